From an optimization exercise on the open Yosys and OpenROAD flow, aimed at small area, a short achievable clock period and few clock cycles per item; shortcuts taken in it are not production practice.
Where RTL was checked, it was by simulation tests only, not by an equivalence proof against the original.
Runs are listed by start time; runs that overlapped did not see each other's results, and the first one shown may already differ from the original design.
Not every run is shown, and edits may drop behaviour that the tests do not exercise.
Only the layout flow was run in runs 3, 4, 9 to 11, 14 to 16 and 20 to 23; the RTL was not checked for function there.
No activity file was given, so power comes from the tool's default toggle rates.

===== flow/config.mk =====
export PLATFORM = sky130hd
export DESIGN_NAME = voice_gen
export DESIGN_NICKNAME = voice_gen
export VERILOG_FILES = /design/flow/design.v
export SDC_FILE = /design/flow/constraint.sdc
export NUM_CORES = 4
export LEC_CHECK = 0
export CAP_MARGIN = 20
export CORE_MARGIN = 2
export CORE_UTILIZATION = 40
export SLEW_MARGIN = 20

===== flow/constraint.sdc =====
create_clock -name core_clock -period 6.5 [get_ports {clk_i}]
set_input_delay 1.3000 -clock core_clock [delete_from_list [all_inputs] [get_ports {clk_i}]]
set_output_delay 1.3000 -clock core_clock [all_outputs]
set_load 0.01 [all_outputs]

===== flow/design.v =====
module voice_gen #(
    parameter int unsigned NUM_VOICES = 16,
    parameter logic [22:0] LFSR_SEED  = 23'h7FFFF8
) (
    input  logic        clk_i,
    input  logic        rst_i,
    input  logic        start_i,
    input  logic [3:0]  voice_idx_i,
    input  logic [15:0] freq_i,
    input  logic [11:0] pw_i,
    input  logic [3:0]  wave_i,
    output logic        ready_o,
    output logic [9:0]  wave_o
);
    typedef enum logic [1:0] {IDLE, UPDATE, OUTPUT} state_t;
    state_t      state_q, state_d;
    logic [3:0]  idx_q, idx_d;
    logic [15:0] freq_q, freq_d;
    logic [11:0] pw_q, pw_d;
    logic [3:0]  wave_sel_q, wave_sel_d;
    logic        ready_q, ready_d;
    logic [9:0]  wave_q, wave_d;
    logic [23:0] acc_q  [NUM_VOICES];
    logic [22:0] lfsr_q [NUM_VOICES];
    logic        voice_valid;
    logic [23:0] acc_rd, acc_sum;
    logic [22:0] lfsr_rd, lfsr_next;
    logic        state_we;
    logic [9:0]  saw, tri_w, pulse, noise, shaped;
    assign voice_valid = 32'(idx_q) < NUM_VOICES;
    assign acc_rd      = voice_valid ? acc_q[idx_q]  : '0;
    assign lfsr_rd     = voice_valid ? lfsr_q[idx_q] : LFSR_SEED;
    assign acc_sum     = acc_rd + {8'd0, freq_q};
    assign lfsr_next = (!acc_rd[19] && acc_sum[19])
                     ? {lfsr_rd[21:0], lfsr_rd[22] ^ lfsr_rd[17]}
                     : lfsr_rd;
    assign saw   = acc_rd[23:14];
    assign tri_w = acc_rd[23] ? ~acc_rd[22:13] : acc_rd[22:13];
    assign pulse = (acc_rd[23:12] >= pw_q) ? '1 : '0;
    assign noise = {lfsr_rd[22], lfsr_rd[20], lfsr_rd[16], lfsr_rd[13],
                    lfsr_rd[11], lfsr_rd[7],  lfsr_rd[4],  lfsr_rd[2], 2'b00};
    always_comb begin
        shaped = '1;
        if (wave_sel_q[0]) shaped = shaped & tri_w;
        if (wave_sel_q[1]) shaped = shaped & saw;
        if (wave_sel_q[2]) shaped = shaped & pulse;
        if (wave_sel_q[3]) shaped = shaped & noise;
        if (wave_sel_q == 4'd0) shaped = '0;
    end
    always_comb begin
        state_d    = state_q;
        idx_d      = idx_q;
        freq_d     = freq_q;
        pw_d       = pw_q;
        wave_sel_d = wave_sel_q;
        ready_d    = 1'b0;
        wave_d     = wave_q;
        state_we   = 1'b0;
        case (state_q)
            IDLE: begin
                if (start_i) begin
                    idx_d      = voice_idx_i;
                    freq_d     = freq_i;
                    pw_d       = pw_i;
                    wave_sel_d = wave_i;
                    state_d    = UPDATE;
                end
            end
            UPDATE: begin
                state_we = voice_valid;
                state_d  = OUTPUT;
            end
            OUTPUT: begin
                ready_d = 1'b1;
                wave_d  = voice_valid ? shaped : '0;
                state_d = IDLE;
            end
            default: state_d = IDLE;
        endcase
    end
    always_ff @(posedge clk_i or posedge rst_i) begin
        if (rst_i) begin
            state_q    <= IDLE;
            idx_q      <= '0;
            freq_q     <= '0;
            pw_q       <= '0;
            wave_sel_q <= '0;
            ready_q    <= 1'b0;
            wave_q     <= '0;
            for (int unsigned v = 0; v < NUM_VOICES; v++) begin
                acc_q[v]  <= '0;
                lfsr_q[v] <= LFSR_SEED;
            end
        end else begin
            state_q    <= state_d;
            idx_q      <= idx_d;
            freq_q     <= freq_d;
            pw_q       <= pw_d;
            wave_sel_q <= wave_sel_d;
            ready_q    <= ready_d;
            wave_q     <= wave_d;
            if (state_we) begin
                acc_q[idx_q]  <= acc_sum;
                lfsr_q[idx_q] <= lfsr_next;
            end
        end
    end
    assign ready_o = ready_q;
    assign wave_o  = wave_q;
endmodule

===== flow/run.sh =====
#!/bin/bash
# synth_recipe.tcl (not shown) runs the flow's synth.tcl, then flattens the netlist and writes it again
# the make line also repeats each setting of config.mk as NAME=value (left out here)
make -C /OpenROAD-flow-scripts/flow DESIGN_CONFIG=/design/flow/config.mk WORK_HOME=/design/flow/orfs CLKGATE_MAP_FILE= SYNTH_SCRIPT=/design/flow/synth_recipe.tcl finish

==> flow_metrics.tcl, run 1 <==
set metrics [dict create \
    placed_cells 4610 \
    place.gp.congestion 0.840 \
    drive_above_1_share 0.201 \
    dieHeight_microns 303 \
    cp_max_fo 29 \
    synth.avg_cell_area_sq_um 9.95 \
    swShare 0.376 \
    start_util 0.404 \
    grt_pass1_vias 26743 \
    h-tree-depth 3 \
    combPwrFrac 0.322 \
    n_antenna_cell 0 \
    tritoncts "done" \
    ys_seq_area_frac 0.572 \
    regToRegStartpoint "idx_q[1]" \
    overflow 0 \
    synth_ff_type "dfrtp_1" \
    p_leak_nw 16.7 \
    cap_violations 0 \
    slowest_stage "dfrtp_2" \
    routed_wl_mm 117 \
    avgRoutedWirePerCell_microns 24.5 \
    worst_skew_pair.late_latency_ns 0.68 \
    synth_top_area_frac 0.337 \
    synth_edf_count 0 \
    cp-end-kind "flop" \
    hold_viol 0 \
    clkTransAtPathRegs_ns 0.06 \
    grt_pass1_wl_mm 176 \
    drc 0 \
    worst_pin_slew_ns 1.09 \
    r2r_slack_ns 0.47 \
    fp.dieW_microns 303 \
    powerDensity_nw_per_um2 490 \
    fill_cells 8388 \
    worstSetupEndpoint "lfsr_q[4][17]" \
    via_count 27361 \
    ys_ff_latch 801 \
    critPathKind "flop to flop" \
    period_share 0.928 \
    clockPowerShare 0.253 \
    cp.required_ns 7.03 \
    post-cts-setup-buffer-count 0 \
    worst-r2r-cell-count 19 \
    status "complete, no violations" \
    grt_use_total 0.257 \
    cp_cell_sequence "nand2b_1, nor2_4, a22o_1, a221oi_1, nand3_1, o22a_1, ha_1, o21ai_0, o21bai_1, o21ai_1, o31ai_1, a31oi_2, nor3_1, ha_1, clkinv_1, buf_4, nand2_1, o21a_1, o21ai_0" \
    ir_drop_uv 241 \
    clockRootBuffer "clkbuf_16" \
    syn_area_sq_um 35700 \
    hp-class "flop to flop" \
    final_cells 4764 \
    cts.path.max_buffers 3 \
    post-route-util 0.456 \
    rows 109 \
    whs_ns 0.466 \
    grt_max_degree 141 \
    cts_made_buffers 84 \
    syn_to_final_growth_pct 13.0 \
    final_cell_mix "819 x nand2_1, 700 x o21ai_0, 477 x dfrtp_1" \
    synthArstFlopShare 1.00 \
    cts_sinks 801 \
    yosys-top-cells-area "dfrtp_1 34%, dfstp_2 24%, o21ai_0 9.8%" \
    coreArea_sq_um 88500 \
    syn-instance-count 3594 \
    drt_iter0_markers 2408 \
    p_sw_mw 7.45 \
    ant_nets 0 \
    start_kind "flop" \
    skew_ns 0.0392 \
    seqPwrFrac 0.425 \
    vias_per_cell 5.74 \
    hpwl_mm 69.4 \
    synth_nets 3663 \
    period_needed_ns 6.03 \
    yosysWarningCount 3 \
    portBuffers 49 \
    ios 50 \
    dieArea_sq_um 91800 \
    finalSetupViolCount 0 \
    timing.rr.end "lfsr_q[4][17]" \
    clock.fmax_mhz 166 \
    ctsHoldBuffers 0 \
    yosysTopAreaCell "dfrtp_1" \
    layout_commonest_cell "nand2_1" \
    arrival_ns 6.56 \
    nets 3600 \
    synth_cell_types 97 \
    first_pass_iters 8 \
    slew_violations 0 \
    p_int_mw 12.3 \
    rsz0062_at_grt "false" \
    max_stage_delay_ns 0.84 \
    crit_start "idx_q[1]" \
    relSlewSlack 0.274 \
    antenna_found_initial 2 \
    cts_resized 0 \
]
worst max-delay path: cells and delay by family, from the launching register on:
kind	cells	cell delay [ns]
and+or+nand+nor	5	1.21
adders and majority gates	2	0.84
DFF	1	0.84
AOI/OAI and AO/OA	10	2.57
buffers and inverters	2	0.42
power groups by stage:
stage,clock [mW],combinational (mW),sequential (mW)
floorplan,0,4.26,8.13
global placement,0,6.17,8.42
detailed placement,0,6.28,8.46
CTS,5.07,6.29,8.39
global route,5.27,7.10,8.63
finish,5.01,6.38,8.41
cell families after synthesis:
kind of cell    after synthesis  synth area share
compound gates             1251             0.217
xor+xnor                     29           0.00795
fa+ha+maj                    30            0.0107
buf+inv                     352            0.0437
flops                       801             0.572
mux                          75            0.0229
simple gates               1056             0.126
state kept, by name (all words and copies together), names as in the netlist:
signal / count
pw_q: 12
idx_q: 4
lfsr_q: 368
wave_sel_q: 4
acc_q: 384
freq_q: 16
ready_q: 1
wave_q: 10
state_q: 2
through the flow:
step | setup WS [ns] | power, mW | cell area (sq um) | TNS (ns)
after global placement | 0.608 | 14.6 | 37500 | 0
after floorplan | -5.53 | 12.4 | 35700 | -3454.70
after CTS | 0.413 | 19.8 | 40300 | 0
final | 0.468 | 19.8 | 40400 | 0
after detailed placement | 0.438 | 14.7 | 37500 | 0
after global routing | 0.0193 | 21.0 | 40400 | 0
worst min-delay path by stage:
stage	endpoint	start	slack, ns	cells past startpoint
after floorplan	acc_q[4][16]	acc_q[4][16]	0.44	2
after global placement	lfsr_q[5][18]	lfsr_q[5][18]	0.45	2
after detailed placement	lfsr_q[5][18]	lfsr_q[5][18]	0.46	2
after CTS	lfsr_q[5][18]	lfsr_q[5][18]	0.47	2
after global routing	lfsr_q[10][18]	lfsr_q[10][18]	0.48	2
final	lfsr_q[5][18]	lfsr_q[5][18]	0.47	2
cells in the mapped netlist (22+ instances only):
library cell,instances
nand2_1,836
a22oi_1,150
o21ai_0,700
a221oi_1,55
o21ai_2,30
mux2i_1,22
clkbuf_1,240
nand3_1,57
dfstp_2,320
o21ai_1,40
a21oi_1,63
nor2_1,50
dfrtp_1,481
buf_2,32
a22o_1,52
ha_1,29
inv_1,29
mux2_2,47
per-layer routing:
metal	share of wire	global-route usage	routed length (microns)
met5	0.00011	0	13
met4	0.033	0.0880	3850
met3	0.069	0.0425	8080
met2	0.45	0.398	53000
met1	0.44	0.368	51800
cell type report:
cell class | count | area, sq um | area share
clock buffers | 132 | 2550 | 0.0631
flip-flops and latches | 801 | 20400 | 0.506
clock inverters | 22 | 294 | 0.00728
inverters | 32 | 124 | 0.00307
multi-input cells | 2441 | 14000 | 0.347
well taps | 1165 | 1460 | 0.0361
repair buffers | 171 | 1510 | 0.0373
Testbench counts, summed over its fixed seeds: cycles 96,000, items 32,000.
==> run 2: changes to the inputs <==
==> flow/design.v (replaced) <==
module voice_gen #(
    parameter int unsigned NUM_VOICES = 16,
    parameter logic [22:0] LFSR_SEED  = 23'h7FFFF8
) (
    input  logic        clk_i,
    input  logic        rst_i,
    input  logic        start_i,
    input  logic [3:0]  voice_idx_i,
    input  logic [15:0] freq_i,
    input  logic [11:0] pw_i,
    input  logic [3:0]  wave_i,
    output logic        ready_o,
    output logic [9:0]  wave_o
);
    logic [23:0] acc_m  [NUM_VOICES];
    logic [22:0] lfsr_m [NUM_VOICES];
    logic [NUM_VOICES-1:0] vld_q;
    logic        ready_q;
    logic [3:0]  idx_q;
    logic [15:0] freq_q;
    logic [11:0] pw_q;
    logic [3:0]  sel_q;
    logic [23:0] acc_q;
    logic [22:0] lfsr_q;
    logic [23:0] acc_sum;
    logic        lfsr_step;
    logic [22:0] lfsr_next;
    logic [9:0]  saw, tri_w, pulse, noise, shaped;
    assign acc_sum   = acc_q + {8'd0, freq_q};
    assign lfsr_step = !acc_q[19] && acc_sum[19];
    assign lfsr_next = lfsr_step ? {lfsr_q[21:0], lfsr_q[22] ^ lfsr_q[17]} : lfsr_q;
    assign saw   = acc_sum[23:14];
    assign tri_w = acc_sum[23] ? ~acc_sum[22:13] : acc_sum[22:13];
    assign pulse = (acc_sum[23:12] >= pw_q) ? '1 : '0;
    assign noise = {lfsr_next[22], lfsr_next[20], lfsr_next[16], lfsr_next[13],
                    lfsr_next[11], lfsr_next[7],  lfsr_next[4],  lfsr_next[2], 2'b00};
    always_comb begin
        shaped = '1;
        if (sel_q[0]) shaped = shaped & tri_w;
        if (sel_q[1]) shaped = shaped & saw;
        if (sel_q[2]) shaped = shaped & pulse;
        if (sel_q[3]) shaped = shaped & noise;
        if (sel_q == 4'd0) shaped = '0;
    end
    logic        fwd;
    logic        vld_rd;
    logic [23:0] acc_rd;
    logic [22:0] lfsr_rd;
    assign fwd     = ready_q && (voice_idx_i == idx_q);
    assign vld_rd  = vld_q[voice_idx_i];
    assign acc_rd  = vld_rd ? acc_m[voice_idx_i]  : '0;
    assign lfsr_rd = vld_rd ? lfsr_m[voice_idx_i] : LFSR_SEED;
    always_ff @(posedge clk_i) begin
        idx_q  <= voice_idx_i;
        freq_q <= freq_i;
        pw_q   <= pw_i;
        sel_q  <= wave_i;
        acc_q  <= fwd ? acc_sum   : acc_rd;
        lfsr_q <= fwd ? lfsr_next : lfsr_rd;
        for (int unsigned v = 0; v < NUM_VOICES; v++) begin
            if (ready_q && idx_q == 4'(v)) begin
                acc_m[v]  <= acc_sum;
                lfsr_m[v] <= lfsr_next;
            end
        end
    end
    always_ff @(posedge clk_i or posedge rst_i) begin
        if (rst_i) begin
            ready_q <= 1'b0;
            vld_q   <= '0;
        end else begin
            ready_q <= start_i;
            if (ready_q) vld_q[idx_q] <= 1'b1;
        end
    end
    assign ready_o = ready_q;
    assign wave_o  = shaped;
endmodule
==> flow_metrics.tcl, run 2 <==
set metrics [dict create \
    status "complete, no violations" \
    syn-instance-count 2024 \
    min-delay-start "vld_q[7]" \
    ios 50 \
    whs_ns 0.457 \
    p_leak_nw 12.3 \
    clkTransAtPathRegs_ns 0.06 \
    ant_nets 0 \
    critPathKind "flop to output pin" \
    fp.dieW_microns 289 \
    grt_pass1_wl_mm 144 \
    dieHeight_microns 289 \
    cp_cell_sequence "ha_1, fa_2, a211oi_4, o21ai_2, a21o_1, a21oi_4, nor2_1, nor2_1, xor2_1, ha_1, nand2b_1, a21oi_1, nor2b_1, o21ai_1, a21oi_2, o211ai_1, a311oi_2, o2111a_1, clkdlybuf4s50_1" \
    top_regs "acc_m: 384 flops, lfsr_m: 368 flops, acc_q: 24 flops" \
    hold_viol 0 \
    vias_per_cell 6.22 \
    largest-register "acc_m" \
    first_pass_iters 7 \
    skew_ns 0.0327 \
    swShare 0.260 \
    overflow 0 \
    drt_iter0_markers 2864 \
    yosysTopAreaCell "edfxtp_1" \
    nets 2211 \
    synth.avg_cell_area_sq_um 16.1 \
    cts_made_buffers 83 \
    cp.required_ns 5.20 \
    whs_path_depth 1 \
    finalSetupViolCount 0 \
    max_stage_delay_ns 0.54 \
    ir_drop_uv 229 \
    clock.fmax_mhz 159 \
    start_kind "flop" \
    routed_wl_mm 103 \
    avgRoutedWirePerCell_microns 31.4 \
    regToRegStartpoint "acc_q[2]" \
    hold_path_end "vld_q[7]" \
    relSlewSlack 0.241 \
    drive_above_1_share 0.148 \
    grt_max_degree 49 \
    slowest_stage "clkdlybuf4s50_1" \
    fill_cells 6787 \
    largest_reg_flops 384 \
    synth_nets 2098 \
    portBuffers 49 \
    clockRootBuffer "clkbuf_16" \
    cts.path.max_buffers 3 \
    cts_sinks 852 \
    yosysWarningCount 3 \
    slew_violations 0 \
    seqPwrFrac 0.510 \
    final_cell_mix "752 x edfxtp_1, 163 x a22oi_1, 92 x buf_4" \
    cp_max_fo 4 \
    synth_cell_types 77 \
    start_util 0.405 \
    arrival_ns 5.01 \
    n_antenna_cell 0 \
    via_count 20323 \
    syn_to_final_growth_pct 15.5 \
    combPwrFrac 0.140 \
    synthArstFlopShare 0.0200 \
    p_int_mw 9.87 \
    p_total_mw 13.3 \
    p_sw_mw 3.47 \
    period_share 0.970 \
    synth_top_area_frac 0.693 \
    yosys-top-cells-area "edfxtp_1 69%, dfxtp_1 5.1%, a22oi_1 3.8%" \
    grt_use_total 0.245 \
    place.gp.congestion 0.877 \
    powerDensity_nw_per_um2 354 \
    grt_pass1_vias 19645 \
    tritoncts "done" \
    worst_skew_pair.late_latency_ns 0.65 \
    worst-r2r-cell-count 11 \
    clockPowerShare 0.351 \
    ys_seq_area_frac 0.757 \
    r2r_slack_ns 2.42 \
    syn_area_sq_um 32600 \
    timing.rr.end "lfsr_m[15][7]" \
    rows 104 \
    hpwl_mm 58.0 \
    cp-end-kind "output pin" \
    period_needed_ns 6.31 \
    synth_ff_type "edfxtp_1" \
    antenna_found_initial 1 \
    layout_commonest_cell "edfxtp_1" \
    yosysMostFrequentCell "edfxtp_1" \
    synth_edf_count 752 \
    ys_ff_latch 852 \
    ys_top_cells_by_count "752 x edfxtp_1, 163 x a22oi_1, 89 x nor2_1, 83 x dfxtp_1, 83 x nand2_1" \
    h-tree-depth 3 \
    coreArea_sq_um 80500 \
    worst_pin_slew_ns 1.14 \
    hp-class "flop to flop" \
    dieArea_sq_um 83800 \
    ctsHoldBuffers 0 \
    drc 0 \
    cap_violations 0 \
]
## run 2: through the flow
stage               setup slack (ns)   util  area, sq um   TNS, ns  std cells
finish                         0.193  0.467        37600         0       3267
global route                -0.00330  0.467        37600  -0.00330       3267
CTS                           0.0218  0.466        37500         0       3263
detailed placement             0.388  0.433        34900         0       3107
global placement               0.430  0.432        34800         0       3106
floorplan                       1.33      -        32600         0       2024
## run 2: area by class of cell
type                       count  area (sq um)  area share
inverter                      35           131     0.00349
clock buffer                 111          2270      0.0603
clock inverter                44           347     0.00921
timing repair buffer         145          1260      0.0335
multi-input combinational   1020          7620       0.203
tap                         1060          1330      0.0353
sequential                   852         24700       0.656
## run 2: kinds of logic after synthesis
kind of cell,count (synthesis),share of synthesized area
DFF,852,0.757
AOI/OAI and AO/OA,558,0.129
and+or+nand+nor,329,0.0477
buffers and inverters,152,0.0198
muxes,64,0.0226
adders and majority gates,35,0.0137
xor gates and xnor gates,34,0.00979
## run 2: worst max path at each step
| stage | slack, ns | end | cells after the start | start |
|---|---|---|---|---|
| 2_1_floorplan | 1.33 | wave_o[9] | 15 | freq_q[0] |
| 3_3_place_gp | 0.43 | wave_o[9] | 19 | freq_q[0] |
| 3_5_place_dp | 0.39 | wave_o[9] | 19 | freq_q[0] |
| 4_1_cts | 0.02 | wave_o[5] | 19 | freq_q[0] |
| 5_1_grt | -0.003 | wave_o[0] | 20 | freq_q[0] |
| 6_report | 0.19 | wave_o[4] | 19 | freq_q[0] |
## run 2: what timing repair did
| item | in CTS | in global routing |
|---|---|---|
| endpoints found under the hold margin | 0 | 0 |
| endpoints found under the setup margin | 10 | 10 |
| setup buffers | 1 | 2 |
| pin swaps | 1 | 7 |
| gates resized for setup | 11 | 9 |
| cloned | 0 | 0 |
## run 2: critical path, delay by kind of cell, from the launching register on
| kind | cells | cell delay (ns) |
|---|---|---|
| adder cells (fa/ha/maj) | 3 | 0.92 |
| XOR/XNOR | 1 | 0.11 |
| AND/OR/NAND/NOR | 4 | 0.40 |
| AO/OA/AOI/OAI | 10 | 2.09 |
| flip-flops | 1 | 0.30 |
| buffers and inverters | 1 | 0.54 |
## run 2: per-layer routing
metal,global-route usage,vias up,part of all wire
li1,-,8425,-
met1,0.334,10533,0.39
met2,0.393,1191,0.47
met3,0.0508,172,0.11
met4,0.0786,2,0.028
met5,0,-,0.00013
## run 2: power by group through the flow
stage / clock, mW / combinational, mW / sequential (mW)
after floorplan: 0 / 1.03 / 6.87
after global placement: 0 / 1.74 / 6.90
after detailed placement: 0 / 1.79 / 6.91
after CTS: 4.72 / 1.81 / 6.80
after global routing: 4.94 / 1.99 / 6.81
final: 4.68 / 1.86 / 6.79
Testbench counts for the RTL of run 2, summed over its fixed seeds: cycles 32,000, items 32,000.
==> run 3: changes to the inputs <==
==> flow/design.v (replaced) <==
module voice_gen #(
    parameter int unsigned NUM_VOICES = 16,
    parameter logic [22:0] LFSR_SEED  = 23'h7FFFF8
) (
    input  logic        clk_i,
    input  logic        rst_i,
    input  logic        start_i,
    input  logic [3:0]  voice_idx_i,
    input  logic [15:0] freq_i,
    input  logic [11:0] pw_i,
    input  logic [3:0]  wave_i,
    output logic        ready_o,
    output logic [9:0]  wave_o
);
    logic [23:0] acc_m  [NUM_VOICES];
    logic [22:0] lfsr_m [NUM_VOICES];
    logic [NUM_VOICES-1:0] vld_q;
    logic        ready_q;
    logic [3:0]  idx_q;
    logic [11:0] pw_q;
    logic [3:0]  sel_q;
    logic [23:0] acc_q;     
    logic [22:0] lfsr_q;    
    logic        step_q;    
    logic        fwd;
    logic        vld_rd;
    logic [23:0] acc_rd, acc_old, acc_sum;
    logic [22:0] lfsr_rd, lfsr_old, lfsr_next;
    assign fwd      = ready_q && (voice_idx_i == idx_q);
    assign vld_rd   = vld_q[voice_idx_i];
    assign acc_rd   = vld_rd ? acc_m[voice_idx_i]  : '0;
    assign lfsr_rd  = vld_rd ? lfsr_m[voice_idx_i] : LFSR_SEED;
    assign acc_old  = fwd ? acc_q     : acc_rd;
    assign lfsr_old = fwd ? lfsr_next : lfsr_rd;
    assign acc_sum  = acc_old + {8'd0, freq_i};
    logic [9:0]  saw, tri_w, pulse, noise, shaped;
    assign lfsr_next = step_q ? {lfsr_q[21:0], lfsr_q[22] ^ lfsr_q[17]} : lfsr_q;
    assign saw   = acc_q[23:14];
    assign tri_w = acc_q[23] ? ~acc_q[22:13] : acc_q[22:13];
    assign pulse = (acc_q[23:12] >= pw_q) ? '1 : '0;
    assign noise = {lfsr_next[22], lfsr_next[20], lfsr_next[16], lfsr_next[13],
                    lfsr_next[11], lfsr_next[7],  lfsr_next[4],  lfsr_next[2], 2'b00};
    always_comb begin
        shaped = '1;
        if (sel_q[0]) shaped = shaped & tri_w;
        if (sel_q[1]) shaped = shaped & saw;
        if (sel_q[2]) shaped = shaped & pulse;
        if (sel_q[3]) shaped = shaped & noise;
        if (sel_q == 4'd0) shaped = '0;
    end
    always_ff @(posedge clk_i) begin
        idx_q  <= voice_idx_i;
        pw_q   <= pw_i;
        sel_q  <= wave_i;
        acc_q  <= acc_sum;
        lfsr_q <= lfsr_old;
        step_q <= !acc_old[19] && acc_sum[19];
        for (int unsigned v = 0; v < NUM_VOICES; v++) begin
            if (ready_q && idx_q == 4'(v)) begin
                acc_m[v]  <= acc_q;
                lfsr_m[v] <= lfsr_next;
            end
        end
    end
    always_ff @(posedge clk_i or posedge rst_i) begin
        if (rst_i) begin
            ready_q <= 1'b0;
            vld_q   <= '0;
        end else begin
            ready_q <= start_i;
            if (ready_q) vld_q[idx_q] <= 1'b1;
        end
    end
    assign ready_o = ready_q;
    assign wave_o  = shaped;
endmodule
--- a/flow/config.mk
+++ b/flow/config.mk
@@ -8,4 +8,5 @@
 export CAP_MARGIN = 20
 export CORE_MARGIN = 2
 export CORE_UTILIZATION = 40
+export SETUP_SLACK_MARGIN = 2.0
 export SLEW_MARGIN = 20
==> flow_metrics.tcl, run 3 <==
set metrics [dict create \
    synthArstFlopShare 0.0203 \
    via_count 19472 \
    final_cell_mix "752 x edfxtp_1, 125 x a22oi_1, 116 x buf_4" \
    slew_violations 0 \
    synth_edf_count 752 \
    powerDensity_nw_per_um2 345 \
    layout_commonest_cell "edfxtp_1" \
    grt_pass1_vias 19099 \
    skew_ns 0.0374 \
    syn_area_sq_um 31600 \
    cts.path.max_buffers 3 \
    yosys-top-cells-area "edfxtp_1 71%, dfxtp_1 4.3%, a22oi_1 3.0%" \
    largest_reg_flops 384 \
    yosysMostFrequentCell "edfxtp_1" \
    start_util 0.403 \
    cp-end-kind "flop" \
    hold_viol 0 \
    synth.avg_cell_area_sq_um 16.7 \
    rows 103 \
    synth_nets 1972 \
    max_stage_delay_ns 0.48 \
    coreArea_sq_um 78600 \
    ys_top_cells_by_count "752 x edfxtp_1, 125 x a22oi_1, 100 x a22o_1, 97 x a221oi_1, 77 x clkbuf_1" \
    cp_max_fo 21 \
    pre_cts_ws_ns 0.619 \
    syn-instance-count 1897 \
    postLayoutCellArea_sq_um 37700 \
    hp-class "flop to flop" \
    clkTransAtPathRegs_ns 0.06 \
    routed_wl_mm 93.6 \
    tns_ns 0 \
    dieHeight_microns 285 \
    period_share 0.702 \
    clock.fmax_mhz 219 \
    ys_ff_latch 837 \
    fp.dieW_microns 285 \
    whs_ns 0.469 \
    yosysTopAreaCell "edfxtp_1" \
    ant_nets 0 \
    synth_top_area_frac 0.714 \
    nets 2156 \
    fill_cells 6610 \
    dieArea_sq_um 81400 \
    relSlewSlack 0.233 \
    p_leak_nw 12.5 \
    synth_cell_types 74 \
    yosysWarningCount 3 \
    cp_num_buf_inv 5 \
    hpwl_mm 47.0 \
    vias_per_cell 6.08 \
    cts_made_buffers 86 \
    drive_above_1_share 0.181 \
    critPathKind "primary input to flop" \
    status "complete, no violations" \
    first_pass_iters 5 \
    arrival_ns 5.07 \
    n_antenna_cell 0 \
    overflow 0 \
    grt_max_degree 48 \
    finalSetupViolCount 0 \
    ys_seq_area_frac 0.770 \
    drc 0 \
    h-tree-depth 3 \
    grt_pass1_wl_mm 133 \
    clockRootBuffer "clkbuf_16" \
    drt_iter0_markers 2459 \
    ios 50 \
    slowest_stage "or3_4" \
    period_needed_ns 4.56 \
    post-route-util 0.480 \
    cap_violations 0 \
    syn_to_final_growth_pct 19.2 \
    ir_drop_uv 222 \
    rsz0062_at_grt "true" \
    synth_ff_type "edfxtp_1" \
    tritoncts "done" \
    postPlaceCellArea_sq_um 33900 \
    avgRoutedWirePerCell_microns 29.2 \
    crit_family "compound AO/OA/AOI/OAI gates" \
    start_kind "primary input" \
    top_regs "acc_m: 384 flops, lfsr_m: 368 flops, acc_q: 24 flops" \
    portBuffers 49 \
    cp.required_ns 7.01 \
    cp_cell_sequence "buf_12, clkinvlp_4, buf_4, a32oi_1, nand3_2, or3_4, buf_12, o21ai_0, ha_1, a21o_1, a2111o_1, o221a_4, nand4_1, nand4b_1, buf_4, and4_1, nand2_1, xnor2_1" \
    largest-register "acc_m" \
    place.gp.congestion 0.828 \
    cts_sinks 837 \
    grt_use_total 0.223 \
    antenna_found_initial 0 \
    worst_skew_pair.late_latency_ns 0.64 \
    worst_pin_slew_ns 1.15 \
    fin_ws_ns 1.94 \
]
-- run 3: changes by cell type in the layout (fill, tap and decap cells not counted), moves of 18 or more --
cell      before  now
a222oi_1      22    4
nor2_4        27    8
a21oi_1       71   52
nor2_1        63   36
a22o_1        56  100
buf_4         92  116
a221oi_1      51   92
nand2_1       82   58
a22oi_1      163  125
mux2_2        36   16
-- run 3: cell type report --
class / count / area (sq um) / area share
inverter: 33 / 135 / 0.00358
timing repair buffer: 200 / 1960 / 0.0519
clock buffer: 130 / 2480 / 0.0658
sequential: 837 / 24400 / 0.646
clock inverter: 30 / 249 / 0.00660
multi-input combinational: 923 / 7220 / 0.191
tap: 1050 / 1310 / 0.0348
-- run 3: where the power goes --
| part | internal [mW] | total [mW] | switching (mW) |
|---|---|---|---|
| Clock | 2.76 | 4.80 | 2.03 |
| Sequential | 6.55 | 6.86 | 0.318 |
| Combinational | 0.511 | 1.37 | 0.860 |
| Total | 9.82 | 13.0 | 3.21 |
-- run 3: timing repair --
action,4_1_cts,5_1_grt
resized for setup,57,56
cloned,2,9
setup endpoints to repair,24,23
pin swaps,9,43
hold buffers,0,0
setup buffers,31,37
-- run 3: stage by stage --
step,total power [mW],cells
4_1_cts,13.0,3157
3_3_place_gp,8.13,2964
5_1_grt,13.4,3203
3_5_place_dp,8.18,2964
6_report,13.0,3203
2_1_floorplan,7.61,1897
-- run 3: worst paths after layout --
kind / start / endpoint / slack, ns / cells after the start
setup / recovery: voice_idx_i[3] / acc_q[23] / 1.94 / 18
hold / removal: vld_q[3] / vld_q[3] / 0.47 / 1
setup reg to reg: ready_q / acc_q[23] / 2.34 / 17
hold reg to reg: vld_q[3] / vld_q[3] / 0.47 / 1
max in group asynchronous: rst_i / vld_q[8] / 4.99 / 2
min in group asynchronous: rst_i / ready_q / 1.06 / 2
-- run 3: worst register-to-register path: cells and delay by family, from the launching register on --
family	cells	cell delay [ns]
buf+inv	3	0.59
simple gates	7	1.30
compound gates	5	1.14
flops	1	0.69
xor+xnor	1	0.07
fa+ha+maj	1	0.24
-- run 3: logic make-up after synthesis --
kind of cell / after synthesis / synth area share
flops: 837 / 0.770
compound gates: 536 / 0.129
simple gates: 272 / 0.0444
buf+inv: 140 / 0.0182
mux: 43 / 0.0150
fa+ha+maj: 36 / 0.0145
xor+xnor: 33 / 0.00913
-- run 3: per-layer routing --
metal | wire, microns | part of all wire | vias to the layer above | global-route usage
met1 | 38900 | 0.42 | 10178 | 0.317
li1 | - | - | 8148 | -
met5 | 0 | 0 | - | 0
met4 | 2080 | 0.022 | 0 | 0.0584
met3 | 8380 | 0.090 | 138 | 0.0377
met2 | 44200 | 0.47 | 1008 | 0.358
==> run 4: changes to the inputs <==
==> flow/design.v (replaced) <==
module voice_gen #(
    parameter int unsigned NUM_VOICES = 16,
    parameter logic [22:0] LFSR_SEED  = 23'h7FFFF8,
    parameter int unsigned SPLIT      = 8
) (
    input  logic        clk_i,
    input  logic        rst_i,
    input  logic        start_i,
    input  logic [3:0]  voice_idx_i,
    input  logic [15:0] freq_i,
    input  logic [11:0] pw_i,
    input  logic [3:0]  wave_i,
    output logic        ready_o,
    output logic [9:0]  wave_o
);
    localparam int unsigned HI = 24 - SPLIT;    
    localparam int unsigned FH = 16 - SPLIT;    
    logic [SPLIT-1:0] acc_lo_m [NUM_VOICES];
    logic [HI-1:0]    acc_hi_m [NUM_VOICES];
    logic [22:0]      lfsr_m   [NUM_VOICES];
    logic [NUM_VOICES-1:0] vld_q;
    logic          ready_q;
    logic [3:0]    idx_q;
    logic [11:0]   pw_q;
    logic [3:0]    sel_q;
    logic [HI-1:0] hi_q;      
    logic [FH-1:0] fh_q;      
    logic          c_q;       
    logic [22:0]   lfsr_q;    
    logic [HI-1:0] hi_sum;
    logic [23:0]   acc_new;
    logic          lfsr_step;
    logic [22:0]   lfsr_next;
    logic [9:0]    saw, tri_w, pulse, noise, shaped;
    assign hi_sum    = hi_q + HI'(fh_q) + HI'(c_q);
    assign acc_new   = {hi_sum, {SPLIT{1'b0}}};
    assign lfsr_step = !hi_q[19-SPLIT] && hi_sum[19-SPLIT];
    assign lfsr_next = lfsr_step ? {lfsr_q[21:0], lfsr_q[22] ^ lfsr_q[17]} : lfsr_q;
    assign saw   = acc_new[23:14];
    assign tri_w = acc_new[23] ? ~acc_new[22:13] : acc_new[22:13];
    assign pulse = (acc_new[23:12] >= pw_q) ? '1 : '0;
    assign noise = {lfsr_next[22], lfsr_next[20], lfsr_next[16], lfsr_next[13],
                    lfsr_next[11], lfsr_next[7],  lfsr_next[4],  lfsr_next[2], 2'b00};
    always_comb begin
        shaped = '1;
        if (sel_q[0]) shaped = shaped & tri_w;
        if (sel_q[1]) shaped = shaped & saw;
        if (sel_q[2]) shaped = shaped & pulse;
        if (sel_q[3]) shaped = shaped & noise;
        if (sel_q == 4'd0) shaped = '0;
    end
    logic         fwd;
    logic         vld_rd;
    logic [SPLIT-1:0] lo_rd;
    logic [SPLIT:0]   lo_sum;
    logic [HI-1:0]    hi_rd;
    logic [22:0]      lfsr_rd;
    assign fwd     = ready_q && (voice_idx_i == idx_q);
    assign vld_rd  = vld_q[voice_idx_i];
    assign lo_rd   = vld_rd ? acc_lo_m[voice_idx_i] : '0;
    assign hi_rd   = vld_rd ? acc_hi_m[voice_idx_i] : '0;
    assign lfsr_rd = vld_rd ? lfsr_m[voice_idx_i]   : LFSR_SEED;
    assign lo_sum  = {1'b0, lo_rd} + {1'b0, freq_i[SPLIT-1:0]};
    always_ff @(posedge clk_i) begin
        idx_q  <= voice_idx_i;
        pw_q   <= pw_i;
        sel_q  <= wave_i;
        hi_q   <= fwd ? hi_sum    : hi_rd;
        lfsr_q <= fwd ? lfsr_next : lfsr_rd;
        fh_q   <= freq_i[15:SPLIT];
        c_q    <= lo_sum[SPLIT];
        for (int unsigned v = 0; v < NUM_VOICES; v++) begin
            if (start_i && voice_idx_i == 4'(v))
                acc_lo_m[v] <= lo_sum[SPLIT-1:0];
            if (ready_q && idx_q == 4'(v)) begin
                acc_hi_m[v] <= hi_sum;
                lfsr_m[v]   <= lfsr_next;
            end
        end
    end
    always_ff @(posedge clk_i or posedge rst_i) begin
        if (rst_i) begin
            ready_q <= 1'b0;
            vld_q   <= '0;
        end else begin
            ready_q <= start_i;
            if (start_i) vld_q[voice_idx_i] <= 1'b1;
        end
    end
    assign ready_o = ready_q;
    assign wave_o  = shaped;
endmodule
==> flow_metrics.tcl, run 4 <==
set metrics [dict create \
    worst-path-stages 18 \
    crit_family "compound AO/OA/AOI/OAI gates" \
    overflow 0 \
    grt_pass1_vias 20203 \
    dieHeight_microns 290 \
    worstSetupEndpoint "wave_o[4]" \
    n_antenna_cell 0 \
    finalSetupViolCount 0 \
    ys_ff_latch 837 \
    relSlewSlack 0.358 \
    max_stage_delay_ns 0.33 \
    first_pass_iters 7 \
    clock.fmax_mhz 188 \
    rsz0062_at_grt "true" \
    worst-r2r-cell-count 13 \
    postPlaceCellArea_sq_um 35000 \
    ys_seq_area_frac 0.743 \
    tns_ns 0 \
    cp_num_buf_inv 5 \
    hpwl_mm 57.3 \
    ios 50 \
    p_int_mw 9.76 \
    avgRoutedWirePerCell_microns 31.0 \
    p_sw_mw 3.30 \
    clkTransAtPathRegs_ns 0.06 \
    coreArea_sq_um 81600 \
    ant_nets 0 \
    yosysWarningCount 4 \
    largest_reg_flops 368 \
    combPwrFrac 0.135 \
    h-tree-depth 3 \
    synth_comb_area_leader "compound AO/OA/AOI/OAI gates" \
    ir_drop_uv 190 \
    powerDensity_nw_per_um2 339 \
    synthMuxAreaShare 0.0302 \
    synth_edf_count 752 \
    cts_sinks 837 \
    yosysTopAreaCell "edfxtp_1" \
    drc 0 \
    grt_max_degree 63 \
    cp_cell_sequence "fa_2, inv_2, fa_2, nand2b_4, a21oi_4, buf_6, o2111ai_2, nand3b_1, clkinvlp_4, ha_4, a21oi_2, o21ai_4, a41oi_4, o22ai_2, buf_6, o21ai_2, a211oi_2, buf_2" \
    cts.path.max_buffers 3 \
    largest-register "lfsr_m" \
    synth_adder_area_share 0.0144 \
    worst_pin_slew_ns 0.963 \
    synth_top_area_frac 0.688 \
    regToRegStartpoint "vld_q[0]" \
    cp_max_fo 5 \
    yosys-top-cells-area "edfxtp_1 69%, dfxtp_1 4.1%, a22oi_1 3.0%" \
    timing.rr.end "acc_lo_m[5][6]" \
    synth_cell_types 86 \
    cp-end-kind "output pin" \
    cap_violations 0 \
    slowest_stage "dfxtp_2" \
    clockRootBuffer "clkbuf_16" \
    yosysMostFrequentCell "edfxtp_1" \
    hp-class "flop to flop" \
    fp.dieW_microns 290 \
    seqPwrFrac 0.497 \
    via_count 20636 \
    swShare 0.253 \
    synth.avg_cell_area_sq_um 16.0 \
    grt_use_total 0.240 \
    period_share 0.820 \
    multi_input_area_sq_um 8380 \
    routed_wl_mm 103 \
    synth_compound_area_frac 0.128 \
    antenna_found_initial 0 \
    syn-instance-count 2045 \
    drt_iter0_markers 2645 \
    synthArstFlopShare 0.0203 \
    drive_above_1_share 0.203 \
    nets 2260 \
    r2r_slack_ns 3.07 \
    vias_per_cell 6.21 \
    portBuffers 49 \
    layout_commonest_cell "edfxtp_1" \
    status "complete, no violations" \
    start_kind "flop" \
    post_synth_and_or_nand_nor_area_fraction 0.0495 \
    ctsHoldBuffers 0 \
    hold_viol 0 \
    place.gp.congestion 0.903 \
    cp.required_ns 5.20 \
    period_needed_ns 5.33 \
    rows 105 \
    arrival_ns 4.03 \
    crit_start "c_q" \
    top_regs "lfsr_m: 368 flops, acc_hi_m: 256 flops, acc_lo_m: 128 flops" \
    synthXorXnorAreaFrac 0.0105 \
    syn_area_sq_um 32800 \
    tritoncts "done" \
    p_leak_nw 12.6 \
    critPathKind "flop to output pin" \
    synth_ff_type "edfxtp_1" \
    seq_area_sq_um 24400 \
    cts_made_buffers 86 \
    final_cell_mix "752 x edfxtp_1, 131 x a22oi_1, 126 x buf_4" \
    slew_violations 0 \
    postLayoutCellArea_sq_um 38600 \
    dieArea_sq_um 84300 \
    clockPowerShare 0.367 \
    start_util 0.402 \
    syn_to_final_growth_pct 17.6 \
    grt_pass1_wl_mm 146 \
    worst_skew_pair.late_latency_ns 0.64 \
    synth_nets 2120 \
    skew_ns 0.0277 \
    ys_top_cells_by_count "752 x edfxtp_1, 131 x a22oi_1, 94 x nand2_1, 82 x nor2_1, 68 x dfxtp_1" \
    fill_cells 6851 \
]
run 4: changes by cell type after synthesis, moves of 33 or more:
cell / previous run / this run
a221oi_1: 97 / 48
a222oi_1: 4 / 46
a22o_1: 100 / 57
buf_2: 13 / 51
nand2_1: 60 / 94
nand3_1: 64 / 31
nor2_1: 46 / 82
run 4: layout make-up:
cell class,instances,area share
Sequential cell,837,0.632
Multi-Input combinational cell,1027,0.217
Clock buffer,115,0.0617
Timing Repair Buffer,185,0.0395
Tap cell,1070,0.0347
Clock inverter,39,0.00895
Inverter,48,0.00584
run 4: worst register-to-register path: stages, from the launching register on:
cell      delay, ns
dfrtp_1        0.40
mux4_2         0.47
nand2_1        0.09
nand2_1        0.10
o21ai_2        0.48
nor3_1         0.16
ha_1           0.37
nor2b_1        0.15
o21ai_0        0.17
nand2b_1       0.11
a21o_1         0.22
a21oi_4        0.23
xnor2_4        0.09
buf_12         0.16
run 4: through the flow:
stage	hold WS, ns	instances	util	total power [mW]	worst slack (ns)
final	0.450	3321	0.473	13.1	1.17
after global routing	0.473	3321	0.473	13.4	1.00
after CTS	0.454	3316	0.471	13.0	1.23
after detailed placement	0.440	3125	0.429	8.10	0.707
after global placement	0.434	3125	0.429	8.06	0.799
after floorplan	0.423	2045	-	7.46	2.00
run 4: worst min path at each step:
stage,startpoint,slack [ns],end,cells past startpoint
after global placement,vld_q[2],0.43,vld_q[2],1
after CTS,vld_q[5],0.45,vld_q[5],1
final,vld_q[5],0.45,vld_q[5],1
after floorplan,vld_q[10],0.42,vld_q[10],1
after detailed placement,vld_q[5],0.44,vld_q[5],1
after global routing,vld_q[5],0.47,vld_q[5],1
run 4: cells by family (layout without fill, tap and decap cells):
kind of cell               after synthesis  after routing
xor gates and xnor gates                37             37
and+or+nand+nor                        331            331
adders and majority gates               36             36
AOI/OAI and AO/OA                      535            536
muxes                                   87             87
DFF                                    837            837
buffers and inverters                  182            387
run 4: timing repair:
| action | 4_1_cts | 5_1_grt |
|---|---|---|
| pin swaps | 34 | 18 |
| cloned | 1 | 0 |
| hold endpoints to repair | 0 | 0 |
| endpoints found under the setup margin | 91 | 43 |
| setup buffers | 36 | 5 |
| gates resized for setup | 138 | 19 |
run 4: power by group through the flow:
stage	registers (mW)	logic [mW]	clock network (mW)
finish	6.49	1.77	4.80
global route	6.51	1.87	5.05
CTS	6.49	1.71	4.84
detailed placement	6.60	1.50	0
global placement	6.60	1.46	0
floorplan	6.56	0.906	0
run 4: routing by layer:
layer  up-vias  share of wire  routed length [microns]  global-route usage
met3       186          0.095                     9760              0.0406
met5         -              0                        0                   0
met1     10674           0.40                    40700               0.321
met4         0          0.028                     2880              0.0747
li1       8525              -                        -                   -
met2      1251           0.48                    49600               0.400
==> run 5: changes to the inputs <==
==> flow/design.v (replaced) <==
module voice_gen #(
    parameter int unsigned NUM_VOICES = 16,
    parameter logic [22:0] LFSR_SEED  = 23'h7FFFF8
) (
    input  logic        clk_i,
    input  logic        rst_i,
    input  logic        start_i,
    input  logic [3:0]  voice_idx_i,
    input  logic [15:0] freq_i,
    input  logic [11:0] pw_i,
    input  logic [3:0]  wave_i,
    output logic        ready_o,
    output logic [9:0]  wave_o
);
    logic [23:0] acc_m  [NUM_VOICES];
    logic [22:0] lfsr_m [NUM_VOICES];
    logic [NUM_VOICES-1:0] vld_q;
    logic        ready_q;
    logic [3:0]  idx_q;
    logic [11:0] pw_q;
    logic [3:0]  sel_q;
    logic [23:0] acc_q;     
    logic [22:0] lfsr_q;    
    logic        step_q;    
    logic        fwd;
    logic        vld_rd;
    logic [23:0] acc_rd, acc_sum;
    logic [22:0] lfsr_rd, lfsr_old, lfsr_next;
    assign fwd      = ready_q && (voice_idx_i == idx_q);
    assign vld_rd   = vld_q[voice_idx_i];
    assign acc_rd   = vld_rd ? acc_m[voice_idx_i]  : '0;
    assign lfsr_rd  = vld_rd ? lfsr_m[voice_idx_i] : LFSR_SEED;
    assign lfsr_old = fwd ? lfsr_next : lfsr_rd;
    assign acc_sum  = acc_rd + {8'd0, freq_i};
    logic [9:0]  saw, tri_w, pulse, noise, shaped;
    assign lfsr_next = step_q ? {lfsr_q[21:0], lfsr_q[22] ^ lfsr_q[17]} : lfsr_q;
    assign saw   = acc_q[23:14];
    assign tri_w = acc_q[23] ? ~acc_q[22:13] : acc_q[22:13];
    assign pulse = (acc_q[23:12] >= pw_q) ? '1 : '0;
    assign noise = {lfsr_next[22], lfsr_next[20], lfsr_next[16], lfsr_next[13],
                    lfsr_next[11], lfsr_next[7],  lfsr_next[4],  lfsr_next[2], 2'b00};
    always_comb begin
        shaped = '1;
        if (sel_q[0]) shaped = shaped & tri_w;
        if (sel_q[1]) shaped = shaped & saw;
        if (sel_q[2]) shaped = shaped & pulse;
        if (sel_q[3]) shaped = shaped & noise;
        if (sel_q == 4'd0) shaped = '0;
    end
    always_ff @(posedge clk_i) begin
        idx_q  <= voice_idx_i;
        pw_q   <= pw_i;
        sel_q  <= wave_i;
        acc_q  <= acc_sum;
        lfsr_q <= lfsr_old;
        step_q <= !acc_rd[19] && acc_sum[19];
        for (int unsigned v = 0; v < NUM_VOICES; v++) begin
            if (start_i && voice_idx_i == 4'(v))
                acc_m[v]  <= acc_sum;
            if (ready_q && idx_q == 4'(v))
                lfsr_m[v] <= lfsr_next;
        end
    end
    always_ff @(posedge clk_i or posedge rst_i) begin
        if (rst_i) begin
            ready_q <= 1'b0;
            vld_q   <= '0;
        end else begin
            ready_q <= start_i;
            if (start_i) vld_q[voice_idx_i] <= 1'b1;
        end
    end
    assign ready_o = ready_q;
    assign wave_o  = shaped;
endmodule
--- a/flow/config.mk
+++ b/flow/config.mk
@@ -8,5 +8,5 @@
 export CAP_MARGIN = 20
 export CORE_MARGIN = 2
 export CORE_UTILIZATION = 40
-export SETUP_SLACK_MARGIN = 2.0
+export SETUP_SLACK_MARGIN = 2.6
 export SLEW_MARGIN = 20
==> flow_metrics.tcl, run 5 <==
set metrics [dict create \
    ir_drop_uv 262 \
    drive_above_1_share 0.279 \
    dieArea_sq_um 81200 \
    first_pass_iters 8 \
    nets 2282 \
    ys_ff_latch 825 \
    cp_cell_sequence "buf_8, buf_8, buf_6, inv_4, ha_4, buf_4, nand2b_4, nor2_4, buf_12, a22oi_2, nand3_1, o22ai_2, nor2_4, ha_4, fa_2, a211oi_4, o21ai_2, a41o_1, a21o_4, a21o_1, a21oi_4, buf_6, xnor2_4" \
    tns_ns 0 \
    vias_per_cell 6.09 \
    yosysTopAreaCell "edfxtp_1" \
    overflow 0 \
    post-route-util 0.508 \
    tritoncts "done" \
    layout_commonest_cell "edfxtp_1" \
    syn-instance-count 1919 \
    cts.path.max_buffers 3 \
    arrival_ns 4.98 \
    grt_pass1_wl_mm 140 \
    slew_violations 0 \
    worst_skew_pair.late_latency_ns 0.65 \
    cap_violations 0 \
    synthArstFlopShare 0.0206 \
    synth_top_area_frac 0.715 \
    cp.required_ns 6.86 \
    synth_cell_types 77 \
    min-delay-start "vld_q[6]" \
    clock.fmax_mhz 217 \
    clockRootBuffer "clkbuf_16" \
    yosysWarningCount 3 \
    max_stage_delay_ns 0.37 \
    hpwl_mm 52.9 \
    critPathKind "primary input to flop" \
    ant_nets 0 \
    regToRegStartpoint "vld_q[0]" \
    drc 0 \
    largest-register "acc_m" \
    syn_to_final_growth_pct 26.4 \
    grt_use_total 0.238 \
    synth.avg_cell_area_sq_um 16.5 \
    grt_max_degree 38 \
    portBuffers 49 \
    period_needed_ns 4.61 \
    whs_ns 0.457 \
    dieHeight_microns 285 \
    rows 103 \
    via_count 20251 \
    n_antenna_cell 0 \
    largest_reg_flops 384 \
    ios 50 \
    fp.dieW_microns 285 \
    skew_ns 0.0243 \
    slowest_stage "fa_2" \
    start_kind "primary input" \
    place.gp.congestion 0.862 \
    synth_ff_type "edfxtp_1" \
    powerDensity_nw_per_um2 335 \
    final_cell_mix "752 x edfxtp_1, 170 x a22oi_1, 167 x buf_4" \
    rsz0062_at_grt "true" \
    clkTransAtPathRegs_ns 0.06 \
    p_leak_nw 13.3 \
    yosysMostFrequentCell "edfxtp_1" \
    crit_start "voice_idx_i[0]" \
    synth_nets 1993 \
    crit_family "compound AO/OA/AOI/OAI gates" \
    cp_max_fo 8 \
    coreArea_sq_um 78600 \
    ctsHoldBuffers 0 \
    avgRoutedWirePerCell_microns 29.9 \
    cp-end-kind "flop" \
    hp-class "flop to flop" \
    cts_made_buffers 81 \
    p_total_mw 13.4 \
    cts_sinks 825 \
    grt_pass1_vias 20156 \
    routed_wl_mm 99.5 \
    ys_top_cells_by_count "752 x edfxtp_1, 187 x a22oi_1, 72 x nor2_1, 61 x a21oi_1, 57 x nand2_1" \
    antenna_found_initial 1 \
    top_regs "acc_m: 384 flops, lfsr_m: 368 flops, lfsr_q: 23 flops" \
    start_util 0.402 \
    ys_seq_area_frac 0.764 \
    synth_edf_count 752 \
    hold_viol 0 \
    status "complete, no violations" \
    drt_iter0_markers 2513 \
    h-tree-depth 3 \
    worst_pin_slew_ns 1.20 \
    finalSetupViolCount 0 \
    relSlewSlack 0.199 \
    yosys-top-cells-area "edfxtp_1 72%, a22oi_1 4.4%, dfxtp_1 3.6%" \
    period_share 0.710 \
    cp_num_buf_inv 7 \
    syn_area_sq_um 31600 \
]
## run 5: changes by cell type after synthesis, sizes merged, moves of 18 or more
| cell | before | now |
|---|---|---|
| a222oi | 46 | 18 |
| o21ai | 62 | 31 |
| mux2 | 36 | 18 |
| a22oi | 131 | 187 |
| nand4 | 20 | 42 |
| nand2 | 94 | 57 |
| nand3 | 32 | 50 |
## run 5: area by class of cell
cell class	count	area, sq um
Clock buffer	106	2150
Clock inverter	44	397
Fill cell	6329	38700
Inverter	31	131
Multi-Input combinational cell	953	8430
Sequential cell	825	24100
Tap cell	1050	1310
Timing Repair Buffer	315	3330
Timing Repair inverter	1	7.51
## run 5: through the flow
step,area (sq um),std cells,setup slack (ns)
6_report,39900,3325,1.89
5_1_grt,39900,3325,1.84
4_1_cts,39200,3302,2.10
3_5_place_dp,34100,2993,0.267
3_3_place_gp,34000,2993,0.406
2_1_floorplan,32100,1919,1.70
## run 5: cells by family (layout without fill, tap and decap cells)
family | Yosys count | after routing | synth area share
multiplexers | 51 | 51 | 0.0189
AND/OR/NAND/NOR | 320 | 322 | 0.0522
AO/OA/AOI/OAI | 503 | 504 | 0.120
XOR/XNOR | 34 | 41 | 0.00943
adder cells (fa/ha/maj) | 35 | 35 | 0.0141
flip-flops | 825 | 825 | 0.764
buffers and inverters | 151 | 497 | 0.0215
## run 5: where the power goes
| group | internal (mW) | total, mW | switching [mW] |
|---|---|---|---|
| registers | 6.33 | 6.45 | 0.116 |
| logic | 1.03 | 2.31 | 1.28 |
| clock network | 2.59 | 4.61 | 2.02 |
| total | 9.95 | 13.4 | 3.42 |
## run 5: metal layers
| layer | global-route usage | part of all wire | up-vias |
|---|---|---|---|
| li1 | - | - | 8372 |
| met1 | 0.316 | 0.38 | 10358 |
| met2 | 0.394 | 0.48 | 1272 |
| met3 | 0.0390 | 0.092 | 249 |
| met4 | 0.0923 | 0.041 | 0 |
| met5 | 0 | 0 | - |
## run 5: what timing repair did
| action | CTS | global route |
|---|---|---|
| setup buffers | 135 | 19 |
| gates cloned | 24 | 3 |
| gates resized for setup | 245 | 84 |
| pin swaps | 62 | 45 |
| setup endpoints to repair | 475 | 375 |
## run 5: final timing paths
kind,to,slack (ns),cells after the start
setup / recovery,acc_m[6][12],1.89,23
hold / removal,vld_q[6],0.46,1
setup reg to reg,acc_m[7][17],2.50,18
hold reg to reg,vld_q[6],0.46,1
max in group asynchronous,vld_q[2],4.84,2
min in group asynchronous,ready_q,1.12,2
Testbench counts for the RTL of run 5, summed over its fixed seeds: cycles 32,000, items 32,000.
==> run 6: changes to the inputs <==
--- a/flow/config.mk
+++ b/flow/config.mk
@@ -8,5 +8,5 @@
 export CAP_MARGIN = 20
 export CORE_MARGIN = 2
 export CORE_UTILIZATION = 40
-export SETUP_SLACK_MARGIN = 2.6
+export SETUP_SLACK_MARGIN = 2.0
 export SLEW_MARGIN = 20
==> flow_metrics.tcl, run 6 <==
set metrics [dict create \
    final_cell_mix "752 x edfxtp_1, 186 x a22oi_1, 121 x buf_4" \
    nets 2149 \
    overflow 0 \
    coreArea_sq_um 78600 \
    dieHeight_microns 285 \
    portBuffers 49 \
    period_needed_ns 4.47 \
    start_kind "primary input" \
    fp.dieW_microns 285 \
    place.gp.congestion 0.899 \
    syn_to_final_growth_pct 18.7 \
    antenna_found_initial 0 \
    critPathKind "primary input to flop" \
    powerDensity_nw_per_um2 335 \
    h-tree-depth 3 \
    synth_cell_types 77 \
    pre_cts_ws_ns 0.0969 \
    n_antenna_cell 0 \
    final_cells 3187 \
    ctsHoldBuffers 0 \
    arrival_ns 4.82 \
    finalSetupViolCount 0 \
    ys_seq_area_frac 0.764 \
    cp_cell_sequence "buf_8, mux4_2, a22o_1, a221oi_4, buf_12, nor2_1, ha_2, fa_2, a211oi_4, o21ai_2, a41o_1, a21o_1, a21o_1, a21oi_4, buf_12, xnor2_4" \
    grt_use_total 0.226 \
    avgRoutedWirePerCell_microns 29.2 \
    largest_reg_flops 384 \
    ir_drop_uv 209 \
    tns_ns 0 \
    period_share 0.687 \
    yosysWarningCount 3 \
    hold_viol 0 \
    yosysMostFrequentCell "edfxtp_1" \
    grt_max_degree 41 \
    max_stage_delay_ns 0.51 \
    syn_area_sq_um 31600 \
    synth_top_area_frac 0.715 \
    ios 50 \
    worst_skew_pair.late_latency_ns 0.64 \
    yosysTopAreaCell "edfxtp_1" \
    skew_ns 0.0296 \
    cts.path.max_buffers 3 \
    vias_per_cell 6.09 \
    synth_ff_type "edfxtp_1" \
    fill_cells 6654 \
    hpwl_mm 51.9 \
    synthArstFlopShare 0.0206 \
    grt_pass1_vias 18886 \
    worst_pin_slew_ns 1.16 \
    slew_violations 0 \
    via_count 19402 \
    routed_wl_mm 93.0 \
    synth_edf_count 752 \
    layout_commonest_cell "edfxtp_1" \
    clock.fmax_mhz 224 \
    largest-register "acc_m" \
    cp.required_ns 6.85 \
    cp-end-kind "flop" \
    slowest_stage "mux4_2" \
    cp_max_fo 10 \
    yosys-top-cells-area "edfxtp_1 72%, a22oi_1 4.4%, dfxtp_1 3.6%" \
    clkTransAtPathRegs_ns 0.06 \
    fin_ws_ns 2.03 \
    placed_cells 2994 \
    cts_sinks 825 \
    ant_nets 0 \
    ys_top_cells_by_count "752 x edfxtp_1, 187 x a22oi_1, 72 x nor2_1, 61 x a21oi_1, 57 x nand2_1" \
    clockRootBuffer "clkbuf_16" \
    start_util 0.402 \
    drc 0 \
    rows 103 \
    ys_ff_latch 825 \
    p_leak_nw 12.3 \
    relSlewSlack 0.228 \
    post-route-util 0.477 \
    cap_violations 0 \
    cts_made_buffers 81 \
    tritoncts "done" \
    rsz0062_at_grt "true" \
    status "complete, no violations" \
    hp-class "flop to flop" \
    drive_above_1_share 0.188 \
    synth.avg_cell_area_sq_um 16.5 \
    first_pass_iters 7 \
    drt_iter0_markers 2339 \
    grt_pass1_wl_mm 133 \
    dieArea_sq_um 81200 \
    syn-instance-count 1919 \
    synth_nets 1993 \
    whs_path_depth 1 \
    top_regs "acc_m: 384 flops, lfsr_m: 368 flops, lfsr_q: 23 flops" \
    worst-r2r-cell-count 15 \
]
==> run 6: final cells by class <==
type                    count  area (sq um)  area share
clock inverters            38           368     0.00981
well taps                1050          1310      0.0351
repair buffers            191          1840      0.0491
clock buffers             107          2180      0.0583
flip-flops and latches    825         24100       0.644
multi-input cells         945          7520       0.201
inverters                  31           121     0.00324
==> run 6: logic make-up (layout without fill, tap and decap cells) <==
group / Yosys count / in the layout / synth area share
buf+inv: 151 / 367 / 0.0215
mux: 51 / 51 / 0.0189
fa+ha+maj: 35 / 35 / 0.0141
xor+xnor: 34 / 36 / 0.00943
compound gates: 503 / 503 / 0.120
flops: 825 / 825 / 0.764
simple gates: 320 / 320 / 0.0522
==> run 6: what timing repair did <==
action,in CTS,in global routing
gates resized for setup,60,33
setup endpoints to repair,400,276
pin swaps,14,15
gates cloned,1,1
setup buffers,33,13
==> run 6: report_power, final <==
group	switching [mW]	internal, mW	total, mW
Sequential	0.125	6.34	6.46
Combinational	1.01	0.545	1.55
Clock	1.99	2.57	4.56
==> run 6: per-layer routing <==
layer  routed length [microns]  track usage  vias up
met1                     37700        0.317     9954
met4                      2520       0.0737        0
met5                         0            0        -
met2                     43200        0.353     1196
li1                          -            -     8075
met3                      9610       0.0455      177
==> run 6: stage by stage <==
| step | power, mW | hold slack, ns | area, sq um |
|---|---|---|---|
| after floorplan | 7.38 | 0.423 | 32000 |
| after global placement | 7.88 | 0.442 | 33900 |
| after detailed placement | 7.92 | 0.445 | 34000 |
| after CTS | 12.5 | 0.458 | 37200 |
| after global routing | 13.0 | 0.478 | 37500 |
| final | 12.6 | 0.461 | 37500 |
==> run 6: worst max-delay path: cells and delay by family <==
kind            cells  cell delay, ns
simple gates        1            0.07
fa+ha+maj           2            0.62
buf+inv             3            0.49
compound gates      8            1.68
mux                 1            0.51
xor+xnor            1            0.12
==> run 6: path summary, 6_finish.rpt <==
check,slack [ns],endpoint,from
setup / recovery,2.03,acc_m[10][12],voice_idx_i[0]
hold / removal,0.46,vld_q[6],vld_q[6]
setup reg to reg,2.48,acc_m[10][12],vld_q[11]
hold reg to reg,0.46,vld_q[6],vld_q[6]
max in group asynchronous,4.98,vld_q[11],rst_i
min in group asynchronous,1.08,vld_q[7],rst_i
==> run 7: changes to the inputs <==
--- a/flow/config.mk
+++ b/flow/config.mk
@@ -8,5 +8,7 @@
 export CAP_MARGIN = 20
 export CORE_MARGIN = 2
 export CORE_UTILIZATION = 40
+export CTS_BUF_LIST = sky130_fd_sc_hd__clkbuf_4 sky130_fd_sc_hd__clkbuf_8
+export CTS_CLUSTER_SIZE = 24
 export SETUP_SLACK_MARGIN = 2.0
 export SLEW_MARGIN = 20
==> flow_metrics.tcl, run 7 <==
set metrics [dict create \
    status "complete, no violations" \
    ctsHoldBuffers 0 \
    cts_made_buffers 121 \
    max_stage_delay_ns 0.60 \
    start_kind "flop" \
    yosys-top-cells-area "edfxtp_1 72%, a22oi_1 4.4%, dfxtp_1 3.6%" \
    slowest_stage "clkdlybuf4s50_1" \
    layout_commonest_cell "edfxtp_1" \
    rows 103 \
    postPlaceCellArea_sq_um 34000 \
    slew_violations 0 \
    post-route-util 0.478 \
    final_cell_mix "752 x edfxtp_1, 184 x a22oi_1, 130 x clkbuf_8" \
    yosysWarningCount 3 \
    final_cells 3275 \
    powerDensity_nw_per_um2 331 \
    worst_pin_slew_ns 1.12 \
    arrival_ns 3.17 \
    grt_pass1_vias 19231 \
    portBuffers 49 \
    placed_cells 2994 \
    tritoncts "done" \
    antenna_found_initial 2 \
    p_leak_nw 12.5 \
    synth_adder_area_share 0.0141 \
    period_needed_ns 4.47 \
    ys_top_cells_by_count "752 x edfxtp_1, 187 x a22oi_1, 72 x nor2_1, 61 x a21oi_1, 57 x nand2_1" \
    synth_comb_area_leader "compound AO/OA/AOI/OAI gates" \
    clockRootBuffer "clkbuf_8" \
    routed_wl_mm 93.6 \
    relSlewSlack 0.252 \
    grt_use_total 0.226 \
    synth_top_area_frac 0.715 \
    ir_drop_uv 159 \
    avgRoutedWirePerCell_microns 28.6 \
    yosysMostFrequentCell "edfxtp_1" \
    overflow 0 \
    dieArea_sq_um 81200 \
    fin_ws_ns 2.03 \
    via_count 19674 \
    hpwl_mm 51.9 \
    nets 2193 \
    syn-instance-count 1919 \
    place.gp.congestion 0.899 \
    p_total_mw 12.4 \
    critPathKind "flop to output pin" \
    synth_nets 1993 \
    synth_compound_area_frac 0.120 \
    skew_ns 0.0341 \
    cts.path.max_buffers 3 \
    cts_sinks 825 \
    ys_ff_latch 825 \
    first_pass_iters 5 \
    postLayoutCellArea_sq_um 37600 \
    synth.avg_cell_area_sq_um 16.5 \
    synth_ff_type "edfxtp_1" \
    tns_ns 0 \
    synth_edf_count 752 \
    largest-register "acc_m" \
    syn_area_sq_um 31600 \
    synthXorXnorAreaFrac 0.00943 \
    fill_cells 6687 \
    cp-end-kind "output pin" \
    crit_start "acc_q[12]" \
    synthMuxAreaShare 0.0189 \
    period_share 0.688 \
    hold_viol 0 \
    ant_nets 0 \
    syn_to_final_growth_pct 19.0 \
    grt_max_degree 41 \
    cp_max_fo 10 \
    ios 50 \
    h-tree-depth 3 \
    cp.required_ns 5.20 \
    vias_per_cell 6.01 \
    rsz0062_at_grt "true" \
    synth_cell_types 77 \
    min-delay-start "vld_q[6]" \
    largest_reg_flops 384 \
    synthArstFlopShare 0.0206 \
    worst_skew_pair.late_latency_ns 0.77 \
    drc 0 \
    coreArea_sq_um 78600 \
    clkTransAtPathRegs_ns 0.06 \
    yosysTopAreaCell "edfxtp_1" \
    drt_iter0_markers 2329 \
    cp_cell_sequence "inv_1, ha_1, nand2b_1, a21o_1, a21oi_1, o21ai_0, a31oi_1, o2111a_2, nor3_1, clkdlybuf4s50_1" \
    fp.dieW_microns 285 \
    regToRegStartpoint "vld_q[11]" \
    post_synth_and_or_nand_nor_area_fraction 0.0522 \
    whs_ns 0.459 \
    finalSetupViolCount 0 \
    hp-class "flop to flop" \
    dieHeight_microns 285 \
    ys_seq_area_frac 0.764 \
    top_regs "acc_m: 384 flops, lfsr_m: 368 flops, lfsr_q: 23 flops" \
    pre_cts_ws_ns 0.0969 \
    cap_violations 0 \
    grt_pass1_wl_mm 133 \
    drive_above_1_share 0.231 \
    start_util 0.402 \
    clock.fmax_mhz 224 \
]
run 7: cell counts after synthesis:
No cell type changed its count.
run 7: kinds of logic (layout without fill, tap and decap cells):
| family | after synthesis | count (layout) |
|---|---|---|
| AO/OA/AOI/OAI | 503 | 503 |
| XOR/XNOR | 34 | 36 |
| adder cells (fa/ha/maj) | 35 | 35 |
| buffers and inverters | 151 | 450 |
| flip-flops | 825 | 825 |
| multiplexers | 51 | 51 |
| other | 0 | 2 |
| AND/OR/NAND/NOR | 320 | 323 |
run 7: worst max-delay path, delay by kind of cell, from the launching register on:
| family | cells | cell delay (ns) |
|---|---|---|
| AO/OA/AOI/OAI | 5 | 0.78 |
| adder cells (fa/ha/maj) | 1 | 0.25 |
| buffers and inverters | 2 | 0.64 |
| flip-flops | 1 | 0.31 |
| AND/OR/NAND/NOR | 2 | 0.42 |
run 7: metal layers:
metal,vias up,routed length (microns),share of wire,global-route usage
li1,8199,-,-,-
met1,9968,37800,0.40,0.309
met2,1254,42700,0.46,0.352
met3,253,9440,0.10,0.0484
met4,0,3560,0.038,0.0910
met5,-,0,0,0
run 7: final cells by class:
type                            instances  area [sq um]  share of cell area
Inverter                               31           121             0.00323
Tap cell                             1050          1310              0.0350
Clock buffer                          179          2160              0.0574
Multi-Input combinational cell        948          7640               0.203
Sequential cell                       825         24100               0.642
Antenna cell                            2          5.00            0.000133
Timing Repair Buffer                  192          1770              0.0471
Clock inverter                         48           435              0.0116
run 7: power by group:
part / leakage [nW] / switching [mW] / internal [mW]
logic: 3.74 / 1.01 / 0.545
clock network: 1.39 / 2.00 / 2.41
registers: 7.38 / 0.125 / 6.34
total: 12.5 / 3.14 / 9.30
run 7: path summary, 6_finish.rpt:
path	end	slack [ns]	cells after the start
worst max-delay path	wave_o[2]	2.03	10
max in group asynchronous	vld_q[11]	5.07	2
min in group asynchronous	ready_q	0.96	2
worst min register to register	vld_q[6]	0.46	1
worst max register to register	acc_m[13][12]	2.47	15
worst min-delay path	vld_q[6]	0.46	1
run 7: timing repair:
action	in CTS	in global routing
endpoints found under the setup margin	373	256
gates cloned	2	3
pin swaps	9	17
setup buffers	23	24
resized for setup	49	55
==> run 8: changes to the inputs <==
--- a/flow/config.mk
+++ b/flow/config.mk
@@ -7,8 +7,6 @@
 export LEC_CHECK = 0
 export CAP_MARGIN = 20
 export CORE_MARGIN = 2
-export CORE_UTILIZATION = 40
-export CTS_BUF_LIST = sky130_fd_sc_hd__clkbuf_4 sky130_fd_sc_hd__clkbuf_8
-export CTS_CLUSTER_SIZE = 24
+export CORE_UTILIZATION = 65
 export SETUP_SLACK_MARGIN = 2.0
 export SLEW_MARGIN = 20
==> flow_metrics.tcl, run 8 <==
set metrics [dict create \
    dieHeight_microns 224 \
    clkTransAtPathRegs_ns 0.06 \
    fin_ws_ns 1.95 \
    top_regs "acc_m: 384 flops, lfsr_m: 368 flops, lfsr_q: 23 flops" \
    yosysTopAreaCell "edfxtp_1" \
    grt_pass1_wl_mm 128 \
    yosysMostFrequentCell "edfxtp_1" \
    layout_commonest_cell "edfxtp_1" \
    nets 2176 \
    p_leak_nw 12.5 \
    p_total_mw 12.8 \
    period_share 0.699 \
    ys_seq_area_frac 0.764 \
    largest-register "acc_m" \
    period_needed_ns 4.55 \
    fp.dieW_microns 224 \
    start_util 0.660 \
    ctsHoldBuffers 0 \
    synthArstFlopShare 0.0206 \
    postLayoutCellArea_sq_um 37400 \
    rsz0062_at_grt "true" \
    cap_violations 0 \
    relSlewSlack 0.282 \
    yosys-top-cells-area "edfxtp_1 72%, a22oi_1 4.4%, dfxtp_1 3.6%" \
    vias_per_cell 7.10 \
    syn_to_final_growth_pct 18.4 \
    grt_max_degree 41 \
    grt_use_total 0.361 \
    postPlaceCellArea_sq_um 33300 \
    syn_area_sq_um 31600 \
    ir_drop_uv 269 \
    ys_ff_latch 825 \
    largest_reg_flops 384 \
    pre_cts_ws_ns 0.480 \
    clock.fmax_mhz 220 \
    cp.required_ns 6.85 \
    whs_path_depth 1 \
    h-tree-depth 3 \
    hpwl_mm 50.7 \
    status "complete, no violations" \
    routed_wl_mm 91.4 \
    use_met3 0.0631 \
    first_pass_iters 6 \
    max_stage_delay_ns 0.49 \
    slowest_stage "mux4_2" \
    worst_pin_slew_ns 1.08 \
    cts_sinks 825 \
    worst_skew_pair.late_latency_ns 0.62 \
    ios 50 \
    rows 80 \
    drt_iter0_markers 2687 \
    grt_use_met1 0.483 \
    drive_above_1_share 0.205 \
    cp_cell_sequence "buf_8, buf_8, mux4_2, a22o_1, a221oi_4, buf_12, buf_12, nor2_4, ha_4, fa_2, a211oi_2, o21ai_2, a41o_1, a21o_1, a21o_1, a21oi_4, buf_6, xnor2_4" \
    cp-end-kind "flop" \
    synth_top_area_frac 0.715 \
    r2r_slack_ns 2.50 \
    ys_top_cells_by_count "752 x edfxtp_1, 187 x a22oi_1, 72 x nor2_1, 61 x a21oi_1, 57 x nand2_1" \
    hp-class "flop to flop" \
    slew_violations 0 \
    cp_max_fo 6 \
    worst-r2r-cell-count 16 \
    dieArea_sq_um 50400 \
    synth_nets 1993 \
    syn-instance-count 1919 \
    powerDensity_nw_per_um2 341 \
    avgRoutedWirePerCell_microns 32.8 \
    n_antenna_cell 0 \
    min-delay-start "vld_q[10]" \
    cts_made_buffers 81 \
    overflow 0 \
    grt_pass1_vias 18999 \
    whs_ns 0.452 \
    coreArea_sq_um 47800 \
    regToRegStartpoint "vld_q[0]" \
    synth_edf_count 752 \
    via_count 19757 \
    start_kind "primary input" \
    cts.path.max_buffers 3 \
    drc 0 \
    worst-path-stages 18 \
    hold_viol 0 \
    portBuffers 49 \
    met2_usage 0.593 \
    crit_family "compound AO/OA/AOI/OAI gates" \
    ant_nets 0 \
    placed_cells 2553 \
    skew_ns 0.0201 \
    yosysWarningCount 3 \
    synth.avg_cell_area_sq_um 16.5 \
    antenna_found_initial 0 \
    critPathKind "primary input to flop" \
    arrival_ns 4.90 \
    final_cell_mix "752 x edfxtp_1, 187 x a22oi_1, 133 x buf_4" \
    post-route-util 0.782 \
    grt_busiest_layer "met2" \
    synth_ff_type "edfxtp_1" \
    cp_num_buf_inv 5 \
    clockRootBuffer "clkbuf_16" \
    crit_start "voice_idx_i[0]" \
    synth_cell_types 77 \
    final_cells 2781 \
    finalSetupViolCount 0 \
    tns_ns 0 \
    place.gp.congestion 0.877 \
    tritoncts "done" \
]
-- run 8: cell counts after synthesis --
No cell type changed its count.
-- run 8: cells by family (layout without fill, tap and decap cells) --
| logic type | after synthesis | in the layout | share of synthesized area |
|---|---|---|---|
| compound gates | 503 | 503 | 0.120 |
| xor+xnor | 34 | 36 | 0.00943 |
| fa+ha+maj | 35 | 35 | 0.0141 |
| buf+inv | 151 | 396 | 0.0215 |
| flops | 825 | 825 | 0.764 |
| mux | 51 | 51 | 0.0189 |
| simple gates | 320 | 320 | 0.0522 |
-- run 8: where the power goes --
part           leakage [nW]  total (mW)  internal, mW  switching, mW
combinational          3.81        1.71         0.657           1.05
clock                  1.27        4.59          2.67           1.92
sequential             7.37        6.45          6.34          0.117
total                  12.5        12.8          9.66           3.09
-- run 8: final cells by class --
cell class              count  area [sq um]
fillers                  2652         10400
multi-input cells         945          7670
clock buffers             119          2360
flip-flops and latches    825         24100
repair buffers            218          2110
inverters                  31           124
well taps                 615           769
clock inverters            28           239
-- run 8: what timing repair did --
| action | CTS | global route |
|---|---|---|
| pin swaps | 13 | 27 |
| setup buffers | 27 | 49 |
| resized for setup | 60 | 77 |
| cloned | 2 | 3 |
| endpoints found under the setup margin | 366 | 210 |
-- run 8: metal layers --
metal / up-vias / share of wire
met1: 10013 / 0.36
li1: 8128 / -
met3: 243 / 0.11
met5: - / 0
met2: 1373 / 0.49
met4: 0 / 0.043
-- run 8: path summary, 6_finish.rpt --
path | to
worst max-delay path | acc_m[0][12]
worst min register to register | vld_q[10]
max in group asynchronous | vld_q[9]
worst min-delay path | vld_q[10]
worst max register to register | acc_m[0][12]
min in group asynchronous | ready_q
==> run 9: changes to the inputs <==
==> flow/design.v (replaced) <==
module voice_gen #(
    parameter int unsigned NUM_VOICES = 16,
    parameter logic [22:0] LFSR_SEED  = 23'h7FFFF8
) (
    input  logic        clk_i,
    input  logic        rst_i,
    input  logic        start_i,
    input  logic [3:0]  voice_idx_i,
    input  logic [15:0] freq_i,
    input  logic [11:0] pw_i,
    input  logic [3:0]  wave_i,
    output logic        ready_o,
    output logic [9:0]  wave_o
);
    logic [23:0] acc_m  [NUM_VOICES];
    logic [22:0] lfsr_m [NUM_VOICES];
    logic [NUM_VOICES-1:0] vld_q;
    logic        vld_rd;
    logic [23:0] acc_rd, acc_sum;
    logic [22:0] lfsr_rd, lfsr_next;
    assign vld_rd    = vld_q[voice_idx_i];
    assign acc_rd    = vld_rd ? acc_m[voice_idx_i]  : '0;
    assign lfsr_rd   = vld_rd ? lfsr_m[voice_idx_i] : LFSR_SEED;
    assign acc_sum   = acc_rd + {8'd0, freq_i};
    assign lfsr_next = (!acc_rd[19] && acc_sum[19])
                     ? {lfsr_rd[21:0], lfsr_rd[22] ^ lfsr_rd[17]}
                     : lfsr_rd;
    logic        ready_q;
    logic [11:0] pw_q;
    logic [3:0]  sel_q;
    logic [11:0] acc_q;     
    logic [7:0]  noise_q;   
    logic [9:0]  saw, tri_w, pulse, noise, shaped;
    assign saw   = acc_q[11:2];
    assign tri_w = acc_q[11] ? ~acc_q[10:1] : acc_q[10:1];
    assign pulse = (acc_q >= pw_q) ? '1 : '0;
    assign noise = {noise_q, 2'b00};
    always_comb begin
        shaped = '1;
        if (sel_q[0]) shaped = shaped & tri_w;
        if (sel_q[1]) shaped = shaped & saw;
        if (sel_q[2]) shaped = shaped & pulse;
        if (sel_q[3]) shaped = shaped & noise;
        if (sel_q == 4'd0) shaped = '0;
    end
    always_ff @(posedge clk_i) begin
        pw_q    <= pw_i;
        sel_q   <= wave_i;
        acc_q   <= acc_sum[23:12];
        noise_q <= {lfsr_next[22], lfsr_next[20], lfsr_next[16], lfsr_next[13],
                    lfsr_next[11], lfsr_next[7],  lfsr_next[4],  lfsr_next[2]};
        for (int unsigned v = 0; v < NUM_VOICES; v++) begin
            if (start_i && voice_idx_i == 4'(v)) begin
                acc_m[v]  <= acc_sum;
                lfsr_m[v] <= lfsr_next;
            end
        end
    end
    always_ff @(posedge clk_i or posedge rst_i) begin
        if (rst_i) begin
            ready_q <= 1'b0;
            vld_q   <= '0;
        end else begin
            ready_q <= start_i;
            if (start_i) vld_q[voice_idx_i] <= 1'b1;
        end
    end
    assign ready_o = ready_q;
    assign wave_o  = shaped;
endmodule
--- a/flow/config.mk
+++ b/flow/config.mk
@@ -7,6 +7,6 @@
 export LEC_CHECK = 0
 export CAP_MARGIN = 20
 export CORE_MARGIN = 2
-export CORE_UTILIZATION = 65
+export CORE_UTILIZATION = 40
 export SETUP_SLACK_MARGIN = 2.0
 export SLEW_MARGIN = 20
==> flow_metrics.tcl, run 9 <==
set metrics [dict create \
    status "complete, no violations" \
    place.gp.congestion 0.825 \
    grt_pass1_vias 19245 \
    rows 101 \
    ir_drop_uv 167 \
    yosysTopAreaCell "edfxtp_1" \
    start_util 0.404 \
    critPathKind "primary input to flop" \
    ios 50 \
    dieHeight_microns 281 \
    hp-class "flop to flop" \
    first_pass_iters 6 \
    drc 0 \
    synth_top_area_frac 0.734 \
    top_regs "acc_m: 384 flops, lfsr_m: 368 flops, vld_q: 16 flops" \
    hold_viol 0 \
    postLayoutCellArea_sq_um 38900 \
    drive_above_1_share 0.268 \
    fp.dieW_microns 281 \
    hpwl_mm 49.3 \
    period_needed_ns 5.07 \
    ys_top_cells_by_count "752 x edfxtp_1, 159 x a22oi_1, 69 x a22o_1, 59 x nor2_1" \
    start_kind "primary input" \
    grt_max_degree 48 \
    fin_ws_ns 1.43 \
    grt_pass1_wl_mm 134 \
    yosysMostFrequentCell "edfxtp_1" \
    final_cell_mix "752 x edfxtp_1, 152 x a22oi_1, 149 x buf_4" \
    worst_skew_pair.late_latency_ns 0.63 \
    relSlewSlack 0.221 \
    finalSetupViolCount 0 \
    portBuffers 49 \
    whs_ns 0.465 \
    syn_to_final_growth_pct 26.5 \
    ant_nets 0 \
    postPlaceCellArea_sq_um 33900 \
    synth_ff_type "edfxtp_1" \
    synth_cell_types 77 \
    skew_ns 0.0213 \
    yosysWarningCount 3 \
    p_leak_nw 12.9 \
    cts_made_buffers 82 \
    nets 2166 \
    synth_edf_count 752 \
    slowest_stage "ha_2" \
    slew_violations 0 \
    via_count 19254 \
    drt_iter0_markers 2369 \
    routed_wl_mm 93.7 \
    n_antenna_cell 0 \
    cpMostUsedCell "buf_12" \
    synth.avg_cell_area_sq_um 17.1 \
    ys_ff_latch 805 \
    clockRootBuffer "clkbuf_16" \
    clock.fmax_mhz 197 \
    avgRoutedWirePerCell_microns 29.4 \
    h-tree-depth 3 \
    cts_sinks 805 \
    layout_commonest_cell "edfxtp_1" \
    vias_per_cell 6.05 \
    pre_cts_ws_ns 0.0256 \
    rsz0062_at_grt "true" \
    cp.required_ns 6.87 \
    powerDensity_nw_per_um2 327 \
    antenna_found_initial 0 \
    syn-instance-count 1797 \
    worst_pin_slew_ns 1.17 \
    cp_max_fo 17 \
    largest-register "acc_m" \
    yosys-top-cells-area "edfxtp_1 73%, a22oi_1 3.9%, dfxtp_1 2.3%" \
    cp-end-kind "flop" \
    syn_area_sq_um 30800 \
    clkTransAtPathRegs_ns 0.06 \
    overflow 0 \
    tns_ns 0 \
    period_share 0.780 \
    synthArstFlopShare 0.0211 \
    max_stage_delay_ns 0.33 \
    largest_reg_flops 384 \
    coreArea_sq_um 76100 \
    grt_use_total 0.236 \
    cap_violations 0 \
    cts.path.max_buffers 3 \
    dieArea_sq_um 79100 \
    tritoncts "done" \
    synth_nets 1871 \
    ys_seq_area_frac 0.771 \
    arrival_ns 5.44 \
]
[run 9: through the flow]
step	utilization	cells	total power, mW
after floorplan	-	1797	7.17
after global placement	0.445	2911	7.76
after detailed placement	0.445	2911	7.81
after CTS	0.504	3156	12.5
after global routing	0.511	3182	13.1
final	0.511	3182	12.7
[run 9: cell type report]
type | count | area, sq um
clock buffer | 107 | 2250
clock inverter | 37 | 213
fill | 6082 | 37200
inverter | 27 | 116
multi-input combinational | 877 | 7900
sequential | 805 | 23700
tap | 1030 | 1290
timing repair buffer | 299 | 3400
[run 9: kinds of logic after synthesis]
kind of cell / share of synthesized area
flip-flops: 0.771
AO/OA/AOI/OAI: 0.125
AND/OR/NAND/NOR: 0.0436
buffers and inverters: 0.0231
adder cells (fa/ha/maj): 0.0145
multiplexers: 0.0136
XOR/XNOR: 0.00883
[run 9: timing repair]
action                                  4_1_cts  5_1_grt
hold buffers                                  0        0
cloned                                       33        8
gates resized for setup                     185       56
endpoints found under the setup margin      718      665
pin swaps                                    65       52
setup buffers                                68       18
[run 9: worst max-delay path, delay by kind of cell]
family	cells	cell delay, ns
AOI/OAI and AO/OA	9	1.57
adders and majority gates	3	0.71
buffers and inverters	8	1.05
and+or+nand+nor	5	0.76
[run 9: routing by layer]
metal	vias to the layer above	global-route usage	routed length, microns
met3	184	0.0338	8180
met2	1043	0.385	44900
met5	-	0	0
met1	10003	0.324	37500
li1	8024	-	-
met4	0	0.0822	3100
[run 9: worst paths after layout]
kind	slack [ns]	to	cells past startpoint	startpoint
hold / removal	0.47	vld_q[13]	1	vld_q[13]
setup / recovery	1.43	lfsr_m[4][7]	25	voice_idx_i[0]
min in group asynchronous	1.07	vld_q[8]	2	rst_i
setup reg to reg	2.03	lfsr_m[4][7]	21	vld_q[15]
max in group asynchronous	5.00	vld_q[6]	2	rst_i
hold reg to reg	0.47	vld_q[13]	1	vld_q[13]
[run 9: where the power goes]
| part | switching [mW] | internal [mW] | total [mW] |
|---|---|---|---|
| clock | 1.91 | 2.50 | 4.41 |
| combinational | 1.17 | 0.883 | 2.05 |
| sequential | 0.0882 | 6.18 | 6.26 |
| total | 3.16 | 9.56 | 12.7 |
==> run 10: changes to the inputs <==
--- a/flow/config.mk
+++ b/flow/config.mk
@@ -8,5 +8,7 @@
 export CAP_MARGIN = 20
 export CORE_MARGIN = 2
 export CORE_UTILIZATION = 40
+export CTS_CLUSTER_DIAMETER = 80
+export CTS_CLUSTER_SIZE = 24
 export SETUP_SLACK_MARGIN = 2.0
 export SLEW_MARGIN = 20
==> flow_metrics.tcl, run 10 <==
set metrics [dict create \
    h-tree-depth 2 \
    overflow 0 \
    avgRoutedWirePerCell_microns 29.6 \
    grt_pass1_wl_mm 131 \
    cts_made_buffers 41 \
    r2r_slack_ns 2.10 \
    ys_ff_latch 805 \
    grt_pass1_vias 18720 \
    hold_viol 0 \
    worstSetupEndpoint "lfsr_m[0][20]" \
    start_util 0.404 \
    tritoncts "done" \
    largest_reg_flops 384 \
    dieHeight_microns 281 \
    period_needed_ns 5.01 \
    yosysMostFrequentCell "edfxtp_1" \
    ys_top_cells_by_count "752 x edfxtp_1, 159 x a22oi_1, 69 x a22o_1, 59 x nor2_1" \
    start_kind "primary input" \
    worst_pin_slew_ns 1.20 \
    dieArea_sq_um 79100 \
    ir_drop_uv 157 \
    synth_ff_type "edfxtp_1" \
    cp-end-kind "flop" \
    final_cell_mix "752 x edfxtp_1, 157 x buf_4, 152 x a22oi_1" \
    drc 0 \
    worst-r2r-cell-count 18 \
    tns_ns 0 \
    yosysTopAreaCell "edfxtp_1" \
    ant_nets 0 \
    nets 2120 \
    regToRegStartpoint "vld_q[15]" \
    syn-instance-count 1797 \
    ys_seq_area_frac 0.771 \
    cts_sinks 805 \
    vias_per_cell 6.06 \
    synth_top_area_frac 0.734 \
    coreArea_sq_um 76100 \
    largest-register "acc_m" \
    synth_nets 1871 \
    hpwl_mm 49.3 \
    portBuffers 49 \
    fp.dieW_microns 281 \
    ios 50 \
    grt_max_degree 48 \
    routed_wl_mm 91.8 \
    cp_max_fo 10 \
    syn_to_final_growth_pct 21.3 \
    postPlaceCellArea_sq_um 33900 \
    slew_violations 0 \
    p_leak_nw 12.2 \
    yosysWarningCount 3 \
    synthArstFlopShare 0.0211 \
    period_share 0.771 \
    arrival_ns 5.38 \
    cp.required_ns 6.87 \
    via_count 18771 \
    worst_skew_pair.late_latency_ns 0.60 \
    synth_cell_types 77 \
    cts.path.max_buffers 3 \
    relSlewSlack 0.200 \
    fill_cells 6273 \
    drt_iter0_markers 2234 \
    antenna_found_initial 0 \
    skew_ns 0.0151 \
    powerDensity_nw_per_um2 296 \
    clockRootBuffer "clkbuf_16" \
    rsz0062_at_grt "true" \
    synth_edf_count 752 \
    clkTransAtPathRegs_ns 0.10 \
    syn_area_sq_um 30800 \
    whs_path_depth 1 \
    n_antenna_cell 0 \
    top_regs "acc_m: 384 flops, lfsr_m: 368 flops, vld_q: 16 flops" \
    hp-class "flop to flop" \
    status "complete, no violations" \
    crit_start "voice_idx_i[0]" \
    first_pass_iters 6 \
    timing.rr.end "lfsr_m[7][2]" \
    synth.avg_cell_area_sq_um 17.1 \
    layout_commonest_cell "edfxtp_1" \
    place.gp.congestion 0.825 \
    p_total_mw 11.0 \
    drive_above_1_share 0.249 \
    finalSetupViolCount 0 \
    cap_violations 0 \
    postLayoutCellArea_sq_um 37300 \
    clock.fmax_mhz 199 \
    critPathKind "primary input to flop" \
    yosys-top-cells-area "edfxtp_1 73%, a22oi_1 3.9%, dfxtp_1 2.3%" \
    rows 101 \
    grt_use_total 0.231 \
]
run 10: cell type report:
type,count,area (sq um),area share
clock inverters,7,91.3,0.00245
flip-flops and latches,805,23700,0.636
multi-input cells,872,7680,0.206
repair buffers,299,3320,0.0891
clock buffers,56,1090,0.0293
well taps,1030,1290,0.0345
inverters,27,113,0.00302
run 10: how the worst min path moves through the flow:
| stage | from | endpoint |
|---|---|---|
| CTS | vld_q[4] | vld_q[4] |
| finish | vld_q[13] | vld_q[13] |
| global route | vld_q[11] | vld_q[11] |
| global placement | vld_q[13] | vld_q[13] |
| floorplan | vld_q[10] | vld_q[10] |
| detailed placement | vld_q[11] | vld_q[11] |
run 10: where the power goes:
part           switching, mW  total [mW]  leakage (nW)  internal, mW
logic                   1.12        1.94          4.42         0.818
clock network           1.61        2.85         0.570          1.24
registers             0.0892        6.26          7.21          6.17
run 10: what timing repair did:
action / in CTS / in global routing
setup buffers: 77 / 13
setup endpoints to repair: 718 / 648
gates resized for setup: 144 / 66
pin swaps: 50 / 27
cloned: 21 / 11
hold buffers: 0 / 0
run 10: critical path, cell delays in order:
cell	delay [ns]
buf_6	0.09
buf_12	0.14
ha_4	0.19
and3b_2	0.22
buf_6	0.15
a22o_1	0.24
a221oi_2	0.19
nand3_1	0.19
o22ai_2	0.17
nor2_1	0.06
ha_1	0.31
o21ai_2	0.09
a211oi_4	0.26
nand2_4	0.10
a31oi_4	0.14
o21a_1	0.19
o21a_4	0.17
nor3b_4	0.22
ha_4	0.24
buf_6	0.12
buf_8	0.13
buf_6	0.12
a31oi_4	0.11
clkbuf_16	0.21
run 10: layer usage:
| layer | up-vias | track usage | part of all wire |
|---|---|---|---|
| met5 | - | 0 | 0 |
| met4 | 0 | 0.0784 | 0.032 |
| met3 | 149 | 0.0425 | 0.089 |
| met2 | 954 | 0.374 | 0.48 |
| met1 | 9806 | 0.314 | 0.40 |
| li1 | 7862 | - | - |
run 10: stage by stage:
step / setup slack (ns) / instances / hold slack [ns] / util
detailed placement: 0.0256 / 2911 / 0.444 / 0.445
floorplan: 1.10 / 1797 / 0.423 / -
global route: 1.35 / 3096 / 0.483 / 0.491
global placement: 0.0772 / 2911 / 0.440 / 0.445
CTS: 1.51 / 3072 / 0.465 / 0.483
finish: 1.49 / 3096 / 0.467 / 0.491
run 10: logic make-up (layout without fill, tap and decap cells):
logic type | Yosys count | in the layout | share of synthesized area
buffers and inverters | 138 | 389 | 0.0231
AND/OR/NAND/NOR | 257 | 257 | 0.0436
adder cells (fa/ha/maj) | 35 | 35 | 0.0145
multiplexers | 34 | 52 | 0.0136
XOR/XNOR | 31 | 31 | 0.00883
AO/OA/AOI/OAI | 497 | 497 | 0.125
flip-flops | 805 | 805 | 0.771
==> run 11: changes to the inputs <==
==> flow/design.v (replaced) <==
module voice_gen #(
    parameter int unsigned NUM_VOICES = 16,
    parameter logic [22:0] LFSR_SEED  = 23'h7FFFF8
) (
    input  logic        clk_i,
    input  logic        rst_i,
    input  logic        start_i,
    input  logic [3:0]  voice_idx_i,
    input  logic [15:0] freq_i,
    input  logic [11:0] pw_i,
    input  logic [3:0]  wave_i,
    output logic        ready_o,
    output logic [9:0]  wave_o
);
    logic [15:0] acc_lo_m [NUM_VOICES];
    logic [7:0]  acc_hi_m [NUM_VOICES];
    logic [22:0] lfsr_m   [NUM_VOICES];
    logic [NUM_VOICES-1:0] vld_q;
    logic        ready_q;
    logic [3:0]  idx_q;
    logic [11:0] pw_q;
    logic [3:0]  sel_q;
    logic [3:0]  lo_q;      
    logic [7:0]  hi_q;      
    logic        c_q;       
    logic [22:0] lfsr_q;    
    logic        step_q;    
    logic [7:0]  hi_next;
    logic [11:0] a;
    logic [22:0] lfsr_next;
    logic [9:0]  saw, tri_w, pulse, noise, shaped;
    assign hi_next   = hi_q + 8'(c_q);
    assign a         = {hi_next, lo_q};    
    assign lfsr_next = step_q ? {lfsr_q[21:0], lfsr_q[22] ^ lfsr_q[17]} : lfsr_q;
    assign saw   = a[11:2];
    assign tri_w = a[11] ? ~a[10:1] : a[10:1];
    assign pulse = (a >= pw_q) ? '1 : '0;
    assign noise = {lfsr_next[22], lfsr_next[20], lfsr_next[16], lfsr_next[13],
                    lfsr_next[11], lfsr_next[7],  lfsr_next[4],  lfsr_next[2], 2'b00};
    always_comb begin
        shaped = '1;
        if (sel_q[0]) shaped = shaped & tri_w;
        if (sel_q[1]) shaped = shaped & saw;
        if (sel_q[2]) shaped = shaped & pulse;
        if (sel_q[3]) shaped = shaped & noise;
        if (sel_q == 4'd0) shaped = '0;
    end
    logic        fwd;
    logic        vld_rd;
    logic [15:0] lo_rd;
    logic [16:0] lo_sum;
    logic [7:0]  hi_rd, hi_old;
    logic [22:0] lfsr_rd, lfsr_old;
    assign fwd      = ready_q && (voice_idx_i == idx_q);
    assign vld_rd   = vld_q[voice_idx_i];
    assign lo_rd    = vld_rd ? acc_lo_m[voice_idx_i] : '0;
    assign hi_rd    = vld_rd ? acc_hi_m[voice_idx_i] : '0;
    assign lfsr_rd  = vld_rd ? lfsr_m[voice_idx_i]   : LFSR_SEED;
    assign hi_old   = fwd ? hi_next   : hi_rd;
    assign lfsr_old = fwd ? lfsr_next : lfsr_rd;
    assign lo_sum   = {1'b0, lo_rd} + {1'b0, freq_i};
    always_ff @(posedge clk_i) begin
        idx_q  <= voice_idx_i;
        pw_q   <= pw_i;
        sel_q  <= wave_i;
        lo_q   <= lo_sum[15:12];
        hi_q   <= hi_old;
        c_q    <= lo_sum[16];
        lfsr_q <= lfsr_old;
        step_q <= lo_sum[16] && hi_old[2:0] == 3'b111 && !hi_old[3];
        for (int unsigned v = 0; v < NUM_VOICES; v++) begin
            if (start_i && voice_idx_i == 4'(v))
                acc_lo_m[v] <= lo_sum[15:0];
            if (ready_q && idx_q == 4'(v)) begin
                acc_hi_m[v] <= hi_next;
                lfsr_m[v]   <= lfsr_next;
            end
        end
    end
    always_ff @(posedge clk_i or posedge rst_i) begin
        if (rst_i) begin
            ready_q <= 1'b0;
            vld_q   <= '0;
        end else begin
            ready_q <= start_i;
            if (start_i) vld_q[voice_idx_i] <= 1'b1;
        end
    end
    assign ready_o = ready_q;
    assign wave_o  = shaped;
endmodule
==> flow_metrics.tcl, run 11 <==
set metrics [dict create \
    status "complete, no violations" \
    fp.dieW_microns 286 \
    yosys-top-cells-area "edfxtp_1 71%, dfxtp_1 3.6%, a22oi_1 3.1%" \
    ys_top_cells_by_count "752 x edfxtp_1, 131 x a22oi_1, 78 x nor2_1, 70 x a21oi_1, 66 x nand2_1" \
    drive_above_1_share 0.197 \
    via_count 19542 \
    drc 0 \
    arrival_ns 4.87 \
    grt_use_total 0.232 \
    clockRootBuffer "clkbuf_16" \
    p_leak_nw 11.8 \
    largest-register "lfsr_m" \
    cts_made_buffers 43 \
    hpwl_mm 53.8 \
    syn_area_sq_um 31800 \
    dieHeight_microns 286 \
    grt_pass1_wl_mm 138 \
    coreArea_sq_um 78700 \
    ctsHoldBuffers 0 \
    hp-class "flop to flop" \
    synth_ff_type "edfxtp_1" \
    placed_cells 3018 \
    vias_per_cell 6.20 \
    synth.avg_cell_area_sq_um 16.4 \
    clkTransAtPathRegs_ns 0.09 \
    cts_sinks 826 \
    cap_violations 0 \
    synth_top_area_frac 0.711 \
    tritoncts "done" \
    portBuffers 49 \
    synth_comb_area_leader "compound AO/OA/AOI/OAI gates" \
    syn-instance-count 1941 \
    cts.path.max_buffers 3 \
    rows 103 \
    grt_max_degree 46 \
    post-route-util 0.467 \
    first_pass_iters 8 \
    nets 2148 \
    largest_reg_flops 368 \
    ys_seq_area_frac 0.760 \
    final_cell_mix "752 x edfxtp_1, 130 x a22oi_1, 128 x buf_4" \
    yosysTopAreaCell "edfxtp_1" \
    start_kind "primary input" \
    ios 50 \
    grt_pass1_vias 18886 \
    n_antenna_cell 0 \
    routed_wl_mm 96.4 \
    h-tree-depth 2 \
    period_needed_ns 4.50 \
    relSlewSlack 0.229 \
    critPathKind "primary input to flop" \
    r2r_slack_ns 2.57 \
    ant_nets 0 \
    worst_pin_slew_ns 1.16 \
    dieArea_sq_um 81700 \
    yosysMostFrequentCell "edfxtp_1" \
    slew_violations 0 \
    worst_skew_pair.late_latency_ns 0.63 \
    pre_cts_ws_ns 0.399 \
    drt_iter0_markers 2965 \
    synth_nets 2016 \
    synthXorXnorAreaFrac 0.00910 \
    synthArstFlopShare 0.0206 \
    layout_commonest_cell "edfxtp_1" \
    post_synth_and_or_nand_nor_area_fraction 0.0507 \
    synth_adder_area_share 0.0144 \
    finalSetupViolCount 0 \
    overflow 0 \
    hold_viol 0 \
    period_share 0.692 \
    skew_ns 0.0330 \
    powerDensity_nw_per_um2 308 \
    syn_to_final_growth_pct 15.9 \
    synth_cell_types 68 \
    ys_ff_latch 826 \
    tns_ns 0 \
    ir_drop_uv 166 \
    final_cells 3154 \
    yosysWarningCount 4 \
    antenna_found_initial 0 \
    avgRoutedWirePerCell_microns 30.6 \
    synth_edf_count 752 \
    top_regs "lfsr_m: 368 flops, acc_lo_m: 256 flops, acc_hi_m: 128 flops" \
    synth_compound_area_frac 0.119 \
    fin_ws_ns 2.00 \
    cp-end-kind "flop" \
    place.gp.congestion 0.882 \
    start_util 0.403 \
    cp_max_fo 8 \
    cp.required_ns 6.87 \
    synthMuxAreaShare 0.0253 \
    rsz0062_at_grt "true" \
    clock.fmax_mhz 222 \
]
run 11: cell types whose count changed in the layout (fill, tap and decap cells not counted), sizes merged, moves of 14 or more:
cell    before  now
a21oi       53   71
a221oi      57   41
a222oi      19   49
a22oi      160  131
buf        252  171
dfxtp       36   57
nand3       31   56
nand4       40   26
nor2        61   79
nor3         8   24
o21ai       21   39
run 11: cells by family (layout without fill, tap and decap cells):
| family | after synthesis | in the layout |
|---|---|---|
| buffers and inverters | 156 | 317 |
| XOR/XNOR | 33 | 34 |
| AO/OA/AOI/OAI | 498 | 499 |
| flip-flops | 826 | 826 |
| multiplexers | 67 | 67 |
| AND/OR/NAND/NOR | 325 | 325 |
| adder cells (fa/ha/maj) | 36 | 36 |
run 11: timing repair:
item	4_1_cts	5_1_grt
pin swaps	27	34
setup endpoints to repair	240	176
setup buffers	42	14
gates cloned	4	0
gates resized for setup	127	77
run 11: critical path: stages:
cell and delay, ns:
buf_12 0.11, buf_12 0.13, ha_4 0.21, and3b_2 0.23, a22o_1 0.21, a221oi_2 0.17, o21ai_1 0.13, a21oi_2 0.18
a311oi_2 0.13, ha_1 0.37, buf_6 0.14, nand2_2 0.04, o211ai_1 0.07, buf_4 0.16, o21ai_4 0.14, o211ai_1 0.18
o41ai_4 0.38, buf_4 0.19, o311ai_4 0.10, buf_6 0.15, buf_16 0.13
run 11: power by group:
group,total (mW),switching [mW],internal (mW)
clock,3.20,1.71,1.49
sequential,6.43,0.112,6.32
combinational,1.70,1.09,0.612
run 11: metal layers:
metal  up-vias  global-route usage  share of wire
met5         -                   0              0
met2      1122               0.370           0.47
met1     10175               0.334           0.41
met3       149              0.0311          0.092
met4         0              0.0682          0.030
li1       8096                   -              -
run 11: final cells by class:
class / count / area (sq um)
fill: 6596 / 41900
sequential: 826 / 24200
multi-input combinational: 961 / 7870
timing repair buffer: 207 / 1870
tap: 1050 / 1310
clock buffer: 64 / 1250
clock inverter: 12 / 189
inverter: 34 / 154
run 11: metrics by stage:
| step | total power, mW | cell area [sq um] | hold slack, ns |
|---|---|---|---|
| after global routing | 11.7 | 36800 | 0.486 |
| after floorplan | 7.34 | 32000 | 0.423 |
| final | 11.3 | 36800 | 0.470 |
| after CTS | 11.3 | 36400 | 0.472 |
| after global placement | 7.88 | 34100 | 0.441 |
| after detailed placement | 7.92 | 34100 | 0.441 |
run 11: worst paths after layout:
path | depth (start not counted) | startpoint | end
worst max-delay path | 21 | voice_idx_i[0] | acc_lo_m[12][15]
worst max register to register | 15 | vld_q[2] | acc_lo_m[12][15]
worst min-delay path | 1 | vld_q[3] | vld_q[3]
max in group asynchronous | 2 | rst_i | vld_q[8]
worst min register to register | 1 | vld_q[3] | vld_q[3]
min in group asynchronous | 2 | rst_i | vld_q[14]
==> run 12: changes to the inputs <==
==> flow/design.v: back to that of run 5 <==
--- a/flow/config.mk
+++ b/flow/config.mk
@@ -12,3 +12,4 @@
 export CTS_CLUSTER_SIZE = 24
 export SETUP_SLACK_MARGIN = 2.0
 export SLEW_MARGIN = 20
+export TNS_END_PERCENT = 10
==> flow_metrics.tcl, run 12 <==
set metrics [dict create \
    status "complete, no violations" \
    worst_skew_pair.late_latency_ns 0.63 \
    avgRoutedWirePerCell_microns 29.3 \
    nets 2134 \
    place.gp.congestion 0.841 \
    clockRootBuffer "clkbuf_16" \
    arrival_ns 4.91 \
    cts_made_buffers 41 \
    yosysWarningCount 3 \
    grt_pass1_wl_mm 131 \
    relSlewSlack 0.312 \
    synth_cell_types 77 \
    dieHeight_microns 285 \
    largest_reg_flops 384 \
    cp_cell_sequence "buf_8, buf_8, buf_4, mux4_2, a221oi_4, buf_6, buf_8, nor2_2, ha_2, fa_2, a211oi_4, o21ai_2, a41o_1, a21o_1, a21o_1, a21oi_4, buf_6, xnor2_4" \
    ant_nets 0 \
    drc 0 \
    seq_area_sq_um 24100 \
    yosysTopAreaCell "edfxtp_1" \
    syn_to_final_growth_pct 15.1 \
    ys_ff_latch 825 \
    coreArea_sq_um 78600 \
    wl_met1_mm 38.8 \
    max_stage_delay_ns 0.52 \
    h-tree-depth 2 \
    period_share 0.702 \
    final_cell_mix "752 x edfxtp_1, 183 x a22oi_1, 141 x buf_4" \
    top_regs "acc_m: 384 flops, lfsr_m: 368 flops, lfsr_q: 23 flops" \
    rows 103 \
    postLayoutCellArea_sq_um 36400 \
    slew_violations 0 \
    hpwl_mm 49.6 \
    slowest_stage "mux4_2" \
    fp.dieW_microns 285 \
    cp_max_fo 8 \
    clkTransAtPathRegs_ns 0.09 \
    cts.path.max_buffers 3 \
    ys_top_cells_by_count "752 x edfxtp_1, 187 x a22oi_1, 72 x nor2_1, 61 x a21oi_1, 57 x nand2_1" \
    tns_ns 0 \
    vias_per_cell 6.10 \
    fill_cells 6780 \
    layout_commonest_cell "edfxtp_1" \
    yosys-top-cells-area "edfxtp_1 72%, a22oi_1 4.4%, dfxtp_1 3.6%" \
    drive_above_1_share 0.180 \
    cts_sinks 825 \
    finalSetupViolCount 0 \
    p_leak_nw 11.8 \
    period_needed_ns 4.56 \
    synth_ff_type "edfxtp_1" \
    grt_pass1_vias 18349 \
    start_kind "primary input" \
    postPlaceCellArea_sq_um 33900 \
    tritoncts "done" \
    powerDensity_nw_per_um2 302 \
    synth_top_area_frac 0.715 \
    syn-instance-count 1919 \
    worst_pin_slew_ns 1.03 \
    crit_family "compound AO/OA/AOI/OAI gates" \
    hold_viol 0 \
    rsz0062_at_grt "true" \
    pre_cts_ws_ns 0.147 \
    synthArstFlopShare 0.0206 \
    antenna_found_initial 2 \
    ys_seq_area_frac 0.764 \
    cpMostUsedCell "buf_8" \
    multi_input_area_sq_um 7580 \
    skew_ns 0.0561 \
    portBuffers 49 \
    largest-register "acc_m" \
    routed-wl-met2_mm 42.8 \
    top_layer_used "met5" \
    syn_area_sq_um 31600 \
    cp.required_ns 6.85 \
    drt_iter0_markers 2801 \
    grt_max_degree 41 \
    wl_met3_mm 8.40 \
    yosysMostFrequentCell "edfxtp_1" \
    ir_drop_uv 208 \
    routed_wl_mm 92.0 \
    via_count 19158 \
    hp-class "flop to flop" \
    critPathKind "primary input to flop" \
    overflow 0 \
    fin_ws_ns 1.94 \
    dieArea_sq_um 81200 \
    cp_num_buf_inv 6 \
    synth.avg_cell_area_sq_um 16.5 \
    cap_violations 0 \
    grt_use_total 0.220 \
    ios 50 \
    synth_nets 1993 \
    start_util 0.402 \
    synth_edf_count 752 \
    first_pass_iters 6 \
    clock.fmax_mhz 219 \
    post-route-util 0.462 \
    cp-end-kind "flop" \
]
run 12: cell count changes in the layout (fill, tap and decap cells not counted), moves of 9 or more:
| cell | delta |
|---|---|
| a222oi_1 | -31 |
| a22o_1 | -18 |
| a22oi_1 | +53 |
| buf_4 | +13 |
| buf_6 | -10 |
| clkbuf_1 | +12 |
| clkdlybuf4s50_1 | +9 |
| mux2_2 | -19 |
| nand4_1 | +15 |
| nor2_2 | +10 |
| nor2_4 | -14 |
| o22a_1 | +9 |
run 12: path summary, 6_finish.rpt:
path                                     start            end  slack, ns  depth (start not counted)
worst max-delay path            voice_idx_i[0]  acc_m[13][12]       1.94                         18
min in group asynchronous                rst_i      vld_q[10]       1.12                          2
worst min register to register        vld_q[1]       vld_q[1]       0.47                          1
max in group asynchronous                rst_i       vld_q[8]       4.91                          2
worst max register to register       vld_q[10]  acc_m[13][12]       2.49                         16
worst min-delay path                  vld_q[1]       vld_q[1]       0.47                          1
run 12: timing repair:
item	in CTS	in global routing
resized for setup	62	55
gates cloned	1	3
setup endpoints to repair	382	267
setup buffers	37	30
pin swaps	22	25
hold buffers	0	0
run 12: worst reg2reg max path: stages (launching register included):
cell	delay, ns
dfrtp_1	0.40
mux4_2	0.47
a22o_1	0.24
a221oi_4	0.20
buf_6	0.18
buf_8	0.12
nor2_2	0.04
ha_2	0.21
fa_2	0.41
a211oi_4	0.27
o21ai_2	0.13
a41o_1	0.23
a21o_1	0.19
a21o_1	0.22
a21oi_4	0.19
buf_6	0.15
xnor2_4	0.11
run 12: kinds of logic after synthesis:
kind of cell	share of synthesized area
adder cells (fa/ha/maj)	0.0141
AND/OR/NAND/NOR	0.0522
flip-flops	0.764
AO/OA/AOI/OAI	0.120
multiplexers	0.0189
buffers and inverters	0.0215
XOR/XNOR	0.00943
run 12: where the power goes:
part,switching [mW],internal (mW),total (mW)
clock network,1.65,1.28,2.94
registers,0.112,6.33,6.44
logic,1.02,0.591,1.61
total,2.78,8.20,11.0
run 12: per-layer routing:
metal  vias to the layer above  global-route usage
met5                         -                   0
met4                         2              0.0462
met3                       132              0.0370
met2                      1038               0.347
met1                      9989               0.324
li1                       7997                   -
run 12: layout make-up:
cell class | instances | area share
multi-input combinational | 946 | 0.208
timing repair buffer | 215 | 0.0541
sequential | 825 | 0.664
inverter | 31 | 0.00334
antenna | 1 | 0.0000688
tap | 1050 | 0.0361
clock buffer | 70 | 0.0318
clock inverter | 5 | 0.00241
run 12: through the flow:
| stage | instances | hold WS [ns] | power (mW) |
|---|---|---|---|
| 6_report | 3143 | 0.466 | 11.0 |
| 4_1_cts | 3108 | 0.465 | 10.9 |
| 3_3_place_gp | 2994 | 0.438 | 7.85 |
| 3_5_place_dp | 2995 | 0.443 | 7.91 |
| 2_1_floorplan | 1919 | 0.423 | 7.35 |
| 5_1_grt | 3142 | 0.480 | 11.3 |
Testbench counts for the RTL of run 12, summed over its fixed seeds: cycles 32,000, items 32,000.
==> run 13: changes to the inputs <==
--- a/flow/config.mk
+++ b/flow/config.mk
@@ -10,6 +10,6 @@
 export CORE_UTILIZATION = 40
 export CTS_CLUSTER_DIAMETER = 80
 export CTS_CLUSTER_SIZE = 24
-export SETUP_SLACK_MARGIN = 2.0
+export SETUP_SLACK_MARGIN = 2.3
 export SLEW_MARGIN = 20
 export TNS_END_PERCENT = 10
==> flow_metrics.tcl, run 13 <==
set metrics [dict create \
    drive_above_1_share 0.193 \
    cp-end-kind "flop" \
    p_leak_nw 11.9 \
    timing.rr.end "acc_m[2][19]" \
    place.gp.congestion 0.856 \
    hold_viol 0 \
    arrival_ns 4.82 \
    rsz0062_at_grt "true" \
    tritoncts "done" \
    grt_pass1_wl_mm 133 \
    grt_pass1_vias 18619 \
    start_kind "primary input" \
    synth_cell_types 77 \
    ys_seq_area_frac 0.764 \
    rows 103 \
    synth_ff_type "edfxtp_1" \
    antenna_found_initial 2 \
    grt_max_degree 43 \
    syn_area_sq_um 31600 \
    cts.path.max_buffers 3 \
    dieArea_sq_um 81200 \
    n_antenna_cell 0 \
    largest_reg_flops 384 \
    yosysTopAreaCell "edfxtp_1" \
    syn_to_final_growth_pct 16.8 \
    period_share 0.689 \
    status "complete, no violations" \
    whs_path_depth 1 \
    synthArstFlopShare 0.0206 \
    final_cells 3157 \
    clkTransAtPathRegs_ns 0.09 \
    period_needed_ns 4.48 \
    cts_made_buffers 43 \
    drc 0 \
    ant_nets 0 \
    vias_per_cell 6.08 \
    ir_drop_uv 209 \
    yosys-top-cells-area "edfxtp_1 72%, a22oi_1 4.4%, dfxtp_1 3.6%" \
    ys_top_cells_by_count "752 x edfxtp_1, 187 x a22oi_1, 72 x nor2_1, 61 x a21oi_1, 57 x nand2_1" \
    synth_edf_count 752 \
    via_count 19183 \
    ios 50 \
    regToRegStartpoint "vld_q[3]" \
    top_regs "acc_m: 384 flops, lfsr_m: 368 flops, lfsr_q: 23 flops" \
    critPathKind "primary input to flop" \
    avgRoutedWirePerCell_microns 29.6 \
    ys_ff_latch 825 \
    h-tree-depth 2 \
    synth_top_area_frac 0.715 \
    synth_nets 1993 \
    worst_pin_slew_ns 1.09 \
    finalSetupViolCount 0 \
    final_cell_mix "752 x edfxtp_1, 187 x a22oi_1, 141 x buf_4" \
    layout_commonest_cell "edfxtp_1" \
    cp_max_fo 17 \
    drt_iter0_markers 2585 \
    fp.dieW_microns 285 \
    skew_ns 0.0452 \
    portBuffers 49 \
    worst-r2r-cell-count 15 \
    yosysWarningCount 3 \
    nets 2150 \
    powerDensity_nw_per_um2 305 \
    tns_ns 0 \
    largest-register "acc_m" \
    post-route-util 0.469 \
    placed_cells 2988 \
    hpwl_mm 50.5 \
    slew_violations 0 \
    routed_wl_mm 93.6 \
    hp-class "flop to flop" \
    yosysMostFrequentCell "edfxtp_1" \
    coreArea_sq_um 78600 \
    syn-instance-count 1919 \
    r2r_slack_ns 2.55 \
    start_util 0.402 \
    dieHeight_microns 285 \
    overflow 0 \
    cts_sinks 825 \
    relSlewSlack 0.270 \
    clock.fmax_mhz 223 \
    hold_path_end "vld_q[14]" \
    clockRootBuffer "clkbuf_16" \
    first_pass_iters 8 \
    worst_skew_pair.late_latency_ns 0.62 \
    min-delay-start "vld_q[14]" \
    grt_use_total 0.226 \
    cap_violations 0 \
    synth.avg_cell_area_sq_um 16.5 \
    cp.required_ns 6.84 \
]
## run 13: critical path: stages
cell	delay, ns
buf_8	0.08
buf_8	0.12
mux4_2	0.49
a22o_1	0.26
a221oi_4	0.23
buf_12	0.16
buf_4	0.12
buf_12	0.12
nor2_1	0.06
ha_2	0.23
or4_1	0.57
o22a_2	0.24
nand2_2	0.09
a31o_4	0.22
nor2_1	0.07
ha_1	0.33
inv_4	0.10
## run 13: stage by stage
| stage | cell area [sq um] | power (mW) | hold slack, ns | setup slack [ns] |
|---|---|---|---|---|
| after CTS | 36600 | 11.2 | 0.468 | 2.07 |
| after detailed placement | 33800 | 7.88 | 0.440 | 0.231 |
| final | 36900 | 11.3 | 0.471 | 2.02 |
| after global routing | 36900 | 11.6 | 0.483 | 1.94 |
| after floorplan | 31900 | 7.35 | 0.423 | 1.70 |
| after global placement | 33800 | 7.83 | 0.446 | 0.348 |
## run 13: cell families after synthesis
group           after synthesis  synth area share
compound gates              503             0.120
buf+inv                     151            0.0215
flops                       825             0.764
mux                          51            0.0189
fa+ha+maj                    35            0.0141
xor+xnor                     34           0.00943
simple gates                320            0.0522
## run 13: cell type report
type,count,area [sq um]
Timing Repair Buffer,228,2230
Clock inverter,10,193
Inverter,31,125
Tap cell,1050,1310
Clock buffer,66,1160
Multi-Input combinational cell,947,7740
Sequential cell,825,24100
Fill cell,6689,41700
## run 13: worst max-delay path by stage
stage	from	end	depth (start not counted)
2_1_floorplan	voice_idx_i[0]	acc_m[0][12]	16
3_3_place_gp	voice_idx_i[0]	acc_m[7][15]	15
3_5_place_dp	voice_idx_i[0]	acc_m[1][15]	15
4_1_cts	acc_q[17]	wave_o[7]	7
5_1_grt	voice_idx_i[0]	acc_m[10][19]	17
6_report	voice_idx_i[0]	acc_m[2][19]	17
## run 13: layer usage
| layer | global-route usage | vias to the layer above | wire length [microns] |
|---|---|---|---|
| li1 | - | 8040 | - |
| met1 | 0.315 | 9875 | 37800 |
| met2 | 0.358 | 1081 | 43600 |
| met3 | 0.0434 | 185 | 9110 |
| met4 | 0.0723 | 2 | 3090 |
| met5 | 0 | - | 12 |
## run 13: power breakdown
group	internal, mW	switching (mW)	leakage, nW
combinational	0.659	1.06	3.91
clock	1.40	1.69	0.644
sequential	6.33	0.127	7.37
total	8.38	2.87	11.9
## run 13: repair_timing
item,CTS,global route
cloned,4,2
setup buffers,74,11
setup endpoints to repair,438,359
hold endpoints to repair,0,0
gates resized for setup,136,21
pin swaps,43,22
hold buffers,0,0
==> run 14: changes to the inputs <==
==> flow/design.v (replaced) <==
module voice_gen #(
    parameter int unsigned NUM_VOICES = 16,
    parameter logic [22:0] LFSR_SEED  = 23'h7FFFF8
) (
    input  logic        clk_i,
    input  logic        rst_i,
    input  logic        start_i,
    input  logic [3:0]  voice_idx_i,
    input  logic [15:0] freq_i,
    input  logic [11:0] pw_i,
    input  logic [3:0]  wave_i,
    output logic        ready_o,
    output logic [9:0]  wave_o
);
    logic [11:0] acc_lo_m [NUM_VOICES];
    logic [11:0] acc_hi_m [NUM_VOICES];
    logic [22:0] lfsr_m   [NUM_VOICES];
    logic [NUM_VOICES-1:0] vld_q;
    logic        ready_q;
    logic [3:0]  idx_q;
    logic [3:0]  sel_q;
    logic [11:0] hi_q;      
    logic [3:0]  fh_q;      
    logic        c_q;       
    logic [12:0] fp_q;      
    logic [22:0] lfsr_q;    
    logic [12:0] hi_sum;    
    logic [11:0] a;         
    logic [13:0] d;         
    logic        lfsr_step;
    logic [22:0] lfsr_next;
    logic [9:0]  saw, tri_w, pulse, noise, shaped;
    assign hi_sum    = {1'b0, hi_q} + 13'(fh_q) + 13'(c_q);
    assign a         = hi_sum[11:0];
    assign lfsr_step = !hi_q[7] && a[7];
    assign lfsr_next = lfsr_step ? {lfsr_q[21:0], lfsr_q[22] ^ lfsr_q[17]} : lfsr_q;
    assign d     = {2'b00, hi_q} + {fp_q[12], fp_q} + 14'(c_q);
    assign pulse = (!d[13] && (!hi_sum[12] || d[12])) ? '1 : '0;
    assign saw   = a[11:2];
    assign tri_w = a[11] ? ~a[10:1] : a[10:1];
    assign noise = {lfsr_next[22], lfsr_next[20], lfsr_next[16], lfsr_next[13],
                    lfsr_next[11], lfsr_next[7],  lfsr_next[4],  lfsr_next[2], 2'b00};
    always_comb begin
        shaped = '1;
        if (sel_q[0]) shaped = shaped & tri_w;
        if (sel_q[1]) shaped = shaped & saw;
        if (sel_q[2]) shaped = shaped & pulse;
        if (sel_q[3]) shaped = shaped & noise;
        if (sel_q == 4'd0) shaped = '0;
    end
    logic        fwd;
    logic        vld_rd;
    logic [11:0] lo_rd, hi_rd;
    logic [12:0] lo_sum;
    logic [22:0] lfsr_rd;
    assign fwd     = ready_q && (voice_idx_i == idx_q);
    assign vld_rd  = vld_q[voice_idx_i];
    assign lo_rd   = vld_rd ? acc_lo_m[voice_idx_i] : '0;
    assign hi_rd   = vld_rd ? acc_hi_m[voice_idx_i] : '0;
    assign lfsr_rd = vld_rd ? lfsr_m[voice_idx_i]   : LFSR_SEED;
    assign lo_sum  = {1'b0, lo_rd} + {1'b0, freq_i[11:0]};
    always_ff @(posedge clk_i) begin
        idx_q  <= voice_idx_i;
        sel_q  <= wave_i;
        hi_q   <= fwd ? a         : hi_rd;
        lfsr_q <= fwd ? lfsr_next : lfsr_rd;
        fh_q   <= freq_i[15:12];
        c_q    <= lo_sum[12];
        fp_q   <= {9'd0, freq_i[15:12]} - {1'b0, pw_i};
        for (int unsigned v = 0; v < NUM_VOICES; v++) begin
            if (start_i && voice_idx_i == 4'(v))
                acc_lo_m[v] <= lo_sum[11:0];
            if (ready_q && idx_q == 4'(v)) begin
                acc_hi_m[v] <= a;
                lfsr_m[v]   <= lfsr_next;
            end
        end
    end
    always_ff @(posedge clk_i or posedge rst_i) begin
        if (rst_i) begin
            ready_q <= 1'b0;
            vld_q   <= '0;
        end else begin
            ready_q <= start_i;
            if (start_i) vld_q[voice_idx_i] <= 1'b1;
        end
    end
    assign ready_o = ready_q;
    assign wave_o  = shaped;
endmodule
--- a/flow/config.mk
+++ b/flow/config.mk
@@ -10,6 +10,5 @@
 export CORE_UTILIZATION = 40
 export CTS_CLUSTER_DIAMETER = 80
 export CTS_CLUSTER_SIZE = 24
-export SETUP_SLACK_MARGIN = 2.3
+export SETUP_SLACK_MARGIN = 2.0
 export SLEW_MARGIN = 20
-export TNS_END_PERCENT = 10
==> flow_metrics.tcl, run 14 <==
set metrics [dict create \
    status "complete, no violations" \
    syn_to_final_growth_pct 13.3 \
    ant_nets 0 \
    clock.fmax_mhz 215 \
    tritoncts "done" \
    cp-end-kind "output pin" \
    finalSetupViolCount 0 \
    fp.dieW_microns 289 \
    syn_area_sq_um 32500 \
    cts.path.max_buffers 3 \
    min-delay-start "vld_q[14]" \
    largest_reg_flops 368 \
    final_cells 3202 \
    portBuffers 49 \
    relSlewSlack 0.323 \
    layout_commonest_cell "edfxtp_1" \
    rsz0062_at_grt "true" \
    cp_max_fo 6 \
    whs_path_depth 1 \
    synth_ff_type "edfxtp_1" \
    r2r_slack_ns 2.78 \
    ys_seq_area_frac 0.746 \
    cp.required_ns 5.20 \
    drc 0 \
    nets 2189 \
    synth_edf_count 752 \
    avgRoutedWirePerCell_microns 30.8 \
    grt_pass1_vias 19440 \
    vias_per_cell 6.20 \
    regToRegStartpoint "vld_q[3]" \
    worst_pin_slew_ns 1.02 \
    ctsHoldBuffers 0 \
    synthArstFlopShare 0.0205 \
    dieArea_sq_um 83500 \
    clkTransAtPathRegs_ns 0.10 \
    start_util 0.404 \
    whs_ns 0.460 \
    synth_nets 2087 \
    hold_path_end "vld_q[14]" \
    synth.avg_cell_area_sq_um 16.2 \
    arrival_ns 3.35 \
    critPathKind "flop to output pin" \
    syn-instance-count 2007 \
    p_leak_nw 11.8 \
    rows 104 \
    ys_ff_latch 830 \
    ios 50 \
    drive_above_1_share 0.164 \
    h-tree-depth 2 \
    skew_ns 0.0234 \
    yosysWarningCount 4 \
    placed_cells 3072 \
    synth_top_area_frac 0.696 \
    first_pass_iters 7 \
    hold_viol 0 \
    antenna_found_initial 0 \
    coreArea_sq_um 80400 \
    grt_use_total 0.235 \
    period_needed_ns 4.65 \
    slew_violations 0 \
    worst-r2r-cell-count 14 \
    ys_top_cells_by_count "752 x edfxtp_1, 133 x a22oi_1, 80 x nand2_1, 69 x a22o_1" \
    routed_wl_mm 98.6 \
    yosysMostFrequentCell "edfxtp_1" \
    start_kind "flop" \
    yosys-top-cells-area "edfxtp_1 70%, dfxtp_1 3.8%, a22oi_1 3.1%" \
    cap_violations 0 \
    final_cell_mix "752 x edfxtp_1, 133 x a22oi_1, 112 x buf_4" \
    yosysTopAreaCell "edfxtp_1" \
    n_antenna_cell 0 \
    period_share 0.716 \
    hpwl_mm 56.2 \
    via_count 19864 \
    p_total_mw 11.0 \
    top_regs "lfsr_m: 368 flops, acc_hi_m: 192 flops, acc_lo_m: 192 flops" \
    tns_ns 0 \
    overflow 0 \
    grt_pass1_wl_mm 141 \
    timing.rr.end "acc_lo_m[13][11]" \
    place.gp.congestion 0.849 \
    ir_drop_uv 201 \
    synth_cell_types 77 \
    hp-class "flop to flop" \
    powerDensity_nw_per_um2 300 \
    largest-register "lfsr_m" \
    cts_sinks 830 \
    dieHeight_microns 289 \
    grt_max_degree 67 \
    cts_made_buffers 41 \
    drt_iter0_markers 2754 \
    clockRootBuffer "clkbuf_16" \
    worst_skew_pair.late_latency_ns 0.61 \
]
[run 14: cell count changes after synthesis, moves of 11 or more]
cell,before,now
a222oi_1,18,41
nand3_1,50,30
inv_1,29,42
a211oi_1,8,21
o2111ai_1,0,11
mux2_2,18,42
o21ai_0,30,45
buf_1,23,8
nand2_1,57,80
nand4_1,41,18
a22oi_1,187,133
a22o_1,44,69
[run 14: where the power goes]
part | switching, mW | internal [mW]
sequential | 0.116 | 6.34
clock | 1.67 | 1.27
combinational | 1.07 | 0.565
[run 14: routing by layer]
metal,GRT usage,up-vias,part of all wire
li1,-,8262,-
met1,0.329,10303,0.40
met2,0.382,1129,0.48
met3,0.0298,170,0.092
met4,0.0753,0,0.032
met5,0,-,0
[run 14: how the worst max path moves through the flow]
stage / start / to / slack (ns) / cells after the start
6_report: c_q / wave_o[2] / 1.85 / 12
5_1_grt: c_q / wave_o[9] / 1.77 / 12
4_1_cts: c_q / wave_o[3] / 1.78 / 11
3_5_place_dp: voice_idx_i[0] / acc_lo_m[15][9] / 0.52 / 16
3_3_place_gp: voice_idx_i[0] / acc_lo_m[13][11] / 0.58 / 17
2_1_floorplan: voice_idx_i[0] / acc_lo_m[0][11] / 1.98 / 14
[run 14: final cells by class]
cell class | instances | area (sq um)
Fill cell | 6922 | 43600
Sequential cell | 830 | 24200
Multi-Input combinational cell | 1009 | 8210
Timing Repair Buffer | 184 | 1610
Tap cell | 1060 | 1330
Clock buffer | 69 | 1180
Inverter | 43 | 161
Clock inverter | 7 | 51.3
[run 14: cell families after synthesis]
logic type | Yosys count | share of synthesized area
XOR/XNOR | 43 | 0.0116
AND/OR/NAND/NOR | 306 | 0.0477
AO/OA/AOI/OAI | 534 | 0.124
flip-flops | 830 | 0.746
adder cells (fa/ha/maj) | 41 | 0.0167
buffers and inverters | 169 | 0.0239
multiplexers | 84 | 0.0298
[run 14: critical path, cell delays in order (launching register included)]
cell	delay, ns
dfxtp_4	0.44
inv_2	0.06
fa_2	0.38
nor2b_2	0.15
o31a_1	0.22
o2111a_2	0.25
ha_4	0.24
buf_4	0.14
buf_6	0.10
mux2i_4	0.29
a22o_1	0.20
a211oi_2	0.05
buf_2	0.19
[run 14: through the flow]
stage | utilization | worst slack (ns) | instance area (sq um)
6_report | 0.457 | 1.85 | 36800
3_5_place_dp | 0.430 | 0.519 | 34600
2_1_floorplan | - | 1.98 | 32700
4_1_cts | 0.453 | 1.78 | 36400
3_3_place_gp | 0.430 | 0.581 | 34600
5_1_grt | 0.457 | 1.77 | 36800
[run 14: what timing repair did]
item,4_1_cts,5_1_grt
gates resized for setup,110,46
gates cloned,0,1
setup buffers,36,17
setup endpoints to repair,155,74
pin swaps,16,25
==> run 15: changes to the inputs <==
==> flow/design.v (replaced) <==
module voice_gen #(
    parameter int unsigned NUM_VOICES = 16,
    parameter logic [22:0] LFSR_SEED  = 23'h7FFFF8
) (
    input  logic        clk_i,
    input  logic        rst_i,
    input  logic        start_i,
    input  logic [3:0]  voice_idx_i,
    input  logic [15:0] freq_i,
    input  logic [11:0] pw_i,
    input  logic [3:0]  wave_i,
    output logic        ready_o,
    output logic [9:0]  wave_o
);
    logic [23:0] acc_m  [NUM_VOICES];
    logic [22:0] lfsr_m [NUM_VOICES];
    logic [NUM_VOICES-1:0] vld_q;
    logic        ready_q;
    logic [3:0]  idx_q;
    logic [11:0] pw_q;
    logic [3:0]  sel_q;
    logic [23:0] acc_q;     
    logic [22:0] lfsr_q;    
    logic        step_q;    
    logic        fwd;
    logic [23:0] acc_rd, acc_sum;
    logic [22:0] lfsr_rd, lfsr_old, lfsr_next;
    assign fwd      = ready_q && (voice_idx_i == idx_q);
    logic [NUM_VOICES-1:0] rd_sel;
    always_comb begin
        acc_rd  = '0;
        lfsr_rd = '0;
        for (int unsigned v = 0; v < NUM_VOICES; v++) begin
            rd_sel[v] = (voice_idx_i == 4'(v)) && vld_q[v];
            acc_rd    = acc_rd  | ({24{rd_sel[v]}} & acc_m[v]);
            lfsr_rd   = lfsr_rd | ({23{rd_sel[v]}} & lfsr_m[v]);
        end
        if (rd_sel == '0) lfsr_rd = LFSR_SEED;
    end
    assign lfsr_old = fwd ? lfsr_next : lfsr_rd;
    assign acc_sum  = acc_rd + {8'd0, freq_i};
    logic [9:0]  saw, tri_w, pulse, noise, shaped;
    assign lfsr_next = step_q ? {lfsr_q[21:0], lfsr_q[22] ^ lfsr_q[17]} : lfsr_q;
    assign saw   = acc_q[23:14];
    assign tri_w = acc_q[23] ? ~acc_q[22:13] : acc_q[22:13];
    assign pulse = (acc_q[23:12] >= pw_q) ? '1 : '0;
    assign noise = {lfsr_next[22], lfsr_next[20], lfsr_next[16], lfsr_next[13],
                    lfsr_next[11], lfsr_next[7],  lfsr_next[4],  lfsr_next[2], 2'b00};
    always_comb begin
        shaped = '1;
        if (sel_q[0]) shaped = shaped & tri_w;
        if (sel_q[1]) shaped = shaped & saw;
        if (sel_q[2]) shaped = shaped & pulse;
        if (sel_q[3]) shaped = shaped & noise;
        if (sel_q == 4'd0) shaped = '0;
    end
    always_ff @(posedge clk_i) begin
        idx_q  <= voice_idx_i;
        pw_q   <= pw_i;
        sel_q  <= wave_i;
        acc_q  <= acc_sum;
        lfsr_q <= lfsr_old;
        step_q <= !acc_rd[19] && acc_sum[19];
        for (int unsigned v = 0; v < NUM_VOICES; v++) begin
            if (start_i && voice_idx_i == 4'(v))
                acc_m[v]  <= acc_sum;
            if (ready_q && idx_q == 4'(v))
                lfsr_m[v] <= lfsr_next;
        end
    end
    always_ff @(posedge clk_i or posedge rst_i) begin
        if (rst_i) begin
            ready_q <= 1'b0;
            vld_q   <= '0;
        end else begin
            ready_q <= start_i;
            if (start_i) vld_q[voice_idx_i] <= 1'b1;
        end
    end
    assign ready_o = ready_q;
    assign wave_o  = shaped;
endmodule
==> flow_metrics.tcl, run 15 <==
set metrics [dict create \
    period_share 0.735 \
    worst_pin_slew_ns 1.11 \
    swShare 0.255 \
    clockRootBuffer "clkbuf_16" \
    status "complete, no violations" \
    first_pass_iters 6 \
    avgRoutedWirePerCell_microns 29.8 \
    drc 0 \
    start_util 0.405 \
    arrival_ns 5.10 \
    ir_drop_uv 207 \
    portBuffers 49 \
    critPathKind "primary input to flop" \
    cap_violations 0 \
    grt_pass1_vias 18119 \
    p_sw_mw 2.85 \
    antenna_found_initial 0 \
    synthXorXnorAreaFrac 0.0105 \
    yosysTopAreaCell "edfxtp_1" \
    nets 2006 \
    top_layer_used "met4" \
    clockPowerShare 0.253 \
    n_antenna_cell 0 \
    routed-wl-met2_mm 43.8 \
    pre_cts_ws_ns 0.172 \
    hpwl_mm 49.2 \
    dieArea_sq_um 79300 \
    final_cell_mix "752 x edfxtp_1, 150 x a22oi_1, 126 x buf_4" \
    synth_compound_area_frac 0.125 \
    hold_viol 0 \
    clock.fmax_mhz 209 \
    largest-register "acc_m" \
    seqPwrFrac 0.586 \
    post-route-util 0.478 \
    ys_ff_latch 825 \
    synth_cell_types 67 \
    clkTransAtPathRegs_ns 0.10 \
    skew_ns 0.0249 \
    syn-instance-count 1742 \
    ant_nets 0 \
    via_count 18235 \
    grt_max_degree 35 \
    coreArea_sq_um 76100 \
    cp_max_fo 8 \
    grt_use_total 0.223 \
    yosysWarningCount 3 \
    rows 101 \
    h-tree-depth 2 \
    hp-class "flop to flop" \
    finalSetupViolCount 0 \
    cts_sinks 825 \
    cp-end-kind "flop" \
    vias_per_cell 6.09 \
    wl_met3_mm 7.22 \
    post_synth_and_or_nand_nor_area_fraction 0.0391 \
    synth_comb_area_leader "compound AO/OA/AOI/OAI gates" \
    period_needed_ns 4.78 \
    grt_pass1_wl_mm 128 \
    yosysMostFrequentCell "edfxtp_1" \
    routed_wl_mm 89.1 \
    synthMuxAreaShare 0.00772 \
    postPlaceCellArea_sq_um 33400 \
    synthArstFlopShare 0.0206 \
    cp.required_ns 6.82 \
    powerDensity_nw_per_um2 307 \
    layout_commonest_cell "edfxtp_1" \
    combPwrFrac 0.161 \
    cts_made_buffers 40 \
    largest_reg_flops 384 \
    synth_ff_type "edfxtp_1" \
    ys_seq_area_frac 0.783 \
    synth_edf_count 752 \
    syn_area_sq_um 30800 \
    cts.path.max_buffers 3 \
    worst_skew_pair.late_latency_ns 0.61 \
    postLayoutCellArea_sq_um 36400 \
    p_int_mw 8.34 \
    fin_ws_ns 1.72 \
    syn_to_final_growth_pct 18.1 \
    drt_iter0_markers 2406 \
    p_total_mw 11.2 \
    ys_top_cells_by_count "752 x edfxtp_1, 158 x a22oi_1, 72 x a22o_1, 68 x a221oi_1, 56 x dfxtp_1" \
    tritoncts "done" \
    fp.dieW_microns 282 \
    start_kind "primary input" \
    synth.avg_cell_area_sq_um 17.7 \
    wl_met1_mm 35.7 \
    overflow 0 \
    slew_violations 0 \
    rsz0062_at_grt "true" \
    dieHeight_microns 282 \
    synth_top_area_frac 0.733 \
    yosys-top-cells-area "edfxtp_1 73%, a22oi_1 3.8%, dfxtp_1 3.6%" \
    top_regs "acc_m: 384 flops, lfsr_m: 368 flops, lfsr_q: 23 flops" \
    synth_adder_area_share 0.0145 \
    ios 50 \
    place.gp.congestion 0.817 \
    relSlewSlack 0.257 \
    synth_nets 1816 \
    tns_ns 0 \
    p_leak_nw 11.9 \
    drive_above_1_share 0.206 \
]
==> run 15: path summary, 6_finish.rpt <==
check,from,endpoint,slack [ns],cells after the start
worst max register to register,vld_q[14],acc_m[3][16],2.40,15
worst max-delay path,voice_idx_i[0],acc_m[3][16],1.72,19
worst min register to register,vld_q[1],vld_q[1],0.47,1
worst min-delay path,vld_q[1],vld_q[1],0.47,1
min in group asynchronous,rst_i,vld_q[2],1.12,2
max in group asynchronous,rst_i,vld_q[15],4.90,2
==> run 15: area by class of cell <==
type / instances / area, sq um
clock buffers: 69 / 1110
clock inverters: 5 / 60.1
fillers: 6402 / 39700
inverters: 35 / 143
multi-input cells: 791 / 7160
flip-flops and latches: 825 / 24100
well taps: 1030 / 1290
repair buffers: 238 / 2490
repair inverters: 1 / 8.76
==> run 15: per-stage QoR <==
stage / hold WS (ns) / cells
2_1_floorplan: 0.420 / 1742
3_3_place_gp: 0.449 / 2813
3_5_place_dp: 0.444 / 2818
4_1_cts: 0.470 / 2980
5_1_grt: 0.493 / 2994
6_report: 0.473 / 2994
==> run 15: cells by family (layout without fill, tap and decap cells) <==
group                      count (synthesis)  in the layout
buffers and inverters                    133            348
xor gates and xnor gates                  37             43
adders and majority gates                 35             35
AOI/OAI and AO/OA                        476            477
DFF                                      825            825
muxes                                     22             22
and+or+nand+nor                          214            214
==> run 15: power by group through the flow <==
| stage | sequential (mW) | clock [mW] | combinational (mW) |
|---|---|---|---|
| 3_5_place_dp | 6.67 | 0 | 1.38 |
| 5_1_grt | 6.57 | 3.03 | 1.93 |
| 4_1_cts | 6.55 | 2.85 | 1.68 |
| 2_1_floorplan | 6.60 | 0 | 0.907 |
| 3_3_place_gp | 6.67 | 0 | 1.33 |
| 6_report | 6.55 | 2.83 | 1.80 |
==> run 15: per-layer routing <==
layer	global-route usage	vias up
li1	-	7624
met1	0.306	9536
met2	0.375	915
met3	0.0290	160
met4	0.0648	0
met5	0	-
==> run 15: critical path, cell delays in order <==
cell and delay (ns):
buf_8 0.11, buf_6 0.13, ha_4 0.18, and4bb_4 0.22
a222oi_1 0.33, nand3_1 0.13, a211o_1 0.33, ha_4 0.18
fa_2 0.34, a21o_1 0.21, a221oi_4 0.30, o21ai_2 0.16
o41ai_4 0.27, o211ai_1 0.25, nor2_4 0.19, buf_12 0.13
buf_6 0.10, buf_12 0.13, xnor2_4 0.11
==> run 15: timing repair <==
item,in CTS,in global routing
gates cloned,13,1
setup buffers,75,13
hold buffers,0,0
pin swaps,60,30
gates resized for setup,144,31
setup endpoints to repair,343,262
==> run 16: changes to the inputs <==
--- a/flow/config.mk
+++ b/flow/config.mk
@@ -10,5 +10,5 @@
 export CORE_UTILIZATION = 40
 export CTS_CLUSTER_DIAMETER = 80
 export CTS_CLUSTER_SIZE = 24
-export SETUP_SLACK_MARGIN = 2.0
+export SETUP_SLACK_MARGIN = 2.2
 export SLEW_MARGIN = 20
==> flow_metrics.tcl, run 16 <==
set metrics [dict create \
    portBuffers 49 \
    rsz0062_at_grt "true" \
    p_leak_nw 11.9 \
    finalSetupViolCount 0 \
    cap_violations 0 \
    cts_made_buffers 41 \
    tritoncts "done" \
    avgRoutedWirePerCell_microns 29.3 \
    cpMostUsedCell "buf_4" \
    vias_per_cell 6.00 \
    cp.required_ns 6.82 \
    max_stage_delay_ns 0.40 \
    coreArea_sq_um 76100 \
    timing.rr.end "acc_m[12][14]" \
    synth_nets 1816 \
    clock.fmax_mhz 212 \
    cp_num_buf_inv 4 \
    arrival_ns 5.05 \
    hold_viol 0 \
    worst-path-stages 18 \
    cts.path.max_buffers 3 \
    crit_start "voice_idx_i[1]" \
    grt_max_degree 34 \
    routed_wl_mm 87.6 \
    clkTransAtPathRegs_ns 0.09 \
    dieHeight_microns 282 \
    drc 0 \
    yosys-top-cells-area "edfxtp_1 73%, a22oi_1 3.8%, dfxtp_1 3.6%" \
    r2r_slack_ns 2.48 \
    period_share 0.726 \
    syn_to_final_growth_pct 18.0 \
    antenna_found_initial 2 \
    start_kind "primary input" \
    worst_pin_slew_ns 1.15 \
    critPathKind "primary input to flop" \
    h-tree-depth 2 \
    relSlewSlack 0.229 \
    synth_cell_types 67 \
    worstSetupEndpoint "acc_m[12][14]" \
    period_needed_ns 4.72 \
    regToRegStartpoint "vld_q[12]" \
    grt_use_total 0.217 \
    syn-instance-count 1742 \
    ios 50 \
    cp_cell_sequence "buf_4, buf_6, ha_4, and4bb_4, buf_4, a222oi_1, nand3_1, a211o_1, ha_1, and3_1, a21oi_1, o21ai_4, o41ai_4, buf_4, o21bai_4, a21oi_2, o21ba_4, xnor2_4" \
    synth_edf_count 752 \
    synth_top_area_frac 0.733 \
    yosysWarningCount 3 \
    tns_ns 0 \
    hp-class "flop to flop" \
    synth.avg_cell_area_sq_um 17.7 \
    overflow 0 \
    worst-r2r-cell-count 16 \
    status "complete, no violations" \
    powerDensity_nw_per_um2 310 \
    layout_commonest_cell "edfxtp_1" \
    postPlaceCellArea_sq_um 33500 \
    crit_family "compound AO/OA/AOI/OAI gates" \
    via_count 17932 \
    place.gp.congestion 0.813 \
    cp-end-kind "flop" \
    fill_cells 6378 \
    slowest_stage "ha_1" \
    synth_ff_type "edfxtp_1" \
    yosysTopAreaCell "edfxtp_1" \
    first_pass_iters 6 \
    ant_nets 0 \
    top_regs "acc_m: 384 flops, lfsr_m: 368 flops, lfsr_q: 23 flops" \
    grt_pass1_vias 17689 \
    dieArea_sq_um 79300 \
    ys_seq_area_frac 0.783 \
    yosysMostFrequentCell "edfxtp_1" \
    drt_iter0_markers 2311 \
    cp_max_fo 10 \
    synthArstFlopShare 0.0206 \
    worst_skew_pair.late_latency_ns 0.61 \
    largest-register "acc_m" \
    cts_sinks 825 \
    clockRootBuffer "clkbuf_16" \
    fp.dieW_microns 282 \
    skew_ns 0.0228 \
    ys_ff_latch 825 \
    ir_drop_uv 235 \
    start_util 0.405 \
    syn_area_sq_um 30800 \
    grt_pass1_wl_mm 124 \
    slew_violations 0 \
    largest_reg_flops 384 \
    nets 2001 \
    rows 101 \
    ys_top_cells_by_count "752 x edfxtp_1, 158 x a22oi_1, 72 x a22o_1, 68 x a221oi_1, 56 x dfxtp_1" \
    final_cell_mix "752 x edfxtp_1, 150 x a22oi_1, 143 x buf_4" \
    drive_above_1_share 0.210 \
    hpwl_mm 49.7 \
    postLayoutCellArea_sq_um 36400 \
]
==> run 16: cell counts after synthesis <==
Identical to the previous run, type by type.
==> run 16: metrics by stage <==
step | setup WS, ns | total power, mW | cells | hold WS, ns | utilization
2_1_floorplan | 1.24 | 7.51 | 1742 | 0.420 | -
3_3_place_gp | 0.0576 | 8.02 | 2823 | 0.439 | 0.439
3_5_place_dp | 0.0347 | 8.08 | 2827 | 0.437 | 0.440
4_1_cts | 1.81 | 11.1 | 2949 | 0.468 | 0.468
5_1_grt | 1.64 | 11.7 | 2988 | 0.480 | 0.478
6_report | 1.78 | 11.3 | 2989 | 0.467 | 0.478
==> run 16: how the worst min path moves through the flow <==
stage	endpoint	start	cells after the start
floorplan	vld_q[1]	vld_q[1]	1
global placement	vld_q[7]	vld_q[7]	1
detailed placement	vld_q[1]	vld_q[1]	1
CTS	vld_q[1]	vld_q[1]	1
global route	vld_q[0]	vld_q[0]	1
finish	vld_q[0]	vld_q[0]	1
==> run 16: metal layers <==
metal | routed length [microns] | track usage
met3 | 6420 | 0.0264
met5 | 0 | 0
met4 | 2110 | 0.0592
met1 | 35800 | 0.296
met2 | 43200 | 0.367
==> run 16: logic make-up after synthesis <==
family          share of synthesized area
flops                               0.783
compound gates                      0.125
simple gates                       0.0391
buf+inv                            0.0207
xor+xnor                           0.0105
fa+ha+maj                          0.0145
mux                               0.00772
==> run 16: area by class of cell <==
class	instances	area, sq um	share of cell area
sequential	825	24100	0.664
multi-input combinational	793	7320	0.201
timing repair buffer	231	2280	0.0627
tap	1030	1290	0.0354
clock buffer	68	1150	0.0316
inverter	35	139	0.00382
clock inverter	5	58.8	0.00162
antenna	2	5.00	0.000138
==> run 16: report_power, final <==
group,switching [mW],internal [mW],leakage [nW]
Combinational,1.11,0.746,3.88
Clock,1.64,1.24,0.576
Sequential,0.132,6.42,7.42
==> run 16: repair_timing <==
item | 4_1_cts | 5_1_grt
pin swaps | 42 | 55
cloned | 7 | 7
resized for setup | 90 | 59
setup buffers | 42 | 29
hold buffers | 0 | 0
endpoints found under the setup margin | 359 | 279
==> run 17: changes to the inputs <==
--- a/flow/design.v
+++ b/flow/design.v
@@ -23,20 +23,13 @@
     logic [22:0] lfsr_q;    
     logic        step_q;    
     logic        fwd;
+    logic        vld_rd;
     logic [23:0] acc_rd, acc_sum;
     logic [22:0] lfsr_rd, lfsr_old, lfsr_next;
     assign fwd      = ready_q && (voice_idx_i == idx_q);
-    logic [NUM_VOICES-1:0] rd_sel;
-    always_comb begin
-        acc_rd  = '0;
-        lfsr_rd = '0;
-        for (int unsigned v = 0; v < NUM_VOICES; v++) begin
-            rd_sel[v] = (voice_idx_i == 4'(v)) && vld_q[v];
-            acc_rd    = acc_rd  | ({24{rd_sel[v]}} & acc_m[v]);
-            lfsr_rd   = lfsr_rd | ({23{rd_sel[v]}} & lfsr_m[v]);
-        end
-        if (rd_sel == '0) lfsr_rd = LFSR_SEED;
-    end
+    assign vld_rd   = vld_q[voice_idx_i];
+    assign acc_rd   = vld_rd ? acc_m[voice_idx_i]  : '0;
+    assign lfsr_rd  = vld_rd ? lfsr_m[voice_idx_i] : LFSR_SEED;
     assign lfsr_old = fwd ? lfsr_next : lfsr_rd;
     assign acc_sum  = acc_rd + {8'd0, freq_i};
     logic [9:0]  saw, tri_w, pulse, noise, shaped;
--- a/flow/config.mk
+++ b/flow/config.mk
@@ -10,5 +10,5 @@
 export CORE_UTILIZATION = 40
 export CTS_CLUSTER_DIAMETER = 80
 export CTS_CLUSTER_SIZE = 24
-export SETUP_SLACK_MARGIN = 2.2
+export SETUP_SLACK_MARGIN = 2.0
 export SLEW_MARGIN = 20
==> flow_metrics.tcl, run 17 <==
set metrics [dict create \
    rsz0062_at_grt "true" \
    final_cells 3117 \
    dieArea_sq_um 81200 \
    arrival_ns 4.82 \
    period_share 0.689 \
    grt_max_degree 41 \
    drive_above_1_share 0.165 \
    placed_cells 2994 \
    antenna_found_initial 0 \
    tritoncts "done" \
    hpwl_mm 51.9 \
    synth_adder_area_share 0.0141 \
    ys_ff_latch 825 \
    p_leak_nw 11.6 \
    start_kind "primary input" \
    cts_sinks 825 \
    cap_violations 0 \
    hp-class "flop to flop" \
    clkTransAtPathRegs_ns 0.10 \
    start_util 0.402 \
    ys_top_cells_by_count "752 x edfxtp_1, 187 x a22oi_1, 72 x nor2_1, 61 x a21oi_1, 57 x nand2_1" \
    slew_violations 0 \
    top_regs "acc_m: 384 flops, lfsr_m: 368 flops, lfsr_q: 23 flops" \
    yosysTopAreaCell "edfxtp_1" \
    syn_area_sq_um 31600 \
    skew_ns 0.0281 \
    clock.fmax_mhz 223 \
    layout_commonest_cell "edfxtp_1" \
    fp.dieW_microns 285 \
    place.gp.congestion 0.899 \
    coreArea_sq_um 78600 \
    synth_top_area_frac 0.715 \
    synth_edf_count 752 \
    status "complete, no violations" \
    tns_ns 0 \
    synth_cell_types 77 \
    grt_use_total 0.222 \
    post_synth_and_or_nand_nor_area_fraction 0.0522 \
    syn_to_final_growth_pct 14.6 \
    first_pass_iters 5 \
    yosysWarningCount 3 \
    portBuffers 49 \
    dieHeight_microns 285 \
    final_cell_mix "752 x edfxtp_1, 185 x a22oi_1, 121 x buf_4" \
    p_total_mw 10.9 \
    synth_nets 1993 \
    post-route-util 0.460 \
    routed_wl_mm 91.7 \
    rows 103 \
    yosys-top-cells-area "edfxtp_1 72%, a22oi_1 4.4%, dfxtp_1 3.6%" \
    pre_cts_ws_ns 0.0969 \
    relSlewSlack 0.233 \
    cp-end-kind "flop" \
    cts_made_buffers 41 \
    postLayoutCellArea_sq_um 36200 \
    ios 50 \
    largest-register "acc_m" \
    synthArstFlopShare 0.0206 \
    worst_skew_pair.late_latency_ns 0.61 \
    synth.avg_cell_area_sq_um 16.5 \
    seq_area_sq_um 24100 \
    period_needed_ns 4.48 \
    cts.path.max_buffers 3 \
    ys_seq_area_frac 0.764 \
    ant_nets 0 \
    cp_max_fo 7 \
    n_antenna_cell 0 \
    grt_pass1_wl_mm 131 \
    critPathKind "primary input to flop" \
    whs_ns 0.466 \
    ctsHoldBuffers 0 \
    largest_reg_flops 384 \
    worst_pin_slew_ns 1.15 \
    synthMuxAreaShare 0.0189 \
    avgRoutedWirePerCell_microns 29.4 \
    overflow 0 \
    fill_cells 6747 \
    drc 0 \
    powerDensity_nw_per_um2 301 \
    synth_compound_area_frac 0.120 \
    drt_iter0_markers 2457 \
    syn-instance-count 1919 \
    synthXorXnorAreaFrac 0.00943 \
    cp.required_ns 6.84 \
    h-tree-depth 2 \
    synth_ff_type "edfxtp_1" \
    clockRootBuffer "clkbuf_16" \
    hold_viol 0 \
    multi_input_area_sq_um 7550 \
    synth_comb_area_leader "compound AO/OA/AOI/OAI gates" \
    yosysMostFrequentCell "edfxtp_1" \
    grt_pass1_vias 18359 \
    ir_drop_uv 199 \
    nets 2110 \
    finalSetupViolCount 0 \
    fin_ws_ns 2.02 \
    postPlaceCellArea_sq_um 34000 \
    vias_per_cell 6.13 \
    via_count 19119 \
]
==> run 17: changes by cell type in the layout (fill, tap and decap cells not counted), sizes merged, moves of 20 or more <==
| cell | change |
|---|---|
| mux2i | +20 |
| nor2 | +21 |
| and2 | +21 |
| a21oi | +25 |
| a221oi | -20 |
| nand2 | +28 |
| buf | -37 |
| a222oi | -29 |
| a22oi | +27 |
| a22o | -28 |
==> run 17: cell families after synthesis <==
group                      after synthesis
DFF                                    825
AOI/OAI and AO/OA                      503
and+or+nand+nor                        320
buffers and inverters                  151
muxes                                   51
adders and majority gates               35
xor gates and xnor gates                34
==> run 17: per-layer routing <==
metal | share of wire | global-route usage | vias up
met5 | 0 | 0 | -
met2 | 0.46 | 0.349 | 1167
met1 | 0.40 | 0.313 | 9819
met3 | 0.11 | 0.0434 | 175
li1 | - | - | 7958
met4 | 0.032 | 0.0688 | 0
==> run 17: layout make-up <==
cell class,instances,share of cell area
flip-flops and latches,825,0.667
well taps,1050,0.0363
multi-input cells,946,0.209
repair buffers,191,0.0509
clock inverters,7,0.00245
inverters,31,0.00335
clock buffers,67,0.0316
==> run 17: what timing repair did <==
| action | in CTS | in global routing |
|---|---|---|
| gates cloned | 2 | 1 |
| setup buffers | 33 | 13 |
| setup endpoints to repair | 408 | 272 |
| pin swaps | 15 | 15 |
| hold endpoints to repair | 0 | 0 |
| resized for setup | 60 | 40 |
==> run 17: final timing paths <==
kind | from | end | slack, ns | depth (start not counted)
max | voice_idx_i[1] | acc_m[14][12] | 2.02 | 19
min in group asynchronous | rst_i | vld_q[6] | 1.10 | 2
min reg2reg | vld_q[6] | vld_q[6] | 0.47 | 1
min | vld_q[6] | vld_q[6] | 0.47 | 1
max reg2reg | vld_q[11] | acc_m[14][12] | 2.47 | 15
max in group asynchronous | rst_i | vld_q[7] | 4.97 | 2
==> run 17: report_power, final <==
| group | internal [mW] | total (mW) | leakage [nW] | switching, mW |
|---|---|---|---|---|
| registers | 6.33 | 6.45 | 7.38 | 0.124 |
| logic | 0.550 | 1.55 | 3.67 | 1.00 |
| clock network | 1.28 | 2.90 | 0.579 | 1.63 |
| total | 8.15 | 10.9 | 11.6 | 2.75 |
==> run 17: worst max-delay path, stage by stage <==
cell	delay [ns]
buf_12	0.12
buf_8	0.13
ha_4	0.20
and3b_4	0.24
a22o_1	0.22
a221oi_2	0.17
nand3_1	0.09
o22ai_1	0.14
nor2_1	0.07
ha_2	0.20
fa_2	0.42
a211oi_4	0.32
o21ai_2	0.12
a41o_1	0.20
a21o_1	0.22
a21o_1	0.23
a21oi_4	0.14
buf_12	0.15
xnor2_4	0.12
Testbench counts for the RTL of run 17, summed over its fixed seeds: cycles 32,000, items 32,000.
==> run 18: changes to the inputs <==
--- a/flow/design.v
+++ b/flow/design.v
@@ -22,16 +22,7 @@
     logic [23:0] acc_q;     
     logic [22:0] lfsr_q;    
     logic        step_q;    
-    logic        fwd;
-    logic        vld_rd;
-    logic [23:0] acc_rd, acc_sum;
-    logic [22:0] lfsr_rd, lfsr_old, lfsr_next;
-    assign fwd      = ready_q && (voice_idx_i == idx_q);
-    assign vld_rd   = vld_q[voice_idx_i];
-    assign acc_rd   = vld_rd ? acc_m[voice_idx_i]  : '0;
-    assign lfsr_rd  = vld_rd ? lfsr_m[voice_idx_i] : LFSR_SEED;
-    assign lfsr_old = fwd ? lfsr_next : lfsr_rd;
-    assign acc_sum  = acc_rd + {8'd0, freq_i};
+    logic [22:0] lfsr_next;
     logic [9:0]  saw, tri_w, pulse, noise, shaped;
     assign lfsr_next = step_q ? {lfsr_q[21:0], lfsr_q[22] ^ lfsr_q[17]} : lfsr_q;
     assign saw   = acc_q[23:14];
@@ -47,18 +38,36 @@
         if (sel_q[3]) shaped = shaped & noise;
         if (sel_q == 4'd0) shaped = '0;
     end
+    logic [NUM_VOICES-1:0] wb;        
+    logic [NUM_VOICES-1:0] rd_sel;    
+    logic        fwd;                 
+    logic [23:0] acc_rd, acc_sum;
+    logic [22:0] lfsr_rd;
+    always_comb begin
+        fwd     = ready_q && (voice_idx_i == idx_q);
+        acc_rd  = fwd ? acc_q     : '0;
+        lfsr_rd = fwd ? lfsr_next : '0;
+        for (int unsigned v = 0; v < NUM_VOICES; v++) begin
+            wb[v]     = ready_q && (idx_q == 4'(v));
+            rd_sel[v] = (voice_idx_i == 4'(v)) && vld_q[v] && !wb[v];
+            acc_rd    = acc_rd  | ({24{rd_sel[v]}} & acc_m[v]);
+            lfsr_rd   = lfsr_rd | ({23{rd_sel[v]}} & lfsr_m[v]);
+        end
+        if (rd_sel == '0 && !fwd) lfsr_rd = LFSR_SEED;
+    end
+    assign acc_sum = acc_rd + {8'd0, freq_i};
     always_ff @(posedge clk_i) begin
         idx_q  <= voice_idx_i;
         pw_q   <= pw_i;
         sel_q  <= wave_i;
         acc_q  <= acc_sum;
-        lfsr_q <= lfsr_old;
+        lfsr_q <= lfsr_rd;
         step_q <= !acc_rd[19] && acc_sum[19];
         for (int unsigned v = 0; v < NUM_VOICES; v++) begin
-            if (start_i && voice_idx_i == 4'(v))
-                acc_m[v]  <= acc_sum;
-            if (ready_q && idx_q == 4'(v))
+            if (wb[v]) begin
+                acc_m[v]  <= acc_q;
                 lfsr_m[v] <= lfsr_next;
+            end
         end
     end
     always_ff @(posedge clk_i or posedge rst_i) begin
@@ -67,7 +76,7 @@
             vld_q   <= '0;
         end else begin
             ready_q <= start_i;
-            if (start_i) vld_q[voice_idx_i] <= 1'b1;
+            vld_q   <= vld_q | wb;
         end
     end
     assign ready_o = ready_q;
--- a/flow/config.mk
+++ b/flow/config.mk
@@ -10,5 +10,5 @@
 export CORE_UTILIZATION = 40
 export CTS_CLUSTER_DIAMETER = 80
 export CTS_CLUSTER_SIZE = 24
-export SETUP_SLACK_MARGIN = 2.0
+export SETUP_SLACK_MARGIN = 2.4
 export SLEW_MARGIN = 20
==> flow_metrics.tcl, run 18 <==
set metrics [dict create \
    status "complete, no violations" \
    cts_sinks 837 \
    max_stage_delay_ns 0.40 \
    dieHeight_microns 283 \
    cap_violations 0 \
    p_total_mw 10.9 \
    cts.path.max_buffers 3 \
    syn_area_sq_um 31100 \
    cts_made_buffers 41 \
    yosysTopAreaCell "edfxtp_1" \
    grt_pass1_vias 18528 \
    syn_to_final_growth_pct 15.8 \
    via_count 18840 \
    tritoncts "done" \
    nets 2135 \
    antenna_found_initial 3 \
    coreArea_sq_um 77200 \
    cpMostUsedCell "a21o_1" \
    routed_wl_mm 91.6 \
    pre_cts_ws_ns 0.777 \
    avgRoutedWirePerCell_microns 29.2 \
    portBuffers 49 \
    cp_max_fo 6 \
    postLayoutCellArea_sq_um 36000 \
    final_cells 3137 \
    min-delay-start "vld_q[10]" \
    h-tree-depth 2 \
    yosys-top-cells-area "edfxtp_1 73%, a22oi_1 8.8%, dfxtp_1 4.4%" \
    rsz0062_at_grt "true" \
    slowest_stage "dfxtp_4" \
    overflow 0 \
    synthMuxAreaShare 0.00797 \
    hold_path_end "vld_q[10]" \
    arrival_ns 3.12 \
    timing.rr.end "acc_q[19]" \
    synth_edf_count 752 \
    synthXorXnorAreaFrac 0.00845 \
    drt_iter0_markers 2264 \
    synth_adder_area_share 0.0123 \
    postPlaceCellArea_sq_um 33300 \
    worst-path-stages 14 \
    dieArea_sq_um 80000 \
    hpwl_mm 47.4 \
    cp_cell_sequence "inv_4, ha_4, nand2b_4, a21o_1, a21o_1, a21o_1, a21o_1, a21o_1, a211o_1, a21oi_2, buf_6, buf_12, a2111oi_4, buf_2" \
    synth.avg_cell_area_sq_um 16.3 \
    worst_skew_pair.late_latency_ns 0.61 \
    grt_max_degree 49 \
    crit_family "compound AO/OA/AOI/OAI gates" \
    r2r_slack_ns 2.28 \
    whs_ns 0.491 \
    ys_top_cells_by_count "752 x edfxtp_1, 366 x a22oi_1, 179 x nand2_1, 68 x dfxtp_1, 50 x nor3_1" \
    relSlewSlack 0.303 \
    drive_above_1_share 0.192 \
    top_regs "acc_m: 384 flops, lfsr_m: 368 flops, acc_q: 24 flops" \
    whs_path_depth 1 \
    skew_ns 0.0296 \
    yosysMostFrequentCell "edfxtp_1" \
    synth_top_area_frac 0.726 \
    ys_seq_area_frac 0.784 \
    post_synth_and_or_nand_nor_area_fraction 0.0573 \
    start_util 0.403 \
    synth_cell_types 49 \
    syn-instance-count 1905 \
    critPathKind "flop to output pin" \
    regToRegStartpoint "ready_q" \
    post-route-util 0.467 \
    worst_pin_slew_ns 1.04 \
    powerDensity_nw_per_um2 301 \
    grt_use_total 0.230 \
    p_leak_nw 11.9 \
    period_share 0.679 \
    synth_comb_area_leader "compound AO/OA/AOI/OAI gates" \
    largest_reg_flops 384 \
    clkTransAtPathRegs_ns 0.09 \
    place.gp.congestion 0.818 \
    cp-end-kind "output pin" \
    synthArstFlopShare 0.0203 \
    ir_drop_uv 250 \
    rows 102 \
    placed_cells 2957 \
    final_cell_mix "752 x edfxtp_1, 348 x a22oi_1, 174 x nand2_1" \
    ant_nets 0 \
    synth_ff_type "edfxtp_1" \
    fin_ws_ns 2.08 \
    tns_ns 0 \
    drc 0 \
    yosysWarningCount 3 \
    clockRootBuffer "clkbuf_16" \
    worst-r2r-cell-count 18 \
    ctsHoldBuffers 0 \
    grt_pass1_wl_mm 131 \
    ios 50 \
    layout_commonest_cell "edfxtp_1" \
    clock.fmax_mhz 226 \
    fp.dieW_microns 283 \
    slew_violations 0 \
    ys_ff_latch 837 \
    cp.required_ns 5.20 \
    hp-class "flop to flop" \
    hold_viol 0 \
    synth_nets 1974 \
    start_kind "flop" \
    cp_num_buf_inv 4 \
    finalSetupViolCount 0 \
    vias_per_cell 6.01 \
    period_needed_ns 4.42 \
    largest-register "acc_m" \
    first_pass_iters 6 \
    synth_compound_area_frac 0.115 \
]
## run 18: changes by cell type in the layout (fill, tap and decap cells not counted), moves of 19 or more
cell / previous run / this run
a22o_1: 44 / 8
o21ai_0: 25 / 4
a221oi_1: 44 / 1
nand3_1: 49 / 27
and2_1: 19 / 0
a22oi_1: 185 / 348
mux2i_1: 28 / 0
nor2_1: 57 / 15
nand2_1: 57 / 174
## run 18: logic make-up after synthesis
family / after synthesis
flip-flops: 837
XOR/XNOR: 30
AND/OR/NAND/NOR: 384
AO/OA/AOI/OAI: 482
multiplexers: 22
adder cells (fa/ha/maj): 30
buffers and inverters: 120
## run 18: layout make-up
class                           instances  area, sq um
Fill cell                            6537        41200
Clock buffer                           67         1120
Clock inverter                          6         55.1
Multi-Input combinational cell        951         7090
Tap cell                             1040         1300
Sequential cell                       837        24400
Timing Repair Buffer                  213         1980
Inverter                               22         85.1
Antenna cell                            1         2.50
## run 18: what timing repair did
| action | 4_1_cts | 5_1_grt |
|---|---|---|
| gates cloned | 4 | 0 |
| endpoints found under the setup margin | 27 | 23 |
| gates resized for setup | 151 | 49 |
| endpoints found under the hold margin | 0 | 0 |
| setup buffers | 80 | 19 |
| pin swaps | 62 | 48 |
## run 18: how the worst max path moves through the flow
stage	start	to	slack, ns
after floorplan	voice_idx_i[0]	acc_q[20]	2.14
after global placement	voice_idx_i[0]	acc_q[20]	0.80
after detailed placement	voice_idx_i[0]	acc_q[20]	0.78
after CTS	acc_q[12]	wave_o[3]	2.04
after global routing	acc_q[12]	wave_o[3]	1.97
final	acc_q[12]	wave_o[3]	2.08
## run 18: per-layer routing
metal	part of all wire	GRT usage
met5	0	0
met4	0.037	0.0786
met3	0.079	0.0358
met2	0.48	0.383
met1	0.40	0.308
## run 18: power breakdown
| group | switching, mW | internal (mW) |
|---|---|---|
| Clock | 1.64 | 1.21 |
| Combinational | 0.784 | 0.456 |
| Sequential | 0.295 | 6.47 |
| Total | 2.72 | 8.14 |
Testbench counts for the RTL of run 18, summed over its fixed seeds: cycles 32,000, items 32,000.
==> run 19: changes to the inputs <==
--- a/flow/config.mk
+++ b/flow/config.mk
@@ -10,5 +10,5 @@
 export CORE_UTILIZATION = 40
 export CTS_CLUSTER_DIAMETER = 80
 export CTS_CLUSTER_SIZE = 24
-export SETUP_SLACK_MARGIN = 2.4
+export SETUP_SLACK_MARGIN = 2.0
 export SLEW_MARGIN = 20
==> flow_metrics.tcl, run 19 <==
set metrics [dict create \
    vias_per_cell 5.94 \
    whs_ns 0.484 \
    cp-end-kind "output pin" \
    synth_top_area_frac 0.726 \
    worst-r2r-cell-count 17 \
    cap_violations 0 \
    yosys-top-cells-area "edfxtp_1 73%, a22oi_1 8.8%, dfxtp_1 4.4%" \
    cp.required_ns 5.20 \
    cp_max_fo 5 \
    synth_ff_type "edfxtp_1" \
    period_needed_ns 4.50 \
    p_total_mw 10.9 \
    p_leak_nw 11.5 \
    crit_family "compound AO/OA/AOI/OAI gates" \
    synth.avg_cell_area_sq_um 16.3 \
    routed_wl_mm 89.0 \
    drc 0 \
    synth_adder_area_share 0.0123 \
    drive_above_1_share 0.142 \
    tns_ns 0 \
    fp.dieW_microns 283 \
    finalSetupViolCount 0 \
    r2r_slack_ns 2.12 \
    layout_commonest_cell "edfxtp_1" \
    slowest_stage "dfxtp_2" \
    clockRootBuffer "clkbuf_16" \
    grt_use_met1 0.307 \
    synth_cell_types 49 \
    start_kind "flop" \
    grt_pass1_vias 18016 \
    cts_made_buffers 42 \
    relSlewSlack 0.224 \
    min-delay-start "vld_q[1]" \
    timing.rr.end "acc_q[19]" \
    cts_sinks 837 \
    rows 102 \
    synth_nets 1974 \
    powerDensity_nw_per_um2 310 \
    yosysTopAreaCell "edfxtp_1" \
    top_regs "acc_m: 384 flops, lfsr_m: 368 flops, acc_q: 24 flops" \
    via_count 18291 \
    final_cell_mix "752 x edfxtp_1, 363 x a22oi_1, 178 x nand2_1" \
    start_util 0.403 \
    whs_path_depth 1 \
    cpMostUsedCell "a21o_1" \
    cp_num_buf_inv 4 \
    post-route-util 0.455 \
    largest-register "acc_m" \
    ys_seq_area_frac 0.784 \
    synth_edf_count 752 \
    grt_busiest_layer "met2" \
    clkTransAtPathRegs_ns 0.09 \
    critPathKind "flop to output pin" \
    h-tree-depth 2 \
    skew_ns 0.0328 \
    ant_nets 0 \
    overflow 0 \
    grt_pass1_wl_mm 128 \
    yosysWarningCount 3 \
    synthMuxAreaShare 0.00797 \
    hold_viol 0 \
    place.gp.congestion 0.854 \
    antenna_found_initial 4 \
    avgRoutedWirePerCell_microns 28.9 \
    syn_to_final_growth_pct 12.9 \
    status "complete, no violations" \
    coreArea_sq_um 77200 \
    post_synth_and_or_nand_nor_area_fraction 0.0573 \
    syn-instance-count 1905 \
    synth_comb_area_leader "compound AO/OA/AOI/OAI gates" \
    met2_usage 0.375 \
    clock.fmax_mhz 222 \
    grt_use_total 0.224 \
    ir_drop_uv 203 \
    syn_area_sq_um 31100 \
    largest_reg_flops 384 \
    worst_skew_pair.late_latency_ns 0.62 \
    dieArea_sq_um 80000 \
    worst_pin_slew_ns 1.16 \
    synthArstFlopShare 0.0203 \
    use_met3 0.0268 \
    period_share 0.692 \
    rsz0062_at_grt "true" \
    synthXorXnorAreaFrac 0.00845 \
    ys_top_cells_by_count "752 x edfxtp_1, 366 x a22oi_1, 179 x nand2_1, 68 x dfxtp_1, 50 x nor3_1" \
    max_stage_delay_ns 0.34 \
    first_pass_iters 5 \
    regToRegStartpoint "ready_q" \
    slew_violations 0 \
    fill_cells 6590 \
    yosysMostFrequentCell "edfxtp_1" \
    drt_iter0_markers 2186 \
    ys_ff_latch 837 \
    cp_cell_sequence "buf_6, inv_4, ha_4, nand2b_4, a21o_1, a21o_1, a21o_1, a21o_1, a21o_1, a211o_1, a21oi_4, buf_16, a2111oi_4, buf_2" \
    hp-class "flop to flop" \
    nets 2071 \
    dieHeight_microns 283 \
    arrival_ns 3.20 \
    portBuffers 49 \
    ios 50 \
    hold_path_end "vld_q[1]" \
    grt_max_degree 49 \
    cts.path.max_buffers 3 \
    ctsHoldBuffers 0 \
    hpwl_mm 46.8 \
    synth_compound_area_frac 0.115 \
    tritoncts "done" \
]
==> run 19: cell counts after synthesis <==
Identical to the previous run, type by type.
==> run 19: area by class of cell <==
class,instances,area [sq um],area share
flip-flops and latches,837,24400,0.694
multi-input cells,949,6770,0.193
well taps,1040,1300,0.0371
repair buffers,150,1290,0.0366
clock buffers,71,1190,0.0340
clock inverters,7,92.6,0.00264
inverters,22,85.1,0.00242
diodes,4,10.0,0.000285
==> run 19: worst max-delay path by stage <==
stage / startpoint / to / slack (ns) / cells past startpoint
after floorplan: voice_idx_i[2] / acc_q[20] / 1.98 / 19
after global placement: voice_idx_i[0] / acc_q[20] / 0.83 / 17
after detailed placement: voice_idx_i[0] / acc_q[20] / 0.74 / 17
after CTS: acc_q[12] / wave_o[2] / 1.96 / 14
after global routing: acc_q[12] / wave_o[7] / 1.87 / 14
final: acc_q[12] / wave_o[7] / 2.00 / 14
==> run 19: logic make-up after synthesis <==
| logic type | count (synthesis) |
|---|---|
| flip-flops | 837 |
| AO/OA/AOI/OAI | 482 |
| AND/OR/NAND/NOR | 384 |
| buffers and inverters | 120 |
| XOR/XNOR | 30 |
| adder cells (fa/ha/maj) | 30 |
| multiplexers | 22 |
==> run 19: metal layers <==
layer	vias to the layer above	part of all wire
li1	7769	-
met5	-	0
met1	9514	0.41
met4	0	0.026
met2	870	0.49
met3	138	0.077
==> run 19: stage by stage <==
stage / std cells / cell area, sq um / worst slack [ns]
2_1_floorplan: 1905 / 31100 / 1.98
3_3_place_gp: 2959 / 33100 / 0.832
3_5_place_dp: 2959 / 33100 / 0.738
4_1_cts: 3071 / 34900 / 1.96
5_1_grt: 3078 / 35100 / 1.87
6_report: 3080 / 35100 / 2.00
==> run 19: what timing repair did <==
action / CTS / global route
cloned: 1 / 1
setup buffers: 33 / 3
pin swaps: 29 / 6
hold endpoints to repair: 0 / 0
setup endpoints to repair: 24 / 16
gates resized for setup: 96 / 36
==> run 19: worst register-to-register path: stages, from the launching register on <==
cell      delay (ns)
dfrtp_2         0.49
or3b_4          0.46
o2111a_2        0.37
buf_4           0.18
a22oi_1         0.19
nand2_1         0.08
nor3_1          0.20
nand4_1         0.21
ha_4            0.25
or4_4           0.55
o221ai_4        0.22
a21oi_2         0.12
o21ai_0         0.17
nand2b_1        0.10
a21o_1          0.23
nor2b_1         0.15
ha_1            0.28
inv_1           0.03
==> run 19: power breakdown <==
part | switching [mW] | internal [mW] | total (mW)
logic | 0.784 | 0.392 | 1.18
registers | 0.258 | 6.47 | 6.72
clock network | 1.70 | 1.30 | 2.99
==> run 20: changes to the inputs <==
--- a/flow/design.v
+++ b/flow/design.v
@@ -17,7 +17,7 @@
     logic [NUM_VOICES-1:0] vld_q;
     logic        ready_q;
     logic [3:0]  idx_q;
-    logic [11:0] pw_q;
+    logic        pulse_q;   
     logic [3:0]  sel_q;
     logic [23:0] acc_q;     
     logic [22:0] lfsr_q;    
@@ -27,7 +27,7 @@
     assign lfsr_next = step_q ? {lfsr_q[21:0], lfsr_q[22] ^ lfsr_q[17]} : lfsr_q;
     assign saw   = acc_q[23:14];
     assign tri_w = acc_q[23] ? ~acc_q[22:13] : acc_q[22:13];
-    assign pulse = (acc_q[23:12] >= pw_q) ? '1 : '0;
+    assign pulse = pulse_q ? '1 : '0;
     assign noise = {lfsr_next[22], lfsr_next[20], lfsr_next[16], lfsr_next[13],
                     lfsr_next[11], lfsr_next[7],  lfsr_next[4],  lfsr_next[2], 2'b00};
     always_comb begin
@@ -56,9 +56,18 @@
         if (rd_sel == '0 && !fwd) lfsr_rd = LFSR_SEED;
     end
     assign acc_sum = acc_rd + {8'd0, freq_i};
+    logic [12:0] fp;
+    logic [25:0] dsum;
+    logic [13:0] d;
+    logic        wrap, pulse_ge;
+    assign fp       = {9'd0, freq_i[15:12]} - {1'b0, pw_i};
+    assign dsum     = {2'b00, acc_rd} + {fp[12], fp, freq_i[11:0]};
+    assign d        = dsum[25:12];
+    assign wrap     = acc_rd[23] && !acc_sum[23];
+    assign pulse_ge = !d[13] && (!wrap || d[12]);
     always_ff @(posedge clk_i) begin
         idx_q  <= voice_idx_i;
-        pw_q   <= pw_i;
+        pulse_q <= pulse_ge;
         sel_q  <= wave_i;
         acc_q  <= acc_sum;
         lfsr_q <= lfsr_rd;
--- a/flow/config.mk
+++ b/flow/config.mk
@@ -10,5 +10,5 @@
 export CORE_UTILIZATION = 40
 export CTS_CLUSTER_DIAMETER = 80
 export CTS_CLUSTER_SIZE = 24
-export SETUP_SLACK_MARGIN = 2.0
+export SETUP_SLACK_MARGIN = 2.2
 export SLEW_MARGIN = 20
==> flow_metrics.tcl, run 20 <==
set metrics [dict create \
    top_regs "acc_m: 384 flops, lfsr_m: 368 flops, acc_q: 24 flops" \
    portBuffers 49 \
    fp.dieW_microns 283 \
    arrival_ns 5.10 \
    yosysMostFrequentCell "edfxtp_1" \
    yosysWarningCount 3 \
    tritoncts "done" \
    syn_area_sq_um 31200 \
    ys_seq_area_frac 0.775 \
    nets 2152 \
    tns_ns 0 \
    grt_pass1_vias 18580 \
    ant_nets 0 \
    largest-register "acc_m" \
    relSlewSlack 0.208 \
    cap_violations 0 \
    synth_edf_count 752 \
    skew_ns 0.0398 \
    synth_cell_types 59 \
    start_util 0.403 \
    vias_per_cell 6.09 \
    routed_wl_mm 92.5 \
    synth_nets 1990 \
    drive_above_1_share 0.184 \
    critPathKind "flop to flop" \
    period_needed_ns 4.54 \
    yosysTopAreaCell "edfxtp_1" \
    cts_made_buffers 41 \
    grt_use_total 0.223 \
    drt_iter0_markers 2566 \
    layout_commonest_cell "edfxtp_1" \
    ys_top_cells_by_count "752 x edfxtp_1, 362 x a22oi_1, 174 x nand2_1, 57 x dfxtp_1, 48 x a21oi_1" \
    overflow 0 \
    rsz0062_at_grt "true" \
    dieArea_sq_um 80200 \
    final_cells 3149 \
    antenna_found_initial 5 \
    ir_drop_uv 197 \
    multi_input_area_sq_um 7390 \
    final_cell_mix "752 x edfxtp_1, 337 x a22oi_1, 171 x nand2_1" \
    largest_reg_flops 384 \
    worst_skew_pair.late_latency_ns 0.62 \
    cts_sinks 826 \
    p_leak_nw 11.8 \
    via_count 19188 \
    cp_max_fo 6 \
    period_share 0.699 \
    hpwl_mm 48.7 \
    syn-instance-count 1915 \
    status "complete, no violations" \
    synth_top_area_frac 0.724 \
    clock.fmax_mhz 220 \
    seq_area_sq_um 24100 \
    h-tree-depth 2 \
    coreArea_sq_um 77300 \
    clockRootBuffer "clkbuf_16" \
    rows 102 \
    pre_cts_ws_ns 0.650 \
    synth_ff_type "edfxtp_1" \
    ios 50 \
    start_kind "flop" \
    ys_ff_latch 826 \
    slew_violations 0 \
    place.gp.congestion 0.879 \
    avgRoutedWirePerCell_microns 29.4 \
    cp.required_ns 7.05 \
    cts.path.max_buffers 3 \
    clkTransAtPathRegs_ns 0.10 \
    whs_ns 0.496 \
    dieHeight_microns 283 \
    hp-class "flop to flop" \
    fin_ws_ns 1.96 \
    yosys-top-cells-area "edfxtp_1 72%, a22oi_1 8.7%, dfxtp_1 3.7%" \
    worst_pin_slew_ns 1.18 \
    hold_viol 0 \
    grt_pass1_wl_mm 131 \
    fill_cells 6601 \
    finalSetupViolCount 0 \
    first_pass_iters 6 \
    placed_cells 2963 \
    grt_max_degree 41 \
    cp-end-kind "flop" \
    powerDensity_nw_per_um2 301 \
    syn_to_final_growth_pct 15.4 \
    synthArstFlopShare 0.0206 \
    synth.avg_cell_area_sq_um 16.3 \
    drc 0 \
]
## run 20: changes by cell type after synthesis, sizes merged, moves of 6 or more
cell	before	now
nor3	50	44
dfxtp	68	57
buf	58	50
clkbuf	40	47
o21ai	7	16
a2111oi	8	0
xor2	8	14
o221ai	1	8
nor2b	16	7
## run 20: per-layer routing
metal / track usage / share of wire / up-vias
li1: - / - / 8004
met1: 0.306 / 0.40 / 9928
met2: 0.368 / 0.48 / 1041
met3: 0.0275 / 0.085 / 215
met4: 0.0772 / 0.035 / 0
met5: 0 / 0 / -
## run 20: what timing repair did
action                     4_1_cts  5_1_grt
pin swaps                       65       52
setup buffers                   72       29
hold buffers                     0        0
setup endpoints to repair       15       15
gates cloned                     9        1
resized for setup               96       46
## run 20: worst max-delay path, cell delays in order (launching register included)
cell	delay (ns)
dfrtp_2	0.48
buf_6	0.15
nand3b_1	0.25
buf_4	0.23
o2111a_2	0.35
buf_12	0.17
a22oi_2	0.11
nand2_1	0.09
nor3_2	0.20
nand2_2	0.11
ha_4	0.24
a211oi_4	0.26
o21ai_2	0.13
o22a_2	0.29
o41ai_4	0.20
buf_4	0.19
o21ai_4	0.06
o211ai_2	0.20
nor2_2	0.07
and3_4	0.19
ha_4	0.15
a21o_1	0.15
o21ai_1	0.07
a21o_1	0.10
## run 20: cell type report
class	instances	share of cell area
diodes	3	0.000209
clock buffers	63	0.0314
clock inverters	9	0.00243
inverters	20	0.00209
multi-input cells	982	0.206
flip-flops and latches	826	0.671
well taps	1040	0.0362
repair buffers	206	0.0510
## run 20: final timing paths
| path | start | to | slack, ns | cells after the start |
|---|---|---|---|---|
| worst min register to register | vld_q[9] | vld_q[9] | 0.50 | 1 |
| min in group asynchronous | rst_i | ready_q | 1.15 | 2 |
| worst max register to register | ready_q | pulse_q | 1.96 | 23 |
| max in group asynchronous | rst_i | ready_q | 4.76 | 2 |
| worst max-delay path | ready_q | pulse_q | 1.96 | 23 |
| worst min-delay path | vld_q[9] | vld_q[9] | 0.50 | 1 |
## run 20: report_power, final
part           total [mW]  switching [mW]  internal [mW]
combinational        1.17           0.732          0.438
clock                2.90            1.64           1.26
sequential           6.75           0.350           6.40
total                10.8            2.72           8.10
## run 20: metrics by stage
| stage | cell area (sq um) | utilization | power (mW) |
|---|---|---|---|
| after floorplan | 31500 | - | 7.35 |
| after global placement | 33200 | 0.430 | 7.83 |
| after detailed placement | 33300 | 0.430 | 7.87 |
| after CTS | 35500 | 0.459 | 10.8 |
| after global routing | 36000 | 0.465 | 11.2 |
| final | 36000 | 0.465 | 10.8 |
## run 20: kinds of logic after synthesis
| group | share of synthesized area |
|---|---|
| flops | 0.775 |
| buf+inv | 0.0150 |
| xor+xnor | 0.0115 |
| mux | 0.00827 |
| compound gates | 0.120 |
| fa+ha+maj | 0.0149 |
| simple gates | 0.0552 |
==> run 21: changes to the inputs <==
--- a/flow/config.mk
+++ b/flow/config.mk
@@ -7,8 +7,9 @@
 export LEC_CHECK = 0
 export CAP_MARGIN = 20
 export CORE_MARGIN = 2
-export CORE_UTILIZATION = 40
+export CORE_UTILIZATION = 50
 export CTS_CLUSTER_DIAMETER = 80
 export CTS_CLUSTER_SIZE = 24
+export PLACE_DENSITY = 0.72
 export SETUP_SLACK_MARGIN = 2.2
 export SLEW_MARGIN = 20
==> flow_metrics.tcl, run 21 <==
set metrics [dict create \
    hp-class "flop to flop" \
    status "complete, no violations" \
    overflow 0 \
    yosysTopAreaCell "edfxtp_1" \
    n_antenna_cell 0 \
    ys_seq_area_frac 0.775 \
    ir_drop_uv 189 \
    cp-end-kind "flop" \
    tritoncts "done" \
    portBuffers 49 \
    clock.fmax_mhz 228 \
    synth_comb_area_leader "compound AO/OA/AOI/OAI gates" \
    relSlewSlack 0.246 \
    syn_area_sq_um 31200 \
    rows 91 \
    antenna_found_initial 1 \
    coreArea_sq_um 61700 \
    yosysMostFrequentCell "edfxtp_1" \
    synth_top_area_frac 0.724 \
    syn_to_final_growth_pct 14.6 \
    fill_cells 4584 \
    cts.path.max_buffers 3 \
    post-route-util 0.579 \
    synth_cell_types 59 \
    synthXorXnorAreaFrac 0.0115 \
    drc 0 \
    period_share 0.675 \
    seqPwrFrac 0.629 \
    combPwrFrac 0.109 \
    syn-instance-count 1915 \
    cp_max_fo 6 \
    h-tree-depth 2 \
    synth_ff_type "edfxtp_1" \
    synth.avg_cell_area_sq_um 16.3 \
    cp_cell_sequence "or3b_4, o2111a_2, buf_4, a22oi_1, nand2_1, nor3_2, nand2_1, ha_4, a211oi_4, o21ai_2, o22a_2, o41ai_4, o21ai_2, o211ai_2, nor2_2, and3_1, ha_2, a21o_1, o21ai_0, a21o_1" \
    hold_viol 0 \
    cap_violations 0 \
    grt_max_degree 49 \
    finalSetupViolCount 0 \
    cts_made_buffers 40 \
    tns_ns 0 \
    start_kind "flop" \
    clockPowerShare 0.262 \
    place.gp.congestion 0.878 \
    clkTransAtPathRegs_ns 0.09 \
    nets 2155 \
    max_stage_delay_ns 0.45 \
    ys_top_cells_by_count "752 x edfxtp_1, 362 x a22oi_1, 174 x nand2_1, 57 x dfxtp_1, 48 x a21oi_1" \
    start_util 0.505 \
    synth_compound_area_frac 0.120 \
    ys_ff_latch 826 \
    ios 50 \
    p_sw_mw 2.66 \
    slew_violations 0 \
    clockRootBuffer "clkbuf_16" \
    drt_iter0_markers 2956 \
    hpwl_mm 46.1 \
    vias_per_cell 6.54 \
    yosys-top-cells-area "edfxtp_1 72%, a22oi_1 8.7%, dfxtp_1 3.7%" \
    grt_pass1_wl_mm 126 \
    powerDensity_nw_per_um2 300 \
    critPathKind "flop to flop" \
    synth_adder_area_share 0.0149 \
    rsz0062_at_grt "true" \
    top_regs "acc_m: 384 flops, lfsr_m: 368 flops, acc_q: 24 flops" \
    largest_reg_flops 384 \
    dieHeight_microns 254 \
    first_pass_iters 6 \
    swShare 0.249 \
    period_needed_ns 4.39 \
    fp.dieW_microns 254 \
    grt_use_total 0.271 \
    synth_nets 1990 \
    synthMuxAreaShare 0.00827 \
    p_total_mw 10.7 \
    via_count 19282 \
    final_cell_mix "752 x edfxtp_1, 344 x a22oi_1, 173 x nand2_1" \
    p_int_mw 8.05 \
    post_synth_and_or_nand_nor_area_fraction 0.0551 \
    layout_commonest_cell "edfxtp_1" \
    grt_pass1_vias 18905 \
    arrival_ns 4.95 \
    routed_wl_mm 87.6 \
    ant_nets 0 \
    drive_above_1_share 0.178 \
    largest-register "acc_m" \
    yosysWarningCount 3 \
    worst_skew_pair.late_latency_ns 0.62 \
    seq_area_sq_um 24200 \
    synthArstFlopShare 0.0206 \
    multi_input_area_sq_um 7270 \
    whs_ns 0.491 \
    slowest_stage "dfrtp_2" \
    skew_ns 0.0344 \
    avgRoutedWirePerCell_microns 29.7 \
    synth_edf_count 752 \
    cp.required_ns 7.06 \
    dieArea_sq_um 64400 \
    p_leak_nw 11.9 \
    cts_sinks 826 \
    worst_pin_slew_ns 1.13 \
]
==> run 21: cell counts after synthesis <==
No cell type changed its count.
==> run 21: path summary, 6_finish.rpt <==
check | startpoint | end | slack, ns | cells past startpoint
min in group asynchronous | rst_i | vld_q[1] | 1.15 | 2
max in group asynchronous | rst_i | ready_q | 4.77 | 2
worst min-delay path | vld_q[0] | vld_q[0] | 0.49 | 1
worst max-delay path | ready_q | pulse_q | 2.11 | 20
worst max register to register | ready_q | pulse_q | 2.11 | 20
worst min register to register | vld_q[0] | vld_q[0] | 0.49 | 1
==> run 21: cell families after synthesis <==
group	Yosys count
AOI/OAI and AO/OA	506
xor gates and xnor gates	41
adders and majority gates	36
buffers and inverters	117
DFF	826
muxes	23
and+or+nand+nor	366
==> run 21: layer usage <==
layer / vias up / global-route usage / wire length (microns)
met2: 1354 / 0.444 / 42200
met3: 259 / 0.0431 / 9840
met4: 0 / 0.113 / 3890
met1: 9683 / 0.365 / 31600
li1: 7986 / - / -
met5: - / 0 / 0
==> run 21: power groups by stage <==
stage                     logic (mW)  registers, mW  clock network, mW
final                           1.17           6.73               2.81
after global routing            1.25           6.78               2.99
after CTS                       1.07           6.73               2.80
after detailed placement       0.985           6.85                  0
after global placement         0.955           6.82                  0
after floorplan                0.649           6.70                  0
==> run 21: critical path, delay by kind of cell, from the launching register on <==
kind	cells	cell delay (ns)
fa+ha+maj	2	0.42
simple gates	6	1.21
compound gates	11	2.09
flops	1	0.45
buf+inv	1	0.16
==> run 21: through the flow <==
stage	instances	area, sq um	worst slack (ns)
2_1_floorplan	1915	31500	1.89
3_3_place_gp	2759	33000	0.583
3_5_place_dp	2759	33000	0.513
4_1_cts	2915	35200	2.00
5_1_grt	2947	35700	1.97
6_report	2947	35700	2.11
==> run 21: timing repair <==
action                                  CTS  global route
gates cloned                              3             0
setup buffers                            81            31
endpoints found under the setup margin   18            16
hold buffers                              0             0
resized for setup                        73            60
pin swaps                                49            60
==> run 21: layout make-up <==
| class | instances | share of cell area |
|---|---|---|
| clock inverters | 6 | 0.00109 |
| repair buffers | 217 | 0.0566 |
| well taps | 837 | 0.0293 |
| inverters | 20 | 0.00217 |
| clock buffers | 66 | 0.0313 |
| multi-input cells | 975 | 0.203 |
| flip-flops and latches | 826 | 0.676 |
==> run 22: changes to the inputs <==
--- a/flow/design.v
+++ b/flow/design.v
@@ -38,7 +38,7 @@
         if (sel_q[3]) shaped = shaped & noise;
         if (sel_q == 4'd0) shaped = '0;
     end
-    logic [NUM_VOICES-1:0] wb;        
+    logic [NUM_VOICES-1:0] wb_q;      
     logic [NUM_VOICES-1:0] rd_sel;    
     logic        fwd;                 
     logic [23:0] acc_rd, acc_sum;
@@ -48,8 +48,7 @@
         acc_rd  = fwd ? acc_q     : '0;
         lfsr_rd = fwd ? lfsr_next : '0;
         for (int unsigned v = 0; v < NUM_VOICES; v++) begin
-            wb[v]     = ready_q && (idx_q == 4'(v));
-            rd_sel[v] = (voice_idx_i == 4'(v)) && vld_q[v] && !wb[v];
+            rd_sel[v] = (voice_idx_i == 4'(v)) && vld_q[v] && !wb_q[v];
             acc_rd    = acc_rd  | ({24{rd_sel[v]}} & acc_m[v]);
             lfsr_rd   = lfsr_rd | ({23{rd_sel[v]}} & lfsr_m[v]);
         end
@@ -73,7 +72,7 @@
         lfsr_q <= lfsr_rd;
         step_q <= !acc_rd[19] && acc_sum[19];
         for (int unsigned v = 0; v < NUM_VOICES; v++) begin
-            if (wb[v]) begin
+            if (wb_q[v]) begin
                 acc_m[v]  <= acc_q;
                 lfsr_m[v] <= lfsr_next;
             end
@@ -82,10 +81,13 @@
     always_ff @(posedge clk_i or posedge rst_i) begin
         if (rst_i) begin
             ready_q <= 1'b0;
+            wb_q    <= '0;
             vld_q   <= '0;
         end else begin
             ready_q <= start_i;
-            vld_q   <= vld_q | wb;
+            for (int unsigned v = 0; v < NUM_VOICES; v++)
+                wb_q[v] <= start_i && (voice_idx_i == 4'(v));
+            vld_q   <= vld_q | wb_q;
         end
     end
     assign ready_o = ready_q;
--- a/flow/config.mk
+++ b/flow/config.mk
@@ -7,9 +7,8 @@
 export LEC_CHECK = 0
 export CAP_MARGIN = 20
 export CORE_MARGIN = 2
-export CORE_UTILIZATION = 50
+export CORE_UTILIZATION = 40
 export CTS_CLUSTER_DIAMETER = 80
 export CTS_CLUSTER_SIZE = 24
-export PLACE_DENSITY = 0.72
 export SETUP_SLACK_MARGIN = 2.2
 export SLEW_MARGIN = 20
==> flow_metrics.tcl, run 22 <==
set metrics [dict create \
    syn_area_sq_um 31500 \
    critPathKind "primary input to flop" \
    avgRoutedWirePerCell_microns 30.5 \
    first_pass_iters 5 \
    final_cell_mix "752 x edfxtp_1, 329 x a22oi_1, 112 x buf_4" \
    grt_use_met1 0.315 \
    vias_per_cell 6.10 \
    arrival_ns 4.94 \
    hpwl_mm 48.9 \
    synth.avg_cell_area_sq_um 17.3 \
    yosys-top-cells-area "edfxtp_1 72%, a22oi_1 7.9%, dfxtp_1 3.6%" \
    cts_made_buffers 42 \
    via_count 18520 \
    cp-end-kind "flop" \
    fin_ws_ns 2.08 \
    postLayoutCellArea_sq_um 36100 \
    powerDensity_nw_per_um2 308 \
    antenna_found_initial 2 \
    start_util 0.405 \
    synth_top_area_frac 0.717 \
    use_met3 0.0453 \
    pre_cts_ws_ns 0.284 \
    top_regs "acc_m: 384 flops, lfsr_m: 368 flops, acc_q: 24 flops" \
    ant_nets 0 \
    portBuffers 49 \
    dieHeight_microns 285 \
    period_share 0.679 \
    tns_ns 0 \
    worst_skew_pair.late_latency_ns 0.61 \
    cp.required_ns 7.03 \
    relSlewSlack 0.237 \
    synth_edf_count 752 \
    overflow 0 \
    yosysTopAreaCell "edfxtp_1" \
    fp.dieW_microns 285 \
    p_total_mw 11.1 \
    ctsHoldBuffers 0 \
    ios 50 \
    whs_ns 0.472 \
    grt_pass1_vias 18064 \
    met2_usage 0.357 \
    routed_wl_mm 92.6 \
    cts_sinks 842 \
    p_leak_nw 11.5 \
    drc 0 \
    cp_max_fo 5 \
    hold_viol 0 \
    hp-class "flop to flop" \
    grt_pass1_wl_mm 130 \
    ys_seq_area_frac 0.779 \
    tritoncts "done" \
    grt_use_total 0.223 \
    postPlaceCellArea_sq_um 33800 \
    largest-register "acc_m" \
    place.gp.congestion 0.831 \
    post-route-util 0.464 \
    syn_to_final_growth_pct 14.5 \
    synth_ff_type "edfxtp_1" \
    drive_above_1_share 0.164 \
    clkTransAtPathRegs_ns 0.09 \
    synth_cell_types 67 \
    ir_drop_uv 193 \
    synthArstFlopShare 0.0392 \
    slew_violations 0 \
    clock.fmax_mhz 226 \
    status "complete, no violations" \
    worst_pin_slew_ns 1.15 \
    ys_ff_latch 842 \
    cts.path.max_buffers 3 \
    yosysMostFrequentCell "edfxtp_1" \
    yosysWarningCount 3 \
    drt_iter0_markers 2286 \
    clockRootBuffer "clkbuf_16" \
    grt_max_degree 51 \
    h-tree-depth 2 \
    skew_ns 0.0256 \
    rsz0062_at_grt "true" \
    period_needed_ns 4.42 \
    start_kind "primary input" \
    cap_violations 0 \
    syn-instance-count 1822 \
    final_cells 3035 \
    nets 2036 \
    finalSetupViolCount 0 \
    coreArea_sq_um 77700 \
    grt_busiest_layer "met2" \
    placed_cells 2899 \
    rows 102 \
    ys_top_cells_by_count "752 x edfxtp_1, 330 x a22oi_1, 91 x nand4_1, 57 x dfxtp_1, 47 x a21oi_1" \
    largest_reg_flops 384 \
    synth_nets 1897 \
    dieArea_sq_um 81000 \
    layout_commonest_cell "edfxtp_1" \
]
## run 22: critical path, cell delays in order
cell and delay [ns]:
buf_12 0.11, or2b_4 0.26, nor4b_4 0.07, buf_4 0.15, a22o_1 0.24, a221oi_2 0.22, nand4_1 0.23, ha_2 0.26
buf_6 0.12, a211oi_4 0.23, o21bai_2 0.11, o41a_1 0.45, a41oi_2 0.25, a31oi_2 0.14, a21o_1 0.20, and2_4 0.15
and3_4 0.15, ha_4 0.15, a32oi_2 0.15
## run 22: logic make-up after synthesis
family,Yosys count,synth area share
buf+inv,133,0.0172
mux,23,0.00786
simple gates,247,0.0508
compound gates,500,0.119
flops,842,0.779
xor+xnor,41,0.0114
fa+ha+maj,36,0.0148
## run 22: area by class of cell
class / instances / area, sq um
diodes: 1 / 2.50
clock buffers: 71 / 1230
clock inverters: 6 / 77.6
fillers: 6505 / 41600
inverters: 36 / 138
multi-input cells: 847 / 6910
flip-flops and latches: 842 / 24600
well taps: 1040 / 1300
repair buffers: 192 / 1850
## run 22: layer usage
| metal | wire length [microns] | up-vias |
|---|---|---|
| met5 | 7 | - |
| met4 | 2110 | 2 |
| met3 | 8970 | 138 |
| met2 | 43400 | 953 |
| met1 | 38100 | 9678 |
| li1 | - | 7749 |
## run 22: final timing paths
kind / start / cells past startpoint / slack [ns] / to
max: voice_idx_i[0] / 19 / 2.08 / pulse_q
min: vld_q[2] / 1 / 0.47 / vld_q[2]
max reg2reg: wb_q[14] / 13 / 2.51 / pulse_q
min reg2reg: vld_q[2] / 1 / 0.47 / vld_q[2]
max in group asynchronous: rst_i / 3 / 5.07 / wb_q[3]
min in group asynchronous: rst_i / 3 / 1.08 / ready_q
## run 22: report_power, final
group	internal [mW]	leakage (nW)	switching, mW
combinational	0.457	3.28	0.743
clock	1.37	0.629	1.67
sequential	6.53	7.62	0.340
## run 22: repair_timing
action                     in CTS  in global routing
pin swaps                      39                 25
setup buffers                  43                 11
gates resized for setup        78                 36
gates cloned                    1                  3
setup endpoints to repair      30                 14
==> run 23: changes to the inputs <==
--- a/flow/design.v
+++ b/flow/design.v
@@ -17,7 +17,7 @@
     logic [NUM_VOICES-1:0] vld_q;
     logic        ready_q;
     logic [3:0]  idx_q;
-    logic        pulse_q;   
+    logic [11:0] pw_q;
     logic [3:0]  sel_q;
     logic [23:0] acc_q;     
     logic [22:0] lfsr_q;    
@@ -27,7 +27,7 @@
     assign lfsr_next = step_q ? {lfsr_q[21:0], lfsr_q[22] ^ lfsr_q[17]} : lfsr_q;
     assign saw   = acc_q[23:14];
     assign tri_w = acc_q[23] ? ~acc_q[22:13] : acc_q[22:13];
-    assign pulse = pulse_q ? '1 : '0;
+    assign pulse = (acc_q[23:12] >= pw_q) ? '1 : '0;
     assign noise = {lfsr_next[22], lfsr_next[20], lfsr_next[16], lfsr_next[13],
                     lfsr_next[11], lfsr_next[7],  lfsr_next[4],  lfsr_next[2], 2'b00};
     always_comb begin
@@ -55,18 +55,9 @@
         if (rd_sel == '0 && !fwd) lfsr_rd = LFSR_SEED;
     end
     assign acc_sum = acc_rd + {8'd0, freq_i};
-    logic [12:0] fp;
-    logic [25:0] dsum;
-    logic [13:0] d;
-    logic        wrap, pulse_ge;
-    assign fp       = {9'd0, freq_i[15:12]} - {1'b0, pw_i};
-    assign dsum     = {2'b00, acc_rd} + {fp[12], fp, freq_i[11:0]};
-    assign d        = dsum[25:12];
-    assign wrap     = acc_rd[23] && !acc_sum[23];
-    assign pulse_ge = !d[13] && (!wrap || d[12]);
     always_ff @(posedge clk_i) begin
         idx_q  <= voice_idx_i;
-        pulse_q <= pulse_ge;
+        pw_q   <= pw_i;
         sel_q  <= wave_i;
         acc_q  <= acc_sum;
         lfsr_q <= lfsr_rd;
--- a/flow/config.mk
+++ b/flow/config.mk
@@ -10,5 +10,5 @@
 export CORE_UTILIZATION = 40
 export CTS_CLUSTER_DIAMETER = 80
 export CTS_CLUSTER_SIZE = 24
-export SETUP_SLACK_MARGIN = 2.2
+export SETUP_SLACK_MARGIN = 2.0
 export SLEW_MARGIN = 20
==> flow_metrics.tcl, run 23 <==
set metrics [dict create \
    layout_commonest_cell "edfxtp_1" \
    worst_skew_pair.late_latency_ns 0.62 \
    clock.fmax_mhz 225 \
    ir_drop_uv 179 \
    synthXorXnorAreaFrac 0.00941 \
    synth_compound_area_frac 0.115 \
    routed_wl_mm 89.9 \
    slew_violations 0 \
    period_share 0.683 \
    place.gp.congestion 0.786 \
    tritoncts "done" \
    overflow 0 \
    grt_pass1_wl_mm 129 \
    clkTransAtPathRegs_ns 0.10 \
    p_total_mw 11.0 \
    drt_iter0_markers 2424 \
    grt_use_total 0.218 \
    hpwl_mm 45.5 \
    hp-class "flop to flop" \
    rows 103 \
    ios 50 \
    cp_max_fo 5 \
    critPathKind "flop to output pin" \
    grt_max_degree 49 \
    synth_adder_area_share 0.0121 \
    top_regs "acc_m: 384 flops, lfsr_m: 368 flops, acc_q: 24 flops" \
    synth_cell_types 74 \
    cap_violations 0 \
    cp.required_ns 5.20 \
    coreArea_sq_um 78600 \
    postPlaceCellArea_sq_um 33600 \
    cts_made_buffers 41 \
    dieHeight_microns 285 \
    tns_ns 0 \
    synth.avg_cell_area_sq_um 17.4 \
    p_leak_nw 11.4 \
    synth_ff_type "edfxtp_1" \
    nets 1994 \
    clockRootBuffer "clkbuf_16" \
    arrival_ns 3.14 \
    ys_top_cells_by_count "752 x edfxtp_1, 315 x a22oi_1, 84 x nand4_1, 68 x dfxtp_1, 46 x clkbuf_1" \
    powerDensity_nw_per_um2 310 \
    postLayoutCellArea_sq_um 35500 \
    rsz0062_at_grt "true" \
    grt_pass1_vias 17971 \
    post_synth_and_or_nand_nor_area_fraction 0.0546 \
    yosys-top-cells-area "edfxtp_1 71%, a22oi_1 7.5%, dfxtp_1 4.3%" \
    syn_area_sq_um 31700 \
    vias_per_cell 6.06 \
    synth_nets 1891 \
    ys_seq_area_frac 0.782 \
    relSlewSlack 0.227 \
    ant_nets 0 \
    synth_comb_area_leader "compound AO/OA/AOI/OAI gates" \
    synth_edf_count 752 \
    pre_cts_ws_ns 0.605 \
    ctsHoldBuffers 0 \
    antenna_found_initial 1 \
    syn_to_final_growth_pct 12.3 \
    fill_cells 6799 \
    largest_reg_flops 384 \
    yosysTopAreaCell "edfxtp_1" \
    yosysMostFrequentCell "edfxtp_1" \
    drive_above_1_share 0.149 \
    h-tree-depth 2 \
    avgRoutedWirePerCell_microns 29.9 \
    n_antenna_cell 0 \
    cts_sinks 853 \
    largest-register "acc_m" \
    status "complete, no violations" \
    synthMuxAreaShare 0.00751 \
    worst_pin_slew_ns 1.16 \
    hold_viol 0 \
    synthArstFlopShare 0.0387 \
    syn-instance-count 1822 \
    cts.path.max_buffers 3 \
    fp.dieW_microns 285 \
    start_util 0.403 \
    period_needed_ns 4.44 \
    cp-end-kind "output pin" \
    start_kind "flop" \
    via_count 18209 \
    dieArea_sq_um 81400 \
    yosysWarningCount 3 \
    ys_ff_latch 853 \
    finalSetupViolCount 0 \
    fin_ws_ns 2.06 \
    drc 0 \
    synth_top_area_frac 0.713 \
    final_cell_mix "752 x edfxtp_1, 314 x a22oi_1, 90 x buf_4" \
    first_pass_iters 5 \
    skew_ns 0.0219 \
    portBuffers 49 \
]
[run 23: changes by cell type after synthesis, moves of 9 or more]
cell     before  now
a21o_1       15    3
a21oi_1      47   36
a22oi_1     330  315
and2_1        5   16
and3_1        5   20
buf_6         0    9
dfxtp_1      57   68
nand2_1      12   24
[run 23: layout make-up]
type | count | area [sq um] | share of cell area
well taps | 1050 | 1310 | 0.0370
inverters | 33 | 124 | 0.00348
repair buffers | 155 | 1440 | 0.0405
clock buffers | 72 | 1210 | 0.0339
clock inverters | 3 | 18.8 | 0.000528
multi-input cells | 841 | 6640 | 0.187
flip-flops and latches | 853 | 24800 | 0.698
[run 23: cells by family after synthesis]
logic type               Yosys count
flip-flops                       853
buffers and inverters            131
adder cells (fa/ha/maj)           30
AO/OA/AOI/OAI                    474
XOR/XNOR                          34
AND/OR/NAND/NOR                  278
multiplexers                      22
[run 23: final timing paths]
kind / from / depth (start not counted) / to / slack [ns]
setup reg to reg: wb_q[7] / 18 / acc_q[20] / 2.32
min in group asynchronous: rst_i / 3 / vld_q[5] / 1.08
max in group asynchronous: rst_i / 3 / wb_q[5] / 5.09
hold / removal: vld_q[5] / 1 / vld_q[5] / 0.47
setup / recovery: acc_q[12] / 11 / wave_o[7] / 2.06
hold reg to reg: vld_q[5] / 1 / vld_q[5] / 0.47
[run 23: worst max-delay path: stages (launching register included)]
cell and delay, ns:
dfxtp_4 0.39, inv_1 0.04, ha_1 0.25, nand2b_1 0.16
a21oi_2 0.18, nor2b_1 0.08, o21ai_2 0.25, a21oi_2 0.12
o31ai_4 0.23, a21oi_2 0.15, o211a_1 0.18, clkdlybuf4s50_1 0.48
[run 23: layer usage]
metal	part of all wire	global-route usage	vias up
met5	0	0	-
met4	0.021	0.0517	0
met3	0.085	0.0329	134
met2	0.48	0.354	895
met1	0.42	0.312	9525
li1	-	-	7655
[run 23: metrics by stage]
stage,cells,util,hold slack [ns]
3_3_place_gp,2888,0.428,0.443
2_1_floorplan,1822,-,0.430
4_1_cts,2995,0.450,0.470
3_5_place_dp,2888,0.428,0.446
5_1_grt,3007,0.452,0.492
6_report,3007,0.452,0.468
[run 23: repair_timing]
action | in CTS | in global routing
pin swaps | 14 | 9
gates cloned | 5 | 0
gates resized for setup | 69 | 23
endpoints found under the setup margin | 33 | 20
setup buffers | 27 | 12
[run 23: power breakdown]
group | total, mW | internal, mW | switching, mW
combinational | 1.24 | 0.432 | 0.808
sequential | 6.86 | 6.60 | 0.264
clock | 2.93 | 1.28 | 1.65
total | 11.0 | 8.31 | 2.72
==> run 24: changes to the inputs <==
--- a/flow/design.v
+++ b/flow/design.v
@@ -38,7 +38,7 @@
         if (sel_q[3]) shaped = shaped & noise;
         if (sel_q == 4'd0) shaped = '0;
     end
-    logic [NUM_VOICES-1:0] wb_q;      
+    logic [NUM_VOICES-1:0] wb;        
     logic [NUM_VOICES-1:0] rd_sel;    
     logic        fwd;                 
     logic [23:0] acc_rd, acc_sum;
@@ -48,7 +48,8 @@
         acc_rd  = fwd ? acc_q     : '0;
         lfsr_rd = fwd ? lfsr_next : '0;
         for (int unsigned v = 0; v < NUM_VOICES; v++) begin
-            rd_sel[v] = (voice_idx_i == 4'(v)) && vld_q[v] && !wb_q[v];
+            wb[v]     = ready_q && (idx_q == 4'(v));
+            rd_sel[v] = (voice_idx_i == 4'(v)) && vld_q[v] && !wb[v];
             acc_rd    = acc_rd  | ({24{rd_sel[v]}} & acc_m[v]);
             lfsr_rd   = lfsr_rd | ({23{rd_sel[v]}} & lfsr_m[v]);
         end
@@ -63,7 +64,7 @@
         lfsr_q <= lfsr_rd;
         step_q <= !acc_rd[19] && acc_sum[19];
         for (int unsigned v = 0; v < NUM_VOICES; v++) begin
-            if (wb_q[v]) begin
+            if (wb[v]) begin
                 acc_m[v]  <= acc_q;
                 lfsr_m[v] <= lfsr_next;
             end
@@ -72,13 +73,10 @@
     always_ff @(posedge clk_i or posedge rst_i) begin
         if (rst_i) begin
             ready_q <= 1'b0;
-            wb_q    <= '0;
             vld_q   <= '0;
         end else begin
             ready_q <= start_i;
-            for (int unsigned v = 0; v < NUM_VOICES; v++)
-                wb_q[v] <= start_i && (voice_idx_i == 4'(v));
-            vld_q   <= vld_q | wb_q;
+            vld_q   <= vld_q | wb;
         end
     end
     assign ready_o = ready_q;
==> flow/flow/run.sh (new file) <==
#!/bin/bash
# The standard layout (standard synthesis unchanged), with two changes after
# synthesis: the port buffers are buf_2 cells rather than clkdlybuf4s50_1 delay
# cells, and clock tree synthesis inserts no dummy loads. The make output
# (every tool's log is also under orfs/logs) goes to standard.log.
set -euo pipefail
bash standard.sh \
  "BUFFER_PORTS_ARGS=-buffer_cell sky130_fd_sc_hd__buf_2" \
  "CTS_ARGS=-sink_clustering_enable -repair_clock_nets -sink_clustering_size 24 -sink_clustering_max_diameter 80 -dont_use_dummy_load" \
  finish > standard.log 2>&1
==> flow/standard.sh (new file) <==
#!/bin/bash
# synth_recipe.tcl (not shown) runs the flow's synth.tcl, then flattens the netlist and writes it again
# the make line also repeats each setting of config.mk as NAME=value (left out here)
make -C /OpenROAD-flow-scripts/flow DESIGN_CONFIG=/design/flow/config.mk WORK_HOME=/design/flow/orfs CLKGATE_MAP_FILE= SYNTH_SCRIPT=/design/flow/synth_recipe.tcl "${@:-finish}"
removed: flow/run.sh
==> flow_metrics.tcl, run 24 <==
set metrics [dict create \
    hpwl_mm 48.0 \
    ys_seq_area_frac 0.784 \
    cp_num_buf_inv 4 \
    clockPowerShare 0.257 \
    synth_ff_type "edfxtp_1" \
    slew_violations 0 \
    worst_skew_pair.late_latency_ns 0.61 \
    hold_viol 0 \
    grt_max_degree 49 \
    n_antenna_cell 0 \
    cts_made_buffers 42 \
    ir_drop_uv 202 \
    powerDensity_nw_per_um2 305 \
    via_count 18538 \
    antenna_found_initial 2 \
    worst_pin_slew_ns 1.24 \
    largest_reg_flops 384 \
    drive_above_1_share 0.164 \
    ios 50 \
    drt_iter0_markers 2143 \
    clkTransAtPathRegs_ns 0.09 \
    clockRootBuffer "clkbuf_16" \
    cp.required_ns 5.20 \
    synth_top_area_frac 0.726 \
    place.gp.congestion 0.820 \
    p_sw_mw 2.61 \
    layout_commonest_cell "edfxtp_1" \
    overflow 0 \
    drc 0 \
    rsz0062_at_grt "true" \
    critPathKind "flop to output pin" \
    max_stage_delay_ns 0.38 \
    relSlewSlack 0.174 \
    yosys-top-cells-area "edfxtp_1 73%, a22oi_1 8.8%, dfxtp_1 4.4%" \
    synth_edf_count 752 \
    finalSetupViolCount 0 \
    start_util 0.403 \
    synthArstFlopShare 0.0203 \
    grt_use_total 0.225 \
    syn_area_sq_um 31100 \
    p_leak_nw 11.5 \
    yosysMostFrequentCell "edfxtp_1" \
    top_regs "acc_m: 384 flops, lfsr_m: 368 flops, acc_q: 24 flops" \
    start_kind "flop" \
    dieArea_sq_um 80000 \
    vias_per_cell 6.06 \
    syn-instance-count 1905 \
    rows 102 \
    skew_ns 0.0461 \
    ys_ff_latch 837 \
    crit_family "compound AO/OA/AOI/OAI gates" \
    cts.path.max_buffers 3 \
    synth_cell_types 49 \
    swShare 0.246 \
    routed_wl_mm 90.1 \
    whs_ns 0.483 \
    syn_to_final_growth_pct 12.1 \
    portBuffers 49 \
    cp_cell_sequence "inv_4, ha_4, nand2b_4, a21o_1, a21o_1, a21o_1, a21o_1, a21o_1, a211o_1, a21oi_4, buf_6, buf_12, a2111oi_2, buf_2" \
    period_share 0.684 \
    ctsHoldBuffers 0 \
    yosysTopAreaCell "edfxtp_1" \
    p_int_mw 8.01 \
    fp.dieW_microns 283 \
    h-tree-depth 2 \
    avgRoutedWirePerCell_microns 29.4 \
    grt_pass1_vias 17968 \
    cp_max_fo 5 \
    nets 2092 \
    synth.avg_cell_area_sq_um 16.3 \
    dieHeight_microns 283 \
    ant_nets 0 \
    cpMostUsedCell "a21o_1" \
    grt_pass1_wl_mm 129 \
    yosysWarningCount 3 \
    first_pass_iters 6 \
    arrival_ns 3.15 \
    ys_top_cells_by_count "752 x edfxtp_1, 366 x a22oi_1, 179 x nand2_1, 68 x dfxtp_1, 50 x nor3_1" \
    clock.fmax_mhz 225 \
    largest-register "acc_m" \
    cp-end-kind "output pin" \
    slowest_stage "dfxtp_4" \
    hp-class "flop to flop" \
    coreArea_sq_um 77200 \
    cts_sinks 837 \
    cap_violations 0 \
    synth_nets 1974 \
    period_needed_ns 4.45 \
    final_cell_mix "752 x edfxtp_1, 366 x a22oi_1, 179 x nand2_1" \
    combPwrFrac 0.107 \
    status "complete, no violations" \
    seqPwrFrac 0.636 \
    tns_ns 0 \
    tritoncts "done" \
]
[run 24: final timing paths]
path / from / to / slack, ns / depth (start not counted)
setup / recovery: acc_q[12] / wave_o[2] / 2.05 / 14
min in group asynchronous: rst_i / vld_q[14] / 0.86 / 2
max in group asynchronous: rst_i / ready_q / 5.08 / 2
setup reg to reg: ready_q / acc_q[19] / 2.15 / 17
hold / removal: vld_q[13] / vld_q[13] / 0.48 / 1
hold reg to reg: vld_q[13] / vld_q[13] / 0.48 / 1
[run 24: cells by family (layout without fill, tap and decap cells)]
family,Yosys count,after routing,synth area share
multiplexers,22,22,0.00797
flip-flops,837,837,0.784
AO/OA/AOI/OAI,482,482,0.115
adder cells (fa/ha/maj),30,30,0.0123
AND/OR/NAND/NOR,384,384,0.0573
XOR/XNOR,30,30,0.00845
buffers and inverters,120,236,0.0150
[run 24: power groups by stage]
stage / Clock [mW] / Sequential, mW / Combinational [mW]
detailed placement: 0 / 6.88 / 1.00
global placement: 0 / 6.87 / 0.973
floorplan: 0 / 6.77 / 0.590
finish: 2.73 / 6.76 / 1.13
global route: 2.93 / 6.80 / 1.22
CTS: 2.77 / 6.76 / 1.08
[run 24: area by class of cell]
| type | instances | area [sq um] |
|---|---|---|
| Clock buffer | 42 | 1050 |
| Fill cell | 6637 | 42400 |
| Inverter | 22 | 85.1 |
| Multi-Input combinational cell | 948 | 6630 |
| Sequential cell | 837 | 24400 |
| Tap cell | 1040 | 1300 |
| Timing Repair Buffer | 172 | 1400 |
[run 24: repair_timing]
item,4_1_cts,5_1_grt
setup endpoints to repair,21,17
pin swaps,20,24
cloned,1,1
setup buffers,46,16
gates resized for setup,34,42
[run 24: through the flow]
| stage | util | total power [mW] | area, sq um | setup WS, ns | instances |
|---|---|---|---|---|---|
| 4_1_cts | 0.447 | 10.6 | 34500 | 2.00 | 3044 |
| 3_5_place_dp | 0.427 | 7.89 | 32900 | 1.15 | 2955 |
| 5_1_grt | 0.451 | 11.0 | 34800 | 1.96 | 3061 |
| 3_3_place_gp | 0.426 | 7.84 | 32900 | 1.20 | 2953 |
| 2_1_floorplan | - | 7.36 | 31100 | 1.98 | 1905 |
| 6_report | 0.451 | 10.6 | 34800 | 2.05 | 3061 |
[run 24: worst reg2reg max path, cell delays in order, from the launching register on]
cell and delay, ns:
dfrtp_2 0.45, or3b_4 0.45, o2111a_2 0.37, buf_12 0.21
a22oi_1 0.27, nand2_1 0.09, nor3_2 0.16, nand4_1 0.11
ha_2 0.22, or4_1 0.58, o221ai_2 0.27, a21oi_2 0.11
o21ai_1 0.14, nand2b_1 0.10, a21o_1 0.24, nor2b_1 0.16
ha_1 0.28, inv_1 0.04
[run 24: layer usage]
layer | vias up | GRT usage | wire length (microns)
met2 | 930 | 0.382 | 44300
met5 | - | 0 | 0
met1 | 9685 | 0.307 | 36100
met3 | 150 | 0.0259 | 7170
li1 | 7773 | - | -
met4 | 0 | 0.0661 | 2490
Testbench counts for the RTL of run 24, summed over its fixed seeds: cycles 32,000, items 32,000.
==> run 25: changes to the inputs <==
==> flow/design.v (replaced) <==
module voice_gen #(
    parameter int unsigned NUM_VOICES = 16,
    parameter logic [22:0] LFSR_SEED  = 23'h7FFFF8
) (
    input  logic        clk_i,
    input  logic        rst_i,
    input  logic        start_i,
    input  logic [3:0]  voice_idx_i,
    input  logic [15:0] freq_i,
    input  logic [11:0] pw_i,
    input  logic [3:0]  wave_i,
    output logic        ready_o,
    output logic [9:0]  wave_o
);
    logic [15:0] acc_lo_m [NUM_VOICES];
    logic [7:0]  acc_hi_m [NUM_VOICES];
    logic [22:0] lfsr_m   [NUM_VOICES];
    logic [NUM_VOICES-1:0] vld_q;
    logic        ready_q;
    logic [NUM_VOICES-1:0] wb_q;    
    logic [3:0]  idx_q;
    logic [3:0]  sel_q;
    logic [15:0] lo_q;      
    logic [7:0]  hi_q;      
    logic        c_q;       
    logic [22:0] lfsr_q;    
    logic        step_q;    
    logic [3:0]  pwl_q;     
    logic        gt0_q, eq0_q;    
    logic        gt1_q, eq1_q;    
    logic [7:0]  hi_next;
    logic [11:0] a;         
    logic [22:0] lfsr_next;
    logic        lo_ge;
    logic [9:0]  saw, tri_w, pulse, noise, shaped;
    assign hi_next   = hi_q + 8'(c_q);
    assign a         = {hi_next, lo_q[15:12]};
    assign lfsr_next = step_q ? {lfsr_q[21:0], lfsr_q[22] ^ lfsr_q[17]} : lfsr_q;
    assign lo_ge = lo_q[15:12] >= pwl_q;
    assign pulse = (c_q ? (gt1_q || (eq1_q && lo_ge))
                        : (gt0_q || (eq0_q && lo_ge))) ? '1 : '0;
    assign saw   = a[11:2];
    assign tri_w = a[11] ? ~a[10:1] : a[10:1];
    assign noise = {lfsr_next[22], lfsr_next[20], lfsr_next[16], lfsr_next[13],
                    lfsr_next[11], lfsr_next[7],  lfsr_next[4],  lfsr_next[2], 2'b00};
    always_comb begin
        shaped = '1;
        if (sel_q[0]) shaped = shaped & tri_w;
        if (sel_q[1]) shaped = shaped & saw;
        if (sel_q[2]) shaped = shaped & pulse;
        if (sel_q[3]) shaped = shaped & noise;
        if (sel_q == 4'd0) shaped = '0;
    end
    logic [NUM_VOICES-1:0] rd_sel;    
    logic        fwd;                 
    logic [15:0] lo_rd;
    logic [7:0]  hi_rd;
    logic [22:0] lfsr_rd;
    logic [16:0] lo_sum;
    logic [7:0]  pwh, pwh_m1;
    always_comb begin
        fwd     = ready_q && (voice_idx_i == idx_q);
        lo_rd   = fwd ? lo_q      : '0;
        hi_rd   = fwd ? hi_next   : '0;
        lfsr_rd = fwd ? lfsr_next : '0;
        for (int unsigned v = 0; v < NUM_VOICES; v++) begin
            rd_sel[v] = (voice_idx_i == 4'(v)) && vld_q[v] && !wb_q[v];
            lo_rd     = lo_rd   | ({16{rd_sel[v]}} & acc_lo_m[v]);
            hi_rd     = hi_rd   | ({8{rd_sel[v]}}  & acc_hi_m[v]);
            lfsr_rd   = lfsr_rd | ({23{rd_sel[v]}} & lfsr_m[v]);
        end
        if (rd_sel == '0 && !fwd) lfsr_rd = LFSR_SEED;
    end
    assign lo_sum = {1'b0, lo_rd} + {1'b0, freq_i};
    assign pwh    = pw_i[11:4];
    assign pwh_m1 = pwh - 8'd1;
    always_ff @(posedge clk_i) begin
        idx_q  <= voice_idx_i;
        sel_q  <= wave_i;
        lo_q   <= lo_sum[15:0];
        hi_q   <= hi_rd;
        c_q    <= lo_sum[16];
        lfsr_q <= lfsr_rd;
        step_q <= lo_sum[16] && hi_rd[2:0] == 3'b111 && !hi_rd[3];
        pwl_q  <= pw_i[3:0];
        gt0_q  <= hi_rd > pwh;
        eq0_q  <= hi_rd == pwh;
        gt1_q  <= hi_rd >= pwh && hi_rd != 8'hFF;
        eq1_q  <= hi_rd == pwh_m1;
        for (int unsigned v = 0; v < NUM_VOICES; v++) begin
            if (wb_q[v]) begin
                acc_lo_m[v] <= lo_q;
                acc_hi_m[v] <= hi_next;
                lfsr_m[v]   <= lfsr_next;
            end
        end
    end
    always_ff @(posedge clk_i or posedge rst_i) begin
        if (rst_i) begin
            ready_q <= 1'b0;
            wb_q    <= '0;
            vld_q   <= '0;
        end else begin
            ready_q <= start_i;
            for (int unsigned v = 0; v < NUM_VOICES; v++)
                wb_q[v] <= start_i && (voice_idx_i == 4'(v));
            vld_q   <= vld_q | wb_q;
        end
    end
    assign ready_o = ready_q;
    assign wave_o  = shaped;
endmodule
==> flow/run.sh (new file) <==
#!/bin/bash
# synth_recipe.tcl (not shown) runs the flow's synth.tcl, then flattens the netlist and writes it again
# the make line also repeats each setting of config.mk as NAME=value (left out here)
make -C /OpenROAD-flow-scripts/flow DESIGN_CONFIG=/design/flow/config.mk WORK_HOME=/design/flow/orfs CLKGATE_MAP_FILE= SYNTH_SCRIPT=/design/flow/synth_recipe.tcl finish
--- a/flow/config.mk
+++ b/flow/config.mk
@@ -10,5 +10,5 @@
 export CORE_UTILIZATION = 40
 export CTS_CLUSTER_DIAMETER = 80
 export CTS_CLUSTER_SIZE = 24
-export SETUP_SLACK_MARGIN = 2.0
+export SETUP_SLACK_MARGIN = 2.2
 export SLEW_MARGIN = 20
removed: flow/flow/run.sh
removed: flow/standard.sh
==> flow_metrics.tcl, run 25 <==
set metrics [dict create \
    largest_reg_flops 368 \
    pre_cts_ws_ns 0.698 \
    grt_pass1_vias 18040 \
    dieArea_sq_um 81500 \
    worst_skew_pair.late_latency_ns 0.63 \
    tritoncts "done" \
    rsz0062_at_grt "true" \
    fin_ws_ns 2.30 \
    cp_max_fo 6 \
    first_pass_iters 6 \
    worst-r2r-cell-count 15 \
    critPathKind "flop to output pin" \
    yosysWarningCount 4 \
    top_regs "lfsr_m: 368 flops, acc_lo_m: 256 flops, acc_hi_m: 128 flops" \
    cts_sinks 850 \
    cts_made_buffers 43 \
    syn_area_sq_um 31700 \
    seq_area_sq_um 24700 \
    p_leak_nw 11.4 \
    synth_compound_area_frac 0.110 \
    h-tree-depth 2 \
    synth.avg_cell_area_sq_um 16.9 \
    hpwl_mm 47.8 \
    whs_path_depth 1 \
    period_needed_ns 4.20 \
    avgRoutedWirePerCell_microns 29.4 \
    whs_ns 0.464 \
    wl_met3_mm 6.97 \
    syn-instance-count 1873 \
    start_kind "flop" \
    clock.fmax_mhz 238 \
    ys_ff_latch 850 \
    placed_cells 2943 \
    portBuffers 49 \
    top_layer_used "met4" \
    fp.dieW_microns 285 \
    synthMuxAreaShare 0.00750 \
    hp-class "flop to flop" \
    yosys-top-cells-area "edfxtp_1 71%, a22oi_1 8.6%, dfxtp_1 4.1%" \
    wl_met1_mm 36.3 \
    synth_edf_count 752 \
    worst_pin_slew_ns 1.15 \
    final_cells 3057 \
    vias_per_cell 5.98 \
    slew_violations 0 \
    synth_comb_area_leader "compound AO/OA/AOI/OAI gates" \
    coreArea_sq_um 78700 \
    yosysMostFrequentCell "edfxtp_1" \
    ant_nets 0 \
    drive_above_1_share 0.144 \
    layout_commonest_cell "edfxtp_1" \
    status "complete, no violations" \
    finalSetupViolCount 0 \
    syn_to_final_growth_pct 12.4 \
    ys_top_cells_by_count "752 x edfxtp_1, 361 x a22oi_1, 92 x nand4_1, 65 x dfxtp_1, 64 x nor2_1" \
    clockRootBuffer "clkbuf_16" \
    ctsHoldBuffers 0 \
    post_synth_and_or_nand_nor_area_fraction 0.0598 \
    drc 0 \
    relSlewSlack 0.231 \
    drt_iter0_markers 2366 \
    largest-register "lfsr_m" \
    hold_viol 0 \
    synth_nets 1944 \
    tns_ns 0 \
    n_antenna_cell 0 \
    cts.path.max_buffers 3 \
    via_count 18272 \
    place.gp.congestion 0.848 \
    synth_adder_area_share 0.0129 \
    routed-wl-met2_mm 43.9 \
    cp-end-kind "output pin" \
    nets 2045 \
    ir_drop_uv 181 \
    synth_cell_types 72 \
    skew_ns 0.0408 \
    final_cell_mix "752 x edfxtp_1, 360 x a22oi_1, 95 x buf_4" \
    fill_cells 6701 \
    routed_wl_mm 89.9 \
    synth_ff_type "edfxtp_1" \
    arrival_ns 2.90 \
    powerDensity_nw_per_um2 313 \
    clkTransAtPathRegs_ns 0.09 \
    antenna_found_initial 1 \
    synthArstFlopShare 0.0388 \
    grt_use_total 0.218 \
    rows 103 \
    synthXorXnorAreaFrac 0.0113 \
    synth_top_area_frac 0.712 \
    grt_max_degree 50 \
    start_util 0.403 \
    period_share 0.647 \
    multi_input_area_sq_um 6670 \
    dieHeight_microns 285 \
    grt_pass1_wl_mm 129 \
    cp.required_ns 5.20 \
    cap_violations 0 \
    ios 50 \
    overflow 0 \
    yosysTopAreaCell "edfxtp_1" \
    ys_seq_area_frac 0.780 \
]
[run 25: final cells by class]
type | count | area share
flip-flops and latches | 850 | 0.694
multi-input cells | 872 | 0.187
repair buffers | 153 | 0.0387
well taps | 1050 | 0.0369
clock buffers | 69 | 0.0335
inverters | 54 | 0.00590
clock inverters | 9 | 0.00351
[run 25: kinds of logic after synthesis]
logic type	after synthesis
AOI/OAI and AO/OA	461
xor gates and xnor gates	41
adders and majority gates	32
buffers and inverters	151
DFF	850
muxes	22
and+or+nand+nor	316
[run 25: power by group]
group | leakage (nW) | total [mW] | internal, mW | switching [mW]
logic | 3.09 | 1.21 | 0.422 | 0.792
clock network | 0.631 | 3.07 | 1.34 | 1.72
registers | 7.69 | 6.86 | 6.57 | 0.285
total | 11.4 | 11.1 | 8.34 | 2.80
[run 25: per-layer routing]
| metal | vias to the layer above | track usage |
|---|---|---|
| met5 | - | 0 |
| met4 | 0 | 0.0639 |
| met3 | 141 | 0.0337 |
| met2 | 814 | 0.363 |
| met1 | 9532 | 0.299 |
| li1 | 7785 | - |
[run 25: worst max-delay path, cell delays in order (launching register included)]
cell and delay, ns:
dfxtp_4 0.38, clkinvlp_4 0.18, ha_4 0.27, nand2b_1 0.14, a21o_1 0.17, a21o_1 0.17
a21oi_2 0.17, o21ai_1 0.08, a31o_2 0.29, buf_12 0.14, and2_4 0.14, buf_4 0.15
[run 25: repair_timing]
item                                   CTS  global route
setup endpoints to repair               26            19
setup buffers                           23            11
cloned                                   1             1
pin swaps                               14            14
endpoints found under the hold margin    0             0
gates resized for setup                 79            43
[run 25: final timing paths]
kind | slack [ns] | start | to
setup reg to reg | 2.68 | wb_q[12] | step_q
hold reg to reg | 0.46 | vld_q[6] | vld_q[6]
max in group asynchronous | 5.02 | rst_i | wb_q[9]
hold / removal | 0.46 | vld_q[6] | vld_q[6]
setup / recovery | 2.30 | lo_q[12] | wave_o[9]
min in group asynchronous | 1.14 | rst_i | vld_q[6]
[run 25: stage by stage]
step | power, mW | utilization | instance area [sq um]
finish | 11.1 | 0.453 | 35600
floorplan | 7.53 | - | 31800
global route | 11.5 | 0.453 | 35600
global placement | 8.05 | 0.429 | 33800
detailed placement | 8.09 | 0.429 | 33800
CTS | 11.1 | 0.449 | 35400
Testbench counts for the RTL of run 25, summed over its fixed seeds: cycles 32,000, items 32,000.
==> run 26: changes to the inputs <==
--- a/flow/config.mk
+++ b/flow/config.mk
@@ -10,5 +10,5 @@
 export CORE_UTILIZATION = 40
 export CTS_CLUSTER_DIAMETER = 80
 export CTS_CLUSTER_SIZE = 24
-export SETUP_SLACK_MARGIN = 2.2
+export SETUP_SLACK_MARGIN = 2.8
 export SLEW_MARGIN = 20
==> flow_metrics.tcl, run 26 <==
set metrics [dict create \
    h-tree-depth 2 \
    avgRoutedWirePerCell_microns 31.0 \
    largest_reg_flops 368 \
    grt_max_degree 49 \
    cap_violations 0 \
    synth_edf_count 752 \
    critPathKind "flop to output pin" \
    dieArea_sq_um 81500 \
    ant_nets 0 \
    ys_seq_area_frac 0.780 \
    ios 50 \
    slew_violations 0 \
    whs_path_depth 1 \
    ys_top_cells_by_count "752 x edfxtp_1, 361 x a22oi_1, 92 x nand4_1, 65 x dfxtp_1, 64 x nor2_1" \
    top_regs "lfsr_m: 368 flops, acc_lo_m: 256 flops, acc_hi_m: 128 flops" \
    relSlewSlack 0.232 \
    yosys-top-cells-area "edfxtp_1 71%, a22oi_1 8.6%, dfxtp_1 4.1%" \
    tns_ns 0 \
    synth_top_area_frac 0.712 \
    synthArstFlopShare 0.0388 \
    grt_pass1_vias 18917 \
    nets 2181 \
    powerDensity_nw_per_um2 300 \
    yosysWarningCount 4 \
    grt_use_total 0.235 \
    status "complete, no violations" \
    largest-register "lfsr_m" \
    drc 0 \
    portBuffers 49 \
    rows 103 \
    p_leak_nw 12.5 \
    start_kind "flop" \
    hold_viol 0 \
    tritoncts "done" \
    period_share 0.622 \
    synth_nets 1944 \
    place.gp.congestion 0.883 \
    overflow 0 \
    clockRootBuffer "clkbuf_16" \
    syn_to_final_growth_pct 20.6 \
    yosysMostFrequentCell "edfxtp_1" \
    finalSetupViolCount 0 \
    grt_pass1_wl_mm 138 \
    ir_drop_uv 171 \
    routed_wl_mm 99.1 \
    drive_above_1_share 0.235 \
    worst_skew_pair.late_latency_ns 0.63 \
    cts.path.max_buffers 3 \
    whs_ns 0.483 \
    skew_ns 0.0469 \
    synth.avg_cell_area_sq_um 16.9 \
    start_util 0.403 \
    antenna_found_initial 2 \
    cts_made_buffers 43 \
    synth_cell_types 72 \
    cts_sinks 850 \
    clock.fmax_mhz 247 \
    drt_iter0_markers 2754 \
    ys_ff_latch 850 \
    final_cell_mix "752 x edfxtp_1, 332 x a22oi_1, 153 x buf_4" \
    syn_area_sq_um 31700 \
    hpwl_mm 48.7 \
    worst-r2r-cell-count 17 \
    fp.dieW_microns 285 \
    period_needed_ns 4.04 \
    via_count 19551 \
    synth_ff_type "edfxtp_1" \
    syn-instance-count 1873 \
    ctsHoldBuffers 0 \
    arrival_ns 2.74 \
    rsz0062_at_grt "true" \
    yosysTopAreaCell "edfxtp_1" \
    layout_commonest_cell "edfxtp_1" \
    dieHeight_microns 285 \
    first_pass_iters 5 \
    clkTransAtPathRegs_ns 0.10 \
    hp-class "flop to flop" \
    cp.required_ns 5.20 \
    worst_pin_slew_ns 1.15 \
    vias_per_cell 6.12 \
    cp-end-kind "output pin" \
    cp_max_fo 5 \
    coreArea_sq_um 78700 \
]
[run 26: changes by cell type in the layout (fill, tap and decap cells not counted), moves of 7 or more]
cell / before / now
a22oi_1: 360 / 332
a22oi_2: 1 / 29
buf_12: 6 / 39
buf_2: 2 / 9
buf_4: 95 / 153
buf_6: 7 / 28
bufbuf_16: 1 / 9
ha_1: 26 / 16
ha_4: 2 / 14
[run 26: worst paths after layout]
kind	from	endpoint	slack, ns
worst min-delay path	vld_q[6]	vld_q[6]	0.48
worst max register to register	wb_q[1]	lo_q[14]	2.71
worst max-delay path	c_q	wave_o[0]	2.46
min in group asynchronous	rst_i	ready_q	1.10
max in group asynchronous	rst_i	wb_q[4]	5.00
worst min register to register	vld_q[6]	vld_q[6]	0.48
[run 26: worst max-delay path, stage by stage, from the launching register on]
cell and delay (ns):
dfxtp_4 0.42, ha_4 0.17, nand3_4 0.09, nor2_4 0.13
and3_4 0.19, xnor2_2 0.12, buf_6 0.15, buf_12 0.10
buf_6 0.09, clkinvlp_4 0.09, xnor2_2 0.14, a221oi_2 0.23
buf_2 0.18
[run 26: cell type report]
cell class	count	area, sq um
sequential	850	24800
antenna	1	2.50
clock buffer	71	1220
clock inverter	9	95.1
fill	6407	40500
inverter	54	209
multi-input combinational	873	7360
timing repair buffer	288	3250
tap	1050	1310
[run 26: repair_timing]
item,in CTS,in global routing
gates cloned,11,3
resized for setup,244,82
setup buffers,105,59
endpoints found under the setup margin,60,21
pin swaps,72,72
[run 26: where the power goes]
group          internal (mW)  switching (mW)
Clock                   1.33            1.75
Combinational          0.618           0.926
Sequential              6.57           0.275
[run 26: logic make-up after synthesis]
group | count (synthesis) | synth area share
xor+xnor | 41 | 0.0113
simple gates | 316 | 0.0598
mux | 22 | 0.00750
buf+inv | 151 | 0.0191
flops | 850 | 0.780
fa+ha+maj | 32 | 0.0129
compound gates | 461 | 0.110
[run 26: stage by stage]
stage	std cells	power, mW	util	cell area (sq um)	worst slack, ns
6_report	3196	11.5	0.485	38200	2.46
2_1_floorplan	1873	7.54	-	31900	2.10
3_3_place_gp	2937	8.07	0.429	33800	0.771
4_1_cts	3133	11.4	0.473	37200	2.47
5_1_grt	3195	11.8	0.485	38200	2.34
3_5_place_dp	2937	8.11	0.429	33800	0.684
[run 26: routing by layer]
metal | share of wire | GRT usage
met1 | 0.39 | 0.323
met3 | 0.094 | 0.0356
met2 | 0.48 | 0.388
met5 | 0 | 0
met4 | 0.035 | 0.0721
==> run 27: changes to the inputs <==
--- a/flow/config.mk
+++ b/flow/config.mk
@@ -7,8 +7,9 @@
 export LEC_CHECK = 0
 export CAP_MARGIN = 20
 export CORE_MARGIN = 2
-export CORE_UTILIZATION = 40
+export CORE_UTILIZATION = 50
 export CTS_CLUSTER_DIAMETER = 80
 export CTS_CLUSTER_SIZE = 24
-export SETUP_SLACK_MARGIN = 2.8
+export PLACE_DENSITY = 0.72
+export SETUP_SLACK_MARGIN = 2.6
 export SLEW_MARGIN = 20
==> flow_metrics.tcl, run 27 <==
set metrics [dict create \
    status "complete, no violations" \
    fp.dieW_microns 256 \
    hpwl_mm 45.4 \
    min-delay-start "vld_q[6]" \
    p_int_mw 8.36 \
    synth_comb_area_leader "compound AO/OA/AOI/OAI gates" \
    yosysTopAreaCell "edfxtp_1" \
    syn-instance-count 1873 \
    powerDensity_nw_per_um2 305 \
    layout_commonest_cell "edfxtp_1" \
    cap_violations 0 \
    synth_adder_area_share 0.0129 \
    ant_nets 0 \
    synth_top_area_frac 0.712 \
    ctsHoldBuffers 0 \
    grt_use_met1 0.371 \
    skew_ns 0.0228 \
    ys_top_cells_by_count "752 x edfxtp_1, 361 x a22oi_1, 92 x nand4_1, 65 x dfxtp_1, 64 x nor2_1" \
    hp-class "flop to flop" \
    first_pass_iters 6 \
    drt_iter0_markers 2909 \
    grt_use_total 0.268 \
    tns_ns 0 \
    cts_made_buffers 41 \
    ys_ff_latch 850 \
    rsz0062_at_grt "true" \
    synthMuxAreaShare 0.00750 \
    dieHeight_microns 256 \
    cp.required_ns 7.04 \
    critPathKind "primary input to flop" \
    h-tree-depth 2 \
    r2r_slack_ns 2.75 \
    grt_pass1_vias 18624 \
    grt_busiest_layer "met2" \
    ir_drop_uv 285 \
    ios 50 \
    worst_pin_slew_ns 1.13 \
    hold_viol 0 \
    yosysWarningCount 4 \
    avgRoutedWirePerCell_microns 30.7 \
    syn_to_final_growth_pct 15.2 \
    final_cell_mix "752 x edfxtp_1, 347 x a22oi_1, 124 x buf_4" \
    period_needed_ns 4.08 \
    p_leak_nw 11.9 \
    timing.rr.end "gt1_q" \
    tritoncts "done" \
    grt_max_degree 50 \
    vias_per_cell 6.58 \
    synth_edf_count 752 \
    routed_wl_mm 89.5 \
    slew_violations 0 \
    period_share 0.628 \
    place.gp.congestion 0.848 \
    synth.avg_cell_area_sq_um 16.9 \
    via_count 19200 \
    coreArea_sq_um 62900 \
    synth_ff_type "edfxtp_1" \
    swShare 0.249 \
    regToRegStartpoint "wb_q[9]" \
    synthXorXnorAreaFrac 0.0113 \
    worst-r2r-cell-count 14 \
    seqPwrFrac 0.616 \
    ys_seq_area_frac 0.780 \
    post_synth_and_or_nand_nor_area_fraction 0.0598 \
    yosysMostFrequentCell "edfxtp_1" \
    cp_max_fo 5 \
    met2_usage 0.437 \
    clock.fmax_mhz 245 \
    antenna_found_initial 0 \
    portBuffers 49 \
    start_kind "primary input" \
    n_antenna_cell 0 \
    whs_path_depth 1 \
    arrival_ns 4.62 \
    largest_reg_flops 368 \
    cp-end-kind "flop" \
    drive_above_1_share 0.193 \
    top_regs "lfsr_m: 368 flops, acc_lo_m: 256 flops, acc_hi_m: 128 flops" \
    p_total_mw 11.1 \
    cts_sinks 850 \
    clkTransAtPathRegs_ns 0.09 \
    drc 0 \
    combPwrFrac 0.123 \
    worst_skew_pair.late_latency_ns 0.62 \
    dieArea_sq_um 65400 \
    yosys-top-cells-area "edfxtp_1 71%, a22oi_1 8.6%, dfxtp_1 4.1%" \
    clockPowerShare 0.261 \
    cts.path.max_buffers 3 \
    p_sw_mw 2.78 \
    use_met3 0.0425 \
    grt_pass1_wl_mm 128 \
    nets 2112 \
    hold_path_end "vld_q[6]" \
    largest-register "lfsr_m" \
    start_util 0.504 \
    rows 92 \
    synth_cell_types 72 \
    clockRootBuffer "clkbuf_16" \
    overflow 0 \
    synth_compound_area_frac 0.110 \
    finalSetupViolCount 0 \
    relSlewSlack 0.246 \
    syn_area_sq_um 31700 \
    synth_nets 1944 \
    synthArstFlopShare 0.0388 \
]
[run 27: cell counts after synthesis]
No cell type changed its count.
[run 27: logic make-up after synthesis]
| kind of cell | count (synthesis) |
|---|---|
| AND/OR/NAND/NOR | 316 |
| flip-flops | 850 |
| adder cells (fa/ha/maj) | 32 |
| AO/OA/AOI/OAI | 461 |
| buffers and inverters | 151 |
| multiplexers | 22 |
| XOR/XNOR | 41 |
[run 27: cell type report]
class	count	area, sq um
sequential	850	24700
clock buffer	72	1180
tap	846	1060
inverter	54	209
timing repair buffer	220	2210
fill	4589	26300
clock inverter	3	26.3
multi-input combinational	874	7080
[run 27: worst max-delay path by stage]
stage                        end  depth (start not counted)  slack [ns]            from
after global placement     gt1_q                         16        0.87  voice_idx_i[3]
final                     step_q                         18        2.42  voice_idx_i[2]
after global routing      step_q                         18        2.27  voice_idx_i[2]
after floorplan           step_q                         18        2.10  voice_idx_i[0]
after CTS                 step_q                         18        2.46  voice_idx_i[0]
after detailed placement  step_q                         17        0.72  voice_idx_i[3]
[run 27: per-stage QoR]
| stage | hold WS (ns) | util | cell area (sq um) | setup slack (ns) | cells |
|---|---|---|---|---|---|
| after global routing | 0.504 | 0.581 | 36500 | 2.27 | 2919 |
| after global placement | 0.447 | 0.533 | 33500 | 0.874 | 2739 |
| after detailed placement | 0.450 | 0.534 | 33500 | 0.717 | 2739 |
| final | 0.486 | 0.581 | 36500 | 2.42 | 2919 |
| after floorplan | 0.430 | - | 31900 | 2.10 | 1873 |
| after CTS | 0.472 | 0.570 | 35800 | 2.46 | 2886 |
[run 27: power groups by stage]
stage / Clock, mW / Sequential, mW / Combinational [mW]
3_3_place_gp: 0 / 6.96 / 1.05
6_report: 2.91 / 6.85 / 1.37
5_1_grt: 3.08 / 6.89 / 1.46
2_1_floorplan: 0 / 6.87 / 0.670
3_5_place_dp: 0 / 6.98 / 1.08
4_1_cts: 2.91 / 6.84 / 1.25
[run 27: layer usage]
| layer | up-vias | share of wire |
|---|---|---|
| met2 | 1364 | 0.48 |
| met4 | 0 | 0.035 |
| met5 | - | 0 |
| li1 | 7916 | - |
| met3 | 234 | 0.11 |
| met1 | 9686 | 0.38 |
[run 27: worst max-delay path, stage by stage]
cell      delay, ns
buf_12         0.12
or4b_4         0.55
nor2_4         0.21
buf_6          0.15
a22oi_2        0.04
nand4_1        0.11
a211o_1        0.13
ha_2           0.20
inv_2          0.04
fa_2           0.35
nor2b_2        0.15
o21ai_2        0.09
a21boi_2       0.17
o41ai_2        0.12
nand4b_1       0.27
and4_4         0.22
o31ai_4        0.18
nor3b_2        0.20
[run 27: repair_timing]
action	CTS	global route
pin swaps	45	55
gates cloned	4	1
setup endpoints to repair	48	20
setup buffers	68	32
resized for setup	178	91
==> run 28: changes to the inputs <==
==> flow/flow/run.sh (new file) <==
#!/bin/bash
# The standard layout (standard synthesis unchanged), with two changes after
# synthesis: the port buffers are buf_2 cells rather than clkdlybuf4s50_1 delay
# cells, and clock tree synthesis inserts no dummy loads. The make output
# (every tool's log is also under orfs/logs) goes to standard.log.
set -euo pipefail
bash standard.sh \
  "BUFFER_PORTS_ARGS=-buffer_cell sky130_fd_sc_hd__buf_2" \
  "CTS_ARGS=-sink_clustering_enable -repair_clock_nets -sink_clustering_size 24 -sink_clustering_max_diameter 80 -dont_use_dummy_load" \
  finish > standard.log 2>&1
==> flow/standard.sh (new file) <==
#!/bin/bash
# synth_recipe.tcl (not shown) runs the flow's synth.tcl, then flattens the netlist and writes it again
# the make line also repeats each setting of config.mk as NAME=value (left out here)
make -C /OpenROAD-flow-scripts/flow DESIGN_CONFIG=/design/flow/config.mk WORK_HOME=/design/flow/orfs CLKGATE_MAP_FILE= SYNTH_SCRIPT=/design/flow/synth_recipe.tcl "${@:-finish}"
--- a/flow/config.mk
+++ b/flow/config.mk
@@ -7,9 +7,8 @@
 export LEC_CHECK = 0
 export CAP_MARGIN = 20
 export CORE_MARGIN = 2
-export CORE_UTILIZATION = 50
+export CORE_UTILIZATION = 40
 export CTS_CLUSTER_DIAMETER = 80
 export CTS_CLUSTER_SIZE = 24
-export PLACE_DENSITY = 0.72
-export SETUP_SLACK_MARGIN = 2.6
+export SETUP_SLACK_MARGIN = 2.5
 export SLEW_MARGIN = 20
removed: flow/run.sh
==> flow_metrics.tcl, run 28 <==
set metrics [dict create \
    syn_area_sq_um 31700 \
    period_needed_ns 4.02 \
    n_antenna_cell 0 \
    hp-class "flop to flop" \
    tritoncts "done" \
    skew_ns 0.0609 \
    finalSetupViolCount 0 \
    ir_drop_uv 193 \
    whs_path_depth 1 \
    dieArea_sq_um 81500 \
    antenna_found_initial 0 \
    yosysWarningCount 4 \
    rsz0062_at_grt "true" \
    cp-end-kind "output pin" \
    nets 2099 \
    yosysTopAreaCell "edfxtp_1" \
    ios 50 \
    synth_ff_type "edfxtp_1" \
    final_cell_mix "752 x edfxtp_1, 355 x a22oi_1, 107 x buf_4" \
    synth_cell_types 72 \
    pre_cts_ws_ns 1.03 \
    dieHeight_microns 285 \
    routed_wl_mm 91.8 \
    grt_max_degree 49 \
    cts_made_buffers 42 \
    coreArea_sq_um 78700 \
    first_pass_iters 5 \
    clock.fmax_mhz 249 \
    powerDensity_nw_per_um2 301 \
    synthArstFlopShare 0.0388 \
    drt_iter0_markers 2443 \
    drc 0 \
    largest-register "lfsr_m" \
    status "complete, no violations" \
    clkTransAtPathRegs_ns 0.09 \
    syn-instance-count 1873 \
    whs_ns 0.478 \
    rows 103 \
    cp_max_fo 9 \
    clockRootBuffer "clkbuf_16" \
    cp.required_ns 5.20 \
    hpwl_mm 48.1 \
    relSlewSlack 0.229 \
    yosys-top-cells-area "edfxtp_1 71%, a22oi_1 8.6%, dfxtp_1 4.1%" \
    largest_reg_flops 368 \
    overflow 0 \
    worst_skew_pair.late_latency_ns 0.61 \
    top_regs "lfsr_m: 368 flops, acc_lo_m: 256 flops, acc_hi_m: 128 flops" \
    grt_pass1_wl_mm 130 \
    via_count 18596 \
    postLayoutCellArea_sq_um 36200 \
    worst-r2r-cell-count 16 \
    syn_to_final_growth_pct 14.1 \
    start_util 0.403 \
    grt_use_total 0.221 \
    yosysMostFrequentCell "edfxtp_1" \
    h-tree-depth 2 \
    synth_top_area_frac 0.712 \
    ys_seq_area_frac 0.780 \
    synth_nets 1944 \
    arrival_ns 2.72 \
    tns_ns 0 \
    p_leak_nw 11.7 \
    synth_edf_count 752 \
    cts_sinks 850 \
    period_share 0.618 \
    grt_pass1_vias 18306 \
    layout_commonest_cell "edfxtp_1" \
    avgRoutedWirePerCell_microns 29.8 \
    slew_violations 0 \
    synth.avg_cell_area_sq_um 16.9 \
    fp.dieW_microns 285 \
    hold_viol 0 \
    portBuffers 49 \
    ys_top_cells_by_count "752 x edfxtp_1, 361 x a22oi_1, 92 x nand4_1, 65 x dfxtp_1, 64 x nor2_1" \
    worst_pin_slew_ns 1.16 \
    drive_above_1_share 0.197 \
    place.gp.congestion 0.800 \
    critPathKind "flop to output pin" \
    ys_ff_latch 850 \
    ant_nets 0 \
    start_kind "flop" \
    postPlaceCellArea_sq_um 33500 \
    cts.path.max_buffers 3 \
    vias_per_cell 6.05 \
    cap_violations 0 \
    ctsHoldBuffers 0 \
    fin_ws_ns 2.48 \
]
run 28: repair_timing:
action                                  4_1_cts  5_1_grt
endpoints found under the setup margin       24       19
resized for setup                           104       64
setup buffers                                59       26
cloned                                        5        2
endpoints found under the hold margin         0        0
pin swaps                                    36       36
run 28: layer usage:
metal,share of wire,track usage
met1,0.40,0.300
met2,0.49,0.373
met3,0.077,0.0321
met4,0.026,0.0581
met5,0,0
run 28: path summary, 6_finish.rpt:
path                          start   endpoint  slack (ns)
hold reg to reg            vld_q[6]   vld_q[6]        0.48
setup / recovery             step_q  wave_o[6]        2.48
hold / removal             vld_q[6]   vld_q[6]        0.48
setup reg to reg           wb_q[13]   lo_q[13]        2.60
max in group asynchronous     rst_i    wb_q[9]        5.32
min in group asynchronous     rst_i  vld_q[13]        0.82
run 28: report_power, final:
part           switching, mW  internal, mW  total (mW)  leakage [nW]
Combinational          0.816         0.485        1.30          3.53
Clock                   1.59          1.16        2.74         0.518
Sequential             0.283          6.57        6.86          7.69
Total                   2.69          8.22        10.9          11.7
run 28: cell families (layout without fill, tap and decap cells):
kind of cell               Yosys count  after routing  share of synthesized area
adders and majority gates           32             32                     0.0129
buffers and inverters              151            302                     0.0191
AOI/OAI and AO/OA                  461            462                      0.110
muxes                               22             22                    0.00750
xor gates and xnor gates            41             42                     0.0113
and+or+nand+nor                    316            316                     0.0598
DFF                                850            850                      0.780
run 28: final cells by class:
| type | count | area [sq um] |
|---|---|---|
| Multi-Input combinational cell | 874 | 6920 |
| Inverter | 54 | 209 |
| Timing Repair Buffer | 206 | 1930 |
| Sequential cell | 850 | 24800 |
| Tap cell | 1050 | 1310 |
| Fill cell | 6611 | 42600 |
| Clock buffer | 42 | 1050 |
run 28: metrics by stage:
stage,utilization,instances,total power [mW]
after CTS,0.453,3048,10.8
after global routing,0.459,3076,11.3
after detailed placement,0.425,2942,8.04
after floorplan,-,1873,7.53
after global placement,0.425,2942,7.99
final,0.459,3076,10.9
run 28: critical path, stage by stage (launching register included):
cell and delay, ns:
dfxtp_1 0.48, buf_4 0.26, mux2i_1 0.77, a222oi_1 0.23, and2_1 0.22, buf_2 0.14
==> run 29: changes to the inputs <==
==> flow/run.sh (new file) <==
#!/bin/bash
# synth_recipe.tcl (not shown) runs the flow's synth.tcl, then flattens the netlist and writes it again
# the make line also repeats each setting of config.mk as NAME=value (left out here)
make -C /OpenROAD-flow-scripts/flow DESIGN_CONFIG=/design/flow/config.mk WORK_HOME=/design/flow/orfs CLKGATE_MAP_FILE= SYNTH_SCRIPT=/design/flow/synth_recipe.tcl finish
removed: flow/flow/run.sh
removed: flow/standard.sh
==> flow_metrics.tcl, run 29 <==
set metrics [dict create \
    use_met3 0.0269 \
    cts_sinks 850 \
    grt_busiest_layer "met2" \
    tritoncts "done" \
    critPathKind "flop to output pin" \
    synth_compound_area_frac 0.110 \
    largest_reg_flops 368 \
    crit_start "c_q" \
    final_cells 3087 \
    fill_cells 6665 \
    seq_area_sq_um 24800 \
    overflow 0 \
    synth_top_area_frac 0.712 \
    drive_above_1_share 0.167 \
    grt_pass1_wl_mm 130 \
    grt_pass1_vias 18360 \
    rows 103 \
    grt_use_total 0.220 \
    drc 0 \
    yosys-top-cells-area "edfxtp_1 71%, a22oi_1 8.6%, dfxtp_1 4.1%" \
    synthXorXnorAreaFrac 0.0113 \
    skew_ns 0.0299 \
    start_util 0.403 \
    routed_wl_mm 91.4 \
    dieArea_sq_um 81500 \
    via_count 18434 \
    yosysWarningCount 4 \
    postLayoutCellArea_sq_um 36200 \
    hp-class "flop to flop" \
    tns_ns 0 \
    cp_max_fo 5 \
    hpwl_mm 48.1 \
    vias_per_cell 5.97 \
    antenna_found_initial 1 \
    rsz0062_at_grt "true" \
    final_cell_mix "752 x edfxtp_1, 358 x a22oi_1, 92 x nand4_1" \
    ys_top_cells_by_count "752 x edfxtp_1, 361 x a22oi_1, 92 x nand4_1, 65 x dfxtp_1, 64 x nor2_1" \
    clock.fmax_mhz 252 \
    met2_usage 0.372 \
    syn_area_sq_um 31700 \
    ys_seq_area_frac 0.780 \
    powerDensity_nw_per_um2 305 \
    postPlaceCellArea_sq_um 33800 \
    p_leak_nw 11.6 \
    dieHeight_microns 285 \
    h-tree-depth 2 \
    grt_use_met1 0.305 \
    first_pass_iters 5 \
    cp.required_ns 5.20 \
    place.gp.congestion 0.833 \
    ctsHoldBuffers 0 \
    clockRootBuffer "clkbuf_16" \
    synthArstFlopShare 0.0388 \
    synth_adder_area_share 0.0129 \
    layout_commonest_cell "edfxtp_1" \
    synth_nets 1944 \
    synthMuxAreaShare 0.00750 \
    worst_skew_pair.late_latency_ns 0.61 \
    cts.path.max_buffers 3 \
    coreArea_sq_um 78700 \
    largest-register "lfsr_m" \
    synth_ff_type "edfxtp_1" \
    synth.avg_cell_area_sq_um 16.9 \
    slew_violations 0 \
    n_antenna_cell 0 \
    cts_made_buffers 41 \
    cap_violations 0 \
    fin_ws_ns 2.53 \
    regToRegStartpoint "wb_q[1]" \
    nets 2075 \
    synth_comb_area_leader "compound AO/OA/AOI/OAI gates" \
    yosysTopAreaCell "edfxtp_1" \
    min-delay-start "vld_q[8]" \
    clkTransAtPathRegs_ns 0.09 \
    top_regs "lfsr_m: 368 flops, acc_lo_m: 256 flops, acc_hi_m: 128 flops" \
    ios 50 \
    syn-instance-count 1873 \
    status "complete, no violations" \
    avgRoutedWirePerCell_microns 29.6 \
    arrival_ns 2.67 \
    period_share 0.611 \
    finalSetupViolCount 0 \
    ir_drop_uv 194 \
    hold_viol 0 \
    ys_ff_latch 850 \
    start_kind "flop" \
    p_total_mw 11.0 \
    fp.dieW_microns 285 \
    drt_iter0_markers 2390 \
    pre_cts_ws_ns 0.663 \
    post_synth_and_or_nand_nor_area_fraction 0.0598 \
    placed_cells 2944 \
    whs_ns 0.474 \
    relSlewSlack 0.228 \
    cp-end-kind "output pin" \
    syn_to_final_growth_pct 14.2 \
    synth_edf_count 752 \
    yosysMostFrequentCell "edfxtp_1" \
    synth_cell_types 72 \
    multi_input_area_sq_um 6830 \
    portBuffers 49 \
    post-route-util 0.460 \
    grt_max_degree 49 \
    ant_nets 0 \
    period_needed_ns 3.97 \
    worst_pin_slew_ns 1.16 \
]
run 29: cell count changes in the layout (fill, tap and decap cells not counted), moves of 5 or more:
cell and change:
buf_2 -42, and2_1 -5, clkbuf_1 +29, and2_4 +6
buf_6 +7, buf_12 -7, clkdlybuf4s50_1 +35, buf_4 -17
run 29: final timing paths:
kind / end / slack [ns] / cells after the start
max: wave_o[8] / 2.53 / 11
min: vld_q[8] / 0.47 / 1
max reg2reg: lo_q[15] / 2.70 / 15
min reg2reg: vld_q[8] / 0.47 / 1
max in group asynchronous: wb_q[9] / 5.03 / 3
min in group asynchronous: ready_q / 1.13 / 3
run 29: cell type report:
class | count | share of cell area
flip-flops and latches | 850 | 0.684
multi-input cells | 872 | 0.189
repair buffers | 185 | 0.0519
well taps | 1050 | 0.0363
clock buffers | 72 | 0.0327
inverters | 54 | 0.00577
clock inverters | 4 | 0.000726
run 29: where the power goes:
part	internal (mW)	switching, mW	leakage (nW)	total, mW
Combinational	0.474	0.804	3.35	1.28
Sequential	6.57	0.276	7.69	6.85
Clock	1.26	1.65	0.577	2.91
run 29: routing by layer:
metal	vias up	routed length, microns	part of all wire
met1	9627	37300	0.41
met4	0	1960	0.021
li1	7826	-	-
met3	107	7420	0.081
met2	874	44700	0.49
met5	-	0	0
run 29: logic make-up after synthesis:
kind of cell / Yosys count
adder cells (fa/ha/maj): 32
XOR/XNOR: 41
buffers and inverters: 151
flip-flops: 850
AO/OA/AOI/OAI: 461
multiplexers: 22
AND/OR/NAND/NOR: 316
run 29: worst max-delay path, cell delays in order (launching register included):
cell	delay, ns
dfxtp_4	0.40
ha_4	0.16
nand3_4	0.09
nor2_4	0.10
and3_4	0.21
xnor2_4	0.08
buf_6	0.15
buf_6	0.12
xnor2_1	0.11
a222oi_1	0.34
and2_4	0.22
buf_6	0.10
run 29: timing repair:
| action | CTS | global route |
|---|---|---|
| gates resized for setup | 155 | 53 |
| cloned | 2 | 2 |
| setup endpoints to repair | 49 | 19 |
| pin swaps | 39 | 29 |
| setup buffers | 49 | 14 |
==> run 30: changes to the inputs <==
--- a/flow/config.mk
+++ b/flow/config.mk
@@ -10,5 +10,5 @@
 export CORE_UTILIZATION = 40
 export CTS_CLUSTER_DIAMETER = 80
 export CTS_CLUSTER_SIZE = 24
-export SETUP_SLACK_MARGIN = 2.5
+export SETUP_SLACK_MARGIN = 2.6
 export SLEW_MARGIN = 20
==> flow_metrics.tcl, run 30 <==
set metrics [dict create \
    ctsHoldBuffers 0 \
    synth_edf_count 752 \
    vias_per_cell 6.06 \
    yosysTopAreaCell "edfxtp_1" \
    largest-register "lfsr_m" \
    critPathKind "flop to output pin" \
    min-delay-start "vld_q[0]" \
    p_leak_nw 11.9 \
    synth_cell_types 72 \
    grt_use_total 0.226 \
    slowest_stage "dfxtp_4" \
    cp-end-kind "output pin" \
    worst_pin_slew_ns 1.13 \
    crit_family "simple AND/OR/NAND/NOR gates" \
    met2_usage 0.374 \
    grt_max_degree 50 \
    whs_path_depth 1 \
    routed_wl_mm 94.1 \
    regToRegStartpoint "wb_q[4]" \
    worst_skew_pair.late_latency_ns 0.63 \
    clkTransAtPathRegs_ns 0.10 \
    cp_cell_sequence "ha_4, nand3_4, nor2_4, and3_4, xnor2_2, buf_4, buf_6, buf_4, xnor2_1, a222oi_1, and2_4, buf_6" \
    grt_use_met1 0.312 \
    ys_top_cells_by_count "752 x edfxtp_1, 361 x a22oi_1, 92 x nand4_1, 65 x dfxtp_1, 64 x nor2_1" \
    ys_ff_latch 850 \
    top_regs "lfsr_m: 368 flops, acc_lo_m: 256 flops, acc_hi_m: 128 flops" \
    syn_area_sq_um 31700 \
    yosysMostFrequentCell "edfxtp_1" \
    grt_pass1_vias 18402 \
    hold_path_end "vld_q[0]" \
    dieHeight_microns 285 \
    hpwl_mm 48.2 \
    cts_made_buffers 42 \
    post-route-util 0.467 \
    cp.required_ns 5.20 \
    h-tree-depth 2 \
    grt_busiest_layer "met2" \
    hold_viol 0 \
    synth_ff_type "edfxtp_1" \
    rows 103 \
    synthArstFlopShare 0.0388 \
    via_count 18999 \
    period_share 0.624 \
    finalSetupViolCount 0 \
    start_util 0.403 \
    tritoncts "done" \
    timing.rr.end "lo_q[12]" \
    coreArea_sq_um 78700 \
    yosys-top-cells-area "edfxtp_1 71%, a22oi_1 8.6%, dfxtp_1 4.1%" \
    cap_violations 0 \
    cts.path.max_buffers 3 \
    largest_reg_flops 368 \
    portBuffers 49 \
    max_stage_delay_ns 0.41 \
    final_cell_mix "752 x edfxtp_1, 351 x a22oi_1, 135 x buf_4" \
    ys_seq_area_frac 0.780 \
    skew_ns 0.0325 \
    period_needed_ns 4.06 \
    fill_cells 6605 \
    p_total_mw 11.3 \
    clockRootBuffer "clkbuf_16" \
    r2r_slack_ns 2.72 \
    fp.dieW_microns 285 \
    nets 2124 \
    yosysWarningCount 4 \
    cp_num_buf_inv 4 \
    start_kind "flop" \
    hp-class "flop to flop" \
    dieArea_sq_um 81500 \
    overflow 0 \
    ant_nets 0 \
    avgRoutedWirePerCell_microns 30.0 \
    antenna_found_initial 1 \
    rsz0062_at_grt "true" \
    ir_drop_uv 189 \
    first_pass_iters 7 \
    tns_ns 0 \
    synth_nets 1944 \
    whs_ns 0.477 \
    use_met3 0.0298 \
    powerDensity_nw_per_um2 306 \
    clock.fmax_mhz 247 \
    n_antenna_cell 0 \
    syn_to_final_growth_pct 16.1 \
    synth.avg_cell_area_sq_um 16.9 \
    arrival_ns 2.76 \
    worst-r2r-cell-count 16 \
    relSlewSlack 0.247 \
    drc 0 \
    cp_max_fo 4 \
    drt_iter0_markers 2185 \
    ios 50 \
    drive_above_1_share 0.198 \
    slew_violations 0 \
    syn-instance-count 1873 \
    grt_pass1_wl_mm 133 \
    synth_top_area_frac 0.712 \
    status "complete, no violations" \
    cts_sinks 850 \
    place.gp.congestion 0.859 \
    layout_commonest_cell "edfxtp_1" \
]
-- run 30: cell counts after synthesis --
Identical to the previous run, type by type.
-- run 30: area by class of cell --
| cell class | instances | area, sq um | area share |
|---|---|---|---|
| clock buffers | 71 | 1180 | 0.0321 |
| inverters | 54 | 209 | 0.00568 |
| well taps | 1050 | 1310 | 0.0357 |
| flip-flops and latches | 850 | 24700 | 0.672 |
| multi-input cells | 873 | 7060 | 0.192 |
| repair buffers | 232 | 2200 | 0.0599 |
| clock inverters | 6 | 96.3 | 0.00262 |
-- run 30: worst max path at each step --
stage                              start        end  slack (ns)  cells past startpoint
after global routing                 c_q  wave_o[0]        2.34                     12
final                                c_q  wave_o[9]        2.44                     12
after global placement    voice_idx_i[3]     step_q        0.64                     17
after CTS                            c_q  wave_o[0]        2.44                     12
after detailed placement  voice_idx_i[3]     step_q        0.46                     17
after floorplan           voice_idx_i[0]     step_q        2.10                     18
-- run 30: timing repair --
| item | in CTS | in global routing |
|---|---|---|
| pin swaps | 52 | 43 |
| hold endpoints to repair | 0 | 0 |
| setup buffers | 77 | 38 |
| gates cloned | 4 | 1 |
| setup endpoints to repair | 57 | 20 |
| resized for setup | 174 | 60 |
-- run 30: cell families after synthesis --
| family | synth area share |
|---|---|
| mux | 0.00750 |
| compound gates | 0.110 |
| fa+ha+maj | 0.0129 |
| flops | 0.780 |
| simple gates | 0.0598 |
| xor+xnor | 0.0113 |
| buf+inv | 0.0191 |
-- run 30: where the power goes --
group,switching [mW],internal [mW],total [mW]
registers,0.278,6.57,6.85
logic,0.853,0.535,1.39
clock network,1.70,1.31,3.01
total,2.83,8.42,11.3
-- run 30: metrics by stage --
stage,instances,setup WS (ns),instance area [sq um]
2_1_floorplan,1873,2.10,31900
3_3_place_gp,2939,0.641,33800
3_5_place_dp,2939,0.460,33800
4_1_cts,3097,2.44,36200
5_1_grt,3136,2.34,36800
6_report,3136,2.44,36800
-- run 30: metal layers --
layer / vias up / routed length [microns]
met5: - / 0
met4: 0 / 2640
met3: 149 / 7880
met2: 1017 / 45900
met1: 9875 / 37600
li1: 7958 / -
==> run 31: changes to the inputs <==
--- a/flow/config.mk
+++ b/flow/config.mk
@@ -10,5 +10,5 @@
 export CORE_UTILIZATION = 40
 export CTS_CLUSTER_DIAMETER = 80
 export CTS_CLUSTER_SIZE = 24
-export SETUP_SLACK_MARGIN = 2.6
+export SETUP_SLACK_MARGIN = 2.4
 export SLEW_MARGIN = 20
==> flow_metrics.tcl, run 31 <==
set metrics [dict create \
    synth_edf_count 752 \
    h-tree-depth 2 \
    final_cells 3096 \
    p_leak_nw 11.7 \
    clkTransAtPathRegs_ns 0.10 \
    rows 103 \
    largest_reg_flops 368 \
    yosysWarningCount 4 \
    worst_skew_pair.late_latency_ns 0.63 \
    avgRoutedWirePerCell_microns 30.2 \
    layout_commonest_cell "edfxtp_1" \
    synth_top_area_frac 0.712 \
    placed_cells 2949 \
    max_stage_delay_ns 0.55 \
    status "complete, no violations" \
    ys_ff_latch 850 \
    hp-class "flop to flop" \
    overflow 0 \
    tns_ns 0 \
    via_count 18793 \
    yosysTopAreaCell "edfxtp_1" \
    cts_made_buffers 43 \
    clockPowerShare 0.274 \
    period_share 0.633 \
    syn_area_sq_um 31700 \
    crit_family "simple AND/OR/NAND/NOR gates" \
    arrival_ns 4.67 \
    syn_to_final_growth_pct 14.3 \
    ant_nets 0 \
    slew_violations 0 \
    syn-instance-count 1873 \
    nets 2082 \
    grt_max_degree 51 \
    cp.required_ns 7.05 \
    grt_use_total 0.224 \
    antenna_found_initial 0 \
    skew_ns 0.0359 \
    synthArstFlopShare 0.0388 \
    hpwl_mm 50.0 \
    start_util 0.403 \
    drt_iter0_markers 2283 \
    ir_drop_uv 218 \
    portBuffers 49 \
    finalSetupViolCount 0 \
    seq_area_sq_um 24800 \
    ios 50 \
    grt_pass1_wl_mm 133 \
    relSlewSlack 0.231 \
    cp_num_buf_inv 3 \
    cts.path.max_buffers 3 \
    cap_violations 0 \
    p_sw_mw 2.83 \
    tritoncts "done" \
    swShare 0.252 \
    synth_ff_type "edfxtp_1" \
    drc 0 \
    routed_wl_mm 93.5 \
    coreArea_sq_um 78700 \
    fp.dieW_microns 285 \
    powerDensity_nw_per_um2 309 \
    top_regs "lfsr_m: 368 flops, acc_lo_m: 256 flops, acc_hi_m: 128 flops" \
    yosysMostFrequentCell "edfxtp_1" \
    drive_above_1_share 0.173 \
    cp_max_fo 8 \
    rsz0062_at_grt "true" \
    first_pass_iters 5 \
    dieHeight_microns 285 \
    yosys-top-cells-area "edfxtp_1 71%, a22oi_1 8.6%, dfxtp_1 4.1%" \
    period_needed_ns 4.12 \
    cts_sinks 850 \
    worst_pin_slew_ns 1.15 \
    place.gp.congestion 0.846 \
    start_kind "primary input" \
    slowest_stage "or4b_4" \
    final_cell_mix "752 x edfxtp_1, 356 x a22oi_1, 108 x buf_4" \
    synth.avg_cell_area_sq_um 16.9 \
    ys_seq_area_frac 0.780 \
    cp-end-kind "flop" \
    vias_per_cell 6.07 \
    largest-register "lfsr_m" \
    cp_cell_sequence "buf_12, or4b_4, nor2_4, buf_6, a22oi_2, nand4_1, a211o_1, ha_2, inv_2, fa_2, nor2b_2, o21ai_2, a21boi_2, o41ai_2, nand4b_1, and4_1, o31ai_2, nor3b_2" \
    clock.fmax_mhz 243 \
    fill_cells 6614 \
    critPathKind "primary input to flop" \
    multi_input_area_sq_um 6870 \
    p_total_mw 11.2 \
    p_int_mw 8.38 \
    whs_ns 0.471 \
    clockRootBuffer "clkbuf_16" \
    ys_top_cells_by_count "752 x edfxtp_1, 361 x a22oi_1, 92 x nand4_1, 65 x dfxtp_1, 64 x nor2_1" \
    synth_nets 1944 \
    seqPwrFrac 0.613 \
    combPwrFrac 0.113 \
    grt_pass1_vias 18607 \
    dieArea_sq_um 81500 \
    hold_viol 0 \
    n_antenna_cell 0 \
    synth_cell_types 72 \
]
-- run 31: cell counts after synthesis --
Identical to the previous run, type by type.
-- run 31: routing by layer --
layer,routed length [microns],global-route usage
met1,37100,0.309
met2,44600,0.368
met3,8680,0.0319
met4,3190,0.0709
met5,0,0
-- run 31: final timing paths --
kind                             to  depth (start not counted)  slack, ns           start
max                          step_q                         18       2.38  voice_idx_i[0]
min                        vld_q[2]                          1       0.47        vld_q[2]
max reg2reg                  step_q                         16       2.51        wb_q[10]
min reg2reg                vld_q[2]                          1       0.47        vld_q[2]
max in group asynchronous   wb_q[9]                          3       5.03           rst_i
min in group asynchronous  wb_q[13]                          3       1.10           rst_i
-- run 31: per-stage QoR --
step | setup WS, ns | utilization | area [sq um]
2_1_floorplan | 2.10 | - | 31800
3_3_place_gp | 0.581 | 0.429 | 33800
3_5_place_dp | 0.460 | 0.429 | 33800
4_1_cts | 2.37 | 0.455 | 35800
5_1_grt | 2.25 | 0.460 | 36200
6_report | 2.38 | 0.460 | 36200
-- run 31: what timing repair did --
action                                  CTS  global route
hold buffers                              0             0
gates cloned                              1             1
gates resized for setup                 139            47
pin swaps                                42            35
endpoints found under the setup margin   46            19
setup buffers                            44            21
-- run 31: cell families after synthesis --
logic type / synth area share
compound gates: 0.110
xor+xnor: 0.0113
fa+ha+maj: 0.0129
buf+inv: 0.0191
flops: 0.780
mux: 0.00750
simple gates: 0.0598
-- run 31: final cells by class --
class	instances	area share
Timing Repair Buffer	190	0.0491
Clock buffer	73	0.0338
Clock inverter	7	0.00276
Multi-Input combinational cell	872	0.189
Tap cell	1050	0.0362
Sequential cell	850	0.683
Inverter	54	0.00580
-- run 31: worst register-to-register path, stage by stage, from the launching register on --
cell,delay [ns]
dfrtp_2,0.68
nor4bb_1,0.52
and2_2,0.34
a22oi_1,0.13
nand4_1,0.15
a211o_1,0.13
ha_2,0.19
inv_2,0.04
fa_2,0.38
nor2b_2,0.15
o21ai_2,0.09
a21boi_2,0.17
o41ai_2,0.09
nand4b_1,0.23
and4_1,0.21
o31ai_2,0.24
nor3b_2,0.21
-- run 31: power by group through the flow --
stage	Combinational, mW	Sequential (mW)	Clock [mW]
after floorplan	0.667	6.87	0
after global placement	1.06	6.97	0
after detailed placement	1.09	6.99	0
after CTS	1.20	6.87	3.10
after global routing	1.36	6.91	3.29
final	1.27	6.87	3.07
==> run 32: changes to the inputs <==
--- a/flow/config.mk
+++ b/flow/config.mk
@@ -8,7 +8,7 @@
 export CAP_MARGIN = 20
 export CORE_MARGIN = 2
 export CORE_UTILIZATION = 40
-export CTS_CLUSTER_DIAMETER = 80
-export CTS_CLUSTER_SIZE = 24
-export SETUP_SLACK_MARGIN = 2.4
+export CTS_CLUSTER_DIAMETER = 90
+export CTS_CLUSTER_SIZE = 28
+export SETUP_SLACK_MARGIN = 2.5
 export SLEW_MARGIN = 20
==> flow_metrics.tcl, run 32 <==
set metrics [dict create \
    status "complete, no violations" \
    largest_reg_flops 368 \
    cp-end-kind "flop" \
    cts_made_buffers 36 \
    grt_use_total 0.221 \
    grt_pass1_vias 18419 \
    drc 0 \
    r2r_slack_ns 2.57 \
    clkTransAtPathRegs_ns 0.10 \
    timing.rr.end "step_q" \
    portBuffers 49 \
    synth_cell_types 72 \
    powerDensity_nw_per_um2 301 \
    multi_input_area_sq_um 6890 \
    relSlewSlack 0.244 \
    h-tree-depth 2 \
    postLayoutCellArea_sq_um 36200 \
    via_count 18525 \
    ir_drop_uv 175 \
    antenna_found_initial 2 \
    arrival_ns 4.55 \
    fp.dieW_microns 285 \
    grt_pass1_wl_mm 130 \
    cp_cell_sequence "buf_8, or2b_4, nor4b_4, buf_6, a22oi_1, nand4_1, a211o_1, ha_2, inv_2, fa_2, nor2b_4, o21ai_4, a21boi_2, o41ai_2, nand4b_1, and4_4, o31ai_4, nor3b_2" \
    drive_above_1_share 0.173 \
    syn_area_sq_um 31700 \
    cp.required_ns 7.04 \
    yosys-top-cells-area "edfxtp_1 71%, a22oi_1 8.6%, dfxtp_1 4.1%" \
    placed_cells 2944 \
    start_util 0.403 \
    critPathKind "primary input to flop" \
    finalSetupViolCount 0 \
    avgRoutedWirePerCell_microns 29.6 \
    ant_nets 0 \
    yosysMostFrequentCell "edfxtp_1" \
    rsz0062_at_grt "true" \
    clockRootBuffer "clkbuf_16" \
    coreArea_sq_um 78700 \
    synth_nets 1944 \
    postPlaceCellArea_sq_um 33800 \
    ys_seq_area_frac 0.780 \
    synth_top_area_frac 0.712 \
    whs_ns 0.472 \
    clock.fmax_mhz 250 \
    fin_ws_ns 2.49 \
    ctsHoldBuffers 0 \
    worst_pin_slew_ns 1.13 \
    tns_ns 0 \
    final_cell_mix "752 x edfxtp_1, 357 x a22oi_1, 99 x buf_4" \
    drt_iter0_markers 2347 \
    yosysTopAreaCell "edfxtp_1" \
    max_stage_delay_ns 0.39 \
    rows 103 \
    syn_to_final_growth_pct 14.3 \
    ys_top_cells_by_count "752 x edfxtp_1, 361 x a22oi_1, 92 x nand4_1, 65 x dfxtp_1, 64 x nor2_1" \
    first_pass_iters 6 \
    place.gp.congestion 0.833 \
    ys_ff_latch 850 \
    synth_ff_type "edfxtp_1" \
    whs_path_depth 1 \
    worst_skew_pair.late_latency_ns 0.62 \
    seq_area_sq_um 24800 \
    dieArea_sq_um 81500 \
    hold_path_end "vld_q[8]" \
    tritoncts "done" \
    cap_violations 0 \
    top_regs "lfsr_m: 368 flops, acc_lo_m: 256 flops, acc_hi_m: 128 flops" \
    synth_edf_count 752 \
    yosysWarningCount 4 \
    n_antenna_cell 0 \
    ios 50 \
    period_needed_ns 4.01 \
    nets 2082 \
    worst-r2r-cell-count 14 \
    slew_violations 0 \
    min-delay-start "vld_q[8]" \
    regToRegStartpoint "wb_q[1]" \
    pre_cts_ws_ns 0.663 \
    hp-class "flop to flop" \
    cts.path.max_buffers 3 \
    syn-instance-count 1873 \
    start_kind "primary input" \
    overflow 0 \
    hpwl_mm 48.1 \
    fill_cells 6659 \
    dieHeight_microns 285 \
    largest-register "lfsr_m" \
    slowest_stage "fa_2" \
    grt_max_degree 49 \
    synth.avg_cell_area_sq_um 16.9 \
    p_total_mw 10.9 \
    synthArstFlopShare 0.0388 \
    period_share 0.617 \
    final_cells 3089 \
    hold_viol 0 \
    vias_per_cell 6.00 \
    cp_max_fo 14 \
    p_leak_nw 11.7 \
    crit_start "voice_idx_i[0]" \
    post-route-util 0.460 \
    layout_commonest_cell "edfxtp_1" \
    cts_sinks 850 \
    routed_wl_mm 91.6 \
    skew_ns 0.0398 \
]
[run 32: worst max path at each step]
stage,end,slack (ns),cells past startpoint
final,step_q,2.49,18
after global routing,step_q,2.36,17
after CTS,step_q,2.46,17
after detailed placement,step_q,0.66,17
after global placement,step_q,0.72,17
after floorplan,step_q,2.10,18
[run 32: layer usage]
metal,up-vias,wire length (microns),global-route usage,part of all wire
met5,-,7,0,0.000076
met4,2,2280,0.0538,0.025
met2,878,44700,0.373,0.49
li1,7837,-,-,-
met1,9681,37000,0.301,0.40
met3,127,7580,0.0320,0.083
[run 32: cell families after synthesis]
logic type               after synthesis  share of synthesized area
XOR/XNOR                              41                     0.0113
multiplexers                          22                    0.00750
buffers and inverters                151                     0.0191
flip-flops                           850                      0.780
AND/OR/NAND/NOR                      316                     0.0598
adder cells (fa/ha/maj)               32                     0.0129
AO/OA/AOI/OAI                        461                      0.110
[run 32: what timing repair did]
item | CTS | global route
pin swaps | 42 | 37
endpoints found under the setup margin | 49 | 20
gates cloned | 2 | 1
resized for setup | 161 | 62
setup buffers | 55 | 21
[run 32: cell type report]
type / count / area share
multi-input combinational: 872 / 0.190
clock inverter: 5 / 0.00107
clock buffer: 61 / 0.0283
sequential: 850 / 0.683
timing repair buffer: 197 / 0.0550
inverter: 54 / 0.00577
tap: 1050 / 0.0363
[run 32: critical path: cells and delay by family]
family | cells | cell delay (ns)
AOI/OAI and AO/OA | 6 | 0.80
adders and majority gates | 2 | 0.60
buffers and inverters | 3 | 0.35
and+or+nand+nor | 7 | 1.48
[run 32: power by group]
| part | leakage (nW) | internal, mW | switching, mW |
|---|---|---|---|
| Combinational | 3.45 | 0.497 | 0.816 |
| Sequential | 7.69 | 6.57 | 0.279 |
| Clock | 0.513 | 1.11 | 1.63 |
| Total | 11.7 | 8.18 | 2.73 |
==> run 33: changes to the inputs <==
--- a/flow/config.mk
+++ b/flow/config.mk
@@ -8,7 +8,8 @@
 export CAP_MARGIN = 20
 export CORE_MARGIN = 2
 export CORE_UTILIZATION = 40
-export CTS_CLUSTER_DIAMETER = 90
-export CTS_CLUSTER_SIZE = 28
+export CTS_CLUSTER_DIAMETER = 80
+export CTS_CLUSTER_SIZE = 24
 export SETUP_SLACK_MARGIN = 2.5
 export SLEW_MARGIN = 20
+export TNS_END_PERCENT = 50
==> flow_metrics.tcl, run 33 <==
set metrics [dict create \
    syn_area_sq_um 31700 \
    final_cell_mix "752 x edfxtp_1, 353 x a22oi_1, 110 x buf_4" \
    ios 50 \
    grt_use_total 0.225 \
    largest_reg_flops 368 \
    hold_path_end "vld_q[6]" \
    ir_drop_uv 174 \
    grt_max_degree 49 \
    fill_cells 6572 \
    cts.path.max_buffers 3 \
    synth.avg_cell_area_sq_um 16.9 \
    relSlewSlack 0.245 \
    cp_max_fo 13 \
    dieArea_sq_um 81500 \
    min-delay-start "vld_q[6]" \
    ctsHoldBuffers 0 \
    ys_seq_area_frac 0.780 \
    avgRoutedWirePerCell_microns 30.2 \
    p_leak_nw 11.8 \
    cp-end-kind "flop" \
    start_util 0.403 \
    cts_made_buffers 42 \
    worst_skew_pair.late_latency_ns 0.62 \
    cts_sinks 850 \
    hold_viol 0 \
    whs_path_depth 1 \
    r2r_slack_ns 2.62 \
    syn-instance-count 1873 \
    worst-r2r-cell-count 15 \
    layout_commonest_cell "edfxtp_1" \
    ys_top_cells_by_count "752 x edfxtp_1, 361 x a22oi_1, 92 x nand4_1, 65 x dfxtp_1, 64 x nor2_1" \
    routed_wl_mm 94.1 \
    cp.required_ns 7.05 \
    overflow 0 \
    tns_ns 0 \
    fp.dieW_microns 285 \
    synthArstFlopShare 0.0388 \
    period_share 0.625 \
    yosys-top-cells-area "edfxtp_1 71%, a22oi_1 8.6%, dfxtp_1 4.1%" \
    synth_edf_count 752 \
    hp-class "flop to flop" \
    first_pass_iters 7 \
    drt_iter0_markers 2427 \
    critPathKind "primary input to flop" \
    syn_to_final_growth_pct 15.7 \
    worst_pin_slew_ns 1.13 \
    vias_per_cell 6.06 \
    antenna_found_initial 1 \
    synth_cell_types 72 \
    place.gp.congestion 0.859 \
    regToRegStartpoint "wb_q[11]" \
    slew_violations 0 \
    nets 2103 \
    rsz0062_at_grt "true" \
    synth_top_area_frac 0.712 \
    n_antenna_cell 0 \
    grt_pass1_vias 18756 \
    grt_pass1_wl_mm 132 \
    rows 103 \
    cap_violations 0 \
    post-route-util 0.466 \
    dieHeight_microns 285 \
    start_kind "primary input" \
    drive_above_1_share 0.186 \
    postLayoutCellArea_sq_um 36700 \
    yosysMostFrequentCell "edfxtp_1" \
    coreArea_sq_um 78700 \
    via_count 18869 \
    tritoncts "done" \
    yosysTopAreaCell "edfxtp_1" \
    clock.fmax_mhz 246 \
    clkTransAtPathRegs_ns 0.10 \
    postPlaceCellArea_sq_um 33700 \
    clockRootBuffer "clkbuf_16" \
    hpwl_mm 48.7 \
    timing.rr.end "step_q" \
    period_needed_ns 4.06 \
    yosysWarningCount 4 \
    powerDensity_nw_per_um2 304 \
    h-tree-depth 2 \
    drc 0 \
    ant_nets 0 \
    skew_ns 0.0410 \
    ys_ff_latch 850 \
    synth_nets 1944 \
    arrival_ns 4.61 \
    finalSetupViolCount 0 \
    top_regs "lfsr_m: 368 flops, acc_lo_m: 256 flops, acc_hi_m: 128 flops" \
    status "complete, no violations" \
    portBuffers 49 \
    largest-register "lfsr_m" \
    synth_ff_type "edfxtp_1" \
]
## run 33: cell counts after synthesis
Identical to the previous run, type by type.
## run 33: power by group
part | internal [mW] | switching [mW]
clock | 1.27 | 1.69
sequential | 6.57 | 0.279
combinational | 0.494 | 0.825
total | 8.34 | 2.80
## run 33: how the worst max path moves through the flow
stage,slack [ns],depth (start not counted),start,end
floorplan,2.10,18,voice_idx_i[0],step_q
global placement,0.85,17,voice_idx_i[2],step_q
detailed placement,0.76,17,voice_idx_i[2],step_q
CTS,2.48,17,voice_idx_i[2],lo_q[13]
global route,2.33,19,voice_idx_i[1],step_q
finish,2.44,18,voice_idx_i[1],step_q
## run 33: final cells by class
type | count | area [sq um] | share of cell area
Multi-Input combinational cell | 872 | 7020 | 0.191
Clock buffer | 68 | 1180 | 0.0322
Inverter | 54 | 209 | 0.00570
Clock inverter | 7 | 57.6 | 0.00157
Tap cell | 1050 | 1310 | 0.0358
Timing Repair Buffer | 212 | 2150 | 0.0587
Sequential cell | 850 | 24800 | 0.675
## run 33: what timing repair did
| action | 4_1_cts | 5_1_grt |
|---|---|---|
| gates resized for setup | 175 | 73 |
| setup endpoints to repair | 28 | 20 |
| pin swaps | 33 | 49 |
| cloned | 2 | 2 |
| setup buffers | 62 | 30 |
## run 33: cell families after synthesis
kind of cell / after synthesis / share of synthesized area
AOI/OAI and AO/OA: 461 / 0.110
buffers and inverters: 151 / 0.0191
xor gates and xnor gates: 41 / 0.0113
DFF: 850 / 0.780
muxes: 22 / 0.00750
adders and majority gates: 32 / 0.0129
and+or+nand+nor: 316 / 0.0598
## run 33: critical path, cell delays in order
cell and delay (ns):
buf_8 0.11, buf_8 0.13, nand2b_4 0.15, nor4b_4 0.45, buf_4 0.22, buf_12 0.13
buf_16 0.17, a22oi_1 0.11, nand4_1 0.14, a211o_1 0.12, ha_1 0.30, nor3_1 0.12
a21oi_1 0.18, o41ai_2 0.11, nand4b_1 0.22, and4_4 0.20, o31ai_4 0.24, nor3b_2 0.17
## run 33: metal layers
metal  global-route usage  part of all wire  up-vias
li1                     -                 -     7893
met2                0.374              0.48      960
met4               0.0760             0.034        0
met3               0.0396             0.085      190
met1                0.301              0.40     9826
met5                    0                 0        -
## run 33: per-stage QoR
step                worst slack (ns)  instances  hold WS (ns)  power [mW]
CTS                             2.48       3081         0.476        11.1
floorplan                       2.10       1873         0.430        7.53
global placement               0.853       2942         0.464        8.02
finish                          2.44       3113         0.489        11.1
detailed placement             0.762       2942         0.449        8.07
global route                    2.33       3113         0.497        11.5
==> run 34: changes to the inputs <==
--- a/flow/config.mk
+++ b/flow/config.mk
@@ -7,9 +7,8 @@
 export LEC_CHECK = 0
 export CAP_MARGIN = 20
 export CORE_MARGIN = 2
-export CORE_UTILIZATION = 40
+export CORE_UTILIZATION = 45
 export CTS_CLUSTER_DIAMETER = 80
 export CTS_CLUSTER_SIZE = 24
 export SETUP_SLACK_MARGIN = 2.5
 export SLEW_MARGIN = 20
-export TNS_END_PERCENT = 50
==> flow_metrics.tcl, run 34 <==
set metrics [dict create \
    syn_to_final_growth_pct 14.4 \
    slew_violations 0 \
    pre_cts_ws_ns 0.636 \
    drc 0 \
    relSlewSlack 0.210 \
    yosys-top-cells-area "edfxtp_1 71%, a22oi_1 8.6%, dfxtp_1 4.1%" \
    ys_top_cells_by_count "752 x edfxtp_1, 361 x a22oi_1, 92 x nand4_1, 65 x dfxtp_1, 64 x nor2_1" \
    largest-register "lfsr_m" \
    start_util 0.453 \
    hpwl_mm 48.2 \
    status "complete, no violations" \
    synth_top_area_frac 0.712 \
    yosysTopAreaCell "edfxtp_1" \
    cp_num_buf_inv 2 \
    period_needed_ns 4.09 \
    vias_per_cell 6.25 \
    rsz0062_at_grt "true" \
    finalSetupViolCount 0 \
    powerDensity_nw_per_um2 305 \
    h-tree-depth 2 \
    dieArea_sq_um 72600 \
    start_kind "primary input" \
    fp.dieW_microns 269 \
    grt_max_degree 50 \
    tns_ns 0 \
    antenna_found_initial 1 \
    yosysWarningCount 4 \
    clkTransAtPathRegs_ns 0.10 \
    seq_area_sq_um 24700 \
    largest_reg_flops 368 \
    synth_ff_type "edfxtp_1" \
    p_leak_nw 11.8 \
    slowest_stage "or4b_4" \
    worst-path-stages 17 \
    portBuffers 49 \
    rows 97 \
    cap_violations 0 \
    cp.required_ns 7.03 \
    whs_path_depth 1 \
    tritoncts "done" \
    clockRootBuffer "clkbuf_16" \
    grt_pass1_wl_mm 130 \
    cts_made_buffers 41 \
    overflow 0 \
    coreArea_sq_um 69900 \
    grt_pass1_vias 18377 \
    hp-class "flop to flop" \
    nets 2093 \
    grt_use_total 0.246 \
    top_regs "lfsr_m: 368 flops, acc_lo_m: 256 flops, acc_hi_m: 128 flops" \
    cts.path.max_buffers 3 \
    crit_family "simple AND/OR/NAND/NOR gates" \
    ios 50 \
    drt_iter0_markers 2145 \
    worst-r2r-cell-count 14 \
    ant_nets 0 \
    worst_skew_pair.late_latency_ns 0.61 \
    clock.fmax_mhz 245 \
    fill_cells 5706 \
    hold_viol 0 \
    routed_wl_mm 91.1 \
    ys_ff_latch 850 \
    synthArstFlopShare 0.0388 \
    drive_above_1_share 0.179 \
    cp_max_fo 8 \
    cp_cell_sequence "buf_16, or4b_4, nor2_4, a22oi_2, nand4_1, a211o_1, ha_2, inv_2, fa_2, nor2b_4, o21ai_2, a21boi_2, o41ai_2, nand4b_1, and4_4, o31ai_4, nor3b_2" \
    critPathKind "primary input to flop" \
    worst_pin_slew_ns 1.19 \
    cts_sinks 850 \
    synth_edf_count 752 \
    dieHeight_microns 269 \
    synth_cell_types 72 \
    ys_seq_area_frac 0.780 \
    fin_ws_ns 2.41 \
    first_pass_iters 6 \
    syn_area_sq_um 31700 \
    yosysMostFrequentCell "edfxtp_1" \
    layout_commonest_cell "edfxtp_1" \
    max_stage_delay_ns 0.58 \
    cp-end-kind "flop" \
    ir_drop_uv 246 \
    place.gp.congestion 0.839 \
    via_count 18710 \
    avgRoutedWirePerCell_microns 30.4 \
    arrival_ns 4.61 \
    synth.avg_cell_area_sq_um 16.9 \
    syn-instance-count 1873 \
    final_cell_mix "752 x edfxtp_1, 351 x a22oi_1, 112 x buf_4" \
    multi_input_area_sq_um 6940 \
    skew_ns 0.0238 \
    synth_nets 1944 \
    period_share 0.629 \
]
-- run 34: stage by stage --
step	power, mW	std cells	instance area [sq um]	hold slack [ns]	utilization
after global routing	11.4	2994	36300	0.481	0.519
after CTS	11.0	2967	35700	0.468	0.511
after detailed placement	8.07	2842	33700	0.448	0.482
after floorplan	7.53	1873	31800	0.430	-
final	11.1	2995	36300	0.469	0.519
after global placement	8.03	2842	33700	0.445	0.482
-- run 34: logic make-up after synthesis --
group / synth area share
AOI/OAI and AO/OA: 0.110
xor gates and xnor gates: 0.0113
adders and majority gates: 0.0129
buffers and inverters: 0.0191
DFF: 0.780
muxes: 0.00750
and+or+nand+nor: 0.0598
-- run 34: path summary, 6_finish.rpt --
kind	slack, ns	startpoint	end
max	2.41	voice_idx_i[3]	step_q
max reg2reg	2.52	wb_q[9]	gt1_q
max in group asynchronous	5.03	rst_i	wb_q[9]
min in group asynchronous	1.11	rst_i	ready_q
min reg2reg	0.47	vld_q[13]	vld_q[13]
min	0.47	vld_q[13]	vld_q[13]
-- run 34: area by class of cell --
cell class	count	area share
inverter	54	0.00573
multi-input combinational	873	0.191
sequential	850	0.682
timing repair buffer	202	0.0542
antenna	1	0.0000690
tap	940	0.0324
clock buffer	73	0.0333
clock inverter	2	0.000552
-- run 34: per-layer routing --
| metal | global-route usage | up-vias | part of all wire |
|---|---|---|---|
| met5 | 0 | - | 0 |
| met4 | 0.0566 | 0 | 0.022 |
| met3 | 0.0399 | 131 | 0.092 |
| met2 | 0.404 | 954 | 0.48 |
| met1 | 0.348 | 9751 | 0.41 |
| li1 | - | 7874 | - |
-- run 34: report_power, final --
| group | internal [mW] | switching [mW] | total, mW | leakage [nW] |
|---|---|---|---|---|
| logic | 0.475 | 0.796 | 1.27 | 3.49 |
| clock network | 1.28 | 1.66 | 2.94 | 0.588 |
| registers | 6.57 | 0.286 | 6.86 | 7.69 |
-- run 34: what timing repair did --
action	CTS	global route
cloned	3	1
endpoints found under the setup margin	46	21
pin swaps	45	44
gates resized for setup	171	54
hold buffers	0	0
setup buffers	47	26

==> static timing again, ports no longer ideal <==
The results above use ideal ports. As a check the final layouts listed here were re-extracted and re-timed, cells and wires unchanged.
Step 1 sets driving cells, clkbuf_16 on the clock port and buf_2 on the other inputs (assumed; they add their load-dependent delay and slew).
Step 2, shift: input delay + t, output delay - t, t = (earliest + latest rising clock arrival at the registers) / 2. This alone moves slack from input paths to output paths.
a / b / c = no drivers / after step 1 / after step 2; a / b = the first two.
| run | t (ns) | setup WS [ns] | latest minus earliest clock arrival (ns) |
|---|---|---|---|
| run 1 | 0.724 | 0.468 / 0.468 / 0.468 | 0.040 / 0.039 |
| run 2 | 0.693 | 0.193 / 0.134 / 0.826 | 0.033 / 0.033 |
| run 3 | 0.682 | 1.936 / 1.889 / 1.207 | 0.038 / 0.038 |
| run 4 | 0.701 | 1.170 / 1.102 / 1.390 | 0.034 / 0.034 |
| run 5 | 0.702 | 1.886 / 1.892 / 1.190 | 0.024 / 0.025 |
| run 6 | 0.694 | 2.032 / 2.019 / 1.326 | 0.030 / 0.029 |
| run 7 | 0.821 | 2.027 / 1.964 / 1.261 | 0.034 / 0.034 |
| run 8 | 0.669 | 1.953 / 1.865 / 1.196 | 0.021 / 0.021 |
| run 9 | 0.679 | 1.428 / 1.439 / 0.760 | 0.022 / 0.022 |
| run 10 | 0.659 | 1.486 / 1.508 / 0.849 | 0.015 / 0.016 |
| run 11 | 0.669 | 2.000 / 1.977 / 1.307 | 0.039 / 0.039 |
| run 12 | 0.667 | 1.937 / 1.947 / 1.280 | 0.056 / 0.056 |
| run 13 | 0.655 | 2.023 / 1.992 / 1.338 | 0.046 / 0.045 |
| run 14 | 0.668 | 1.848 / 1.784 / 1.412 | 0.029 / 0.028 |
| run 15 | 0.659 | 1.721 / 1.742 / 1.083 | 0.029 / 0.029 |
| run 16 | 0.647 | 1.779 / 1.793 / 1.146 | 0.025 / 0.025 |
| run 17 | 0.661 | 2.020 / 1.997 / 1.336 | 0.030 / 0.030 |
| run 18 | 0.656 | 2.084 / 2.023 / 1.527 | 0.030 / 0.030 |
| run 19 | 0.670 | 2.001 / 1.940 / 1.468 | 0.040 / 0.039 |
| run 20 | 0.659 | 1.956 / 1.956 / 1.345 | 0.041 / 0.040 |
| run 21 | 0.665 | 2.114 / 2.092 / 1.427 | 0.035 / 0.035 |
| run 22 | 0.665 | 2.084 / 2.031 / 1.366 | 0.032 / 0.032 |
| run 23 | 0.669 | 2.057 / 1.996 / 1.525 | 0.025 / 0.025 |
| run 24 | 0.647 | 2.052 / 1.991 / 1.393 | 0.049 / 0.050 |
| run 25 | 0.674 | 2.297 / 2.232 / 1.677 | 0.045 / 0.045 |
| run 26 | 0.676 | 2.456 / 2.389 / 1.740 | 0.047 / 0.047 |
| run 27 | 0.669 | 2.420 / 2.352 / 1.683 | 0.024 / 0.024 |
| run 28 | 0.653 | 2.484 / 2.413 / 1.835 | 0.061 / 0.062 |
| run 29 | 0.662 | 2.526 / 2.446 / 1.784 | 0.031 / 0.032 |
| run 30 | 0.672 | 2.443 / 2.382 / 1.816 | 0.037 / 0.036 |
| run 31 | 0.674 | 2.383 / 2.341 / 1.719 | 0.039 / 0.039 |
| run 32 | 0.663 | 2.492 / 2.443 / 1.801 | 0.041 / 0.041 |
| run 33 | 0.664 | 2.437 / 2.397 / 1.787 | 0.043 / 0.042 |
| run 34 | 0.658 | 2.414 / 2.363 / 1.705 | 0.026 / 0.026 |
After both steps every run listed still meets setup and hold. The setup slack of run 7, which loses most, moves by -0.063 ns with the drivers and by -0.766 ns with both steps.
